Background: an optimization exercise with open tools, aiming at small area, a short achievable clock period and few clock cycles per item. Do not read the settings as production practice. RTL that was checked went through simulation tests only; none was proved equivalent to the original. The runs stand in the order in which they began. Some may have run side by side, so a run need not build on the results above it, and the first need not be the original design. Some runs may be left out. An edit can pass the tests and still lose a function that they never use. The RTL of runs 3 to 5 and 7 was laid out without a check of its function. Power and IR drop assume default switching activity.

<file path="flow/design.v">
`timescale 1ns / 1ps
`default_nettype none
package lotd_pkg;
  localparam int VerticesDef   = 64;
  localparam int LengthBitsDef = 12;
  localparam int EndW          = 6;
  localparam int LongestW      = 12;
  typedef enum logic [2:0] {
    ST_INIT,
    ST_CLEAR,
    ST_IDLE,
    ST_DECODE,
    ST_RD_B,
    ST_CALC,
    ST_WR_B,
    ST_DONE
  } state_e;
  typedef struct packed {
    logic load_item;   
    logic sel_b;       
    logic cap_la;      
    logic wr_a;        
    logic wr_b;        
    logic clr_run;     
    logic idx_rst;     
    logic clr_step;    
  } dp_cmd_t;
  typedef struct packed {
    logic is_edge;
    logic in_range;
    logic clr_last;
  } dp_stat_t;
endpackage
`default_nettype wire
`timescale 1ns / 1ps
`default_nettype none
module lotd_ctrl (
  input  wire logic              clk_i,
  input  wire logic              rst_ni,
  input  wire logic              start_i,
  input  wire lotd_pkg::dp_stat_t stat_i,
  output lotd_pkg::dp_cmd_t      cmd_o,
  output logic                   busy_o,
  output logic                   done_o
);
  lotd_pkg::state_e state_q, state_d;
  always_ff @(posedge clk_i or negedge rst_ni) begin
    if (!rst_ni) begin
      state_q <= lotd_pkg::ST_INIT;
    end else begin
      state_q <= state_d;
    end
  end
  always_comb begin
    state_d = state_q;
    cmd_o   = '0;
    busy_o  = 1'b1;
    done_o  = 1'b0;
    unique case (state_q)
      lotd_pkg::ST_INIT: begin
        cmd_o.clr_step = 1'b1;
        if (stat_i.clr_last) begin
          state_d = lotd_pkg::ST_IDLE;
        end
      end
      lotd_pkg::ST_CLEAR: begin
        cmd_o.clr_step = 1'b1;
        if (stat_i.clr_last) begin
          state_d = lotd_pkg::ST_DONE;
        end
      end
      lotd_pkg::ST_IDLE: begin
        busy_o = 1'b0;
        if (start_i) begin
          cmd_o.load_item = 1'b1;
          state_d = lotd_pkg::ST_DECODE;
        end
      end
      lotd_pkg::ST_DECODE: begin
        if (!stat_i.is_edge) begin
          cmd_o.clr_run = 1'b1;
          cmd_o.idx_rst = 1'b1;
          state_d = lotd_pkg::ST_CLEAR;
        end else if (!stat_i.in_range) begin
          state_d = lotd_pkg::ST_DONE;
        end else begin
          state_d = lotd_pkg::ST_RD_B;
        end
      end
      lotd_pkg::ST_RD_B: begin
        cmd_o.sel_b  = 1'b1;
        cmd_o.cap_la = 1'b1;
        state_d = lotd_pkg::ST_CALC;
      end
      lotd_pkg::ST_CALC: begin
        cmd_o.wr_a = 1'b1;
        state_d = lotd_pkg::ST_WR_B;
      end
      lotd_pkg::ST_WR_B: begin
        cmd_o.wr_b = 1'b1;
        state_d = lotd_pkg::ST_DONE;
      end
      lotd_pkg::ST_DONE: begin
        done_o  = 1'b1;
        state_d = lotd_pkg::ST_IDLE;
      end
      default: begin
        state_d = lotd_pkg::ST_IDLE;
      end
    endcase
  end
endmodule
`default_nettype wire
`timescale 1ns / 1ps
`default_nettype none
module lotd_dpath #(
  parameter int Vertices   = lotd_pkg::VerticesDef,
  parameter int LengthBits = lotd_pkg::LengthBitsDef
) (
  input  wire logic                            clk_i,
  input  wire logic                            rst_ni,
  input  wire lotd_pkg::dp_cmd_t               cmd_i,
  input  wire logic                            cmd_in_i,
  input  wire logic [lotd_pkg::EndW-1:0]       end_a_i,
  input  wire logic [lotd_pkg::EndW-1:0]       end_b_i,
  output lotd_pkg::dp_stat_t                   stat_o,
  output logic [lotd_pkg::LongestW-1:0]        longest_length_o,
  output logic                                 saturated_o
);
  localparam int AW = (Vertices > 1) ? $clog2(Vertices) : 1;
  localparam logic [LengthBits-1:0] LenMax = '1;
  localparam logic [AW-1:0] LastIdx = AW'(Vertices - 1);
  logic [LengthBits-1:0] mem [Vertices];
  logic [LengthBits-1:0] rdata_q;
  logic [LengthBits-1:0] la_q;
  logic [LengthBits-1:0] nb_q;
  logic [LengthBits-1:0] run_q;
  logic                  sat_q;
  logic                  cmd_q;
  logic [lotd_pkg::EndW-1:0]       a_q, b_q;
  logic [AW-1:0]         idx_q;
  logic [AW-1:0]         raddr, waddr;
  logic [LengthBits-1:0] wdata, inc_la, inc_lb, na, nb, note_v;
  logic                  we, note_en;
  function automatic logic [LengthBits-1:0] sat_inc(input logic [LengthBits-1:0] v);
    sat_inc = (v == LenMax) ? v : v + 1'b1;
  endfunction
  assign inc_la = sat_inc(la_q);
  assign inc_lb = sat_inc(rdata_q);
  assign na     = (la_q > inc_lb) ? la_q : inc_lb;
  assign nb     = (inc_la > rdata_q) ? inc_la : rdata_q;
  assign raddr = cmd_i.sel_b ? AW'(b_q) : AW'(a_q);
  always_comb begin
    we    = cmd_i.clr_step | cmd_i.wr_a | cmd_i.wr_b;
    waddr = idx_q;
    wdata = '0;
    if (cmd_i.wr_a) begin
      waddr = AW'(a_q);
      wdata = na;
    end else if (cmd_i.wr_b) begin
      waddr = AW'(b_q);
      wdata = nb_q;
    end
  end
  assign note_en = cmd_i.wr_a | cmd_i.wr_b;
  assign note_v  = cmd_i.wr_a ? na : nb_q;
  always_ff @(posedge clk_i) begin
    if (we) begin
      mem[waddr] <= wdata;
    end
    rdata_q <= mem[raddr];
  end
  always_ff @(posedge clk_i) begin
    if (cmd_i.load_item) begin
      cmd_q <= cmd_in_i;
      a_q   <= end_a_i;
      b_q   <= end_b_i;
    end
    if (cmd_i.cap_la) begin
      la_q <= rdata_q;
    end
    if (cmd_i.wr_a) begin
      nb_q <= nb;
    end
  end
  always_ff @(posedge clk_i or negedge rst_ni) begin
    if (!rst_ni) begin
      idx_q <= '0;
      run_q <= '0;
      sat_q <= 1'b0;
    end else begin
      if (cmd_i.idx_rst) begin
        idx_q <= '0;
      end else if (cmd_i.clr_step) begin
        idx_q <= idx_q + 1'b1;
      end
      if (cmd_i.clr_run) begin
        run_q <= '0;
        sat_q <= 1'b0;
      end else if (note_en) begin
        if (note_v > run_q) begin
          run_q <= note_v;
        end
        if (note_v == LenMax) begin
          sat_q <= 1'b1;
        end
      end
    end
  end
  assign stat_o.is_edge  = cmd_q;
  assign stat_o.in_range = (32'(a_q) < 32'(Vertices)) && (32'(b_q) < 32'(Vertices));
  assign stat_o.clr_last = (idx_q == LastIdx);
  assign longest_length_o = lotd_pkg::LongestW'(run_q);
  assign saturated_o      = sat_q;
endmodule
`default_nettype wire
`timescale 1ns / 1ps
`default_nettype none
module longest_ordered_trail_dp #(
  parameter int VERTICES    = lotd_pkg::VerticesDef,
  parameter int LENGTH_BITS = lotd_pkg::LengthBitsDef
) (
  input  wire logic                          clk_i,
  input  wire logic                          rst_ni,
  input  wire logic                          start,
  output logic                               busy,
  input  wire logic                          cmd_i,
  input  wire logic [lotd_pkg::EndW-1:0]     end_a_i,
  input  wire logic [lotd_pkg::EndW-1:0]     end_b_i,
  output logic                               done_o,
  output logic [lotd_pkg::LongestW-1:0]      longest_length_o,
  output logic                               saturated_o
);
  lotd_pkg::dp_cmd_t  dp_cmd;
  lotd_pkg::dp_stat_t dp_stat;
  lotd_ctrl u_ctrl (
    .clk_i  (clk_i),
    .rst_ni (rst_ni),
    .start_i(start),
    .stat_i (dp_stat),
    .cmd_o  (dp_cmd),
    .busy_o (busy),
    .done_o (done_o)
  );
  lotd_dpath #(
    .Vertices  (VERTICES),
    .LengthBits(LENGTH_BITS)
  ) u_dpath (
    .clk_i           (clk_i),
    .rst_ni          (rst_ni),
    .cmd_i           (dp_cmd),
    .cmd_in_i        (cmd_i),
    .end_a_i         (end_a_i),
    .end_b_i         (end_b_i),
    .stat_o          (dp_stat),
    .longest_length_o(longest_length_o),
    .saturated_o     (saturated_o)
  );
endmodule
`default_nettype wire
</file>
<file path="flow/run.sh">
#!/bin/bash
# synth_recipe.tcl (not shown) runs the flow's synth.tcl, then flattens the netlist and writes it again
# the make line also repeats each setting of config.mk as NAME=value (left out here)
make -C /OpenROAD-flow-scripts/flow DESIGN_CONFIG=/design/flow/config.mk WORK_HOME=/design/flow/orfs CLKGATE_MAP_FILE= SYNTH_SCRIPT=/design/flow/synth_recipe.tcl finish
</file>
<file path="flow/config.mk">
export PLATFORM = sky130hd
export DESIGN_NAME = longest_ordered_trail_dp
export DESIGN_NICKNAME = longest_ordered_trail_dp
export VERILOG_FILES = /design/flow/design.v
export SDC_FILE = /design/flow/constraint.sdc
export NUM_CORES = 4
export LEC_CHECK = 0
export CAP_MARGIN = 20
export CORE_MARGIN = 2
export CORE_UTILIZATION = 40
export SLEW_MARGIN = 20
</file>
<file path="flow/constraint.sdc">
create_clock -name core_clock -period 5.5 [get_ports {clk_i}]
set_input_delay 1.1000 -clock core_clock [delete_from_list [all_inputs] [get_ports {clk_i}]]
set_output_delay 1.1000 -clock core_clock [all_outputs]
set_load 0.01 [all_outputs]
</file>
==> results of run 1 <==
## area by class of cell
| type | count | area, um^2 |
|---|---|---|
| Fill cell | 7720 | 47600 |
| Sequential cell | 839 | 25000 |
| Multi-Input combinational cell | 1631 | 9840 |
| Clock buffer | 108 | 2340 |
| Tap cell | 1165 | 1460 |
| Timing Repair Buffer | 146 | 1370 |
| Clock inverter | 52 | 497 |
| Inverter | 39 | 146 |
## synth_stat cells, types with 2 or more instances
cell type and number:
nor2b_1 7, a32o_1 11, o21ai_0 27, mux2_2 27, nor4_1 4, clkbuf_1 77, nand3b_1 3, a211o_1 2
nand3_1 205, o31ai_1 3, buf_6 14, nand2b_1 4, buf_4 9, nand4b_1 2, a21oi_1 27, or4_1 2
a311oi_1 84, and3_1 64, a21o_1 10, xnor2_1 10, buf_2 49, o211ai_1 14, dfrtp_1 22, or3_1 14
and2_1 2, inv_1 39, nand2_1 643, nor3_1 3, a311o_1 12, ha_1 39, nor2_1 107, mux2i_1 202
a211oi_1 26, buf_1 11, nand4_1 24, a31oi_1 27, xor2_1 6, dfxtp_1 12, edfxtp_1 805, o21a_1 3
## state kept, by name, summed over array words and instances, names as in the netlist
signal and cells:
u_ctrl.state_q 3, u_dpath.cmd_q 1, u_dpath.rdata_q 12, u_dpath.la_q 12, u_dpath.sat_q 1, u_dpath.a_q 6, u_dpath.b_q 6, u_dpath.run_q 12
u_dpath.idx_q 6, u_dpath.nb_q 12, u_dpath.mem 768
## layer usage
layer,vias up,global-route usage (%),part of all wire [%]
met3,171,3.05,5.9
met2,665,31.6,47
li1,10100,-,-
met5,-,0,0.030
met4,4,6.52,3.1
met1,11000,27.4,44
## worst paths after layout
kind / slack, ns / cells after the start / end / startpoint
hold reg to reg: 0.52 / 0 / u_dpath.la_q[6] / u_dpath.rdata_q[6]
min in group core_clock: 0.52 / 0 / u_dpath.la_q[6] / u_dpath.rdata_q[6]
setup / recovery: 0.31 / 19 / u_dpath.run_q[7] / u_dpath.rdata_q[0]
max in group asynchronous: 4.74 / 1 / u_dpath.run_q[1] / rst_ni
hold / removal: 0.42 / 1 / u_dpath.run_q[11] / rst_ni
setup reg to reg: 0.31 / 19 / u_dpath.run_q[7] / u_dpath.rdata_q[0]
## through the flow
stage / util (%) / cell area (um^2) / TNS (ns) / cells / hold slack [ns]
floorplan: - / 35500 / 0 / 2669 / 0.403
global placement: 42.8 / 37700 / 0 / 3819 / 0.496
detailed placement: 42.8 / 37700 / 0 / 3820 / 0.514
finish: 46.0 / 40600 / 0 / 3980 / 0.422
CTS: 46.0 / 40600 / 0 / 3980 / 0.527
global route: 46.0 / 40600 / -0.00393 / 3980 / 0.438
## cell usage in the layout, fill, tap and decap left out, types with 9 or more instances in the layout
cell / count
a211oi_1: 26
a21o_1: 9
a21oi_1: 26
a311o_1: 12
a311oi_1: 84
a31oi_1: 27
a32o_1: 11
and3_1: 64
buf_12: 16
buf_4: 100
clkbuf_1: 17
clkbuf_16: 91
clkdlybuf4s50_1: 29
clkinv_1: 22
clkinv_2: 15
dfrtp_1: 22
dfxtp_1: 12
edfxtp_1: 805
ha_1: 39
inv_1: 39
mux2_2: 27
mux2i_1: 199
nand2_1: 643
nand3_1: 204
nand4_1: 24
nor2_1: 99
o211ai_1: 14
o21ai_0: 15
o21ai_4: 11
or3_1: 14
xnor2_1: 10
## critical path: cells and delay by family (launching register included)
family          cells  cell delay [ns]
compound gates      6             1.04
fa+ha+maj           3             0.80
buf+inv             3             0.62
flops               1             0.34
mux                 2             0.73
simple gates        5             1.53
## logic make-up after synthesis
family	count (synthesis)
AOI/OAI and AO/OA	254
xor gates and xnor gates	16
DFF	839
and+or+nand+nor	1091
adders and majority gates	39
muxes	231
buffers and inverters	199
==> out/qor.csv, run 1 <==
metric,value,unit
vias per cell,5.50,
sequential area share after synthesis,70.3,%
top cell type's share of synthesized area,68.0,%
post-synthesis cell count,2669,
latest clock arrival within the worst-skew pair,0.66,ns
Final period util,94.3,%
Worst EP required,6.02,ns
Num CTS Buffers,91,
ys async rst share,2.62,%
Final ANT Viol Nets,0,
CP Max Fanout,8,
Fmax,193,MHz
GP Congestion,0.880,
# port buffers,30,
proportion of layout cells with a drive suffix above 1,10.6,%
routed via count,21900,
Slew Limit Fails,0,
maxcap violations,0,
CP startpoint kind,flip-flop,
endpoints failing hold,0,
simple-gate portion of the synthesized area,13.3,%
crit-path max cell delay,0.60,ns
CTS tree,built,
synth warn,2,
status,timing/DRC/antenna clean,
synthesis-to-finish area growth,14.3,%
final wirelength,89900,um
largest family of logic cells by synthesized area,simple AND/OR/NAND/NOR gates,
number of flops mapped to enable cells by yosys,805,
Post-CTS Setup Bufs,0,
drt drc,0,
Tightest Hold Check Type,primary input to async pin,
Crit-path slowest cell,or4_4,
Max-slew headroom,28.5,%
WL/cell,22.6,um
buffer levels on the longest clock path,3,
Slew @ Worst Pin,1.07,ns
post-synthesis xor/xnor area fraction,0.394,%
Rows,109,
number of diodes,0,
core area,0.0882,mm^2
drt pass-1 iters,5,
first-pass GRT wire length,135000,um
Die H,302,um
cells along the critical path,ha_1 > nand3_1 > or4_4 > and2_1 > ha_1 > nand4_1 > or3_1 > o41ai_2 > buf_4 > buf_4 > mux2_2 > a21oi_1 > ha_1 > a21o_1 > a21oi_1 > a21oi_1 > o31ai_2 > buf_4 > mux2_2,
Root Buffer,clkbuf_16,
CTS sink cnt,839,
Worst EP arrival,5.70,ns
Syn Area/Cell,13.3,um^2
post-layout min period,5.19,ns
adder and majority gate portion of the synthesized area,1.37,%
mapped cell area,0.0355,mm^2
leading area contributor after synthesis,edfxtp_1,
post-synthesis compound-gate area fraction,5.37,%
final worst slack,0.315,ns
total die area,0.0912,mm^2
clk slew on worst S/H paths,0.06,ns
post_cts resized,0,
Die Width,302,um
Crit. End Element,flip-flop,
largest net degree at the start of global routing,105,
initial core utilization,40.3,%
#FFs+latches synth,839,
Yosys cell types,57,
IO Count,31,
final setup vio count,0,
vias in the first global route,21400,
HPWL reported at the end of detailed placement,53100,um
GRT overflow,0,
Setup CP Type,flip-flop to flip-flop,
DR iter-0 viols,2136,
Hold Buf Count CTS,0,
final net count,2803,
most area-consuming cells after synthesis,"edfxtp_1, nand2_1, mux2i_1",
multiplexer share of the synthesized area,6.65,%
H-tree levels,3,
dpl ws,0.0337,ns
gr usage total,19.6,%
ys flop type,edfxtp_1,
Final Skew,0.0221,ns
initial antenna violation count,6,
Testbench counts, summed over its fixed seeds: cycles 112,189, items 16,000.
Power of run 1 is not shown: the default activity estimate is doubtful for this run.
==> run 2, diff against run 1 <==
==> flow/design.v (replaced) <==
`timescale 1ns / 1ps
`default_nettype none
package lotd_pkg;
  localparam int VerticesDef   = 64;
  localparam int LengthBitsDef = 12;
  localparam int EndW          = 6;
  localparam int LongestW      = 12;
endpackage
`default_nettype wire
`timescale 1ns / 1ps
`default_nettype none
module lotd_ctrl (
  input  wire logic clk_i,
  input  wire logic rst_ni,
  input  wire logic start_i,
  output logic      v1_o,
  output logic      v2_o,
  output logic      init_o,
  output logic      busy_o,
  output logic      done_o
);
  logic v1_q, v2_q, done_q, init_q;
  always_ff @(posedge clk_i or negedge rst_ni) begin
    if (!rst_ni) begin
      v1_q   <= 1'b0;
      v2_q   <= 1'b0;
      done_q <= 1'b0;
      init_q <= 1'b1;
    end else begin
      v1_q   <= start_i;
      v2_q   <= v1_q;
      done_q <= v2_q;
      init_q <= 1'b0;
    end
  end
  assign v1_o   = v1_q;
  assign v2_o   = v2_q;
  assign init_o = init_q;
  assign busy_o = 1'b0;
  assign done_o = done_q;
endmodule
`default_nettype wire
`timescale 1ns / 1ps
`default_nettype none
module lotd_dpath #(
  parameter int Vertices   = lotd_pkg::VerticesDef,
  parameter int LengthBits = lotd_pkg::LengthBitsDef
) (
  input  wire logic                       clk_i,
  input  wire logic                       rst_ni,
  input  wire logic                       v1_i,
  input  wire logic                       v2_i,
  input  wire logic                       init_i,
  input  wire logic                       cmd_in_i,
  input  wire logic [lotd_pkg::EndW-1:0]  end_a_i,
  input  wire logic [lotd_pkg::EndW-1:0]  end_b_i,
  output logic [lotd_pkg::LongestW-1:0]   longest_length_o,
  output logic                            saturated_o
);
  localparam int AW = lotd_pkg::EndW;
  localparam int LW = LengthBits;
  localparam logic [LW-1:0] LenMax = '1;
  logic [LW-1:0] mem [Vertices];
  logic          c1_q;
  logic [AW-1:0] a1_q, b1_q;
  logic [7:0]    ah1_q, al1_q, bh1_q, bl1_q;    
  logic          eq_aa1_q, eq_ba1_q, eq_ab1_q, eq_bb1_q;   
  logic          c2_q;
  logic [AW-1:0] a2_q, b2_q;
  logic [LW-1:0] la2_q, lb2_q;
  logic [LW-1:0] run_q;
  logic          sat_q;
  function automatic logic [LW-1:0] sat_inc(input logic [LW-1:0] v);
    sat_inc = (v == LenMax) ? v : v + 1'b1;
  endfunction
  function automatic logic [7:0] dec3(input logic [2:0] v);
    dec3 = 8'b1 << v;
  endfunction
  logic          edge2, clr2, clr_all, a_ge_b, b_ge_a, wa, wb, grow;
  logic [LW-1:0] inc_a, inc_b, incm, wdata;
  assign edge2   = v2_i & c2_q;
  assign clr2    = v2_i & ~c2_q;
  assign clr_all = clr2 | init_i;
  assign a_ge_b  = la2_q >= lb2_q;
  assign b_ge_a  = lb2_q >= la2_q;
  assign inc_a   = sat_inc(la2_q);
  assign inc_b   = sat_inc(lb2_q);
  assign incm    = a_ge_b ? inc_a : inc_b;
  assign wa      = edge2 & b_ge_a;
  assign wb      = edge2 & a_ge_b;
  assign wdata   = clr_all ? '0 : incm;
  assign grow    = edge2 & ((la2_q == run_q) | (lb2_q == run_q));
  always_ff @(posedge clk_i) begin
    for (int v = 0; v < Vertices; v++) begin
      if (clr_all || (wa && a2_q == AW'(v)) || (wb && b2_q == AW'(v))) begin
        mem[v] <= wdata;
      end
    end
  end
  always_ff @(posedge clk_i or negedge rst_ni) begin
    if (!rst_ni) begin
      run_q <= '0;
      sat_q <= 1'b0;
    end else if (clr2) begin
      run_q <= '0;
      sat_q <= 1'b0;
    end else if (grow) begin
      run_q <= sat_inc(run_q);
      if (&run_q[LW-1:1]) begin
        sat_q <= 1'b1;
      end
    end
  end
  logic          hit_a, hit_b;
  logic [LW-1:0] rd_a, rd_b, la_fwd, lb_fwd;
  always_comb begin
    rd_a = '0;
    rd_b = '0;
    for (int h = 0; h < 8; h++) begin
      logic [LW-1:0] ta, tb;
      ta = '0;
      tb = '0;
      for (int l = 0; l < 8; l++) begin
        ta = ta | (mem[8*h+l] & {LW{al1_q[l]}});
        tb = tb | (mem[8*h+l] & {LW{bl1_q[l]}});
      end
      rd_a = rd_a | (ta & {LW{ah1_q[h]}});
      rd_b = rd_b | (tb & {LW{bh1_q[h]}});
    end
  end
  assign hit_a  = (wa & eq_aa1_q) | (wb & eq_ab1_q);
  assign hit_b  = (wa & eq_ba1_q) | (wb & eq_bb1_q);
  assign la_fwd = clr2 ? '0 : (hit_a ? incm : rd_a);
  assign lb_fwd = clr2 ? '0 : (hit_b ? incm : rd_b);
  always_ff @(posedge clk_i) begin
    c1_q     <= cmd_in_i;
    a1_q     <= end_a_i;
    b1_q     <= end_b_i;
    ah1_q    <= dec3(end_a_i[5:3]);
    al1_q    <= dec3(end_a_i[2:0]);
    bh1_q    <= dec3(end_b_i[5:3]);
    bl1_q    <= dec3(end_b_i[2:0]);
    eq_aa1_q <= end_a_i == a1_q;
    eq_ab1_q <= end_a_i == b1_q;
    eq_ba1_q <= end_b_i == a1_q;
    eq_bb1_q <= end_b_i == b1_q;
    c2_q     <= c1_q;
    a2_q     <= a1_q;
    b2_q     <= b1_q;
    la2_q    <= la_fwd;
    lb2_q    <= lb_fwd;
  end
  assign longest_length_o = lotd_pkg::LongestW'(run_q);
  assign saturated_o      = sat_q;
endmodule
`default_nettype wire
`timescale 1ns / 1ps
`default_nettype none
module longest_ordered_trail_dp #(
  parameter int VERTICES    = lotd_pkg::VerticesDef,
  parameter int LENGTH_BITS = lotd_pkg::LengthBitsDef
) (
  input  wire logic                          clk_i,
  input  wire logic                          rst_ni,
  input  wire logic                          start,
  output logic                               busy,
  input  wire logic                          cmd_i,
  input  wire logic [lotd_pkg::EndW-1:0]     end_a_i,
  input  wire logic [lotd_pkg::EndW-1:0]     end_b_i,
  output logic                               done_o,
  output logic [lotd_pkg::LongestW-1:0]      longest_length_o,
  output logic                               saturated_o
);
  logic v1, v2, init;
  lotd_ctrl u_ctrl (
    .clk_i  (clk_i),
    .rst_ni (rst_ni),
    .start_i(start),
    .v1_o   (v1),
    .v2_o   (v2),
    .init_o (init),
    .busy_o (busy),
    .done_o (done_o)
  );
  lotd_dpath #(
    .Vertices  (VERTICES),
    .LengthBits(LENGTH_BITS)
  ) u_dpath (
    .clk_i           (clk_i),
    .rst_ni          (rst_ni),
    .v1_i            (v1),
    .v2_i            (v2),
    .init_i          (init),
    .cmd_in_i        (cmd_i),
    .end_a_i         (end_a_i),
    .end_b_i         (end_b_i),
    .longest_length_o(longest_length_o),
    .saturated_o     (saturated_o)
  );
endmodule
`default_nettype wire
--- a/flow/config.mk
+++ b/flow/config.mk
@@ -10,2 +10,3 @@
 export CORE_UTILIZATION = 40
+export SETUP_SLACK_MARGIN = 2.5
 export SLEW_MARGIN = 20
==> run 2 against run 1 <==
Net effect:
- sequential cell count grew 32
- synthesized area grew 6.7%
- first-iteration DRC count grew to 2.8 times the previous value
- critical path type unchanged
==> out/qor.csv, run 2 <==
metric,value,unit
H-tree levels,3,
Syn Area/Cell,13.4,um^2
final wirelength,154000,um
Worst Hold Depth,0,
Num CTS Buffers,91,
synth warn,3,
status,timing/DRC/antenna clean,
drt drc,0,
Worst EP required,6.00,ns
FF+latch area,0.0253,mm^2
Slew @ Worst Pin,1.12,ns
initial core utilization,40.5,%
Setup CP Type,flip-flop to flip-flop,
adder and majority gate portion of the synthesized area,0.495,%
Die Width,312,um
most area-consuming cells after synthesis,"edfxtp_1, a22oi_1, dfxtp_1",
design area,0.0446,mm^2
vias per cell,7.21,
proportion of layout cells with a drive suffix above 1,15.6,%
"count leader, synth",a22oi_1,
ys flop type,edfxtp_1,
buffer levels on the longest clock path,3,
"most common cell after layout, fill and taps aside",a22oi_1,
Yosys cell types,53,
top cell family by delay on the critical path,compound AO/OA/AOI/OAI gates,
largest net degree at the start of global routing,79,
Fmax,311,MHz
DR iter-0 viols,6029,
Tightest Hold Check Type,flip-flop to flip-flop,
Synth top cells by count,"a22oi_1, edfxtp_1, nand4_1",
#FFs+latches synth,871,
endpoints failing hold,0,
final net count,2917,
leakage,0.0146,uW
cells along the critical path,buf_4 > a22oi_1 > nand4_1 > a22oi_1 > nand4_1 > a31oi_1 > a211oi_1,
routed via count,30400,
top cell type's share of synthesized area,60.9,%
total die area,0.0972,mm^2
P per Cell Area,417,mW/mm^2
vias in the first global route,28600,
Final ANT Viol Nets,0,
Final Skew,0.0214,ns
crit-path max cell delay,0.65,ns
FF-to-FF setup slack,2.29,ns
Critical R2R Launch,u_dpath.al1_q[0],
post-synthesis compound-gate area fraction,21.2,%
Reg2Reg Depth,7,
ys async rst share,1.95,%
latest clock arrival within the worst-skew pair,0.66,ns
final setup vio count,0,
Root Buffer,clkbuf_16,
CP Max Fanout,36,
final worst slack,2.29,ns
Max-slew headroom,25.0,%
WL/cell,36.5,um
Crit. End Element,flip-flop,
placed inst area,0.0401,mm^2
max reg flops,768,
leading area contributor after synthesis,edfxtp_1,
CP startpoint kind,flip-flop,
simple-gate portion of the synthesized area,7.15,%
IO Count,31,
HPWL reported at the end of detailed placement,89200,um
number of flops mapped to enable cells by yosys,768,
initial antenna violation count,4,
worst hold start,u_dpath.c1_q,
WP buf/inv,1,
Fill cells,8011,
Worst EP arrival,3.71,ns
mapped cell area,0.0379,mm^2
Hold Path End,u_dpath.c2_q,
Min Hold Slack,0.330,ns
# port buffers,29,
drt pass-1 iters,7,
largest family of logic cells by synthesized area,compound AO/OA/AOI/OAI gates,
gr usage total,30.0,%
Worst R2R End,u_dpath.la2_q[4],
Final period util,58.4,%
CTS tree,built,
Peak supply drop,259,uV
CTS sink cnt,871,
Die H,312,um
multiplexer share of the synthesized area,0.621,%
Slew Limit Fails,0,
synthesis-to-finish area growth,17.7,%
post-layout min period,3.21,ns
post-synthesis xor/xnor area fraction,1.20,%
clk slew on worst S/H paths,0.06,ns
"Most flops, register",u_dpath.mem,
setup tns final,0,ns
Multi-input gate area,0.0122,mm^2
dpl ws,1.53,ns
post-synthesis cell count,2824,
maxcap violations,0,
Rows,112,
most frequent cells in the layout,"a22oi_1, edfxtp_1, nand4_1",
sequential area share after synthesis,66.5,%
Crit-path slowest cell,a22oi_1,
first-pass GRT wire length,212000,um
core area,0.0936,mm^2
GP Congestion,1.02,
GRT overflow,0,
RSZ-0062 raised after global routing,true,
[run 2: what timing repair did]
| item | in CTS | in global routing |
|---|---|---|
| setup buffers | 27 | 30 |
| resized for setup | 55 | 149 |
| endpoints found under the setup margin | 1561 | 1428 |
| pin swaps | 13 | 16 |
| hold buffers | 0 | 0 |
| hold endpoints to repair | 0 | 0 |
| gates cloned | 9 | 11 |
[run 2: cell families (layout without fill, tap and decap cells)]
logic type                 count (synthesis)  in the layout
AOI/OAI and AO/OA                       1104           1104
DFF                                      871            871
buffers and inverters                    277            406
xor gates and xnor gates                  52             52
other                                      1              4
and+or+nand+nor                          481            489
adders and majority gates                 15             15
muxes                                     23             23
[run 2: cell type report]
type                            count  area share [%]
Sequential cell                   871            56.8
Multi-Input combinational cell   1685            27.4
Clock buffer                      110            5.48
Timing Repair Buffer              217            5.41
Tap cell                         1254            3.52
Clock inverter                     59            1.23
Inverter                           20           0.185
Antenna cell                        2          0.0112
[run 2: metrics by stage]
step | std cells | util (%) | power (uW)
after floorplan | 2825 | - | 10500
after global placement | 3969 | 42.8 | 11700
after detailed placement | 3970 | 42.9 | 11800
after CTS | 4175 | 46.7 | 18200
after global routing | 4216 | 47.6 | 19000
final | 4218 | 47.7 | 18600
[run 2: worst max path at each step]
stage | startpoint | to | slack [ns] | cells after the start
6_report | u_dpath.al1_q[0] | u_dpath.la2_q[4] | 2.29 | 7
3_3_place_gp | u_dpath.la2_q[7] | u_dpath.mem[10][1] | 1.62 | 9
2_1_floorplan | u_dpath.la2_q[1] | u_dpath.mem[23][0] | 2.26 | 9
3_5_place_dp | u_dpath.la2_q[7] | u_dpath.mem[34][6] | 1.53 | 10
4_1_cts | u_dpath.la2_q[8] | u_dpath.mem[23][8] | 2.49 | 10
5_1_grt | u_dpath.la2_q[6] | u_dpath.mem[20][8] | 2.46 | 12
[run 2: per-layer routing]
metal | up-vias | GRT usage [%] | share of wire [%]
met3 | 616 | 8.07 | 14
li1 | 12000 | - | -
met2 | 2725 | 45.7 | 44
met5 | - | 0 | 0.038
met4 | 8 | 15.6 | 6.6
met1 | 15100 | 39.2 | 36
[run 2: report_power, final]
part | internal (uW) | switching (uW)
clock | 3550 | 2650
combinational | 1020 | 2100
sequential | 8530 | 759
total | 13100 | 5500
Testbench counts for the RTL of run 2, summed over its fixed seeds: cycles 16,024, items 16,000.
==> run 3, diff against run 2 <==
--- a/flow/design.v
+++ b/flow/design.v
@@ -63,11 +63,15 @@
   logic [LW-1:0] mem [Vertices];
-  logic          c1_q;
-  logic [AW-1:0] a1_q, b1_q;
-  logic [7:0]    ah1_q, al1_q, bh1_q, bl1_q;    
-  logic          eq_aa1_q, eq_ba1_q, eq_ab1_q, eq_bb1_q;   
-  logic          c2_q;
-  logic [AW-1:0] a2_q, b2_q;
-  logic [LW-1:0] la2_q, lb2_q;
-  logic [LW-1:0] run_q;
-  logic          sat_q;
+  logic                c1_q;
+  logic [AW-1:0]       a1_q, b1_q;
+  logic [Vertices-1:0] sa1_q, sb1_q;                       
+  logic                e2_aa_q, e2_ab_q, e2_ba_q, e2_bb_q;   
+  logic                e3_aa_q, e3_ab_q, e3_ba_q, e3_bb_q;   
+  logic                c2_q;
+  logic [AW-1:0]       a2_q, b2_q;
+  logic [LW-1:0]       la2_q, lb2_q;
+  logic                wa3_q, wb3_q, clr3_q;
+  logic [AW-1:0]       a3_q, b3_q;
+  logic [LW-1:0]       wd3_q;
+  logic [LW-1:0]       run_q, out_q;
+  logic                sat_q, osat_q;
   function automatic logic [LW-1:0] sat_inc(input logic [LW-1:0] v);
@@ -75,23 +79,52 @@
   endfunction
-  function automatic logic [7:0] dec3(input logic [2:0] v);
-    dec3 = 8'b1 << v;
-  endfunction
-  logic          edge2, clr2, clr_all, a_ge_b, b_ge_a, wa, wb, grow;
-  logic [LW-1:0] inc_a, inc_b, incm, wdata;
-  assign edge2   = v2_i & c2_q;
-  assign clr2    = v2_i & ~c2_q;
-  assign clr_all = clr2 | init_i;
-  assign a_ge_b  = la2_q >= lb2_q;
-  assign b_ge_a  = lb2_q >= la2_q;
-  assign inc_a   = sat_inc(la2_q);
-  assign inc_b   = sat_inc(lb2_q);
-  assign incm    = a_ge_b ? inc_a : inc_b;
-  assign wa      = edge2 & b_ge_a;
-  assign wb      = edge2 & a_ge_b;
-  assign wdata   = clr_all ? '0 : incm;
-  assign grow    = edge2 & ((la2_q == run_q) | (lb2_q == run_q));
+  logic          edge2, clr2, a_ge_b, b_ge_a, wa, wb, grow;
+  logic [LW-1:0] inc_a, inc_b, incm, run_d;
+  logic          sat_d;
+  assign edge2  = v2_i & c2_q;
+  assign clr2   = v2_i & ~c2_q;
+  assign a_ge_b = la2_q >= lb2_q;
+  assign b_ge_a = lb2_q >= la2_q;
+  assign inc_a  = sat_inc(la2_q);
+  assign inc_b  = sat_inc(lb2_q);
+  assign incm   = a_ge_b ? inc_a : inc_b;
+  assign wa     = edge2 & b_ge_a;
+  assign wb     = edge2 & a_ge_b;
+  assign grow   = edge2 & ((la2_q == run_q) | (lb2_q == run_q));
+  always_comb begin
+    run_d = run_q;
+    sat_d = sat_q;
+    if (clr2) begin
+      run_d = '0;
+      sat_d = 1'b0;
+    end else if (grow) begin
+      run_d = sat_inc(run_q);
+      sat_d = sat_q | (&run_q[LW-1:1]);
+    end
+  end
+  always_ff @(posedge clk_i or negedge rst_ni) begin
+    if (!rst_ni) begin
+      run_q  <= '0;
+      sat_q  <= 1'b0;
+      wa3_q  <= 1'b0;
+      wb3_q  <= 1'b0;
+      clr3_q <= 1'b0;
+    end else begin
+      run_q  <= run_d;
+      sat_q  <= sat_d;
+      wa3_q  <= wa;
+      wb3_q  <= wb;
+      clr3_q <= clr2;
+    end
+  end
+  always_ff @(posedge clk_i) begin
+    out_q  <= run_d;
+    osat_q <= sat_d;
+    a3_q   <= a2_q;
+    b3_q   <= b2_q;
+    wd3_q  <= clr2 ? '0 : incm;
+  end
   always_ff @(posedge clk_i) begin
     for (int v = 0; v < Vertices; v++) begin
-      if (clr_all || (wa && a2_q == AW'(v)) || (wb && b2_q == AW'(v))) begin
-        mem[v] <= wdata;
+      if (init_i || clr3_q || (wa3_q && a3_q == AW'(v)) || (wb3_q && b3_q == AW'(v))) begin
+        mem[v] <= init_i ? '0 : wd3_q;
       end
@@ -99,17 +132,3 @@
   end
-  always_ff @(posedge clk_i or negedge rst_ni) begin
-    if (!rst_ni) begin
-      run_q <= '0;
-      sat_q <= 1'b0;
-    end else if (clr2) begin
-      run_q <= '0;
-      sat_q <= 1'b0;
-    end else if (grow) begin
-      run_q <= sat_inc(run_q);
-      if (&run_q[LW-1:1]) begin
-        sat_q <= 1'b1;
-      end
-    end
-  end
-  logic          hit_a, hit_b;
+  logic          p3_a, p3_b, hit_a, hit_b;
   logic [LW-1:0] rd_a, rd_b, la_fwd, lb_fwd;
@@ -118,38 +137,35 @@
     rd_b = '0;
-    for (int h = 0; h < 8; h++) begin
-      logic [LW-1:0] ta, tb;
-      ta = '0;
-      tb = '0;
-      for (int l = 0; l < 8; l++) begin
-        ta = ta | (mem[8*h+l] & {LW{al1_q[l]}});
-        tb = tb | (mem[8*h+l] & {LW{bl1_q[l]}});
-      end
-      rd_a = rd_a | (ta & {LW{ah1_q[h]}});
-      rd_b = rd_b | (tb & {LW{bh1_q[h]}});
-    end
-  end
-  assign hit_a  = (wa & eq_aa1_q) | (wb & eq_ab1_q);
-  assign hit_b  = (wa & eq_ba1_q) | (wb & eq_bb1_q);
-  assign la_fwd = clr2 ? '0 : (hit_a ? incm : rd_a);
-  assign lb_fwd = clr2 ? '0 : (hit_b ? incm : rd_b);
+    for (int v = 0; v < Vertices; v++) begin
+      rd_a = rd_a | (mem[v] & {LW{sa1_q[v]}});
+      rd_b = rd_b | (mem[v] & {LW{sb1_q[v]}});
+    end
+  end
+  assign p3_a   = clr3_q | (wa3_q & e3_aa_q) | (wb3_q & e3_ab_q);
+  assign p3_b   = clr3_q | (wa3_q & e3_ba_q) | (wb3_q & e3_bb_q);
+  assign hit_a  = (wa & e2_aa_q) | (wb & e2_ab_q);
+  assign hit_b  = (wa & e2_ba_q) | (wb & e2_bb_q);
+  assign la_fwd = clr2 ? '0 : (hit_a ? incm : (p3_a ? wd3_q : rd_a));
+  assign lb_fwd = clr2 ? '0 : (hit_b ? incm : (p3_b ? wd3_q : rd_b));
   always_ff @(posedge clk_i) begin
-    c1_q     <= cmd_in_i;
-    a1_q     <= end_a_i;
-    b1_q     <= end_b_i;
-    ah1_q    <= dec3(end_a_i[5:3]);
-    al1_q    <= dec3(end_a_i[2:0]);
-    bh1_q    <= dec3(end_b_i[5:3]);
-    bl1_q    <= dec3(end_b_i[2:0]);
-    eq_aa1_q <= end_a_i == a1_q;
-    eq_ab1_q <= end_a_i == b1_q;
-    eq_ba1_q <= end_b_i == a1_q;
-    eq_bb1_q <= end_b_i == b1_q;
-    c2_q     <= c1_q;
-    a2_q     <= a1_q;
-    b2_q     <= b1_q;
-    la2_q    <= la_fwd;
-    lb2_q    <= lb_fwd;
-  end
-  assign longest_length_o = lotd_pkg::LongestW'(run_q);
-  assign saturated_o      = sat_q;
+    c1_q    <= cmd_in_i;
+    a1_q    <= end_a_i;
+    b1_q    <= end_b_i;
+    sa1_q   <= Vertices'(1) << end_a_i;
+    sb1_q   <= Vertices'(1) << end_b_i;
+    e2_aa_q <= end_a_i == a1_q;
+    e2_ab_q <= end_a_i == b1_q;
+    e2_ba_q <= end_b_i == a1_q;
+    e2_bb_q <= end_b_i == b1_q;
+    e3_aa_q <= end_a_i == a2_q;
+    e3_ab_q <= end_a_i == b2_q;
+    e3_ba_q <= end_b_i == a2_q;
+    e3_bb_q <= end_b_i == b2_q;
+    c2_q    <= c1_q;
+    a2_q    <= a1_q;
+    b2_q    <= b1_q;
+    la2_q   <= la_fwd;
+    lb2_q   <= lb_fwd;
+  end
+  assign longest_length_o = lotd_pkg::LongestW'(out_q);
+  assign saturated_o      = osat_q;
 endmodule
--- a/flow/config.mk
+++ b/flow/config.mk
@@ -9,4 +9,4 @@
 export CORE_MARGIN = 2
-export CORE_UTILIZATION = 40
-export SETUP_SLACK_MARGIN = 2.5
+export CORE_UTILIZATION = 30
+export SETUP_SLACK_MARGIN = 3.3
 export SLEW_MARGIN = 20
==> run 3 against run 2 <==
Net effect:
- die area up 44%
- combinational power up 2%
- sequential power up 24%
- global-route usage up 12 points
- total power up 22%
- clock power up about 30%
- sequential cell count up 140
- synthesized area up 8.1%
- clock skew up 0.025 ns
- cell area up 18%
- synthesized cell count up 3.6%
- worst setup slack better by 0.51 ns
- largest cell class unchanged
==> out/qor.csv, run 3 <==
metric,value,unit
CTS tree,built,
initial antenna violation count,44,
leading area contributor after synthesis,edfxtp_1,
buffer levels on the longest clock path,3,
sequential area share after synthesis,68.4,%
Rows,135,
#FFs+latches synth,1011,
drt drc,0,
Final ANT Viol Nets,0,
routed via count,39000,
crit-path max cell delay,0.81,ns
Worst Setup EP,u_dpath.lb2_q[8],
Reg2Reg Depth,7,
DR iter-0 viols,8458,
total die area,0.140,mm^2
clk slew on worst S/H paths,0.06,ns
CP Max Fanout,4,
vias per cell,7.61,
WL/cell,58.5,um
Slew Limit Fails,0,
Worst EP arrival,3.36,ns
FF-to-FF setup slack,2.80,ns
Hold Buf Count CTS,0,
HPWL reported at the end of detailed placement,187000,um
maxcap violations,0,
post-layout min period,2.70,ns
Syn Area/Cell,14.0,um^2
ys async rst share,1.98,%
Yosys cell types,67,
Synth top cells by count,"edfxtp_1, a22oi_1, dfxtp_1",
max reg flops,768,
endpoints failing hold,0,
Worst EP required,6.16,ns
IO Count,31,
Min Hold Slack,0.270,ns
Final period util,49.1,%
synthesis-to-finish area growth,27.9,%
largest registers,"u_dpath.mem (768), u_dpath.sa1_q (64), u_dpath.sb1_q (64)",
initial core utilization,30.2,%
Peak supply drop,254,uV
leakage,0.0184,uW
CTS sink cnt,1011,
Tightest Hold Check Type,primary input to async pin,
ys flop type,edfxtp_1,
gr usage total,41.6,%
Num CTS Buffers,112,
drt pass-1 iters,8,
"most common cell after layout, fill and taps aside",edfxtp_1,
final wirelength,300000,um
Die H,374,um
most area-consuming cells after synthesis,"edfxtp_1, dfxtp_1, a22oi_1",
H-tree levels,3,
status,timing/DRC/antenna clean,
vias in the first global route,34200,
CP startpoint kind,flip-flop,
"Most flops, register",u_dpath.mem,
top cell type's share of synthesized area,56.3,%
latest clock arrival within the worst-skew pair,0.79,ns
Critical R2R Launch,u_dpath.wa3_q,
largest net degree at the start of global routing,65,
Worst R2R End,u_dpath.lb2_q[8],
final setup vio count,0,
synth warn,3,
Crit. End Element,flip-flop,
Setup CP Type,flip-flop to flip-flop,
core area,0.135,mm^2
Slew @ Worst Pin,1.15,ns
RSZ-0062 raised after global routing,true,
GRT overflow,0,
final net count,3230,
proportion of layout cells with a drive suffix above 1,29.5,%
Crit-path slowest cell,nor4_4,
number of flops mapped to enable cells by yosys,768,
setup tns final,0,ns
CP Launch Point,u_dpath.wa3_q,
Die Width,374,um
"count leader, synth",edfxtp_1,
most frequent cells in the layout,"edfxtp_1, a22oi_1, buf_4",
post-synthesis cell count,2927,
Root Buffer,clkbuf_16,
Final Skew,0.0463,ns
P per Cell Area,433,mW/mm^2
GP Congestion,1.05,
Max-slew headroom,22.7,%
# port buffers,29,
Fmax,370,MHz
mapped cell area,0.0410,mm^2
first-pass GRT wire length,373000,um
cells along the critical path,a221oi_4 > buf_6 > buf_12 > nand4_1 > nor4_4 > a21oi_1 > mux2_2,
## run 3: cell types whose count changed after synthesis, moves of 64 or more
cell      previous run  this run
a221oi_1             0       131
a22oi_1            864       510
dfxtp_1             86       223
a221o_1              0        64
nor2_1              65       163
a22o_1               0       129
## run 3: cells by family after synthesis
group                      synth area share [%]
muxes                                     0.907
adders and majority gates                 0.458
other                                   0.00915
buffers and inverters                      2.16
DFF                                        68.4
and+or+nand+nor                            7.90
AOI/OAI and AO/OA                          18.5
xor gates and xnor gates                   1.67
## run 3: metrics by stage
step                area, um^2  total power [uW]  setup slack, ns  utilization (%)  cells
floorplan                41100             11600             2.82                -   2928
global placement         44300             13700             1.56             32.7   4706
detailed placement       44800             13700             1.72             33.1   4724
CTS                      50800             22000             3.05             37.5   5016
global route             52300             22900             2.81             38.6   5078
finish                   52400             22700             2.80             38.7   5129
## run 3: per-layer routing
metal	track usage (%)	up-vias	wire [um]
met2	54.9	4857	116000
met3	22.0	1666	47000
met4	35.4	22	33200
li1	-	12800	-
met1	48.9	19600	104000
met5	0	-	214
## run 3: how the worst min path moves through the flow
| stage | end | slack (ns) | depth (start not counted) |
|---|---|---|---|
| 3_5_place_dp | u_dpath.c2_q | 0.32 | 0 |
| 3_3_place_gp | u_dpath.c2_q | 0.32 | 0 |
| 6_report | u_dpath.run_q[10] | 0.27 | 1 |
| 2_1_floorplan | u_dpath.c2_q | 0.31 | 0 |
| 4_1_cts | u_dpath.c2_q | 0.34 | 0 |
| 5_1_grt | u_dpath.run_q[8] | 0.31 | 1 |
## run 3: cell type report
type / count / area [um^2]
fill: 12700 / 83000
sequential: 1011 / 28300
multi-input combinational: 1702 / 14100
timing repair buffer: 355 / 3750
clock buffer: 140 / 3050
tap: 1781 / 2230
clock inverter: 71 / 777
antenna: 52 / 130
inverter: 17 / 73.8
## run 3: critical path, delay by kind of cell, from the launching register on
kind            cells  cell delay, ns
compound gates      2            0.57
buf+inv             2            0.31
flops               1            0.43
mux                 1            0.29
simple gates        2            0.96
## run 3: report_power, final
part	internal, uW	leakage, uW	switching [uW]
sequential	9940	0.0103	1550
clock	4550	0.00186	3480
combinational	1020	0.00619	2160
total	15500	0.0184	7190
## run 3: repair_timing
| item | in CTS | in global routing |
|---|---|---|
| setup buffers | 78 | 59 |
| pin swaps | 68 | 84 |
| setup endpoints to repair | 873 | 425 |
| gates resized for setup | 396 | 194 |
| cloned | 3 | 2 |
==> run 4, diff against run 3 <==
--- a/flow/design.v
+++ b/flow/design.v
@@ -17,3 +17,2 @@
   output logic      v2_o,
-  output logic      init_o,
   output logic      busy_o,
@@ -21,3 +20,3 @@
 );
-  logic v1_q, v2_q, done_q, init_q;
+  logic v1_q, v2_q, done_q;
   always_ff @(posedge clk_i or negedge rst_ni) begin
@@ -27,3 +26,2 @@
       done_q <= 1'b0;
-      init_q <= 1'b1;
     end else begin
@@ -32,3 +30,2 @@
       done_q <= v2_q;
-      init_q <= 1'b0;
     end
@@ -37,3 +34,2 @@
   assign v2_o   = v2_q;
-  assign init_o = init_q;
   assign busy_o = 1'b0;
@@ -52,3 +48,2 @@
   input  wire logic                       v2_i,
-  input  wire logic                       init_i,
   input  wire logic                       cmd_in_i,
@@ -65,5 +60,6 @@
   logic [AW-1:0]       a1_q, b1_q;
-  logic [Vertices-1:0] sa1_q, sb1_q;                       
+  logic [31:0]         sa1_q, sb1_q;                       
+  logic [7:0]          ga1_q, gb1_q;                       
   logic                e2_aa_q, e2_ab_q, e2_ba_q, e2_bb_q;   
-  logic                e3_aa_q, e3_ab_q, e3_ba_q, e3_bb_q;   
+  logic                p3a_q, p3b_q;                         
   logic                c2_q;
@@ -71,4 +67,3 @@
   logic [LW-1:0]       la2_q, lb2_q;
-  logic                wa3_q, wb3_q, clr3_q;
-  logic [AW-1:0]       a3_q, b3_q;
+  logic [Vertices-1:0] we3_q;
   logic [LW-1:0]       wd3_q;
@@ -107,5 +102,3 @@
       sat_q  <= 1'b0;
-      wa3_q  <= 1'b0;
-      wb3_q  <= 1'b0;
-      clr3_q <= 1'b0;
+      wd3_q  <= '0;
     end else begin
@@ -113,5 +106,12 @@
       sat_q  <= sat_d;
-      wa3_q  <= wa;
-      wb3_q  <= wb;
-      clr3_q <= clr2;
+      wd3_q  <= clr2 ? '0 : incm;
+    end
+  end
+  always_ff @(posedge clk_i or negedge rst_ni) begin
+    if (!rst_ni) begin
+      we3_q <= '1;
+    end else begin
+      for (int v = 0; v < Vertices; v++) begin
+        we3_q[v] <= clr2 | (wa & (a2_q == AW'(v))) | (wb & (b2_q == AW'(v)));
+      end
     end
@@ -121,5 +121,2 @@
     osat_q <= sat_d;
-    a3_q   <= a2_q;
-    b3_q   <= b2_q;
-    wd3_q  <= clr2 ? '0 : incm;
   end
@@ -127,4 +124,4 @@
     for (int v = 0; v < Vertices; v++) begin
-      if (init_i || clr3_q || (wa3_q && a3_q == AW'(v)) || (wb3_q && b3_q == AW'(v))) begin
-        mem[v] <= init_i ? '0 : wd3_q;
+      if (we3_q[v]) begin
+        mem[v] <= wd3_q;
       end
@@ -132,3 +129,3 @@
   end
-  logic          p3_a, p3_b, hit_a, hit_b;
+  logic          p3a_d, p3b_d, hit_a, hit_b;
   logic [LW-1:0] rd_a, rd_b, la_fwd, lb_fwd;
@@ -137,13 +134,20 @@
     rd_b = '0;
-    for (int v = 0; v < Vertices; v++) begin
-      rd_a = rd_a | (mem[v] & {LW{sa1_q[v]}});
-      rd_b = rd_b | (mem[v] & {LW{sb1_q[v]}});
-    end
-  end
-  assign p3_a   = clr3_q | (wa3_q & e3_aa_q) | (wb3_q & e3_ab_q);
-  assign p3_b   = clr3_q | (wa3_q & e3_ba_q) | (wb3_q & e3_bb_q);
+    for (int g = 0; g < 8; g++) begin
+      logic [LW-1:0] ta, tb;
+      ta = '0;
+      tb = '0;
+      for (int l = 0; l < 8; l++) begin
+        ta = ta | (mem[8*g+l] & {LW{sa1_q[8*(g/2)+l]}});
+        tb = tb | (mem[8*g+l] & {LW{sb1_q[8*(g/2)+l]}});
+      end
+      rd_a = rd_a | (ta & {LW{ga1_q[g]}});
+      rd_b = rd_b | (tb & {LW{gb1_q[g]}});
+    end
+  end
   assign hit_a  = (wa & e2_aa_q) | (wb & e2_ab_q);
   assign hit_b  = (wa & e2_ba_q) | (wb & e2_bb_q);
-  assign la_fwd = clr2 ? '0 : (hit_a ? incm : (p3_a ? wd3_q : rd_a));
-  assign lb_fwd = clr2 ? '0 : (hit_b ? incm : (p3_b ? wd3_q : rd_b));
+  assign la_fwd = clr2 ? '0 : (hit_a ? incm : (rd_a | (wd3_q & {LW{p3a_q}})));
+  assign lb_fwd = clr2 ? '0 : (hit_b ? incm : (rd_b | (wd3_q & {LW{p3b_q}})));
+  assign p3a_d = clr2 | (wa & (end_a_i == a2_q)) | (wb & (end_a_i == b2_q));
+  assign p3b_d = clr2 | (wa & (end_b_i == a2_q)) | (wb & (end_b_i == b2_q));
   always_ff @(posedge clk_i) begin
@@ -152,4 +156,8 @@
     b1_q    <= end_b_i;
-    sa1_q   <= Vertices'(1) << end_a_i;
-    sb1_q   <= Vertices'(1) << end_b_i;
+    sa1_q   <= 32'(1) << {end_a_i[5:4], end_a_i[2:0]};
+    sb1_q   <= 32'(1) << {end_b_i[5:4], end_b_i[2:0]};
+    ga1_q   <= p3a_d ? 8'd0 : 8'(1) << end_a_i[5:3];
+    gb1_q   <= p3b_d ? 8'd0 : 8'(1) << end_b_i[5:3];
+    p3a_q   <= p3a_d;
+    p3b_q   <= p3b_d;
     e2_aa_q <= end_a_i == a1_q;
@@ -158,6 +166,2 @@
     e2_bb_q <= end_b_i == b1_q;
-    e3_aa_q <= end_a_i == a2_q;
-    e3_ab_q <= end_a_i == b2_q;
-    e3_ba_q <= end_b_i == a2_q;
-    e3_bb_q <= end_b_i == b2_q;
     c2_q    <= c1_q;
@@ -189,3 +193,3 @@
 );
-  logic v1, v2, init;
+  logic v1, v2;
   lotd_ctrl u_ctrl (
@@ -196,3 +200,2 @@
     .v2_o   (v2),
-    .init_o (init),
     .busy_o (busy),
@@ -208,3 +211,2 @@
     .v2_i            (v2),
-    .init_i          (init),
     .cmd_in_i        (cmd_i),
--- a/flow/config.mk
+++ b/flow/config.mk
@@ -9,4 +9,4 @@
 export CORE_MARGIN = 2
-export CORE_UTILIZATION = 30
-export SETUP_SLACK_MARGIN = 3.3
+export CORE_UTILIZATION = 35
+export SETUP_SLACK_MARGIN = 3.0
 export SLEW_MARGIN = 20
==> run 4 against run 3 <==
Net effect:
- count of clock-buffer cells in the layout increased by 4
- fmax down 7.2%
- synthesized cell count is 0.61% higher
- non-clock buffer count down 56
- clock skew decreased by 0.0037 ns
- critical endpoint is now u_dpath.la2_q[4]
- largest power group unchanged
==> out/qor.csv, run 4 <==
metric,value,unit
status,timing/DRC/antenna clean,
initial antenna violation count,8,
Rows,126,
Num CTS Buffers,104,
Crit. End Element,flip-flop,
Die H,348,um
total die area,0.121,mm^2
#FFs+latches synth,1009,
Tightest Hold Check Type,flip-flop to flip-flop,
design area,0.0507,mm^2
final setup vio count,0,
drt drc,0,
core area,0.118,mm^2
CP Launch Point,u_dpath.sa1_q[20],
vias in the first global route,29600,
post-route core utilization,43.1,%
H-tree levels,3,
first-pass GRT wire length,221000,um
Fill cells,10400,
maxcap violations,0,
"Most flops, register",u_dpath.mem,
latest clock arrival within the worst-skew pair,0.72,ns
total power,19900,uW
Hold Buf Count CTS,0,
final net count,3161,
max reg flops,768,
post-layout min period,2.91,ns
placed inst area,0.0434,mm^2
CP startpoint kind,flip-flop,
dpl ws,1.89,ns
Root Buffer,clkbuf_16,
Synth top cells by count,"a22oi_1, edfxtp_1, nand4_1",
top cell type's share of synthesized area,55.8,%
Max-slew headroom,25.1,%
Final ANT Viol Nets,0,
routed via count,31900,
largest registers,"u_dpath.mem (768), u_dpath.we3_q (64)",
Critical R2R Launch,u_dpath.sa1_q[20],
synthesis-to-finish area growth,22.7,%
sequential area share after synthesis,68.8,%
gr usage total,25.4,%
ys flop type,edfxtp_1,
synth warn,3,
proportion of layout cells with a drive suffix above 1,23.7,%
"count leader, synth",a22oi_1,
GP Congestion,0.994,
HPWL reported at the end of detailed placement,92900,um
setup tns final,0,ns
Die Width,348,um
Final period util,52.9,%
CTS sink cnt,1009,
GRT overflow,0,
Slew Limit Fails,0,
Syn Area/Cell,14.0,um^2
Slew @ Worst Pin,1.12,ns
mapped cell area,0.0413,mm^2
WL/cell,33.7,um
Peak supply drop,272,uV
ys async rst share,9.12,%
Final Skew,0.0426,ns
leakage,0.0166,uW
"most common cell after layout, fill and taps aside",a22oi_1,
Yosys cell types,61,
final wirelength,160000,um
CTS tree,built,
leading area contributor after synthesis,edfxtp_1,
P per Cell Area,392,mW/mm^2
Setup CP Type,flip-flop to flip-flop,
# port buffers,29,
initial core utilization,35.1,%
Worst EP arrival,3.46,ns
most area-consuming cells after synthesis,"edfxtp_1, a22oi_1, dfxtp_1",
drt pass-1 iters,15,
post-synthesis cell count,2945,
CP Max Fanout,6,
number of flops mapped to enable cells by yosys,768,
endpoints failing hold,0,
most frequent cells in the layout,"a22oi_1, edfxtp_1, nand4_1",
final worst slack,2.59,ns
clk slew on worst S/H paths,0.06,ns
DR iter-0 viols,5710,
vias per cell,6.70,
worst hold start,u_dpath.c1_q,
Worst EP required,6.05,ns
buffer levels on the longest clock path,3,
Fmax,343,MHz
RSZ-0062 raised after global routing,true,
IO Count,31,
largest net degree at the start of global routing,70,
==> run 4: cell count changes after synthesis, sizes merged, moves of 28 or more <==
| cell | delta |
|---|---|
| a22oi | +330 |
| a221oi | -131 |
| a22o | -129 |
| dfxtp | -74 |
| a221o | -64 |
| nor2 | -64 |
| dfstp | +63 |
| o221ai | +57 |
| nand4 | +50 |
| nor3 | -33 |
| clkbuf | +31 |
| a21oi | -29 |
| a211oi | +28 |
==> run 4: path summary, 6_finish.rpt <==
check | end | slack, ns | depth (start not counted)
min in group asynchronous | u_ctrl.v1_q | 0.42 | 1
worst min register to register | u_dpath.c2_q | 0.33 | 0
worst max-delay path | u_dpath.la2_q[4] | 2.59 | 8
worst max register to register | u_dpath.la2_q[4] | 2.59 | 8
worst min-delay path | u_dpath.c2_q | 0.33 | 0
max in group asynchronous | u_dpath.we3_q[30] | 3.98 | 2
==> run 4: routing by layer <==
layer | vias to the layer above | part of all wire [%] | track usage [%]
met5 | - | 0.055 | 0.320
met1 | 15900 | 36 | 33.1
met3 | 573 | 14 | 7.76
met2 | 2691 | 44 | 38.2
met4 | 12 | 6.3 | 12.9
li1 | 12800 | - | -
==> run 4: layout make-up <==
cell class / instances / area [um^2] / area share, %
Inverter: 18 / 67.6 / 0.133
Clock buffer: 144 / 2910 / 5.74
Timing Repair Buffer: 299 / 3390 / 6.69
Clock inverter: 50 / 449 / 0.886
Tap cell: 1536 / 1920 / 3.79
Sequential cell: 1009 / 28600 / 56.4
Multi-Input combinational cell: 1698 / 13400 / 26.3
Antenna cell: 3 / 7.51 / 0.0148
==> run 4: repair_timing <==
item,in CTS,in global routing
pin swaps,68,101
endpoints found under the setup margin,136,140
cloned,20,6
setup buffers,108,52
gates resized for setup,316,153
==> run 4: stage by stage <==
step | instances | hold WS [ns]
2_1_floorplan | 2945 | 0.310
3_3_place_gp | 4373 | 0.313
3_5_place_dp | 4373 | 0.315
4_1_cts | 4695 | 0.330
5_1_grt | 4755 | 0.349
6_report | 4757 | 0.327
==> run 4: power breakdown <==
group	internal (uW)	leakage (uW)	total (uW)	switching, uW
clock network	3980	0.00165	6990	3000
registers	9240	0.00970	10000	757
logic	1160	0.00522	2900	1750
==> run 4: cell families (layout without fill, tap and decap cells) <==
logic type	Yosys count	in the layout	synth area share, %
other	1	4	0.00908
xor gates and xnor gates	77	77	1.63
buffers and inverters	243	511	2.25
muxes	22	22	0.554
and+or+nand+nor	533	537	7.13
AOI/OAI and AO/OA	1045	1046	19.2
DFF	1009	1009	68.8
adders and majority gates	15	15	0.454
==> run 4: critical path, stage by stage, from the launching register on <==
cell,delay (ns)
dfxtp_4,0.37
buf_12,0.15
buf_8,0.14
a22oi_2,0.14
nand4_1,0.39
a222oi_1,0.56
nand4_1,0.52
a31oi_2,0.40
a211oi_1,0.09
==> run 5, diff against run 4 <==
--- a/flow/config.mk
+++ b/flow/config.mk
@@ -9,4 +9,5 @@
 export CORE_MARGIN = 2
-export CORE_UTILIZATION = 35
+export CORE_UTILIZATION = 30
 export SETUP_SLACK_MARGIN = 3.0
 export SLEW_MARGIN = 20
+export TNS_END_PERCENT = 20
==> run 5 against run 4 <==
Net effect:
- largest power group unchanged
- clock skew shrank 0.010 ns
- worst hold slack lost 0.00066 ns
- sequential power is essentially flat
- highest routed layer unchanged
- fmax shrank 1.5%
- count of clock-buffer cells in the layout grew 2
- worst setup slack lost 0.044 ns
==> out/qor.csv, run 5 <==
metric,value,unit
status,timing/DRC/antenna clean,
Num CTS Buffers,102,
leakage,0.0162,uW
Worst EP arrival,3.48,ns
ys async rst share,9.12,%
endpoints failing hold,0,
latest clock arrival within the worst-skew pair,0.70,ns
Reg2Reg Depth,7,
Die H,375,um
post-synthesis cell count,2945,
multiplexer share of the synthesized area,0.554,%
FF+latch area,0.0286,mm^2
Setup CP Type,flip-flop to flip-flop,
post-synthesis xor/xnor area fraction,1.63,%
Fill cells,12800,
"Most flops, register",u_dpath.mem,
largest registers,"u_dpath.mem (768), u_dpath.we3_q (64)",
gr usage total,21.7,%
P per Cell Area,392,mW/mm^2
max reg flops,768,
Peak supply drop,304,uV
Crit path depth,7,
IO Count,31,
dpl ws,2.02,ns
HPWL reported at the end of detailed placement,92700,um
Worst Hold Depth,0,
Final Skew,0.0326,ns
GP Congestion,0.981,
CP startpoint kind,flip-flop,
ys flop type,edfxtp_1,
sequential area share after synthesis,68.8,%
CTS tree,built,
Slew Limit Fails,0,
largest family of logic cells by synthesized area,compound AO/OA/AOI/OAI gates,
# port buffers,29,
simple-gate portion of the synthesized area,7.13,%
Final period util,53.8,%
largest net degree at the start of global routing,71,
mapped cell area,0.0413,mm^2
initial core utilization,30.1,%
WP buf/inv,1,
leading area contributor after synthesis,edfxtp_1,
WL/cell,32.5,um
CP dominant cell by count,nand4_1,
post-layout min period,2.96,ns
Tightest Hold Check Type,flip-flop to flip-flop,
first-pass GRT wire length,222000,um
clk slew on worst S/H paths,0.06,ns
synthesis-to-finish area growth,21.1,%
"count leader, synth",a22oi_1,
routed via count,31600,
#FFs+latches synth,1009,
Fmax,338,MHz
final wirelength,161000,um
Die Width,375,um
cells along the critical path,buf_6 > a22oi_2 > nand4_1 > a222oi_1 > nand4_1 > a31oi_1 > a211oi_1,
Worst EP required,6.03,ns
crit-path max cell delay,0.95,ns
drt drc,0,
Crit-path slowest cell,a222oi_1,
Synth top cells by count,"a22oi_1, edfxtp_1, nand4_1",
Yosys cell types,61,
most area-consuming cells after synthesis,"edfxtp_1, a22oi_1, dfxtp_1",
CTS sink cnt,1009,
maxcap violations,0,
initial antenna violation count,7,
synth warn,3,
final setup vio count,0,
most frequent cells in the layout,"a22oi_1, edfxtp_1, nand4_1",
Multi-input gate area,0.0126,mm^2
Rows,136,
Root Buffer,clkbuf_16,
core area,0.137,mm^2
proportion of layout cells with a drive suffix above 1,18.9,%
DR iter-0 viols,5775,
"most common cell after layout, fill and taps aside",a22oi_1,
RSZ-0062 raised after global routing,true,
Final ANT Viol Nets,0,
H-tree levels,3,
final worst slack,2.54,ns
total die area,0.141,mm^2
top cell type's share of synthesized area,55.8,%
Slew @ Worst Pin,1.17,ns
adder and majority gate portion of the synthesized area,0.454,%
number of flops mapped to enable cells by yosys,768,
drt pass-1 iters,10,
CP Max Fanout,24,
post-synthesis compound-gate area fraction,19.2,%
GRT overflow,0,
vias per cell,6.38,
buffer levels on the longest clock path,3,
setup tns final,0,ns
Hold Buf Count CTS,0,
Max-slew headroom,21.9,%
FF-to-FF setup slack,2.54,ns
vias in the first global route,29700,
Min Hold Slack,0.326,ns
final net count,3101,
Crit. End Element,flip-flop,
top cell family by delay on the critical path,compound AO/OA/AOI/OAI gates,
Syn Area/Cell,14.0,um^2
[run 5: where the power goes]
part           leakage [uW]  total (uW)  switching [uW]  internal (uW)
sequential          0.00970       10000             752           9240
combinational       0.00477        2400            1530            873
clock               0.00170        7250            2960           4290
total                0.0162       19600            5240          14400
[run 5: what timing repair did]
action	CTS	global route
pin swaps	33	34
hold endpoints to repair	0	0
gates cloned	19	8
setup buffers	76	29
gates resized for setup	199	107
setup endpoints to repair	142	150
[run 5: worst paths after layout]
kind / endpoint / from
max: u_dpath.lb2_q[9] / u_dpath.sb1_q[19]
min: u_dpath.c2_q / u_dpath.c1_q
max reg2reg: u_dpath.lb2_q[9] / u_dpath.sb1_q[19]
min reg2reg: u_dpath.c2_q / u_dpath.c1_q
max in group asynchronous: u_dpath.wd3_q[9] / rst_ni
min in group asynchronous: u_dpath.run_q[9] / rst_ni
[run 5: cell families (layout without fill, tap and decap cells)]
| group | count (synthesis) | in the layout |
|---|---|---|
| flops | 1009 | 1009 |
| fa+ha+maj | 15 | 15 |
| xor+xnor | 77 | 77 |
| simple gates | 533 | 536 |
| mux | 22 | 22 |
| buf+inv | 243 | 448 |
| other cells | 1 | 3 |
| compound gates | 1045 | 1045 |
[run 5: area by class of cell]
class	count	area share, %
antenna	2	0.0100
clock buffer	146	5.90
clock inverter	41	1.06
inverter	18	0.140
multi-input combinational	1696	25.2
sequential	1009	57.1
tap	1794	4.49
timing repair buffer	243	6.16
[run 5: metrics by stage]
stage | cells | total power, uW | util (%) | cell area (um^2)
after floorplan | 2945 | 10800 | - | 41300
after global placement | 4626 | 11700 | 31.8 | 43700
after detailed placement | 4628 | 11800 | 31.9 | 43700
after CTS | 4910 | 19300 | 35.9 | 49200
after global routing | 4947 | 20100 | 36.5 | 50000
final | 4949 | 19600 | 36.5 | 50000
[run 5: per-layer routing]
layer  vias to the layer above  wire, um  global-route usage, %
li1                      12600         -                      -
met1                     15700     57000                   27.9
met2                      2704     69100                   32.4
met3                       542     23400                   6.87
met4                        12     11200                   12.0
met5                         -       120                  0.309
==> run 6, diff against run 5 <==
--- a/flow/design.v
+++ b/flow/design.v
@@ -66,3 +66,5 @@
   logic [AW-1:0]       a2_q, b2_q;
-  logic [LW-1:0]       la2_q, lb2_q;
+  logic [LW-1:0]       rda2_q, rdb2_q;    
+  logic                hita2_q, hitb2_q;  
+  logic [LW-1:0]       la2, lb2;
   logic [Vertices-1:0] we3_q;
@@ -77,8 +79,10 @@
   logic          sat_d;
+  assign la2    = hita2_q ? wd3_q : rda2_q;
+  assign lb2    = hitb2_q ? wd3_q : rdb2_q;
   assign edge2  = v2_i & c2_q;
   assign clr2   = v2_i & ~c2_q;
-  assign a_ge_b = la2_q >= lb2_q;
-  assign b_ge_a = lb2_q >= la2_q;
-  assign inc_a  = sat_inc(la2_q);
-  assign inc_b  = sat_inc(lb2_q);
+  assign a_ge_b = la2 >= lb2;
+  assign b_ge_a = lb2 >= la2;
+  assign inc_a  = sat_inc(la2);
+  assign inc_b  = sat_inc(lb2);
   assign incm   = a_ge_b ? inc_a : inc_b;
@@ -86,3 +90,3 @@
   assign wb     = edge2 & a_ge_b;
-  assign grow   = edge2 & ((la2_q == run_q) | (lb2_q == run_q));
+  assign grow   = edge2 & ((la2 == run_q) | (lb2 == run_q));
   always_comb begin
@@ -129,4 +133,4 @@
   end
-  logic          p3a_d, p3b_d, hit_a, hit_b;
-  logic [LW-1:0] rd_a, rd_b, la_fwd, lb_fwd;
+  logic          p3a_d, p3b_d;
+  logic [LW-1:0] rd_a, rd_b;
   always_comb begin
@@ -146,6 +150,2 @@
   end
-  assign hit_a  = (wa & e2_aa_q) | (wb & e2_ab_q);
-  assign hit_b  = (wa & e2_ba_q) | (wb & e2_bb_q);
-  assign la_fwd = clr2 ? '0 : (hit_a ? incm : (rd_a | (wd3_q & {LW{p3a_q}})));
-  assign lb_fwd = clr2 ? '0 : (hit_b ? incm : (rd_b | (wd3_q & {LW{p3b_q}})));
   assign p3a_d = clr2 | (wa & (end_a_i == a2_q)) | (wb & (end_a_i == b2_q));
@@ -169,4 +169,6 @@
     b2_q    <= b1_q;
-    la2_q   <= la_fwd;
-    lb2_q   <= lb_fwd;
+    rda2_q  <= rd_a | (wd3_q & {LW{p3a_q}});
+    rdb2_q  <= rd_b | (wd3_q & {LW{p3b_q}});
+    hita2_q <= clr2 | (wa & e2_aa_q) | (wb & e2_ab_q);
+    hitb2_q <= clr2 | (wa & e2_ba_q) | (wb & e2_bb_q);
   end
--- a/flow/config.mk
+++ b/flow/config.mk
@@ -10,4 +10,3 @@
 export CORE_UTILIZATION = 30
-export SETUP_SLACK_MARGIN = 3.0
+export SETUP_SLACK_MARGIN = 3.2
 export SLEW_MARGIN = 20
-export TNS_END_PERCENT = 20
==> run 6 against run 5 <==
Net effect:
- sequential power grew 8%
- sequential share of layout area fell by 0.88 points
- count of clock-buffer cells in the layout decreased by 6
- critical path type unchanged
- cell count up 0.44%
- clock skew increased by 0.0066 ns
- critical path depth grew 7
- highest routed layer unchanged
==> out/qor.csv, run 6 <==
metric,value,unit
"most common cell after layout, fill and taps aside",edfxtp_1,
Fmax,334,MHz
Worst EP required,6.11,ns
proportion of layout cells with a drive suffix above 1,23.6,%
CP Max Fanout,6,
drt drc,0,
Clk pwr share,31.6,%
setup tns final,0,ns
number of flops mapped to enable cells by yosys,768,
GR Layer Usage met1,29.1,%
met3 GRT Util,6.54,%
core area,0.137,mm^2
Sw Ratio,30.0,%
NetSw,6710,uW
Rows,136,
final setup vio count,0,
Tightest Hold Check Type,primary input to async pin,
total power,22300,uW
gr usage total,22.3,%
leakage,0.0163,uW
routed via count,31700,
busiest grt layer,met2,
final net count,3120,
CTS sink cnt,1011,
"count leader, synth",a22oi_1,
Worst EP arrival,3.61,ns
initial antenna violation count,6,
P per Cell Area,439,mW/mm^2
initial core utilization,30.2,%
mapped cell area,0.0415,mm^2
#FFs+latches synth,1011,
post-synthesis cell count,2930,
status,timing/DRC/antenna clean,
drt pass-1 iters,7,
Final Skew,0.0393,ns
Slew Limit Fails,0,
# port buffers,29,
CP startpoint kind,flip-flop,
buffer levels on the longest clock path,3,
Fill cells,12600,
Synth top cells by count,"a22oi_1, edfxtp_1, nand4_1",
Final ANT Viol Nets,0,
vias per cell,6.38,
vias in the first global route,29300,
Min Hold Slack,0.328,ns
post-layout min period,2.99,ns
Die Width,376,um
Int Power,15600,uW
leading area contributor after synthesis,edfxtp_1,
H-tree levels,3,
Slew @ Worst Pin,1.33,ns
GRT overflow,0,
RSZ-0062 raised after global routing,true,
endpoints failing hold,0,
first-pass GRT wire length,227000,um
sequential area share after synthesis,68.6,%
Max-slew headroom,11.4,%
top cell type's share of synthesized area,55.6,%
post-route core utilization,37.0,%
ys flop type,edfxtp_1,
HPWL reported at the end of detailed placement,92500,um
CTS tree,built,
DR iter-0 viols,5672,
largest registers,"u_dpath.mem (768), u_dpath.we3_q (64)",
largest net degree at the start of global routing,69,
Final period util,54.4,%
max reg flops,768,
IO Count,31,
Yosys cell types,71,
Root Buffer,clkbuf_16,
most frequent cells in the layout,"edfxtp_1, a22oi_1, nand4_1",
Syn Area/Cell,14.2,um^2
"Most flops, register",u_dpath.mem,
clk slew on worst S/H paths,0.07,ns
Crit. End Element,flip-flop,
ys async rst share,9.10,%
Hold Buf Count CTS,0,
sequential share of power,48.5,%
Peak supply drop,289,uV
most area-consuming cells after synthesis,"edfxtp_1, a22oi_1, dfxtp_1",
latest clock arrival within the worst-skew pair,0.71,ns
Num CTS Buffers,102,
GR Util met2,33.1,%
WL/cell,33.5,um
GP Congestion,0.971,
Logic pwr share,19.9,%
synthesis-to-finish area growth,22.6,%
maxcap violations,0,
Die H,376,um
total die area,0.141,mm^2
Setup CP Type,flip-flop to flip-flop,
synth warn,3,
final wirelength,167000,um
## run 6: cell types whose count changed in the layout (fill, tap and decap cells not counted), moves of 27 or more
cell      change
xnor2_1      +29
o221ai_2     +29
o221ai_1     -39
nand4_1      -27
a211oi_1     -28
a22oi_1      -43
## run 6: power groups by stage
stage / registers, uW / logic [uW] / clock network [uW]
after CTS: 10800 / 3660 / 7070
after global routing: 10900 / 4540 / 7390
after global placement: 11600 / 1720 / 0
final: 10800 / 4430 / 7060
after detailed placement: 11600 / 1730 / 0
after floorplan: 10900 / 1250 / 0
## run 6: cells by family (layout without fill, tap and decap cells)
logic type,Yosys count,in the layout,share of synthesized area (%)
flip-flops,1011,1011,68.6
AO/OA/AOI/OAI,1005,1007,18.6
multiplexers,27,27,0.887
AND/OR/NAND/NOR,548,550,7.35
XOR/XNOR,85,85,1.80
other,1,3,0.00904
adder cells (fa/ha/maj),15,15,0.453
buffers and inverters,238,479,2.30
## run 6: per-layer routing
layer	vias up	share of wire, %
met4	4	6.8
li1	12600	-
met2	2829	43
met5	-	0.017
met3	504	14
met1	15800	36
## run 6: what timing repair did
| item | CTS | global route |
|---|---|---|
| gates cloned | 7 | 12 |
| pin swaps | 46 | 89 |
| endpoints found under the setup margin | 161 | 153 |
| setup buffers | 83 | 61 |
| gates resized for setup | 192 | 210 |
## run 6: through the flow
step / setup WS (ns) / area (um^2) / instances
finish: 2.51 / 50900 / 4971
global route: 2.45 / 50900 / 4970
CTS: 2.58 / 49100 / 4895
detailed placement: 0.959 / 44200 / 4615
global placement: 1.10 / 44200 / 4615
floorplan: 2.62 / 42000 / 2930
## run 6: critical path, cell delays in order (launching register included)
cell and delay, ns:
dfxtp_4 0.45, buf_12 0.16, mux2i_4 0.22, inv_1 0.07, ha_1 0.28, nand4_1 0.14
or2_1 0.29, a21o_1 0.16, o2111a_2 0.18, nor2_4 0.26, buf_6 0.16, buf_6 0.12
buf_16 0.12, o211ai_1 0.10, a21oi_1 0.16
## run 6: worst paths after layout
path | start | slack, ns | cells after the start | end
worst max-delay path | u_dpath.hitb2_q | 2.51 | 14 | u_dpath.wd3_q[11]
max in group asynchronous | rst_ni | 3.84 | 2 | u_dpath.wd3_q[11]
worst min register to register | u_dpath.c1_q | 0.35 | 0 | u_dpath.c2_q
min in group core_clock | u_dpath.c1_q | 0.35 | 0 | u_dpath.c2_q
worst max register to register | u_dpath.hitb2_q | 2.51 | 14 | u_dpath.wd3_q[11]
worst min-delay path | rst_ni | 0.33 | 1 | u_dpath.wd3_q[5]
## run 6: cell type report
| type | count | area, um^2 | share of cell area [%] |
|---|---|---|---|
| Sequential cell | 1011 | 28600 | 56.2 |
| Multi-Input combinational cell | 1685 | 13500 | 26.6 |
| Timing Repair Buffer | 266 | 3030 | 5.96 |
| Clock buffer | 140 | 2900 | 5.70 |
| Tap cell | 1794 | 2240 | 4.41 |
| Clock inverter | 50 | 472 | 0.927 |
| Inverter | 23 | 86.3 | 0.170 |
| Antenna cell | 2 | 5.00 | 0.00984 |
Testbench counts for the RTL of run 6, summed over its fixed seeds: cycles 16,024, items 16,000.
==> run 7, diff against run 6 <==
--- a/flow/design.v
+++ b/flow/design.v
@@ -71,2 +71,3 @@
   logic [LW-1:0]       wd3_q;
+  logic [LW-1:0]       wdf_q;    
   logic [LW-1:0]       run_q, out_q;
@@ -74,3 +75,14 @@
   function automatic logic [LW-1:0] sat_inc(input logic [LW-1:0] v);
-    sat_inc = (v == LenMax) ? v : v + 1'b1;
+    for (int i = 0; i < LW; i++) begin
+      sat_inc[i] = (&v) | (v[i] ^ (&(v | ~((LW'(1) << i) - 1'b1))));
+    end
+  endfunction
+  function automatic logic greater(input logic [LW-1:0] x, input logic [LW-1:0] y);
+    logic [LW-1:0] g, e;
+    g = x & ~y;
+    e = ~(x ^ y);
+    greater = 1'b0;
+    for (int i = 0; i < LW; i++) begin
+      greater = greater | (g[i] & (&(e | ~(~LW'(0) << (i + 1)))));
+    end
   endfunction
@@ -79,8 +91,8 @@
   logic          sat_d;
-  assign la2    = hita2_q ? wd3_q : rda2_q;
-  assign lb2    = hitb2_q ? wd3_q : rdb2_q;
+  assign la2    = hita2_q ? wdf_q : rda2_q;
+  assign lb2    = hitb2_q ? wdf_q : rdb2_q;
   assign edge2  = v2_i & c2_q;
   assign clr2   = v2_i & ~c2_q;
-  assign a_ge_b = la2 >= lb2;
-  assign b_ge_a = lb2 >= la2;
+  assign a_ge_b = ~greater(lb2, la2);
+  assign b_ge_a = ~greater(la2, lb2);
   assign inc_a  = sat_inc(la2);
@@ -124,2 +136,3 @@
     out_q  <= run_d;
+    wdf_q  <= clr2 ? '0 : incm;
     osat_q <= sat_d;
--- a/flow/config.mk
+++ b/flow/config.mk
@@ -10,3 +10,4 @@
 export CORE_UTILIZATION = 30
-export SETUP_SLACK_MARGIN = 3.2
+export SETUP_SLACK_MARGIN = 2.9
 export SLEW_MARGIN = 20
+export TNS_END_PERCENT = 20
==> run 7 against run 6 <==
Net effect:
- die area up 0.42%
- cell count down 2.8%
- largest power group unchanged
- register-to-register slack better by 0.13 ns
- worst setup slack better by 0.13 ns
- critical path depth down 9
- global-route usage down 2.1 points
- core utilization down 1.9 points
- combinational power down 49%
- cell area down 5.0%
==> out/qor.csv, run 7 <==
metric,value,unit
final wirelength,151000,um
Post-Place Cells,4586,
Yosys cell types,77,
largest registers,"u_dpath.mem (768), u_dpath.we3_q (64)",
clk slew on worst S/H paths,0.06,ns
Final Skew,0.0288,ns
CTS tree,built,
drt drc,0,
routed via count,30300,
GRT overflow,0,
final non-filler cell total,4834,
final worst slack,2.63,ns
vias per cell,6.27,
"count leader, synth",a22oi_1,
H-tree levels,3,
latest clock arrival within the worst-skew pair,0.69,ns
Crit. End Element,flip-flop,
post-layout min period,2.87,ns
total die area,0.142,mm^2
largest net degree at the start of global routing,80,
first-pass GRT wire length,209000,um
CP startpoint kind,flip-flop,
post-synthesis cell count,2877,
Max-slew headroom,20.4,%
Worst EP required,5.96,ns
endpoints failing hold,0,
ys async rst share,8.99,%
Slew @ Worst Pin,1.19,ns
CP Max Fanout,14,
mapped cell area,0.0416,mm^2
Num CTS Buffers,103,
# port buffers,29,
leading area contributor after synthesis,edfxtp_1,
Worst EP arrival,3.33,ns
Die H,377,um
DR iter-0 viols,5603,
Die Width,377,um
leakage,0.0156,uW
drt pass-1 iters,9,
Peak supply drop,288,uV
Fill cells,13000,
"Most flops, register",u_dpath.mem,
initial antenna violation count,9,
Final period util,52.1,%
Setup CP Type,flip-flop to flip-flop,
Hold Buf Count CTS,0,
number of flops mapped to enable cells by yosys,768,
P per Cell Area,414,mW/mm^2
sequential area share after synthesis,68.9,%
most area-consuming cells after synthesis,"edfxtp_1, a22oi_1, dfxtp_1",
ys flop type,edfxtp_1,
Rows,136,
top cell type's share of synthesized area,55.4,%
maxcap violations,0,
#FFs+latches synth,1023,
synth warn,3,
final net count,2980,
HPWL reported at the end of detailed placement,89800,um
IO Count,31,
Root Buffer,clkbuf_16,
WL/cell,31.2,um
proportion of layout cells with a drive suffix above 1,15.7,%
"most common cell after layout, fill and taps aside",a22oi_1,
Syn Area/Cell,14.5,um^2
max reg flops,768,
setup tns final,0,ns
initial core utilization,30.3,%
FF+latch area,0.0288,mm^2
Final ANT Viol Nets,0,
final setup vio count,0,
most frequent cells in the layout,"a22oi_1, edfxtp_1, nand4_1",
status,timing/DRC/antenna clean,
CTS sink cnt,1023,
Fmax,349,MHz
dpl ws,2.02,ns
synthesis-to-finish area growth,16.0,%
Synth top cells by count,"a22oi_1, edfxtp_1, nand4_1",
core area,0.138,mm^2
Tightest Hold Check Type,primary input to async pin,
vias in the first global route,28000,
RSZ-0062 raised after global routing,true,
Multi-input gate area,0.0122,mm^2
Slew Limit Fails,0,
gr usage total,20.2,%
GP Congestion,0.963,
buffer levels on the longest clock path,3,
-- run 7: path summary, 6_finish.rpt --
check,startpoint,endpoint,slack (ns),cells past startpoint
worst min-delay path,rst_ni,u_dpath.run_q[6],0.28,1
worst max-delay path,u_dpath.sb1_q[3],u_dpath.rdb2_q[7],2.63,5
worst min register to register,u_dpath.c1_q,u_dpath.c2_q,0.34,0
worst max register to register,u_dpath.sb1_q[3],u_dpath.rdb2_q[7],2.63,5
max in group asynchronous,rst_ni,u_dpath.wd3_q[6],3.96,2
min in group core_clock,u_dpath.c1_q,u_dpath.c2_q,0.34,0
-- run 7: critical path: stages (launching register included) --
cell      delay [ns]
dfxtp_4         0.42
buf_4           0.23
a22oi_1         0.20
nand4_1         0.34
a222oi_1        1.14
nand3_1         0.27
-- run 7: logic make-up (layout without fill, tap and decap cells) --
logic type / count (synthesis) / in the layout / synth area share, %
adders and majority gates: 12 / 12 / 0.361
and+or+nand+nor: 500 / 502 / 7.02
buffers and inverters: 233 / 390 / 2.33
muxes: 25 / 25 / 0.802
xor gates and xnor gates: 81 / 81 / 1.70
other: 1 / 5 / 0.00900
AOI/OAI and AO/OA: 1002 / 1002 / 18.9
DFF: 1023 / 1023 / 68.9
-- run 7: final cells by class --
type                    instances  area share (%)
flip-flops and latches       1023            59.5
inverters                      23           0.179
well taps                    1794            4.65
diodes                          4          0.0207
repair buffers                178            3.42
multi-input cells            1623            25.3
clock inverters                42           0.787
clock buffers                 147            6.16
-- run 7: layer usage --
layer	track usage (%)	vias to the layer above	wire, um
li1	-	12200	-
met1	27.4	15200	57400
met2	30.6	2400	66300
met3	5.65	405	20500
met4	7.88	8	6830
met5	0	-	56
-- run 7: repair_timing --
item,4_1_cts,5_1_grt
setup buffers,12,34
endpoints found under the setup margin,154,154
pin swaps,5,16
gates resized for setup,13,85
cloned,1,7
-- run 7: power breakdown --
group	switching (uW)	internal [uW]
registers	861	9910
logic	1620	640
clock network	2960	4030
-- run 7: per-stage QoR --
| stage | util [%] | area (um^2) | total power, uW | hold slack, ns |
|---|---|---|---|---|
| 2_1_floorplan | - | 41600 | 11700 | 0.310 |
| 3_5_place_dp | 32.0 | 44000 | 12900 | 0.315 |
| 5_1_grt | 35.1 | 48300 | 20600 | 0.287 |
| 6_report | 35.1 | 48300 | 20000 | 0.282 |
| 4_1_cts | 34.5 | 47600 | 19900 | 0.260 |
| 3_3_place_gp | 32.0 | 44000 | 12900 | 0.330 |
==> run 8, diff against run 7 <==
--- a/flow/design.v
+++ b/flow/design.v
@@ -75,4 +75,6 @@
   function automatic logic [LW-1:0] sat_inc(input logic [LW-1:0] v);
+    logic [LW-1:0] m;
     for (int i = 0; i < LW; i++) begin
-      sat_inc[i] = (&v) | (v[i] ^ (&(v | ~((LW'(1) << i) - 1'b1))));
+      for (int j = 0; j < LW; j++) m[j] = (j >= i);
+      sat_inc[i] = (&v) | (v[i] ^ (&(v | m)));
     end
@@ -80,4 +82,3 @@
   function automatic logic greater(input logic [LW-1:0] x, input logic [LW-1:0] y);
-    logic [LW-1:0] g, e;
-    g = x & ~y;
+    logic [LW-1:0] e, m;
     e = ~(x ^ y);
@@ -85,3 +86,4 @@
     for (int i = 0; i < LW; i++) begin
-      greater = greater | (g[i] & (&(e | ~(~LW'(0) << (i + 1)))));
+      for (int j = 0; j < LW; j++) m[j] = (j <= i);
+      greater = greater | (x[i] & ~y[i] & (&(e | m)));
     end
--- a/flow/config.mk
+++ b/flow/config.mk
@@ -10,3 +10,3 @@
 export CORE_UTILIZATION = 30
-export SETUP_SLACK_MARGIN = 2.9
+export SETUP_SLACK_MARGIN = 3.0
 export SLEW_MARGIN = 20
==> run 8 against run 7 <==
Net effect:
- still clean
- synthesized cell count is 3.0% higher
- global-route usage is 1.2 points higher
- worst hold slack better by 0.051 ns
- cell area is 2.4% higher
- clock power is 1% higher
- fmax is 6.5% lower
- synthesized area is 0.53% higher
- worst setup slack worse by 0.20 ns
- sequential cell count stayed put
- sequential power is 4% higher
- cell count is 4.0% higher
- first-iteration DRC count is 3.5% higher
- largest cell class unchanged
- largest power group unchanged
==> out/qor.csv, run 8 <==
metric,value,unit
largest net degree at the start of global routing,67,
top cell family by delay on the critical path,compound AO/OA/AOI/OAI gates,
leading area contributor after synthesis,edfxtp_1,
Num CTS Buffers,106,
"Most flops, register",u_dpath.mem,
core area,0.139,mm^2
IO Count,31,
cells along the critical path,buf_4 > a22oi_1 > nand4_1 > a222oi_1 > nand3_1,
Worst EP arrival,3.51,ns
CTS tree,built,
Root Buffer,clkbuf_16,
Tightest Hold Check Type,flip-flop to flip-flop,
ys flop type,edfxtp_1,
Slew Limit Fails,0,
Max-slew headroom,13.0,%
synthesis-to-finish area growth,18.2,%
Rows,137,
Crit-path slowest cell,a222oi_1,
crit-path max cell delay,1.14,ns
vias per cell,6.13,
Slew @ Worst Pin,1.30,ns
post-route core utilization,35.6,%
total power,21400,uW
maxcap violations,0,
drt drc,0,
final setup vio count,0,
Setup CP Type,flip-flop to flip-flop,
DR iter-0 viols,5801,
post-layout min period,3.07,ns
CP startpoint kind,flip-flop,
proportion of layout cells with a drive suffix above 1,18.0,%
clk slew on worst S/H paths,0.07,ns
CTS sink cnt,1023,
GRT overflow,0,
sequential area share after synthesis,68.6,%
HPWL reported at the end of detailed placement,95000,um
GP Congestion,1.00,
Syn Area/Cell,14.1,um^2
initial core utilization,30.1,%
drt pass-1 iters,9,
Crit. End Element,flip-flop,
most frequent cells in the layout,"a22oi_1, edfxtp_1, nand4_1",
WP buf/inv,1,
#FFs+latches synth,1023,
leakage,0.0161,uW
Final period util,55.8,%
most area-consuming cells after synthesis,"edfxtp_1, a22oi_1, dfxtp_1",
ys async rst share,8.99,%
post-synthesis cell count,2962,
Die Width,378,um
Fmax,326,MHz
initial antenna violation count,11,
RSZ-0062 raised after global routing,true,
largest registers,"u_dpath.mem (768), u_dpath.we3_q (64)",
top cell type's share of synthesized area,55.1,%
Die H,378,um
final net count,3107,
final wirelength,158000,um
Hold Buf Count CTS,0,
vias in the first global route,29000,
endpoints failing hold,0,
H-tree levels,3,
Worst EP required,5.94,ns
"count leader, synth",a22oi_1,
routed via count,30800,
Yosys cell types,74,
WL/cell,31.3,um
# port buffers,29,
Synth top cells by count,"a22oi_1, edfxtp_1, nand4_1",
Final Skew,0.0368,ns
CP Max Fanout,14,
P per Cell Area,432,mW/mm^2
first-pass GRT wire length,220000,um
Peak supply drop,340,uV
Final ANT Viol Nets,0,
mapped cell area,0.0419,mm^2
"most common cell after layout, fill and taps aside",a22oi_1,
setup tns final,0,ns
status,timing/DRC/antenna clean,
total die area,0.143,mm^2
buffer levels on the longest clock path,3,
synth warn,3,
number of flops mapped to enable cells by yosys,768,
gr usage total,21.4,%
latest clock arrival within the worst-skew pair,0.71,ns
max reg flops,768,
-- run 8: cell types whose count changed in the layout (fill, tap and decap cells not counted), moves of 10 or more --
| cell | previous run | this run |
|---|---|---|
| a221o_1 | 66 | 0 |
| nand2_1 | 24 | 61 |
| a31oi_1 | 1 | 25 |
| o221ai_2 | 0 | 19 |
| buf_4 | 127 | 141 |
| ha_1 | 12 | 26 |
| mux2i_4 | 8 | 21 |
| nand2b_1 | 21 | 9 |
| nand4_1 | 204 | 216 |
| o21ai_2 | 0 | 11 |
| nor4_1 | 15 | 5 |
-- run 8: metrics by stage --
stage	hold WS, ns	instance area [um^2]	setup WS [ns]	std cells
2_1_floorplan	0.310	42000	2.92	2962
3_3_place_gp	0.319	44500	1.76	4743
3_5_place_dp	0.320	44500	1.74	4744
4_1_cts	0.337	49000	2.70	5001
5_1_grt	0.338	49500	2.58	5024
6_report	0.333	49500	2.43	5029
-- run 8: timing repair --
item / 4_1_cts / 5_1_grt
gates resized for setup: 106 / 66
pin swaps: 27 / 32
gates cloned: 7 / 2
setup buffers: 51 / 20
endpoints found under the setup margin: 163 / 162
-- run 8: layout make-up --
type | count | area [um^2]
Timing Repair Buffer | 198 | 1790
Clock buffer | 137 | 2890
Clock inverter | 62 | 542
Antenna cell | 5 | 12.5
Fill cell | 13200 | 89500
Multi-Input combinational cell | 1702 | 13100
Inverter | 26 | 97.6
Sequential cell | 1023 | 28700
Tap cell | 1876 | 2350
-- run 8: power by group --
part | total [uW] | internal (uW) | switching (uW)
clock | 7090 | 4040 | 3050
combinational | 3150 | 1070 | 2080
sequential | 11200 | 10100 | 1040
total | 21400 | 15200 | 6170
-- run 8: worst paths after layout --
| kind | startpoint | endpoint | slack, ns | cells past startpoint |
|---|---|---|---|---|
| worst min-delay path | u_dpath.c1_q | u_dpath.c2_q | 0.33 | 0 |
| worst min register to register | u_dpath.c1_q | u_dpath.c2_q | 0.33 | 0 |
| max in group asynchronous | rst_ni | u_dpath.we3_q[58] | 3.91 | 2 |
| min in group asynchronous | rst_ni | u_dpath.run_q[2] | 0.43 | 1 |
| worst max-delay path | u_dpath.sa1_q[22] | u_dpath.rda2_q[7] | 2.43 | 5 |
| worst max register to register | u_dpath.sa1_q[22] | u_dpath.rda2_q[7] | 2.43 | 5 |
-- run 8: logic make-up (layout without fill, tap and decap cells) --
logic type	after synthesis	in the layout	share of synthesized area, %
flip-flops	1023	1023	68.6
buffers and inverters	243	423	2.38
AND/OR/NAND/NOR	537	541	7.23
other	1	6	0.00896
XOR/XNOR	82	82	1.72
adder cells (fa/ha/maj)	34	34	1.02
AO/OA/AOI/OAI	1017	1019	18.4
multiplexers	25	25	0.678
-- run 8: worst register-to-register path, delay by kind of cell, from the launching register on --
| family | cells | cell delay (ns) |
|---|---|---|
| buffers and inverters | 1 | 0.28 |
| AND/OR/NAND/NOR | 2 | 0.75 |
| flip-flops | 1 | 0.47 |
| AO/OA/AOI/OAI | 2 | 1.33 |
-- run 8: layer usage --
layer	up-vias	global-route usage, %	part of all wire (%)
li1	12500	-	-
met1	15500	28.5	37
met2	2398	32.1	44
met3	383	6.57	14
met4	10	9.06	4.7
met5	-	0	0.038
Testbench counts for the RTL of run 8, summed over its fixed seeds: cycles 16,024, items 16,000.
==> run 9, diff against run 8 <==
--- a/flow/config.mk
+++ b/flow/config.mk
@@ -10,4 +10,3 @@
 export CORE_UTILIZATION = 30
-export SETUP_SLACK_MARGIN = 3.0
+export SETUP_SLACK_MARGIN = 3.2
 export SLEW_MARGIN = 20
-export TNS_END_PERCENT = 20
==> run 9 against run 8 <==
Net effect:
- sequential share of layout area shrank 1.9 points
- first-iteration DRC count shrank 7.7%
- register-to-register slack gained 0.31 ns
- still clean
- global-route usage shrank 0.20 points
- fmax grew 11%
- clock power grew 2%
- combinational power grew 7.9%
==> out/qor.csv, run 9 <==
metric,value,unit
status,timing/DRC/antenna clean,
busiest grt layer,met2,
met3 GRT Util,5.89,%
Worst R2R End,u_dpath.we3_q[37],
post-layout min period,2.76,ns
final setup vio count,0,
sequential area share after synthesis,68.6,%
GP Congestion,0.939,
post-synthesis cell count,2962,
vias in the first global route,29400,
leading area contributor after synthesis,edfxtp_1,
buffer levels on the longest clock path,3,
CTS tree,built,
mapped cell area,0.0419,mm^2
clk slew on worst S/H paths,0.06,ns
Setup CP Type,flip-flop to flip-flop,
proportion of layout cells with a drive suffix above 1,22.4,%
Critical R2R Launch,u_dpath.hita2_q,
top cell type's share of synthesized area,55.1,%
leakage,0.0168,uW
endpoints failing hold,0,
setup tns final,0,ns
IO Count,31,
Tightest Hold Check Type,flip-flop to flip-flop,
largest family of logic cells by synthesized area,compound AO/OA/AOI/OAI gates,
final net count,3146,
RSZ-0062 raised after global routing,true,
adder and majority gate portion of the synthesized area,1.02,%
P per Cell Area,426,mW/mm^2
# port buffers,29,
Peak supply drop,269,uV
HPWL reported at the end of detailed placement,89500,um
Worst Setup EP,u_dpath.we3_q[37],
Die H,378,um
Root Buffer,clkbuf_16,
most frequent cells in the layout,"edfxtp_1, a22oi_1, nand4_1",
most area-consuming cells after synthesis,"edfxtp_1, a22oi_1, dfxtp_1",
ys async rst share,8.99,%
latest clock arrival within the worst-skew pair,0.71,ns
Final Skew,0.0371,ns
drt pass-1 iters,9,
post-route core utilization,36.9,%
DR iter-0 viols,5354,
post-synthesis compound-gate area fraction,18.4,%
core area,0.139,mm^2
drt drc,0,
Final period util,50.1,%
synthesis-to-finish area growth,22.4,%
simple-gate portion of the synthesized area,7.23,%
"Most flops, register",u_dpath.mem,
Final ANT Viol Nets,0,
#FFs+latches synth,1023,
CTS sink cnt,1023,
crit-path max cell delay,0.44,ns
post-synthesis xor/xnor area fraction,1.72,%
Worst EP required,6.10,ns
final wirelength,158000,um
cells along the critical path,buf_8 > buf_6 > mux2i_4 > inv_2 > ha_2 > a21o_1 > a21o_1 > a211oi_2 > nor2b_4 > buf_12 > nand3b_4 > o221ai_1,
ys flop type,edfxtp_1,
GR Layer Usage met1,28.3,%
synth warn,3,
H-tree levels,3,
placed inst area,0.0445,mm^2
Syn Area/Cell,14.1,um^2
CP Max Fanout,16,
total die area,0.143,mm^2
maxcap violations,0,
initial core utilization,30.1,%
routed via count,31200,
Die Width,378,um
Crit. End Element,flip-flop,
Reg2Reg Depth,12,
GRT overflow,0,
"count leader, synth",a22oi_1,
largest net degree at the start of global routing,67,
initial antenna violation count,7,
Fmax,363,MHz
Num CTS Buffers,106,
Max-slew headroom,21.9,%
Worst EP arrival,3.36,ns
CP Launch Point,u_dpath.hita2_q,
design area,0.0512,mm^2
top cell family by delay on the critical path,compound AO/OA/AOI/OAI gates,
Crit-path slowest cell,dfxtp_4,
CP dominant cell by count,a21o_1,
FF+latch area,0.0288,mm^2
vias per cell,6.16,
Hold Buf Count CTS,0,
WP buf/inv,4,
gr usage total,21.2,%
Synth top cells by count,"a22oi_1, edfxtp_1, nand4_1",
max reg flops,768,
Multi-input gate area,0.0135,mm^2
Slew Limit Fails,0,
total power,21800,uW
multiplexer share of the synthesized area,0.678,%
largest registers,"u_dpath.mem (768), u_dpath.we3_q (64)",
Fill cells,12900,
first-pass GRT wire length,219000,um
WL/cell,31.1,um
Crit path depth,12,
Rows,137,
Yosys cell types,74,
FF-to-FF setup slack,2.74,ns
Slew @ Worst Pin,1.17,ns
CP startpoint kind,flip-flop,
"most common cell after layout, fill and taps aside",edfxtp_1,
number of flops mapped to enable cells by yosys,768,
GR Util met2,31.5,%
[run 9: cell counts after synthesis]
No cell type changed its count.
[run 9: cell families (layout without fill, tap and decap cells)]
logic type               count (synthesis)  in the layout
AO/OA/AOI/OAI                         1017           1019
AND/OR/NAND/NOR                        537            538
buffers and inverters                  243            461
XOR/XNOR                                82             82
multiplexers                            25             25
other                                    1              3
flip-flops                            1023           1023
adder cells (fa/ha/maj)                 34             34
[run 9: worst min-delay path by stage]
stage,startpoint,end,slack (ns),depth (start not counted)
after detailed placement,u_ctrl.v1_q,u_ctrl.v2_q,0.35,0
final,u_ctrl.v1_q,u_ctrl.v2_q,0.35,0
after global placement,u_ctrl.v1_q,u_ctrl.v2_q,0.34,0
after CTS,u_ctrl.v1_q,u_ctrl.v2_q,0.36,0
after global routing,u_ctrl.v1_q,u_ctrl.v2_q,0.36,0
after floorplan,u_dpath.c1_q,u_dpath.c2_q,0.31,0
[run 9: cell type report]
type / instances / area share, %
antenna: 2 / 0.00977
clock buffer: 137 / 5.75
clock inverter: 58 / 1.10
inverter: 26 / 0.190
multi-input combinational: 1699 / 26.4
sequential: 1023 / 56.2
tap: 1876 / 4.58
timing repair buffer: 240 / 5.74
[run 9: timing repair]
action | CTS | global route
gates resized for setup | 345 | 90
setup buffers | 86 | 20
hold endpoints to repair | 0 | 0
pin swaps | 55 | 52
setup endpoints to repair | 171 | 154
cloned | 16 | 5
[run 9: routing by layer]
metal / share of wire (%) / up-vias / routed length, um
met5: 0.0082 / - / 13
met1: 37 / 15600 / 58700
met3: 14 / 463 / 21300
li1: - / 12600 / -
met4: 5.6 / 2 / 8830
met2: 44 / 2574 / 68800
[run 9: report_power, final]
part / total (uW) / leakage, uW / internal, uW / switching (uW)
Clock: 7260 / 0.00172 / 4200 / 3060
Sequential: 11200 / 0.00974 / 10100 / 1060
Combinational: 3400 / 0.00538 / 1280 / 2120
[run 9: through the flow]
step	std cells	hold WS, ns	worst slack (ns)
5_1_grt	5061	0.364	2.67
4_1_cts	5034	0.358	2.77
2_1_floorplan	2962	0.310	2.92
3_5_place_dp	4737	0.353	1.46
3_3_place_gp	4737	0.338	1.43
6_report	5061	0.354	2.74
==> run 10, diff against run 9 <==
--- a/flow/design.v
+++ b/flow/design.v
@@ -69,3 +69,4 @@
   logic [LW-1:0]       la2, lb2;
-  logic [Vertices-1:0] we3_q;
+  logic                clr3_q;
+  logic [7:0]          ha3_q, la3_q, hb3_q, lb3_q;   
   logic [LW-1:0]       wd3_q;
@@ -91,2 +92,3 @@
   logic          edge2, clr2, a_ge_b, b_ge_a, wa, wb, grow;
+  logic          ra_gt_rb, rb_gt_ra, rb_gt_f, f_gt_rb, f_gt_ra, ra_gt_f;
   logic [LW-1:0] inc_a, inc_b, incm, run_d;
@@ -97,6 +99,18 @@
   assign clr2   = v2_i & ~c2_q;
-  assign a_ge_b = ~greater(lb2, la2);
-  assign b_ge_a = ~greater(la2, lb2);
-  assign inc_a  = sat_inc(la2);
-  assign inc_b  = sat_inc(lb2);
+  assign ra_gt_rb = greater(rda2_q, rdb2_q);
+  assign rb_gt_ra = greater(rdb2_q, rda2_q);
+  assign rb_gt_f  = greater(rdb2_q, wdf_q);
+  assign f_gt_rb  = greater(wdf_q, rdb2_q);
+  assign f_gt_ra  = greater(wdf_q, rda2_q);
+  assign ra_gt_f  = greater(rda2_q, wdf_q);
+  always_comb begin
+    unique case ({hita2_q, hitb2_q})
+      2'b00:   begin a_ge_b = ~rb_gt_ra; b_ge_a = ~ra_gt_rb; end
+      2'b10:   begin a_ge_b = ~rb_gt_f;  b_ge_a = ~f_gt_rb;  end
+      2'b01:   begin a_ge_b = ~f_gt_ra;  b_ge_a = ~ra_gt_f;  end
+      default: begin a_ge_b = 1'b1;      b_ge_a = 1'b1;      end
+    endcase
+  end
+  assign inc_a  = hita2_q ? sat_inc(wdf_q) : sat_inc(rda2_q);
+  assign inc_b  = hitb2_q ? sat_inc(wdf_q) : sat_inc(rdb2_q);
   assign incm   = a_ge_b ? inc_a : inc_b;
@@ -129,8 +143,12 @@
     if (!rst_ni) begin
-      we3_q <= '1;
+      clr3_q <= 1'b1;
     end else begin
-      for (int v = 0; v < Vertices; v++) begin
-        we3_q[v] <= clr2 | (wa & (a2_q == AW'(v))) | (wb & (b2_q == AW'(v)));
-      end
-    end
+      clr3_q <= clr2;
+    end
+  end
+  always_ff @(posedge clk_i) begin
+    ha3_q <= wa ? 8'(1) << a2_q[5:3] : 8'd0;
+    la3_q <= 8'(1) << a2_q[2:0];
+    hb3_q <= wb ? 8'(1) << b2_q[5:3] : 8'd0;
+    lb3_q <= 8'(1) << b2_q[2:0];
   end
@@ -143,3 +161,3 @@
     for (int v = 0; v < Vertices; v++) begin
-      if (we3_q[v]) begin
+      if (clr3_q || (ha3_q[v/8] && la3_q[v%8]) || (hb3_q[v/8] && lb3_q[v%8])) begin
         mem[v] <= wd3_q;
==> run 10 against run 9 <==
Net effect:
- still clean on timing, DRC and antenna
- clock power shrank 4.3%
- clock skew grew 0.040 ns
- register-to-register slack lost 0.17 ns
- count of clock-buffer cells in the layout shrank 7
- synthesized cell count grew 3.7%
- via count grew 4.7%
- combinational power grew 11%
- cell count grew 2.4%
- fmax shrank 5.8%
- synthesized area grew 0.75%
- first-iteration DRC count grew 12%
- total power shrank 0.82%
- largest cell class unchanged
- largest power group unchanged
==> out/qor.csv, run 10 <==
metric,value,unit
gr usage total,21.8,%
GR Util met2,33.2,%
placed inst area,0.0445,mm^2
initial antenna violation count,12,
vias per cell,6.30,
most frequent cells in the layout,"edfxtp_1, a22oi_1, nand4_1",
design area,0.0521,mm^2
Tightest Hold Check Type,flip-flop to flip-flop,
largest registers,"u_dpath.mem (768), u_dpath.sa1_q (32), u_dpath.sb1_q (32)",
Reg2Reg Depth,5,
# port buffers,29,
RSZ-0062 raised after global routing,true,
CP Max Fanout,12,
Slew Limit Fails,0,
core area,0.140,mm^2
post-layout min period,2.93,ns
Final ANT Viol Nets,0,
ys async rst share,2.92,%
GR Layer Usage met1,27.8,%
DR iter-0 viols,6007,
Max-slew headroom,12.4,%
Peak supply drop,259,uV
proportion of layout cells with a drive suffix above 1,22.0,%
CP startpoint kind,flip-flop,
final worst slack,2.57,ns
drt pass-1 iters,9,
most area-consuming cells after synthesis,"edfxtp_1, a22oi_1, dfxtp_1",
final net count,3318,
initial core utilization,30.2,%
Worst EP arrival,3.37,ns
routed via count,32700,
"most common cell after layout, fill and taps aside",edfxtp_1,
HPWL reported at the end of detailed placement,93600,um
Worst EP required,5.95,ns
CTS tree,built,
Worst Hold Depth,0,
Root Buffer,clkbuf_16,
number of flops mapped to enable cells by yosys,768,
max reg flops,768,
Slew @ Worst Pin,1.31,ns
cells along the critical path,buf_12 > a22oi_2 > nand4_1 > a222oi_1 > nand3_1,
FF-to-FF setup slack,2.57,ns
met3 GRT Util,6.13,%
mapped cell area,0.0422,mm^2
synthesis-to-finish area growth,23.5,%
top cell type's share of synthesized area,54.7,%
ys flop type,edfxtp_1,
buffer levels on the longest clock path,3,
WP buf/inv,1,
drt drc,0,
sequential area share after synthesis,65.7,%
Rows,137,
first-pass GRT wire length,226000,um
Fmax,342,MHz
GP Congestion,0.956,
Fill cells,12900,
#FFs+latches synth,992,
P per Cell Area,416,mW/mm^2
Crit path depth,5,
Die Width,379,um
Final period util,53.2,%
synth warn,3,
Syn Area/Cell,13.7,um^2
total die area,0.144,mm^2
Crit-path slowest cell,a222oi_1,
Yosys cell types,75,
status,timing/DRC/antenna clean,
dpl ws,2.19,ns
top cell family by delay on the critical path,compound AO/OA/AOI/OAI gates,
crit-path max cell delay,1.21,ns
setup tns final,0,ns
final setup vio count,0,
IO Count,31,
WL/cell,31.7,um
latest clock arrival within the worst-skew pair,0.76,ns
post-synthesis cell count,3072,
Crit. End Element,flip-flop,
"Most flops, register",u_dpath.mem,
leakage,0.0170,uW
busiest grt layer,met2,
Synth top cells by count,"a22oi_1, edfxtp_1, nand4_1",
leading area contributor after synthesis,edfxtp_1,
H-tree levels,3,
clk slew on worst S/H paths,0.07,ns
Die H,379,um
GRT overflow,0,
"count leader, synth",a22oi_1,
vias in the first global route,30300,
Setup CP Type,flip-flop to flip-flop,
endpoints failing hold,0,
largest net degree at the start of global routing,67,
Final Skew,0.0770,ns
Num CTS Buffers,98,
maxcap violations,0,
CTS sink cnt,992,
final wirelength,164000,um
run 10: cell types whose count changed after synthesis, sizes merged, moves of 22 or more:
cell / change
a21oi: +22
dfxtp: +32
nand2: -30
a221o: +64
ha: +48
dfstp: -63
o221ai: -26
run 10: cells by family after synthesis:
family / share of synthesized area (%)
buffers and inverters: 2.59
adder cells (fa/ha/maj): 2.43
AND/OR/NAND/NOR: 7.20
multiplexers: 0.667
other: 0.00889
AO/OA/AOI/OAI: 19.7
XOR/XNOR: 1.79
flip-flops: 65.7
run 10: cell type report:
class | count | area [um^2] | share of cell area [%]
multi-input combinational | 1810 | 14900 | 28.6
inverter | 42 | 166 | 0.320
clock inverter | 51 | 564 | 1.08
clock buffer | 130 | 2770 | 5.32
antenna | 6 | 15.0 | 0.0288
timing repair buffer | 276 | 3420 | 6.56
sequential | 992 | 27900 | 53.6
tap | 1876 | 2350 | 4.51
run 10: layer usage:
metal / vias to the layer above / routed length [um]
met4: 10 / 10300
met5: - / 67
met3: 553 / 21800
met2: 2715 / 72600
met1: 16200 / 59700
li1: 13200 / -
run 10: stage by stage:
| step | total power [uW] | std cells | hold slack [ns] | utilization, % |
|---|---|---|---|---|
| after floorplan | 12300 | 3072 | 0.310 | - |
| after global placement | 13800 | 4821 | 0.314 | 31.9 |
| after detailed placement | 13900 | 4822 | 0.320 | 31.9 |
| after CTS | 21200 | 5126 | 0.315 | 36.3 |
| after global routing | 22300 | 5178 | 0.320 | 37.3 |
| final | 21700 | 5183 | 0.296 | 37.3 |
run 10: where the power goes:
group          internal, uW  leakage (uW)  switching (uW)
combinational          1240       0.00599            2550
clock                  3870       0.00163            3080
sequential             9940       0.00939             983
total                 15100        0.0170            6610
run 10: worst paths after layout:
check	from	end
worst max-delay path	u_dpath.sa1_q[15]	u_dpath.rda2_q[6]
worst min-delay path	u_dpath.c1_q	u_dpath.c2_q
worst max register to register	u_dpath.sa1_q[15]	u_dpath.rda2_q[6]
worst min register to register	u_dpath.c1_q	u_dpath.c2_q
max in group asynchronous	rst_ni	u_dpath.wd3_q[10]
min in group asynchronous	rst_ni	u_dpath.wd3_q[11]
run 10: worst register-to-register path, stage by stage (launching register included):
cell and delay (ns):
dfxtp_4 0.37, buf_12 0.16, a22oi_2 0.17, nand4_1 0.30
a222oi_1 1.21, nand3_1 0.41
run 10: timing repair:
action / in CTS / in global routing
pin swaps: 78 / 108
gates cloned: 31 / 8
hold buffers: 0 / 0
setup buffers: 92 / 43
resized for setup: 413 / 177
endpoints found under the hold margin: 0 / 0
setup endpoints to repair: 891 / 107
Testbench counts for the RTL of run 10, summed over its fixed seeds: cycles 16,024, items 16,000.
==> run 11, diff against run 10 <==
--- a/flow/config.mk
+++ b/flow/config.mk
@@ -9,3 +9,3 @@
 export CORE_MARGIN = 2
-export CORE_UTILIZATION = 30
+export CORE_UTILIZATION = 38
 export SETUP_SLACK_MARGIN = 3.2
==> run 11 against run 10 <==
Net effect:
- still clean
- via count up 0.62%
- routed wire length up 0.57%
- cell area up 0.22%
- synthesized cell count unchanged
- largest power group unchanged
- highest routed layer unchanged
==> out/qor.csv, run 11 <==
metric,value,unit
status,timing/DRC/antenna clean,
IO Count,31,
ys async rst share,2.92,%
final worst slack,2.74,ns
H-tree levels,3,
clk slew on worst S/H paths,0.07,ns
latest clock arrival within the worst-skew pair,0.72,ns
GP Congestion,1.00,
largest net degree at the start of global routing,67,
Tightest Hold Check Type,flip-flop to flip-flop,
Worst EP required,5.96,ns
post-layout min period,2.76,ns
mapped cell area,0.0422,mm^2
drt drc,0,
#FFs+latches synth,992,
total die area,0.114,mm^2
Final period util,50.2,%
setup tns final,0,ns
P per Cell Area,425,mW/mm^2
"count leader, synth",a22oi_1,
synth warn,3,
post-synthesis cell count,3072,
buffer levels on the longest clock path,3,
final net count,3357,
Max-slew headroom,9.48,%
GRT overflow,0,
leakage,0.0173,uW
Fill cells,9362,
CP startpoint kind,flip-flop,
sequential area share after synthesis,65.7,%
top cell type's share of synthesized area,54.7,%
ys flop type,edfxtp_1,
"most common cell after layout, fill and taps aside",edfxtp_1,
Peak supply drop,250,uV
maxcap violations,0,
# port buffers,29,
Die H,337,um
initial antenna violation count,12,
Root Buffer,clkbuf_16,
endpoints failing hold,0,
routed via count,32900,
Final Skew,0.0809,ns
Yosys cell types,75,
Syn Area/Cell,13.7,um^2
FF-to-FF setup slack,2.74,ns
"Most flops, register",u_dpath.mem,
most area-consuming cells after synthesis,"edfxtp_1, a22oi_1, dfxtp_1",
CTS sink cnt,992,
final setup vio count,0,
HPWL reported at the end of detailed placement,92200,um
first-pass GRT wire length,226000,um
dpl ws,2.27,ns
leading area contributor after synthesis,edfxtp_1,
Crit. End Element,flip-flop,
CP Max Fanout,6,
gr usage total,27.7,%
vias in the first global route,30500,
Fmax,362,MHz
proportion of layout cells with a drive suffix above 1,24.5,%
largest registers,"u_dpath.mem (768), u_dpath.sa1_q (32), u_dpath.sb1_q (32)",
post-route core utilization,47.3,%
number of flops mapped to enable cells by yosys,768,
Slew @ Worst Pin,1.36,ns
Setup CP Type,flip-flop to flip-flop,
Hold Buf Count CTS,0,
final wirelength,165000,um
WL/cell,34.2,um
max reg flops,768,
synthesis-to-finish area growth,23.7,%
core area,0.110,mm^2
Num CTS Buffers,101,
Die Width,337,um
total power,22200,uW
drt pass-1 iters,12,
vias per cell,6.79,
Rows,122,
DR iter-0 viols,6007,
Final ANT Viol Nets,0,
initial core utilization,38.2,%
CTS tree,built,
most frequent cells in the layout,"edfxtp_1, a22oi_1, nand4_1",
Worst EP arrival,3.22,ns
RSZ-0062 raised after global routing,true,
Slew Limit Fails,0,
Synth top cells by count,"a22oi_1, edfxtp_1, nand4_1",
-- run 11: cell counts after synthesis --
No cell type changed its count.
-- run 11: where the power goes --
group	leakage (uW)	internal, uW	switching, uW
Combinational	0.00621	1430	2640
Clock	0.00171	4050	3120
Sequential	0.00940	9940	1030
-- run 11: layout make-up --
cell class | instances | area (um^2) | share of cell area, %
Sequential cell | 992 | 27900 | 53.5
Multi-Input combinational cell | 1807 | 15100 | 28.9
Timing Repair Buffer | 314 | 3670 | 7.03
Clock buffer | 124 | 2760 | 5.29
Tap cell | 1488 | 1860 | 3.57
Clock inverter | 67 | 717 | 1.37
Inverter | 42 | 170 | 0.326
Timing Repair inverter | 1 | 7.51 | 0.0144
Antenna cell | 2 | 5.00 | 0.00959
-- run 11: repair_timing --
action | in CTS | in global routing
cloned | 27 | 9
setup buffers | 96 | 76
pin swaps | 71 | 109
resized for setup | 394 | 241
endpoints found under the setup margin | 890 | 104
-- run 11: cells by family after synthesis --
group,count (synthesis),synth area share [%]
XOR/XNOR,86,1.79
AND/OR/NAND/NOR,527,7.20
flip-flops,992,65.7
buffers and inverters,279,2.59
AO/OA/AOI/OAI,1077,19.7
other,1,0.00889
multiplexers,28,0.667
adder cells (fa/ha/maj),82,2.43
-- run 11: final timing paths --
path / from / endpoint / cells past startpoint
worst max-delay path: u_dpath.sa1_q[14] / u_dpath.rda2_q[6] / 6
worst min-delay path: u_dpath.c1_q / u_dpath.c2_q / 0
worst max register to register: u_dpath.sa1_q[14] / u_dpath.rda2_q[6] / 6
worst min register to register: u_dpath.c1_q / u_dpath.c2_q / 0
max in group asynchronous: rst_ni / u_dpath.wd3_q[2] / 2
min in group asynchronous: rst_ni / u_dpath.wd3_q[6] / 2
-- run 11: through the flow --
step | hold slack, ns | instance area [um^2] | instances
after floorplan | 0.310 | 42200 | 3072
after global placement | 0.317 | 44100 | 4434
after detailed placement | 0.318 | 44100 | 4434
after CTS | 0.334 | 50200 | 4748
after global routing | 0.342 | 52200 | 4835
final | 0.333 | 52200 | 4837
-- run 11: layer usage --
metal | track usage (%) | share of wire, % | vias up
met5 | 0.723 | 0.13 | -
met4 | 14.3 | 6.2 | 20
met3 | 7.69 | 13 | 539
met2 | 41.0 | 43 | 2741
met1 | 37.0 | 37 | 16300
li1 | - | - | 13200
-- run 11: critical path, cell delays in order (launching register included) --
cell and delay, ns:
dfxtp_4 0.36, buf_12 0.14, buf_6 0.14, a22oi_2 0.16
nand4_1 0.27, a222oi_1 1.11, nand3_1 0.31
==> run 12, diff against run 11 <==
--- a/flow/design.v
+++ b/flow/design.v
@@ -69,4 +69,3 @@
   logic [LW-1:0]       la2, lb2;
-  logic                clr3_q;
-  logic [7:0]          ha3_q, la3_q, hb3_q, lb3_q;   
+  logic [Vertices-1:0] we3_q;
   logic [LW-1:0]       wd3_q;
@@ -92,3 +91,2 @@
   logic          edge2, clr2, a_ge_b, b_ge_a, wa, wb, grow;
-  logic          ra_gt_rb, rb_gt_ra, rb_gt_f, f_gt_rb, f_gt_ra, ra_gt_f;
   logic [LW-1:0] inc_a, inc_b, incm, run_d;
@@ -99,18 +97,6 @@
   assign clr2   = v2_i & ~c2_q;
-  assign ra_gt_rb = greater(rda2_q, rdb2_q);
-  assign rb_gt_ra = greater(rdb2_q, rda2_q);
-  assign rb_gt_f  = greater(rdb2_q, wdf_q);
-  assign f_gt_rb  = greater(wdf_q, rdb2_q);
-  assign f_gt_ra  = greater(wdf_q, rda2_q);
-  assign ra_gt_f  = greater(rda2_q, wdf_q);
-  always_comb begin
-    unique case ({hita2_q, hitb2_q})
-      2'b00:   begin a_ge_b = ~rb_gt_ra; b_ge_a = ~ra_gt_rb; end
-      2'b10:   begin a_ge_b = ~rb_gt_f;  b_ge_a = ~f_gt_rb;  end
-      2'b01:   begin a_ge_b = ~f_gt_ra;  b_ge_a = ~ra_gt_f;  end
-      default: begin a_ge_b = 1'b1;      b_ge_a = 1'b1;      end
-    endcase
-  end
-  assign inc_a  = hita2_q ? sat_inc(wdf_q) : sat_inc(rda2_q);
-  assign inc_b  = hitb2_q ? sat_inc(wdf_q) : sat_inc(rdb2_q);
+  assign a_ge_b = ~greater(lb2, la2);
+  assign b_ge_a = ~greater(la2, lb2);
+  assign inc_a  = sat_inc(la2);
+  assign inc_b  = sat_inc(lb2);
   assign incm   = a_ge_b ? inc_a : inc_b;
@@ -143,12 +129,8 @@
     if (!rst_ni) begin
-      clr3_q <= 1'b1;
+      we3_q <= '1;
     end else begin
-      clr3_q <= clr2;
-    end
-  end
-  always_ff @(posedge clk_i) begin
-    ha3_q <= wa ? 8'(1) << a2_q[5:3] : 8'd0;
-    la3_q <= 8'(1) << a2_q[2:0];
-    hb3_q <= wb ? 8'(1) << b2_q[5:3] : 8'd0;
-    lb3_q <= 8'(1) << b2_q[2:0];
+      for (int v = 0; v < Vertices; v++) begin
+        we3_q[v] <= clr2 | (wa & (a2_q == AW'(v))) | (wb & (b2_q == AW'(v)));
+      end
+    end
   end
@@ -161,3 +143,3 @@
     for (int v = 0; v < Vertices; v++) begin
-      if (clr3_q || (ha3_q[v/8] && la3_q[v%8]) || (hb3_q[v/8] && lb3_q[v%8])) begin
+      if (we3_q[v]) begin
         mem[v] <= wd3_q;
--- a/flow/config.mk
+++ b/flow/config.mk
@@ -9,3 +9,5 @@
 export CORE_MARGIN = 2
-export CORE_UTILIZATION = 38
+export CORE_UTILIZATION = 30
+export CTS_CLUSTER_DIAMETER = 60
+export CTS_CLUSTER_SIZE = 25
 export SETUP_SLACK_MARGIN = 3.2
==> run 12 against run 11 <==
Net effect:
- core utilization fell by 10 points
- cell area is 1.9% lower
- die area rose by 25%
- sequential share of layout area up 2.8 points
- worst setup slack got worse by 0.10 ns
- combinational power decreased by 17%
- first-iteration DRC count decreased by 0.73%
- still clean on timing, DRC and antenna
- sequential cell count is 31 higher
- global-route usage decreased by 6.8 points
- largest power group unchanged
- worst hold slack better by 0.0060 ns
- critical path depth rose by 9
==> out/qor.csv, run 12 <==
metric,value,unit
design area,0.0512,mm^2
Reg2Reg Depth,15,
Worst Hold Depth,0,
CTS sink cnt,1023,
H-tree levels,3,
worst hold start,u_ctrl.v1_q,
total die area,0.143,mm^2
setup tns final,0,ns
sequential area share after synthesis,68.6,%
adder and majority gate portion of the synthesized area,1.02,%
post-synthesis xor/xnor area fraction,1.72,%
ys flop type,edfxtp_1,
drt pass-1 iters,9,
Final Skew,0.0560,ns
#FFs+latches synth,1023,
max reg flops,768,
routed via count,31500,
Fmax,349,MHz
final net count,3161,
Synth top cells by count,"a22oi_1, edfxtp_1, nand4_1",
multiplexer share of the synthesized area,0.678,%
Rows,137,
Die Width,378,um
initial antenna violation count,12,
largest family of logic cells by synthesized area,compound AO/OA/AOI/OAI gates,
Final period util,52.1,%
synthesis-to-finish area growth,22.2,%
synth warn,3,
Hold Buf Count CTS,0,
Num CTS Buffers,84,
most frequent cells in the layout,"edfxtp_1, a22oi_1, nand4_1",
Slew Limit Fails,0,
ys async rst share,8.99,%
Peak supply drop,400,uV
FF-to-FF setup slack,2.63,ns
post-layout min period,2.87,ns
Die H,378,um
mapped cell area,0.0419,mm^2
CP startpoint kind,flip-flop,
Max-slew headroom,17.8,%
Worst R2R End,u_dpath.ga1_q[1],
IO Count,31,
GP Congestion,0.939,
"most common cell after layout, fill and taps aside",edfxtp_1,
endpoints failing hold,0,
status,timing/DRC/antenna clean,
Slew @ Worst Pin,1.23,ns
DR iter-0 viols,5963,
core area,0.139,mm^2
"count leader, synth",a22oi_1,
Critical R2R Launch,u_dpath.hita2_q,
vias in the first global route,28700,
first-pass GRT wire length,216000,um
drt drc,0,
final setup vio count,0,
Setup CP Type,flip-flop to flip-flop,
latest clock arrival within the worst-skew pair,0.70,ns
CTS tree,built,
# port buffers,29,
Syn Area/Cell,14.1,um^2
Worst EP arrival,3.47,ns
buffer levels on the longest clock path,3,
RSZ-0062 raised after global routing,true,
most area-consuming cells after synthesis,"edfxtp_1, a22oi_1, dfxtp_1",
initial core utilization,30.1,%
CP Max Fanout,5,
Tightest Hold Check Type,flip-flop to flip-flop,
proportion of layout cells with a drive suffix above 1,23.4,%
leading area contributor after synthesis,edfxtp_1,
"Most flops, register",u_dpath.mem,
Worst EP required,6.10,ns
top cell type's share of synthesized area,55.1,%
Yosys cell types,74,
Fill cells,12900,
WL/cell,31.3,um
Root Buffer,clkbuf_16,
P per Cell Area,414,mW/mm^2
Hold Path End,u_ctrl.v2_q,
final wirelength,159000,um
post-synthesis compound-gate area fraction,18.4,%
simple-gate portion of the synthesized area,7.23,%
Crit. End Element,flip-flop,
leakage,0.0168,uW
gr usage total,20.9,%
number of flops mapped to enable cells by yosys,768,
placed inst area,0.0445,mm^2
Final ANT Viol Nets,0,
HPWL reported at the end of detailed placement,89500,um
largest registers,"u_dpath.mem (768), u_dpath.we3_q (64)",
largest net degree at the start of global routing,67,
vias per cell,6.23,
post-synthesis cell count,2962,
GRT overflow,0,
maxcap violations,0,
clk slew on worst S/H paths,0.09,ns
run 12: cell type report:
class	instances	area, um^2	share of cell area, %
clock inverter	65	831	1.62
multi-input combinational	1700	13600	26.6
tap	1876	2350	4.59
sequential	1023	28800	56.3
inverter	26	97.6	0.191
timing repair buffer	276	3180	6.22
clock buffer	93	2270	4.44
antenna	4	10.0	0.0196
run 12: worst max path at each step:
stage                    start                end
2_1_floorplan  u_dpath.hita2_q   u_dpath.wd3_q[1]
3_3_place_gp   u_dpath.hitb2_q  u_dpath.we3_q[17]
3_5_place_dp   u_dpath.hitb2_q  u_dpath.we3_q[58]
4_1_cts        u_dpath.hita2_q  u_dpath.we3_q[47]
5_1_grt        u_dpath.hita2_q   u_dpath.ga1_q[7]
6_report       u_dpath.hita2_q   u_dpath.ga1_q[1]
run 12: routing by layer:
layer | wire length, um | vias to the layer above | GRT usage [%]
met5 | 53 | - | 0
met4 | 8750 | 8 | 9.13
met3 | 21000 | 488 | 5.36
met2 | 69400 | 2580 | 31.3
met1 | 59500 | 15800 | 28.4
li1 | - | 12600 | -
run 12: report_power, final:
part | switching, uW | leakage, uW | internal (uW) | total (uW)
combinational | 2120 | 0.00555 | 1250 | 3370
clock | 3340 | 0.00151 | 3300 | 6640
sequential | 1060 | 0.00975 | 10100 | 11200
run 12: cells by family (layout without fill, tap and decap cells):
logic type,count (synthesis),in the layout
flip-flops,1023,1023
AO/OA/AOI/OAI,1017,1019
AND/OR/NAND/NOR,537,539
buffers and inverters,243,460
XOR/XNOR,82,82
adder cells (fa/ha/maj),34,34
multiplexers,25,25
other,1,5
run 12: stage by stage:
step                      utilization, %  power, uW  std cells  worst slack [ns]  hold slack (ns)
after detailed placement            32.0      13600       4737              1.46            0.353
after CTS                           35.7      20900       4982              2.66            0.340
after floorplan                        -      12200       2962              2.92            0.310
after global placement              32.0      13500       4737              1.43            0.338
after global routing                36.8      21700       5062              2.58            0.349
final                               36.8      21200       5063              2.63            0.339
run 12: critical path: stages (launching register included):
cell and delay (ns):
dfxtp_4 0.39, buf_12 0.12, buf_12 0.10, buf_12 0.11, mux2i_4 0.25, inv_2 0.08, ha_4 0.26, nand4_1 0.16
a21oi_2 0.19, o31a_1 0.25, nor2b_4 0.07, buf_12 0.14, buf_6 0.12, a32o_2 0.27, buf_4 0.15, nor4_2 0.13
run 12: what timing repair did:
action | CTS | global route
cloned | 11 | 14
pin swaps | 60 | 63
hold endpoints to repair | 0 | 0
setup buffers | 76 | 63
endpoints found under the setup margin | 171 | 151
gates resized for setup | 319 | 140
Testbench counts for the RTL of run 12, summed over its fixed seeds: cycles 16,024, items 16,000.
==> run 13, diff against run 12 <==
--- a/flow/design.v
+++ b/flow/design.v
@@ -69,3 +69,4 @@
   logic [LW-1:0]       la2, lb2;
-  logic [Vertices-1:0] we3_q;
+  logic                clr3_q;
+  logic [7:0]          ha3_q, la3_q, hb3_q, lb3_q;   
   logic [LW-1:0]       wd3_q;
@@ -91,2 +92,3 @@
   logic          edge2, clr2, a_ge_b, b_ge_a, wa, wb, grow;
+  logic          ra_gt_rb, rb_gt_ra, rb_gt_f, f_gt_rb, f_gt_ra, ra_gt_f;
   logic [LW-1:0] inc_a, inc_b, incm, run_d;
@@ -97,6 +99,18 @@
   assign clr2   = v2_i & ~c2_q;
-  assign a_ge_b = ~greater(lb2, la2);
-  assign b_ge_a = ~greater(la2, lb2);
-  assign inc_a  = sat_inc(la2);
-  assign inc_b  = sat_inc(lb2);
+  assign ra_gt_rb = greater(rda2_q, rdb2_q);
+  assign rb_gt_ra = greater(rdb2_q, rda2_q);
+  assign rb_gt_f  = greater(rdb2_q, wdf_q);
+  assign f_gt_rb  = greater(wdf_q, rdb2_q);
+  assign f_gt_ra  = greater(wdf_q, rda2_q);
+  assign ra_gt_f  = greater(rda2_q, wdf_q);
+  always_comb begin
+    unique case ({hita2_q, hitb2_q})
+      2'b00:   begin a_ge_b = ~rb_gt_ra; b_ge_a = ~ra_gt_rb; end
+      2'b10:   begin a_ge_b = ~rb_gt_f;  b_ge_a = ~f_gt_rb;  end
+      2'b01:   begin a_ge_b = ~f_gt_ra;  b_ge_a = ~ra_gt_f;  end
+      default: begin a_ge_b = 1'b1;      b_ge_a = 1'b1;      end
+    endcase
+  end
+  assign inc_a  = hita2_q ? sat_inc(wdf_q) : sat_inc(rda2_q);
+  assign inc_b  = hitb2_q ? sat_inc(wdf_q) : sat_inc(rdb2_q);
   assign incm   = a_ge_b ? inc_a : inc_b;
@@ -129,8 +143,12 @@
     if (!rst_ni) begin
-      we3_q <= '1;
+      clr3_q <= 1'b1;
     end else begin
-      for (int v = 0; v < Vertices; v++) begin
-        we3_q[v] <= clr2 | (wa & (a2_q == AW'(v))) | (wb & (b2_q == AW'(v)));
-      end
-    end
+      clr3_q <= clr2;
+    end
+  end
+  always_ff @(posedge clk_i) begin
+    ha3_q <= wa ? 8'(1) << a2_q[5:3] : 8'd0;
+    la3_q <= 8'(1) << a2_q[2:0];
+    hb3_q <= wb ? 8'(1) << b2_q[5:3] : 8'd0;
+    lb3_q <= 8'(1) << b2_q[2:0];
   end
@@ -143,3 +161,3 @@
     for (int v = 0; v < Vertices; v++) begin
-      if (we3_q[v]) begin
+      if (clr3_q || (ha3_q[v/8] && la3_q[v%8]) || (hb3_q[v/8] && lb3_q[v%8])) begin
         mem[v] <= wd3_q;
--- a/flow/config.mk
+++ b/flow/config.mk
@@ -10,5 +10,3 @@
 export CORE_UTILIZATION = 30
-export CTS_CLUSTER_DIAMETER = 60
-export CTS_CLUSTER_SIZE = 25
-export SETUP_SLACK_MARGIN = 3.2
+export SETUP_SLACK_MARGIN = 3.5
 export SLEW_MARGIN = 20
==> run 13 against run 12 <==
Net effect:
- still clean
- worst hold slack got worse by 0.011 ns
- die area up 0.74%
- fmax rose by 5.8%
- combinational power up about 40%
- first-iteration DRC count is 4.0% higher
- core utilization rose by 2.9 points
- sequential cell count down 31
- non-clock buffer count increased by 156
- sequential power about the same
- critical path depth decreased by 9
- synthesized area up 0.75%
==> out/qor.csv, run 13 <==
metric,value,unit
GP Congestion,1.02,
Final Skew,0.0599,ns
dpl ws,2.22,ns
final net count,3476,
"Most flops, register",u_dpath.mem,
WL/cell,32.0,um
FF+latch area,0.0280,mm^2
CP Max Fanout,5,
Reg2Reg Depth,6,
setup tns final,0,ns
"count leader, synth",a22oi_1,
GRT overflow,0,
Max-slew headroom,17.8,%
number of flops mapped to enable cells by yosys,768,
ys async rst share,2.92,%
Multi-input gate area,0.0162,mm^2
final setup vio count,0,
initial core utilization,30.2,%
CP startpoint kind,flip-flop,
top cell type's share of synthesized area,54.7,%
Worst EP arrival,3.14,ns
Setup CP Type,flip-flop to flip-flop,
Worst R2R End,u_dpath.rdb2_q[1],
latest clock arrival within the worst-skew pair,0.73,ns
post-layout min period,2.71,ns
most area-consuming cells after synthesis,"edfxtp_1, a22oi_1, dfxtp_1",
cells along the critical path,buf_12 > buf_6 > a22oi_2 > nand4_1 > a222oi_1 > nand3_1,
FF-to-FF setup slack,2.79,ns
clk slew on worst S/H paths,0.06,ns
RSZ-0062 raised after global routing,true,
Num CTS Buffers,99,
most frequent cells in the layout,"edfxtp_1, a22oi_1, buf_4",
Die Width,379,um
final wirelength,171000,um
vias in the first global route,31500,
Tightest Hold Check Type,flip-flop to flip-flop,
CTS tree,built,
DR iter-0 viols,6202,
Critical R2R Launch,u_dpath.sb1_q[10],
# port buffers,29,
largest net degree at the start of global routing,67,
drt pass-1 iters,9,
Yosys cell types,75,
Fmax,369,MHz
Slew Limit Fails,0,
ys flop type,edfxtp_1,
CP Launch Point,u_dpath.sb1_q[10],
leading area contributor after synthesis,edfxtp_1,
Crit-path slowest cell,a222oi_1,
status,timing/DRC/antenna clean,
"most common cell after layout, fill and taps aside",edfxtp_1,
CTS sink cnt,992,
maxcap violations,0,
IO Count,31,
synthesis-to-finish area growth,31.4,%
first-pass GRT wire length,237000,um
H-tree levels,3,
endpoints failing hold,0,
proportion of layout cells with a drive suffix above 1,33.2,%
Root Buffer,clkbuf_16,
Peak supply drop,267,uV
max reg flops,768,
total die area,0.144,mm^2
P per Cell Area,408,mW/mm^2
synth warn,3,
buffer levels on the longest clock path,3,
Synth top cells by count,"a22oi_1, edfxtp_1, nand4_1",
leakage,0.0182,uW
Rows,137,
largest registers,"u_dpath.mem (768), u_dpath.sa1_q (32), u_dpath.sb1_q (32)",
HPWL reported at the end of detailed placement,93000,um
Syn Area/Cell,13.7,um^2
routed via count,33900,
post-synthesis cell count,3072,
Fill cells,12500,
crit-path max cell delay,0.99,ns
Final period util,49.3,%
Worst EP required,5.93,ns
#FFs+latches synth,992,
gr usage total,22.8,%
sequential area share after synthesis,65.7,%
final worst slack,2.79,ns
vias per cell,6.34,
Crit. End Element,flip-flop,
initial antenna violation count,10,
core area,0.140,mm^2
Worst Setup EP,u_dpath.rdb2_q[1],
drt drc,0,
Final ANT Viol Nets,0,
mapped cell area,0.0422,mm^2
Die H,379,um
Slew @ Worst Pin,1.23,ns
-- run 13: cell count changes in the layout (fill, tap and decap cells not counted), moves of 33 or more --
cell     before  now
a221o_2       0   64
a22oi_1     760  654
a22oi_2      32  146
buf_16        1   34
buf_4       141  210
buf_6        37   74
dfstp_2      64    0
dfxtp_4      23   66
ha_1         28   62
-- run 13: logic make-up after synthesis --
family / Yosys count / share of synthesized area (%)
compound gates: 1077 / 19.7
xor+xnor: 86 / 1.79
fa+ha+maj: 82 / 2.43
buf+inv: 279 / 2.59
flops: 992 / 65.7
mux: 28 / 0.667
other cells: 1 / 0.00889
simple gates: 527 / 7.20
-- run 13: power by group --
| part | internal (uW) | total [uW] | switching, uW | leakage, uW |
|---|---|---|---|---|
| combinational | 1770 | 4710 | 2940 | 0.00726 |
| clock | 3850 | 6940 | 3090 | 0.00157 |
| sequential | 9950 | 11000 | 1020 | 0.00941 |
-- run 13: repair_timing --
item                       CTS  global route
setup buffers              196            79
pin swaps                  169           172
gates resized for setup    729           264
setup endpoints to repair  893           124
hold buffers                 0             0
cloned                      53             1
-- run 13: critical path: cells and delay by family, from the launching register on --
kind | cells | cell delay, ns
simple gates | 2 | 0.61
buf+inv | 2 | 0.27
flops | 1 | 0.36
compound gates | 2 | 1.17
-- run 13: worst min-delay path by stage --
| stage | from | endpoint | depth (start not counted) | slack (ns) |
|---|---|---|---|---|
| floorplan | u_dpath.c1_q | u_dpath.c2_q | 0 | 0.31 |
| global placement | u_dpath.c1_q | u_dpath.c2_q | 0 | 0.31 |
| detailed placement | u_dpath.c1_q | u_dpath.c2_q | 0 | 0.32 |
| CTS | u_dpath.c1_q | u_dpath.c2_q | 0 | 0.33 |
| global route | u_dpath.c1_q | u_dpath.c2_q | 0 | 0.34 |
| finish | u_dpath.c1_q | u_dpath.c2_q | 0 | 0.33 |
-- run 13: final cells by class --
class | count | area share [%]
Timing Repair Buffer | 432 | 9.83
Inverter | 42 | 0.321
Tap cell | 1876 | 4.23
Multi-Input combinational cell | 1810 | 29.1
Sequential cell | 992 | 50.5
Antenna cell | 6 | 0.0271
Timing Repair inverter | 1 | 0.0135
Clock inverter | 63 | 1.21
Clock buffer | 122 | 4.72
-- run 13: routing by layer --
metal  track usage [%]  up-vias  wire length, um
met5                 0        -               69
met4              13.2       10            12100
met3              5.95      647            21300
met2              35.4     2782            76700
met1              28.7    16900            60800
li1                  -    13500                -
-- run 13: metrics by stage --
| step | power, uW | instances | hold slack (ns) | utilization [%] | instance area [um^2] |
|---|---|---|---|---|---|
| global placement | 14000 | 4821 | 0.314 | 32.1 | 44800 |
| finish | 22600 | 5344 | 0.329 | 39.7 | 55400 |
| CTS | 21600 | 5256 | 0.332 | 38.3 | 53400 |
| detailed placement | 14000 | 4822 | 0.320 | 32.1 | 44800 |
| global route | 23200 | 5338 | 0.343 | 39.7 | 55400 |
| floorplan | 12500 | 3072 | 0.310 | - | 42600 |
Testbench counts for the RTL of run 13, summed over its fixed seeds: cycles 16,024, items 16,000.
==> run 14, diff against run 13 <==
--- a/flow/config.mk
+++ b/flow/config.mk
@@ -10,3 +10,3 @@
 export CORE_UTILIZATION = 30
-export SETUP_SLACK_MARGIN = 3.5
+export SETUP_SLACK_MARGIN = 2.8
 export SLEW_MARGIN = 20
==> run 14 against run 13 <==
Net effect:
- still clean
- sequential cell count unchanged
- critical path depth down 1
- worst setup slack worse by 0.017 ns
- total power fell by 6.3%
- largest cell class unchanged
- largest power group unchanged
==> out/qor.csv, run 14 <==
metric,value,unit
max reg flops,768,
Max-slew headroom,16.1,%
ys async rst share,2.92,%
Critical R2R Launch,u_dpath.sb1_q[12],
WP buf/inv,1,
post-synthesis cell count,3072,
HPWL reported at the end of detailed placement,93000,um
total die area,0.144,mm^2
met3 wire len,19700,um
worst hold start,u_dpath.c1_q,
proportion of layout cells with a drive suffix above 1,11.9,%
Final period util,49.6,%
DR iter-0 viols,5221,
CP Max Fanout,24,
drt drc,0,
H-tree levels,3,
Final ANT Viol Nets,0,
largest net degree at the start of global routing,67,
Fmax,367,MHz
Worst Hold Depth,0,
Worst R2R End,u_dpath.rdb2_q[4],
most area-consuming cells after synthesis,"edfxtp_1, a22oi_1, dfxtp_1",
Die Width,379,um
gr usage total,20.7,%
Worst EP arrival,3.23,ns
Top Layer Used,met5,
Synth top cells by count,"a22oi_1, edfxtp_1, nand4_1",
"most common cell after layout, fill and taps aside",a22oi_1,
leakage,0.0158,uW
Slew @ Worst Pin,1.26,ns
RSZ-0062 raised after global routing,true,
Num CTS Buffers,100,
most frequent cells in the layout,"a22oi_1, edfxtp_1, nand4_1",
FF+latch area,0.0278,mm^2
Reg2Reg Depth,5,
Final Skew,0.0673,ns
first-pass GRT wire length,217000,um
post-layout min period,2.73,ns
synthesis-to-finish area growth,15.8,%
CTS tree,built,
buffer levels on the longest clock path,3,
Slew Limit Fails,0,
met2 WL,69500,um
final net count,3200,
clk slew on worst S/H paths,0.07,ns
vias per cell,6.25,
Setup CP Type,flip-flop to flip-flop,
WL/cell,30.8,um
Syn Area/Cell,13.7,um^2
Peak supply drop,254,uV
sequential area share after synthesis,65.7,%
final wirelength,156000,um
#FFs+latches synth,992,
synth warn,3,
maxcap violations,0,
Hold Path End,u_dpath.c2_q,
final setup vio count,0,
Crit. End Element,flip-flop,
top cell family by delay on the critical path,compound AO/OA/AOI/OAI gates,
initial antenna violation count,11,
Yosys cell types,75,
FF-to-FF setup slack,2.77,ns
cells along the critical path,buf_4 > a22oi_1 > nand4_1 > a222oi_1 > nand3_1,
CP startpoint kind,flip-flop,
Worst EP required,6.00,ns
endpoints failing hold,0,
# port buffers,29,
GP Congestion,0.965,
Fill cells,13400,
setup tns final,0,ns
crit-path max cell delay,1.08,ns
GRT overflow,0,
IO Count,31,
initial core utilization,30.2,%
Hold Buf Count CTS,0,
P per Cell Area,434,mW/mm^2
Tightest Hold Check Type,flip-flop to flip-flop,
Crit-path slowest cell,a222oi_1,
status,timing/DRC/antenna clean,
"Most flops, register",u_dpath.mem,
vias in the first global route,29300,
Rows,137,
latest clock arrival within the worst-skew pair,0.74,ns
Die H,379,um
post-route core utilization,35.0,%
routed via count,31700,
drt pass-1 iters,7,
leading area contributor after synthesis,edfxtp_1,
top cell type's share of synthesized area,54.7,%
Multi-input gate area,0.0136,mm^2
ys flop type,edfxtp_1,
routed metal-1 wirelength,58400,um
CTS sink cnt,992,
Root Buffer,clkbuf_16,
number of flops mapped to enable cells by yosys,768,
"count leader, synth",a22oi_1,
core area,0.140,mm^2
largest registers,"u_dpath.mem (768), u_dpath.sa1_q (32), u_dpath.sb1_q (32)",
mapped cell area,0.0422,mm^2
CP Launch Point,u_dpath.sb1_q[12],
[run 14: changes by cell type in the layout (fill, tap and decap cells not counted), moves of 22 or more]
cell and change:
a22oi_1 +142, a22oi_2 -142, buf_4 -96, buf_6 -74
a221o_1 +64, a221o_2 -64, dfxtp_1 +64, dfxtp_4 -59
buf_12 -58, buf_16 -34, clkdlybuf4s50_1 +23, a21oi_1 +22
[run 14: how the worst max path moves through the flow]
stage,to,slack [ns],cells after the start
after CTS,u_dpath.wd3_q[11],2.77,8
after detailed placement,u_dpath.gb1_q[3],2.01,6
final,u_dpath.rdb2_q[4],2.77,5
after floorplan,u_dpath.ga1_q[3],2.98,6
after global routing,u_dpath.wd3_q[11],2.72,4
after global placement,u_dpath.gb1_q[5],2.05,6
[run 14: layer usage]
metal	vias to the layer above	global-route usage [%]
met5	-	0
met4	12	10.3
met3	452	5.07
met2	2507	31.8
met1	15800	27.2
li1	12900	-
[run 14: timing repair]
item                       4_1_cts  5_1_grt
gates cloned                     0        9
gates resized for setup         14       69
pin swaps                        3       15
setup buffers                    2       37
setup endpoints to repair       83       77
[run 14: cell type report]
class / instances / area share (%)
tap: 1876 / 4.80
antenna: 4 / 0.0205
inverter: 42 / 0.323
clock buffer: 122 / 5.51
multi-input combinational: 1803 / 27.8
sequential: 992 / 56.8
clock inverter: 66 / 1.60
timing repair buffer: 163 / 3.19
[run 14: where the power goes]
part | leakage (uW) | internal, uW | switching (uW)
Combinational | 0.00477 | 914 | 2320
Clock | 0.00166 | 4090 | 3090
Sequential | 0.00937 | 9920 | 854
Total | 0.0158 | 14900 | 6260
[run 14: kinds of logic after synthesis]
| kind of cell | after synthesis | synth area share (%) |
|---|---|---|
| AOI/OAI and AO/OA | 1077 | 19.7 |
| DFF | 992 | 65.7 |
| and+or+nand+nor | 527 | 7.20 |
| buffers and inverters | 279 | 2.59 |
| xor gates and xnor gates | 86 | 1.79 |
| adders and majority gates | 82 | 2.43 |
| muxes | 28 | 0.667 |
| other | 1 | 0.00889 |
[run 14: through the flow]
stage	worst slack, ns	instances	cell area [um^2]	power (uW)	hold WS [ns]
finish	2.77	5068	48900	21200	0.298
global route	2.72	5064	48900	21800	0.315
CTS	2.77	5015	48100	21000	0.297
detailed placement	2.01	4825	44500	13900	0.316
global placement	2.05	4824	44500	13800	0.315
floorplan	2.98	3072	42200	12300	0.310
==> run 15, diff against run 14 <==
--- a/flow/config.mk
+++ b/flow/config.mk
@@ -10,3 +10,3 @@
 export CORE_UTILIZATION = 30
-export SETUP_SLACK_MARGIN = 2.8
+export SETUP_SLACK_MARGIN = 2.6
 export SLEW_MARGIN = 20
==> run 15 against run 14 <==
Net effect:
- total power down 0.54%
- still clean on timing, DRC and antenna
- worst setup slack lost 0.17 ns
- combinational power decreased by 3%
- worst hold slack worse by 0.0043 ns
- cell count decreased by 0.83%
- largest power group unchanged
- critical path type unchanged
- largest cell class unchanged
- routed wire length down 1.3%
- synthesized cell count unchanged
- critical path depth stayed put
- global-route usage barely moved
- sequential cell count unchanged
==> out/qor.csv, run 15 <==
metric,value,unit
status,timing/DRC/antenna clean,
#FFs+latches synth,992,
Hold Buf Count CTS,0,
Die Width,379,um
Peak supply drop,257,uV
Logic pwr share,14.9,%
latest clock arrival within the worst-skew pair,0.74,ns
synth warn,3,
initial antenna violation count,10,
post-synthesis cell count,3072,
ys async rst share,2.92,%
leakage,0.0154,uW
most frequent cells in the layout,"a22oi_1, edfxtp_1, nand4_1",
Worst EP arrival,3.35,ns
CTS sink cnt,992,
most area-consuming cells after synthesis,"edfxtp_1, a22oi_1, dfxtp_1",
vias per cell,6.23,
Root Buffer,clkbuf_16,
busiest grt layer,met2,
Clk pwr share,34.0,%
IO Count,31,
worst hold start,u_dpath.c1_q,
vias in the first global route,29300,
NetSw,6210,uW
RSZ-0062 raised after global routing,true,
sequential area share after synthesis,65.7,%
Slew @ Worst Pin,1.19,ns
Num CTS Buffers,100,
CTS tree,built,
top cell type's share of synthesized area,54.7,%
design area,0.0482,mm^2
Slew Limit Fails,0,
P per Cell Area,438,mW/mm^2
mapped cell area,0.0422,mm^2
initial core utilization,30.2,%
first-pass GRT wire length,217000,um
GR Util met2,31.7,%
GP Congestion,0.965,
max reg flops,768,
Synth top cells by count,"a22oi_1, edfxtp_1, nand4_1",
clk slew on worst S/H paths,0.07,ns
largest net degree at the start of global routing,67,
proportion of layout cells with a drive suffix above 1,9.79,%
final setup vio count,0,
DR iter-0 viols,5582,
Fill cells,13400,
Worst Hold Depth,0,
CP Launch Point,u_dpath.sa1_q[16],
final wirelength,154000,um
post-layout min period,2.90,ns
H-tree levels,3,
sequential share of power,51.1,%
Worst EP required,5.96,ns
Final Skew,0.0673,ns
GR Layer Usage met1,27.2,%
Sw Ratio,29.5,%
Final ANT Viol Nets,0,
leading area contributor after synthesis,edfxtp_1,
final net count,3158,
core area,0.140,mm^2
maxcap violations,0,
Fmax,345,MHz
WL/cell,30.6,um
ys flop type,edfxtp_1,
drt pass-1 iters,6,
Reg2Reg Depth,5,
setup tns final,0,ns
largest registers,"u_dpath.mem (768), u_dpath.sa1_q (32), u_dpath.sb1_q (32)",
"Most flops, register",u_dpath.mem,
"most common cell after layout, fill and taps aside",a22oi_1,
HPWL reported at the end of detailed placement,93000,um
number of flops mapped to enable cells by yosys,768,
Final period util,52.7,%
GRT overflow,0,
routed via count,31300,
gr usage total,20.7,%
Critical R2R Launch,u_dpath.sa1_q[16],
CP Max Fanout,24,
Max-slew headroom,20.7,%
"count leader, synth",a22oi_1,
Syn Area/Cell,13.7,um^2
placed inst area,0.0445,mm^2
endpoints failing hold,0,
synthesis-to-finish area growth,14.2,%
CP startpoint kind,flip-flop,
Setup CP Type,flip-flop to flip-flop,
Die H,379,um
Int Power,14900,uW
# port buffers,29,
Tightest Hold Check Type,flip-flop to flip-flop,
buffer levels on the longest clock path,3,
drt drc,0,
met3 GRT Util,5.08,%
total power,21100,uW
Crit. End Element,flip-flop,
total die area,0.144,mm^2
Rows,137,
Yosys cell types,75,
==> run 15: cell counts after synthesis <==
Identical to the previous run, type by type.
==> run 15: cell families after synthesis <==
| family | after synthesis | synth area share [%] |
|---|---|---|
| adders and majority gates | 82 | 2.43 |
| other | 1 | 0.00889 |
| xor gates and xnor gates | 86 | 1.79 |
| DFF | 992 | 65.7 |
| AOI/OAI and AO/OA | 1077 | 19.7 |
| buffers and inverters | 279 | 2.59 |
| and+or+nand+nor | 527 | 7.20 |
| muxes | 28 | 0.667 |
==> run 15: final cells by class <==
class	count	area (um^2)	area share [%]
tap	1876	2350	4.87
timing repair buffer	122	998	2.07
antenna	4	10.0	0.0208
inverter	42	158	0.327
multi-input combinational	1802	13500	28.0
sequential	992	27700	57.5
clock buffer	122	2690	5.59
clock inverter	66	783	1.63
==> run 15: worst paths after layout <==
check / slack (ns) / endpoint
worst max-delay path: 2.60 / u_dpath.rda2_q[7]
worst min-delay path: 0.29 / u_dpath.c2_q
worst max register to register: 2.60 / u_dpath.rda2_q[7]
worst min register to register: 0.29 / u_dpath.c2_q
max in group asynchronous: 4.32 / u_dpath.clr3_q
min in group asynchronous: 0.80 / u_dpath.wd3_q[10]
==> run 15: what timing repair did <==
item | 4_1_cts | 5_1_grt
hold endpoints to repair | 0 | 0
setup buffers | 0 | 5
resized for setup | 4 | 12
cloned | 0 | 1
setup endpoints to repair | 30 | 68
pin swaps | 0 | 3
==> run 15: critical path, cell delays in order, from the launching register on <==
cell,delay [ns]
dfxtp_1,0.30
buf_4,0.25
a22oi_1,0.23
nand4_1,0.41
a222oi_1,1.07
nand3_1,0.33
==> run 15: metal layers <==
layer | wire length (um) | up-vias
met5 | 99 | -
met4 | 8040 | 16
met3 | 19100 | 409
met2 | 68700 | 2443
met1 | 58000 | 15600
li1 | - | 12800
==> run 15: metrics by stage <==
step                      setup slack (ns)  hold WS [ns]  util, %  std cells
after global routing                  2.61         0.315     34.5       5022
after detailed placement              2.01         0.316     31.9       4825
after CTS                             2.58         0.297     34.4       5013
final                                 2.60         0.294     34.5       5026
after floorplan                       2.98         0.310        -       3072
after global placement                2.05         0.315     31.9       4824
==> run 15: power by group through the flow <==
stage	Sequential, uW	Clock (uW)	Combinational, uW
after global placement	10800	0	2970
after global routing	10900	7520	3340
final	10800	7170	3140
after detailed placement	10900	0	2990
after floorplan	10900	0	1450
after CTS	10700	7220	3010
==> run 16, diff against run 15 <==
--- a/flow/config.mk
+++ b/flow/config.mk
@@ -10,3 +10,3 @@
 export CORE_UTILIZATION = 30
-export SETUP_SLACK_MARGIN = 2.6
+export SETUP_SLACK_MARGIN = 2.4
 export SLEW_MARGIN = 20
==> run 16 against run 15 <==
Net effect:
- still clean on timing, DRC and antenna
- first-iteration DRC count decreased by 2.3%
- clock skew is 0.0013 ns lower
- via count rose by 0.34%
- largest cell class unchanged
- non-clock buffer count down 6
==> out/qor.csv, run 16 <==
metric,value,unit
final net count,3151,
Tightest Hold Check Type,flip-flop to flip-flop,
Worst R2R End,u_dpath.ha3_q[0],
Fmax,336,MHz
RSZ-0062 raised after global routing,true,
Worst EP arrival,3.57,ns
post-synthesis cell count,3072,
maxcap violations,0,
Syn Area/Cell,13.7,um^2
Slew Limit Fails,0,
GP Congestion,0.965,
max reg flops,768,
Rows,137,
Worst Setup EP,u_dpath.ha3_q[0],
CP Max Fanout,10,
post-layout min period,2.97,ns
latest clock arrival within the worst-skew pair,0.74,ns
Die Width,379,um
top cell type's share of synthesized area,54.7,%
ys async rst share,2.92,%
Final ANT Viol Nets,0,
largest registers,"u_dpath.mem (768), u_dpath.sa1_q (32), u_dpath.sb1_q (32)",
most area-consuming cells after synthesis,"edfxtp_1, a22oi_1, dfxtp_1",
sequential area share after synthesis,65.7,%
synthesis-to-finish area growth,13.9,%
Max-slew headroom,14.0,%
FF-to-FF setup slack,2.53,ns
Synth top cells by count,"a22oi_1, edfxtp_1, nand4_1",
Worst EP required,6.10,ns
Worst Hold Depth,0,
CP Launch Point,u_dpath.wdf_q[10],
H-tree levels,3,
setup tns final,0,ns
initial core utilization,30.2,%
Slew @ Worst Pin,1.29,ns
buffer levels on the longest clock path,3,
vias per cell,6.26,
number of flops mapped to enable cells by yosys,768,
most frequent cells in the layout,"a22oi_1, edfxtp_1, nand4_1",
first-pass GRT wire length,217000,um
#FFs+latches synth,992,
initial antenna violation count,7,
total power,21000,uW
Final Skew,0.0660,ns
clk slew on worst S/H paths,0.07,ns
mapped cell area,0.0422,mm^2
synth warn,3,
routed via count,31400,
placed inst area,0.0445,mm^2
design area,0.0480,mm^2
core area,0.140,mm^2
Critical R2R Launch,u_dpath.wdf_q[10],
IO Count,31,
# port buffers,29,
"count leader, synth",a22oi_1,
GRT overflow,0,
drt drc,0,
Yosys cell types,75,
"most common cell after layout, fill and taps aside",a22oi_1,
ys flop type,edfxtp_1,
vias in the first global route,29300,
total die area,0.144,mm^2
Crit. End Element,flip-flop,
CP startpoint kind,flip-flop,
drt pass-1 iters,9,
DR iter-0 viols,5456,
proportion of layout cells with a drive suffix above 1,9.33,%
Peak supply drop,255,uV
P per Cell Area,437,mW/mm^2
leakage,0.0154,uW
gr usage total,20.7,%
CTS tree,built,
Die H,379,um
endpoints failing hold,0,
CTS sink cnt,992,
"Most flops, register",u_dpath.mem,
Reg2Reg Depth,7,
final wirelength,154000,um
leading area contributor after synthesis,edfxtp_1,
status,timing/DRC/antenna clean,
final setup vio count,0,
Hold Buf Count CTS,0,
HPWL reported at the end of detailed placement,93000,um
Num CTS Buffers,100,
Final period util,54.0,%
largest net degree at the start of global routing,67,
Root Buffer,clkbuf_16,
Setup CP Type,flip-flop to flip-flop,
WL/cell,30.7,um
## run 16: cell count changes in the layout (fill, tap and decap cells not counted), sizes merged
cell,previous run,this run
diode,4,2
o32ai,2,1
buf,92,86
## run 16: power by group
part	internal, uW	switching [uW]	total [uW]
logic	817	2240	3060
registers	9920	855	10800
clock network	4090	3080	7170
total	14800	6170	21000
## run 16: worst min-delay path by stage
| stage | to | slack [ns] | start |
|---|---|---|---|
| final | u_dpath.c2_q | 0.29 | u_dpath.c1_q |
| after global routing | u_dpath.c2_q | 0.31 | u_dpath.c1_q |
| after CTS | u_dpath.c2_q | 0.30 | u_dpath.c1_q |
| after detailed placement | u_dpath.c2_q | 0.32 | u_dpath.c1_q |
| after global placement | u_dpath.c2_q | 0.31 | u_dpath.c1_q |
| after floorplan | u_dpath.c2_q | 0.31 | u_dpath.c1_q |
## run 16: worst max-delay path: stages (launching register included)
cell      delay [ns]
dfxtp_1         0.55
inv_1           0.13
ha_1            0.35
a21o_1          0.19
a211oi_1        0.30
o211ai_1        0.41
and3_1          0.51
nor4b_1         0.41
## run 16: cell families after synthesis
kind of cell,synth area share (%)
compound gates,19.7
flops,65.7
simple gates,7.20
buf+inv,2.59
xor+xnor,1.79
fa+ha+maj,2.43
mux,0.667
other cells,0.00889
## run 16: layout make-up
type,count,area (um^2)
repair buffers,116,941
fillers,13400,91500
well taps,1876,2350
inverters,42,158
clock buffers,122,2690
diodes,2,5.00
flip-flops and latches,992,27700
clock inverters,66,783
multi-input cells,1801,13400
## run 16: what timing repair did
item | 4_1_cts | 5_1_grt
endpoints found under the hold margin | 0 | 0
setup buffers | 0 | 0
endpoints found under the setup margin | 0 | 34
resized for setup | 0 | 4
## run 16: routing by layer
metal / vias to the layer above / share of wire (%) / GRT usage, % / wire (um)
met2: 2440 / 44 / 31.7 / 68300
li1: 12800 / - / - / -
met4: 10 / 5.4 / 10.2 / 8360
met3: 425 / 13 / 5.07 / 19500
met5: - / 0.037 / 0 / 57
met1: 15800 / 37 / 27.2 / 57600
## run 16: metrics by stage
step                      hold WS [ns]  instances  util, %  setup slack (ns)
final                            0.290       5017     34.4              2.53
after global routing             0.315       5015     34.4              2.36
after CTS                        0.297       5013     34.4              2.46
after detailed placement         0.316       4825     31.9              2.01
after global placement           0.315       4824     31.9              2.05
after floorplan                  0.310       3072        -              2.98
==> run 17, diff against run 16 <==
--- a/flow/config.mk
+++ b/flow/config.mk
@@ -10,3 +10,3 @@
 export CORE_UTILIZATION = 30
-export SETUP_SLACK_MARGIN = 2.4
+export SETUP_SLACK_MARGIN = 2.9
 export SLEW_MARGIN = 20
==> run 17 against run 16 <==
Net effect:
- cell area rose by 2.7%
- worst hold slack improved by 0.0028 ns
- non-clock buffer count rose by 57
- global-route usage rose by 0.075 points
- total power rose by 1.2%
- clock skew rose by 0.0020 ns
- first-iteration DRC count rose by 4.3%
- combinational power rose by 7.5%
- sequential cell count did not move
- die area did not move
- largest power group unchanged
==> out/qor.csv, run 17 <==
metric,value,unit
RSZ-0062 raised after global routing,true,
HPWL reported at the end of detailed placement,93000,um
Syn Area/Cell,13.7,um^2
P per Cell Area,431,mW/mm^2
met3 wire len,19900,um
"Most flops, register",u_dpath.mem,
Worst EP arrival,3.15,ns
Reg2Reg Depth,5,
Yosys cell types,75,
core area,0.140,mm^2
Clk pwr share,33.8,%
Tightest Hold Check Type,flip-flop to flip-flop,
Die Width,379,um
H-tree levels,3,
total die area,0.144,mm^2
maxcap violations,0,
GP Congestion,0.965,
routed metal-1 wirelength,58900,um
status,timing/DRC/antenna clean,
vias in the first global route,29400,
Crit-path slowest cell,a222oi_1,
ys async rst share,2.92,%
Max-slew headroom,18.1,%
final net count,3211,
number of flops mapped to enable cells by yosys,768,
CTS sink cnt,992,
Fill cells,13300,
drt drc,0,
initial core utilization,30.2,%
latest clock arrival within the worst-skew pair,0.74,ns
IO Count,31,
Sw Ratio,29.7,%
endpoints failing hold,0,
synth warn,3,
Logic pwr share,15.5,%
Die H,379,um
max reg flops,768,
Hold Path End,u_dpath.c2_q,
buffer levels on the longest clock path,3,
largest net degree at the start of global routing,67,
most frequent cells in the layout,"a22oi_1, edfxtp_1, nand4_1",
"count leader, synth",a22oi_1,
proportion of layout cells with a drive suffix above 1,13.2,%
CP Max Fanout,24,
total power,21300,uW
Worst Hold Depth,0,
Num CTS Buffers,100,
gr usage total,20.8,%
largest registers,"u_dpath.mem (768), u_dpath.sa1_q (32), u_dpath.sb1_q (32)",
leading area contributor after synthesis,edfxtp_1,
Slew Limit Fails,0,
Min Hold Slack,0.293,ns
leakage,0.0160,uW
first-pass GRT wire length,217000,um
Setup CP Type,flip-flop to flip-flop,
most area-consuming cells after synthesis,"edfxtp_1, a22oi_1, dfxtp_1",
design area,0.0493,mm^2
CTS tree,built,
WP buf/inv,1,
synthesis-to-finish area growth,16.9,%
top cell type's share of synthesized area,54.7,%
Final Skew,0.0680,ns
ys flop type,edfxtp_1,
Synth top cells by count,"a22oi_1, edfxtp_1, nand4_1",
DR iter-0 viols,5688,
Int Power,15000,uW
final setup vio count,0,
Root Buffer,clkbuf_16,
initial antenna violation count,9,
drt pass-1 iters,12,
clk slew on worst S/H paths,0.06,ns
CP startpoint kind,flip-flop,
setup tns final,0,ns
WL/cell,31.1,um
post-layout min period,2.68,ns
cells along the critical path,buf_6 > a22oi_2 > nand4_1 > a222oi_1 > nand3_1,
Final period util,48.6,%
worst hold start,u_dpath.c1_q,
#FFs+latches synth,992,
Hold Buf Count CTS,0,
GRT overflow,0,
top cell family by delay on the critical path,compound AO/OA/AOI/OAI gates,
Final ANT Viol Nets,0,
mapped cell area,0.0422,mm^2
Slew @ Worst Pin,1.23,ns
Fmax,374,MHz
post-synthesis cell count,3072,
met2 WL,70500,um
Worst R2R End,u_dpath.rda2_q[7],
routed via count,31800,
placed inst area,0.0445,mm^2
Worst EP required,5.97,ns
Peak supply drop,257,uV
Rows,137,
Critical R2R Launch,u_dpath.sa1_q[22],
Crit. End Element,flip-flop,
sequential share of power,50.7,%
FF-to-FF setup slack,2.82,ns
sequential area share after synthesis,65.7,%
Top Layer Used,met5,
"most common cell after layout, fill and taps aside",a22oi_1,
final wirelength,158000,um
crit-path max cell delay,0.99,ns
# port buffers,29,
vias per cell,6.26,
NetSw,6310,uW
-- run 17: worst reg2reg max path, stage by stage, from the launching register on --
cell and delay (ns):
dfxtp_1 0.31, buf_6 0.19, a22oi_2 0.22, nand4_1 0.41, a222oi_1 0.99, nand3_1 0.30
-- run 17: kinds of logic after synthesis --
| group | Yosys count | synth area share, % |
|---|---|---|
| adder cells (fa/ha/maj) | 82 | 2.43 |
| other | 1 | 0.00889 |
| AND/OR/NAND/NOR | 527 | 7.20 |
| flip-flops | 992 | 65.7 |
| buffers and inverters | 279 | 2.59 |
| AO/OA/AOI/OAI | 1077 | 19.7 |
| multiplexers | 28 | 0.667 |
| XOR/XNOR | 86 | 1.79 |
-- run 17: power by group through the flow --
stage	Sequential, uW	Combinational, uW	Clock (uW)
after floorplan	10900	1450	0
after global placement	10800	2970	0
after detailed placement	10900	2990	0
after CTS	10700	3110	7220
after global routing	10900	3490	7520
final	10800	3290	7180
-- run 17: worst max-delay path by stage --
stage,from,endpoint,slack [ns],cells after the start
3_5_place_dp,end_b_i[1],u_dpath.gb1_q[3],2.01,6
4_1_cts,u_dpath.wdf_q[6],u_dpath.ha3_q[3],2.86,8
6_report,u_dpath.sa1_q[22],u_dpath.rda2_q[7],2.82,5
2_1_floorplan,end_a_i[3],u_dpath.ga1_q[3],2.98,6
3_3_place_gp,end_b_i[1],u_dpath.gb1_q[5],2.05,6
5_1_grt,u_dpath.wdf_q[6],u_dpath.ga1_q[5],2.84,9
-- run 17: final cells by class --
type | count | area (um^2) | area share, %
antenna | 7 | 17.5 | 0.0355
clock buffer | 122 | 2690 | 5.46
clock inverter | 66 | 783 | 1.59
inverter | 42 | 161 | 0.327
multi-input combinational | 1803 | 13700 | 27.7
sequential | 992 | 27800 | 56.3
tap | 1876 | 2350 | 4.76
timing repair buffer | 173 | 1860 | 3.77
timing repair inverter | 1 | 7.51 | 0.0152
-- run 17: timing repair --
item,4_1_cts,5_1_grt
gates cloned,2,14
resized for setup,67,107
pin swaps,10,23
endpoints found under the setup margin,103,85
setup buffers,5,38
-- run 17: routing by layer --
layer	global-route usage [%]	vias to the layer above
met5	0	-
met4	10.2	12
met3	5.10	467
met2	32.0	2544
met1	27.3	15900
li1	-	12900
-- run 17: per-stage QoR --
stage	worst slack (ns)	cells	utilization, %
after floorplan	2.98	3072	-
after global placement	2.05	4824	31.9
after detailed placement	2.01	4825	31.9
final	2.82	5082	35.4
after CTS	2.86	5020	34.6
after global routing	2.84	5075	35.3
==> run 18, diff against run 17 <==
--- a/flow/config.mk
+++ b/flow/config.mk
@@ -10,3 +10,3 @@
 export CORE_UTILIZATION = 30
-export SETUP_SLACK_MARGIN = 2.9
+export SETUP_SLACK_MARGIN = 2.7
 export SLEW_MARGIN = 20
==> run 18 against run 17 <==
Net effect:
- still clean
- worst hold slack got worse by 0.0017 ns
- sequential cell count unchanged
- worst setup slack got worse by 0.12 ns
- clock skew about the same
- fmax decreased by 4.2%
- critical path type unchanged
- critical endpoint is now u_dpath.rdb2_q[3]
- largest cell class unchanged
- largest power group unchanged
==> out/qor.csv, run 18 <==
metric,value,unit
synth warn,3,
HPWL reported at the end of detailed placement,93000,um
Final Skew,0.0683,ns
post-synthesis cell count,3072,
Tightest Hold Check Type,flip-flop to flip-flop,
sequential area share after synthesis,65.7,%
core area,0.140,mm^2
CP startpoint kind,flip-flop,
GR Util met2,31.9,%
Crit-path slowest cell,a222oi_1,
first-pass GRT wire length,217000,um
buffer levels on the longest clock path,3,
Final period util,50.8,%
top cell type's share of synthesized area,54.7,%
leading area contributor after synthesis,edfxtp_1,
drt drc,0,
post-route core utilization,34.6,%
# port buffers,29,
cells along the critical path,buf_4 > a22oi_1 > nand4_1 > a222oi_1 > nand3_1,
busiest grt layer,met2,
Worst EP arrival,3.28,ns
Peak supply drop,255,uV
placed inst area,0.0445,mm^2
crit-path max cell delay,0.81,ns
most frequent cells in the layout,"a22oi_1, edfxtp_1, nand4_1",
max reg flops,768,
total die area,0.144,mm^2
simple-gate portion of the synthesized area,7.20,%
Yosys cell types,75,
most area-consuming cells after synthesis,"edfxtp_1, a22oi_1, dfxtp_1",
top cell family by delay on the critical path,compound AO/OA/AOI/OAI gates,
design area,0.0483,mm^2
post-synthesis compound-gate area fraction,19.7,%
proportion of layout cells with a drive suffix above 1,10.3,%
dpl ws,2.01,ns
Synth top cells by count,"a22oi_1, edfxtp_1, nand4_1",
CP Max Fanout,14,
final setup vio count,0,
met3 GRT Util,4.92,%
ys flop type,edfxtp_1,
post-layout min period,2.79,ns
H-tree levels,3,
vias per cell,6.25,
final wirelength,154000,um
largest net degree at the start of global routing,67,
WL/cell,30.7,um
status,timing/DRC/antenna clean,
#FFs+latches synth,992,
Slew @ Worst Pin,1.18,ns
Fmax,358,MHz
initial antenna violation count,9,
Die H,379,um
setup tns final,0,ns
maxcap violations,0,
"Most flops, register",u_dpath.mem,
DR iter-0 viols,5692,
final worst slack,2.71,ns
Rows,137,
total power,21100,uW
final net count,3163,
Hold Buf Count CTS,0,
Slew Limit Fails,0,
WP buf/inv,1,
leakage,0.0155,uW
CTS sink cnt,992,
mapped cell area,0.0422,mm^2
GR Layer Usage met1,27.3,%
ys async rst share,2.92,%
gr usage total,20.7,%
IO Count,31,
adder and majority gate portion of the synthesized area,2.43,%
Setup CP Type,flip-flop to flip-flop,
CTS tree,built,
latest clock arrival within the worst-skew pair,0.74,ns
Worst EP required,5.98,ns
P per Cell Area,438,mW/mm^2
post-synthesis xor/xnor area fraction,1.79,%
GRT overflow,0,
largest family of logic cells by synthesized area,compound AO/OA/AOI/OAI gates,
Die Width,379,um
initial core utilization,30.2,%
Root Buffer,clkbuf_16,
number of flops mapped to enable cells by yosys,768,
synthesis-to-finish area growth,14.5,%
RSZ-0062 raised after global routing,true,
FF-to-FF setup slack,2.71,ns
GP Congestion,0.965,
clk slew on worst S/H paths,0.07,ns
largest registers,"u_dpath.mem (768), u_dpath.sa1_q (32), u_dpath.sb1_q (32)",
multiplexer share of the synthesized area,0.667,%
routed via count,31500,
Crit. End Element,flip-flop,
"count leader, synth",a22oi_1,
Max-slew headroom,21.4,%
"most common cell after layout, fill and taps aside",a22oi_1,
endpoints failing hold,0,
Final ANT Viol Nets,0,
vias in the first global route,29300,
Num CTS Buffers,100,
Syn Area/Cell,13.7,um^2
drt pass-1 iters,7,
-- run 18: final cells by class --
type,instances,area [um^2]
flip-flops and latches,992,27700
clock inverters,66,783
diodes,3,7.51
repair buffers,127,1070
inverters,42,158
multi-input cells,1802,13500
fillers,13400,91200
clock buffers,122,2690
well taps,1876,2350
-- run 18: logic make-up (layout without fill, tap and decap cells) --
group / count (synthesis) / after routing
compound gates: 1077 / 1078
flops: 992 / 992
simple gates: 527 / 527
buf+inv: 279 / 357
xor+xnor: 86 / 86
fa+ha+maj: 82 / 82
mux: 28 / 28
other cells: 1 / 4
-- run 18: path summary, 6_finish.rpt --
check                                 start                 to  cells past startpoint
min in group asynchronous            rst_ni   u_dpath.wd3_q[6]                      2
max reg2reg                u_dpath.sb1_q[0]  u_dpath.rdb2_q[3]                      5
min reg2reg                    u_dpath.c1_q       u_dpath.c2_q                      0
max                        u_dpath.sb1_q[0]  u_dpath.rdb2_q[3]                      5
min                            u_dpath.c1_q       u_dpath.c2_q                      0
max in group asynchronous            rst_ni     u_dpath.clr3_q                      2
-- run 18: per-layer routing --
metal | part of all wire (%) | routed length (um) | vias up
li1 | - | - | 12800
met1 | 38 | 58100 | 15700
met2 | 45 | 69000 | 2447
met3 | 12 | 18900 | 432
met4 | 5.3 | 8210 | 14
met5 | 0.073 | 113 | -
-- run 18: stage by stage --
step | hold WS, ns | cells
final | 0.291 | 5030
after CTS | 0.297 | 5014
after global placement | 0.315 | 4824
after global routing | 0.315 | 5027
after floorplan | 0.310 | 3072
after detailed placement | 0.316 | 4825
-- run 18: what timing repair did --
action | in CTS | in global routing
cloned | 0 | 1
setup endpoints to repair | 55 | 56
gates resized for setup | 6 | 31
pin swaps | 1 | 8
setup buffers | 1 | 9
-- run 18: report_power, final --
part | total [uW] | leakage (uW) | switching (uW) | internal, uW
Clock | 7170 | 0.00166 | 3080 | 4090
Combinational | 3190 | 0.00448 | 2310 | 887
Sequential | 10800 | 0.00936 | 849 | 9920

[static timing again, ports no longer ideal]
The results above use ideal ports. As a check the final layouts listed here were re-extracted and re-timed, cells and wires unchanged. Step 1 assumes that a clkbuf_16 drives the clock port and a buf_2 every other input. Step 2 also shifts input and output timing later by t, the mid clock arrival at the registers, as if the neighbouring blocks saw the same clock. Slacks: ideal ports / drivers / drivers and shift; pairs: ideal ports / drivers.
run	shift t [ns]	setup WS [ns]	worst setup path at the end	latest minus earliest clock arrival (ns)	slew at the worst register clock pin (ns)
run 1	0.710	0.315 / 0.315 / 0.315	register to register	0.028 / 0.027	0.06 / 0.06
run 2	0.722	2.288 / 2.288 / 2.288	register to register	0.023 / 0.023	0.07 / 0.07
run 3	0.840	2.798 / 2.798 / 2.551	input to register	0.058 / 0.057	0.07 / 0.07
run 4	0.766	2.588 / 2.588 / 2.424	input to register	0.043 / 0.043	0.07 / 0.07
run 5	0.751	2.543 / 2.543 / 2.272	input to register	0.036 / 0.036	0.07 / 0.07
run 6	0.775	2.505 / 2.505 / 2.112	input to register	0.040 / 0.040	0.07 / 0.07
run 7	0.748	2.632 / 2.632 / 2.156	input to register	0.031 / 0.031	0.07 / 0.07
run 8	0.773	2.433 / 2.433 / 2.056	input to register	0.043 / 0.042	0.07 / 0.07
run 9	0.766	2.742 / 2.742 / 2.157	input to register	0.037 / 0.037	0.07 / 0.07
run 10	0.784	2.574 / 2.574 / 2.241	input to register	0.085 / 0.085	0.07 / 0.07
run 11	0.758	2.737 / 2.737 / 2.418	input to register	0.083 / 0.083	0.07 / 0.07
run 12	0.744	2.632 / 2.632 / 1.924	input to register	0.057 / 0.057	0.10 / 0.10
run 13	0.768	2.791 / 2.791 / 2.329	input to register	0.068 / 0.068	0.07 / 0.07
run 14	0.773	2.773 / 2.773 / 2.162	input to register	0.074 / 0.074	0.07 / 0.07
run 15	0.772	2.604 / 2.604 / 2.064	input to register	0.073 / 0.074	0.07 / 0.07
run 16	0.772	2.527 / 2.527 / 2.071	input to register	0.069 / 0.070	0.07 / 0.07
run 17	0.775	2.825 / 2.825 / 2.168	input to register	0.074 / 0.074	0.07 / 0.07
run 18	0.772	2.707 / 2.707 / 2.034	input to register	0.074 / 0.074	0.07 / 0.07
After both steps every run listed still meets setup and hold. The setup slack of run 12, which loses most, moves by 0.000 ns with the drivers and by -0.708 ns with both steps.
